Context: an optimization exercise on an open-source flow, tuned for small area. The choices shown serve that exercise and are no tape-out recipe.
In this exercise RTL edits were held to simulation tests only and were not proved equivalent to the original.
Order is by start time. A run may have started before the one above it ended, and the first run may already hold edits.
The series may have gaps, and a smaller design here may also do less where the tests do not look.
No driver is modelled on the clock port, so clocking that relies on it looks cheaper here than on a real chip.
Power is estimated from default activity; no workload was simulated.

$ cat flow/config.mk
export PLATFORM = sky130hd
export DESIGN_NAME = fetch_top
export DESIGN_NICKNAME = fetch_top
export VERILOG_FILES = /design/flow/design.v
export SDC_FILE = /design/flow/constraint.sdc
export NUM_CORES = 4
export LEC_CHECK = 0
export CAP_MARGIN = 20
export CORE_MARGIN = 2
export CORE_UTILIZATION = 40
export SLEW_MARGIN = 20
$ cat flow/constraint.sdc
create_clock -name core_clock -period 8.0 [get_ports {CLK}]
set_input_delay 1.6000 -clock core_clock [delete_from_list [all_inputs] [get_ports {CLK}]]
set_output_delay 1.6000 -clock core_clock [all_outputs]
set_load 0.01 [all_outputs]
$ cat flow/design.v
module inst_rom (
    input  logic  CLK,
    input  logic [63:0] rom_addr,
    input  logic  rom_rd,
    output logic [31:0] rom_data
);
    localparam int INST_W = 32;
    typedef logic [INST_W-1:0] inst_t;
    localparam logic [6:0] OPC_LUI       = 7'b0110111;
    localparam logic [6:0] OPC_AUIPC     = 7'b0010111;
    localparam logic [6:0] OPC_JAL       = 7'b1101111;
    localparam logic [6:0] OPC_JALR      = 7'b1100111;
    localparam logic [6:0] OPC_BRANCH    = 7'b1100011;
    localparam logic [6:0] OPC_LOAD      = 7'b0000011;
    localparam logic [6:0] OPC_STORE     = 7'b0100011;
    localparam logic [6:0] OPC_OP_IMM    = 7'b0010011;
    localparam logic [6:0] OPC_OP        = 7'b0110011;
    localparam logic [6:0] OPC_MISC_MEM  = 7'b0001111;
    localparam logic [6:0] OPC_SYSTEM    = 7'b1110011;
    localparam logic [6:0] OPC_OP_IMM_32 = 7'b0011011;
    localparam logic [6:0] OPC_OP_32     = 7'b0111011;
    localparam logic [2:0] F3_JALR      = 3'b000;
    localparam logic [2:0] F3_LOAD_RSVD = 3'b111;
    localparam logic [2:0] F3_ADDW      = 3'b000;
    localparam logic [2:0] F3_SLLW      = 3'b001;
    localparam logic [2:0] F3_SRLW      = 3'b101;
    localparam inst_t NOP_INST = 32'h0000_0013;
    function automatic logic is_legal(inst_t inst);
        logic [6:0] opc;
        logic [2:0] f3;
        opc = inst[6:0];
        f3  = inst[14:12];
        case (opc)
            OPC_LUI, OPC_AUIPC, OPC_JAL, OPC_BRANCH,
            OPC_OP_IMM, OPC_OP, OPC_MISC_MEM, OPC_SYSTEM: is_legal = 1'b1;
            OPC_JALR:  is_legal = (f3 == F3_JALR);
            OPC_LOAD:  is_legal = (f3 != F3_LOAD_RSVD);
            OPC_STORE: is_legal = !inst[14];
            OPC_OP_IMM_32, OPC_OP_32:
                is_legal = (f3 == F3_ADDW) || (f3 == F3_SLLW) || (f3 == F3_SRLW);
            default:   is_legal = 1'b0;
        endcase
    endfunction
    localparam int ADDR_W = 64;
    typedef logic [ADDR_W-1:0] addr_t;
    typedef logic [1:0] pc_sel_t;
    localparam pc_sel_t SEL_SEQ    = 2'd0;
    localparam pc_sel_t SEL_BRANCH = 2'd1;
    localparam addr_t RESET_PC = '0;
    localparam int CACHE_LINES = 8;
    localparam int INDEX_W     = $clog2(CACHE_LINES);
    localparam int TAG_W       = ADDR_W - 2 - INDEX_W;
    localparam int ROM_WORDS = 64;
    localparam int ROM_AW    = $clog2(ROM_WORDS);
    localparam int ROM_BYTES = ROM_WORDS * 4;
    localparam int REFILL_CYCLES = 3;
    localparam int REFILL_CNT_W  = $clog2(REFILL_CYCLES);
    inst_t mem [ROM_WORDS];
    logic [ROM_AW-1:0] word_addr;
    initial begin
        $readmemh("prog.hex", mem);
    end
    assign word_addr = rom_addr[2 +: ROM_AW];
    always_ff @(posedge CLK) begin
        if (rom_rd) begin
            rom_data <= mem[word_addr];
        end
    end
endmodule
module legal_check (
    input  logic  de_v,
    input  logic [31:0] de_ir,
    input  logic  f_iam,
    input  logic  f_iaf,
    output logic  f_ii
);
    localparam int INST_W = 32;
    typedef logic [INST_W-1:0] inst_t;
    localparam logic [6:0] OPC_LUI       = 7'b0110111;
    localparam logic [6:0] OPC_AUIPC     = 7'b0010111;
    localparam logic [6:0] OPC_JAL       = 7'b1101111;
    localparam logic [6:0] OPC_JALR      = 7'b1100111;
    localparam logic [6:0] OPC_BRANCH    = 7'b1100011;
    localparam logic [6:0] OPC_LOAD      = 7'b0000011;
    localparam logic [6:0] OPC_STORE     = 7'b0100011;
    localparam logic [6:0] OPC_OP_IMM    = 7'b0010011;
    localparam logic [6:0] OPC_OP        = 7'b0110011;
    localparam logic [6:0] OPC_MISC_MEM  = 7'b0001111;
    localparam logic [6:0] OPC_SYSTEM    = 7'b1110011;
    localparam logic [6:0] OPC_OP_IMM_32 = 7'b0011011;
    localparam logic [6:0] OPC_OP_32     = 7'b0111011;
    localparam logic [2:0] F3_JALR      = 3'b000;
    localparam logic [2:0] F3_LOAD_RSVD = 3'b111;
    localparam logic [2:0] F3_ADDW      = 3'b000;
    localparam logic [2:0] F3_SLLW      = 3'b001;
    localparam logic [2:0] F3_SRLW      = 3'b101;
    localparam inst_t NOP_INST = 32'h0000_0013;
    function automatic logic is_legal(inst_t inst);
        logic [6:0] opc;
        logic [2:0] f3;
        opc = inst[6:0];
        f3  = inst[14:12];
        case (opc)
            OPC_LUI, OPC_AUIPC, OPC_JAL, OPC_BRANCH,
            OPC_OP_IMM, OPC_OP, OPC_MISC_MEM, OPC_SYSTEM: is_legal = 1'b1;
            OPC_JALR:  is_legal = (f3 == F3_JALR);
            OPC_LOAD:  is_legal = (f3 != F3_LOAD_RSVD);
            OPC_STORE: is_legal = !inst[14];
            OPC_OP_IMM_32, OPC_OP_32:
                is_legal = (f3 == F3_ADDW) || (f3 == F3_SLLW) || (f3 == F3_SRLW);
            default:   is_legal = 1'b0;
        endcase
    endfunction
    localparam int ADDR_W = 64;
    typedef logic [ADDR_W-1:0] addr_t;
    typedef logic [1:0] pc_sel_t;
    localparam pc_sel_t SEL_SEQ    = 2'd0;
    localparam pc_sel_t SEL_BRANCH = 2'd1;
    localparam addr_t RESET_PC = '0;
    localparam int CACHE_LINES = 8;
    localparam int INDEX_W     = $clog2(CACHE_LINES);
    localparam int TAG_W       = ADDR_W - 2 - INDEX_W;
    localparam int ROM_WORDS = 64;
    localparam int ROM_AW    = $clog2(ROM_WORDS);
    localparam int ROM_BYTES = ROM_WORDS * 4;
    localparam int REFILL_CYCLES = 3;
    localparam int REFILL_CNT_W  = $clog2(REFILL_CYCLES);
    logic legal;
    logic fetch_fault;
    assign legal       = is_legal(de_ir);
    assign fetch_fault = f_iam || f_iaf;
    assign f_ii = de_v && !fetch_fault && !legal;
endmodule
module inst_cache (
    input  logic  CLK,
    input  logic  reset,
    input  logic [63:0] fetch_pc,
    input  logic  fetch_req,
    input  logic [31:0] rom_data,
    output logic  cache_ready,
    output logic [31:0] cache_word,
    output logic [63:0] rom_addr,
    output logic  rom_rd
);
    localparam int INST_W = 32;
    typedef logic [INST_W-1:0] inst_t;
    localparam logic [6:0] OPC_LUI       = 7'b0110111;
    localparam logic [6:0] OPC_AUIPC     = 7'b0010111;
    localparam logic [6:0] OPC_JAL       = 7'b1101111;
    localparam logic [6:0] OPC_JALR      = 7'b1100111;
    localparam logic [6:0] OPC_BRANCH    = 7'b1100011;
    localparam logic [6:0] OPC_LOAD      = 7'b0000011;
    localparam logic [6:0] OPC_STORE     = 7'b0100011;
    localparam logic [6:0] OPC_OP_IMM    = 7'b0010011;
    localparam logic [6:0] OPC_OP        = 7'b0110011;
    localparam logic [6:0] OPC_MISC_MEM  = 7'b0001111;
    localparam logic [6:0] OPC_SYSTEM    = 7'b1110011;
    localparam logic [6:0] OPC_OP_IMM_32 = 7'b0011011;
    localparam logic [6:0] OPC_OP_32     = 7'b0111011;
    localparam logic [2:0] F3_JALR      = 3'b000;
    localparam logic [2:0] F3_LOAD_RSVD = 3'b111;
    localparam logic [2:0] F3_ADDW      = 3'b000;
    localparam logic [2:0] F3_SLLW      = 3'b001;
    localparam logic [2:0] F3_SRLW      = 3'b101;
    localparam inst_t NOP_INST = 32'h0000_0013;
    function automatic logic is_legal(inst_t inst);
        logic [6:0] opc;
        logic [2:0] f3;
        opc = inst[6:0];
        f3  = inst[14:12];
        case (opc)
            OPC_LUI, OPC_AUIPC, OPC_JAL, OPC_BRANCH,
            OPC_OP_IMM, OPC_OP, OPC_MISC_MEM, OPC_SYSTEM: is_legal = 1'b1;
            OPC_JALR:  is_legal = (f3 == F3_JALR);
            OPC_LOAD:  is_legal = (f3 != F3_LOAD_RSVD);
            OPC_STORE: is_legal = !inst[14];
            OPC_OP_IMM_32, OPC_OP_32:
                is_legal = (f3 == F3_ADDW) || (f3 == F3_SLLW) || (f3 == F3_SRLW);
            default:   is_legal = 1'b0;
        endcase
    endfunction
    localparam int ADDR_W = 64;
    typedef logic [ADDR_W-1:0] addr_t;
    typedef logic [1:0] pc_sel_t;
    localparam pc_sel_t SEL_SEQ    = 2'd0;
    localparam pc_sel_t SEL_BRANCH = 2'd1;
    localparam addr_t RESET_PC = '0;
    localparam int CACHE_LINES = 8;
    localparam int INDEX_W     = $clog2(CACHE_LINES);
    localparam int TAG_W       = ADDR_W - 2 - INDEX_W;
    localparam int ROM_WORDS = 64;
    localparam int ROM_AW    = $clog2(ROM_WORDS);
    localparam int ROM_BYTES = ROM_WORDS * 4;
    localparam int REFILL_CYCLES = 3;
    localparam int REFILL_CNT_W  = $clog2(REFILL_CYCLES);
    logic [TAG_W-1:0]       tag_mem [CACHE_LINES];
    inst_t                  word_mem [CACHE_LINES];
    logic [CACHE_LINES-1:0] line_v;
    logic [INDEX_W-1:0]      idx;
    logic [TAG_W-1:0]        tag;
    logic                    hit;
    logic                    busy;
    logic                    start;
    logic                    fill;
    logic [REFILL_CNT_W-1:0] cnt;
    addr_t                   refill_pc;
    logic [INDEX_W-1:0]      refill_idx;
    logic [TAG_W-1:0]        refill_tag;
    assign idx = fetch_pc[2 +: INDEX_W];
    assign tag = fetch_pc[ADDR_W-1 -: TAG_W];
    assign hit = line_v[idx] && (tag_mem[idx] == tag);
    assign cache_ready = fetch_req && hit;
    assign cache_word  = word_mem[idx];
    assign refill_idx = refill_pc[2 +: INDEX_W];
    assign refill_tag = refill_pc[ADDR_W-1 -: TAG_W];
    assign rom_addr   = refill_pc;
    assign start = !busy && fetch_req && !hit;
    assign fill  = busy && (cnt == REFILL_CNT_W'(REFILL_CYCLES - 1));
    always_ff @(posedge CLK) begin
        if (reset) begin
            busy   <= 1'b0;
            cnt    <= '0;
            rom_rd <= 1'b0;
            line_v <= '0;
        end else begin
            rom_rd <= start;
            if (start) begin
                busy <= 1'b1;
                cnt  <= '0;
            end else if (fill) begin
                busy               <= 1'b0;
                line_v[refill_idx] <= 1'b1;
            end else if (busy) begin
                cnt <= cnt + 1'b1;
            end
        end
    end
    always_ff @(posedge CLK) begin
        if (start) begin
            refill_pc <= fetch_pc;
        end
    end
    always_ff @(posedge CLK) begin
        if (fill) begin
            tag_mem[refill_idx]  <= refill_tag;
            word_mem[refill_idx] <= rom_data;
        end
    end
endmodule
module fetch_stage (
    input  logic    CLK,
    input  logic    reset,
    input  logic [1:0] pc_mux,
    input  logic [63:0] br_target,
    input  logic [63:0] mtvec,
    input  logic    trap,
    input  logic    br_stall_de,
    input  logic    br_stall_agex,
    input  logic    br_stall_mem,
    input  logic    mem_stall,
    input  logic    cache_ready,
    input  logic [31:0]   cache_word,
    output logic [63:0] fetch_pc,
    output logic    fetch_req,
    output logic    de_v,
    output logic [31:0]   de_ir,
    output logic [63:0] de_npc,
    output logic    f_iam,
    output logic    f_iaf
);
    localparam int INST_W = 32;
    typedef logic [INST_W-1:0] inst_t;
    localparam logic [6:0] OPC_LUI       = 7'b0110111;
    localparam logic [6:0] OPC_AUIPC     = 7'b0010111;
    localparam logic [6:0] OPC_JAL       = 7'b1101111;
    localparam logic [6:0] OPC_JALR      = 7'b1100111;
    localparam logic [6:0] OPC_BRANCH    = 7'b1100011;
    localparam logic [6:0] OPC_LOAD      = 7'b0000011;
    localparam logic [6:0] OPC_STORE     = 7'b0100011;
    localparam logic [6:0] OPC_OP_IMM    = 7'b0010011;
    localparam logic [6:0] OPC_OP        = 7'b0110011;
    localparam logic [6:0] OPC_MISC_MEM  = 7'b0001111;
    localparam logic [6:0] OPC_SYSTEM    = 7'b1110011;
    localparam logic [6:0] OPC_OP_IMM_32 = 7'b0011011;
    localparam logic [6:0] OPC_OP_32     = 7'b0111011;
    localparam logic [2:0] F3_JALR      = 3'b000;
    localparam logic [2:0] F3_LOAD_RSVD = 3'b111;
    localparam logic [2:0] F3_ADDW      = 3'b000;
    localparam logic [2:0] F3_SLLW      = 3'b001;
    localparam logic [2:0] F3_SRLW      = 3'b101;
    localparam inst_t NOP_INST = 32'h0000_0013;
    function automatic logic is_legal(inst_t inst);
        logic [6:0] opc;
        logic [2:0] f3;
        opc = inst[6:0];
        f3  = inst[14:12];
        case (opc)
            OPC_LUI, OPC_AUIPC, OPC_JAL, OPC_BRANCH,
            OPC_OP_IMM, OPC_OP, OPC_MISC_MEM, OPC_SYSTEM: is_legal = 1'b1;
            OPC_JALR:  is_legal = (f3 == F3_JALR);
            OPC_LOAD:  is_legal = (f3 != F3_LOAD_RSVD);
            OPC_STORE: is_legal = !inst[14];
            OPC_OP_IMM_32, OPC_OP_32:
                is_legal = (f3 == F3_ADDW) || (f3 == F3_SLLW) || (f3 == F3_SRLW);
            default:   is_legal = 1'b0;
        endcase
    endfunction
    localparam int ADDR_W = 64;
    typedef logic [ADDR_W-1:0] addr_t;
    typedef logic [1:0] pc_sel_t;
    localparam pc_sel_t SEL_SEQ    = 2'd0;
    localparam pc_sel_t SEL_BRANCH = 2'd1;
    localparam addr_t RESET_PC = '0;
    localparam int CACHE_LINES = 8;
    localparam int INDEX_W     = $clog2(CACHE_LINES);
    localparam int TAG_W       = ADDR_W - 2 - INDEX_W;
    localparam int ROM_WORDS = 64;
    localparam int ROM_AW    = $clog2(ROM_WORDS);
    localparam int ROM_BYTES = ROM_WORDS * 4;
    localparam int REFILL_CYCLES = 3;
    localparam int REFILL_CNT_W  = $clog2(REFILL_CYCLES);
    addr_t seq_pc;
    addr_t pc_next;
    logic  ld_pc;
    logic  v_next;
    logic  take_fault;
    logic  misaligned;
    logic  out_range;
    assign seq_pc     = fetch_pc + addr_t'(4);
    assign misaligned = |fetch_pc[1:0];
    assign out_range  = fetch_pc >= addr_t'(ROM_BYTES);
    assign fetch_req = !(misaligned || out_range);
    always_comb begin
        pc_next    = seq_pc;
        ld_pc      = 1'b0;
        v_next     = 1'b0;
        take_fault = 1'b0;
        if (trap) begin
            pc_next = mtvec;
            ld_pc   = 1'b1;
        end else if (br_stall_mem && pc_mux == SEL_BRANCH) begin
            pc_next = br_target;
            ld_pc   = 1'b1;
        end else if (br_stall_de || br_stall_agex || br_stall_mem) begin
            ld_pc = 1'b0;
        end else if (!fetch_req) begin
            ld_pc      = 1'b1;
            v_next     = 1'b1;
            take_fault = 1'b1;
        end else if (cache_ready) begin
            ld_pc  = 1'b1;
            v_next = 1'b1;
        end
    end
    always_ff @(posedge CLK) begin
        if (reset) begin
            fetch_pc <= RESET_PC;
            de_v     <= 1'b0;
            f_iam    <= 1'b0;
            f_iaf    <= 1'b0;
        end else if (!mem_stall) begin
            if (ld_pc) begin
                fetch_pc <= pc_next;
            end
            de_v  <= v_next;
            f_iam <= take_fault && misaligned;
            f_iaf <= take_fault && out_range;
        end
    end
    always_ff @(posedge CLK) begin
        if (!mem_stall && v_next) begin
            de_ir  <= take_fault ? NOP_INST : cache_word;
            de_npc <= seq_pc;
        end
    end
endmodule
module fetch_top (
    input  logic    CLK,
    input  logic    reset,
    input  logic [1:0] pc_mux,
    input  logic [63:0] br_target,
    input  logic [63:0] mtvec,
    input  logic    trap,
    input  logic    br_stall_de,
    input  logic    br_stall_agex,
    input  logic    br_stall_mem,
    input  logic    mem_stall,
    output logic    de_v,
    output logic [31:0]   de_ir,
    output logic [63:0] de_npc,
    output logic    f_iam,
    output logic    f_iaf,
    output logic    f_ii
);
    localparam int INST_W = 32;
    typedef logic [INST_W-1:0] inst_t;
    localparam logic [6:0] OPC_LUI       = 7'b0110111;
    localparam logic [6:0] OPC_AUIPC     = 7'b0010111;
    localparam logic [6:0] OPC_JAL       = 7'b1101111;
    localparam logic [6:0] OPC_JALR      = 7'b1100111;
    localparam logic [6:0] OPC_BRANCH    = 7'b1100011;
    localparam logic [6:0] OPC_LOAD      = 7'b0000011;
    localparam logic [6:0] OPC_STORE     = 7'b0100011;
    localparam logic [6:0] OPC_OP_IMM    = 7'b0010011;
    localparam logic [6:0] OPC_OP        = 7'b0110011;
    localparam logic [6:0] OPC_MISC_MEM  = 7'b0001111;
    localparam logic [6:0] OPC_SYSTEM    = 7'b1110011;
    localparam logic [6:0] OPC_OP_IMM_32 = 7'b0011011;
    localparam logic [6:0] OPC_OP_32     = 7'b0111011;
    localparam logic [2:0] F3_JALR      = 3'b000;
    localparam logic [2:0] F3_LOAD_RSVD = 3'b111;
    localparam logic [2:0] F3_ADDW      = 3'b000;
    localparam logic [2:0] F3_SLLW      = 3'b001;
    localparam logic [2:0] F3_SRLW      = 3'b101;
    localparam inst_t NOP_INST = 32'h0000_0013;
    function automatic logic is_legal(inst_t inst);
        logic [6:0] opc;
        logic [2:0] f3;
        opc = inst[6:0];
        f3  = inst[14:12];
        case (opc)
            OPC_LUI, OPC_AUIPC, OPC_JAL, OPC_BRANCH,
            OPC_OP_IMM, OPC_OP, OPC_MISC_MEM, OPC_SYSTEM: is_legal = 1'b1;
            OPC_JALR:  is_legal = (f3 == F3_JALR);
            OPC_LOAD:  is_legal = (f3 != F3_LOAD_RSVD);
            OPC_STORE: is_legal = !inst[14];
            OPC_OP_IMM_32, OPC_OP_32:
                is_legal = (f3 == F3_ADDW) || (f3 == F3_SLLW) || (f3 == F3_SRLW);
            default:   is_legal = 1'b0;
        endcase
    endfunction
    localparam int ADDR_W = 64;
    typedef logic [ADDR_W-1:0] addr_t;
    typedef logic [1:0] pc_sel_t;
    localparam pc_sel_t SEL_SEQ    = 2'd0;
    localparam pc_sel_t SEL_BRANCH = 2'd1;
    localparam addr_t RESET_PC = '0;
    localparam int CACHE_LINES = 8;
    localparam int INDEX_W     = $clog2(CACHE_LINES);
    localparam int TAG_W       = ADDR_W - 2 - INDEX_W;
    localparam int ROM_WORDS = 64;
    localparam int ROM_AW    = $clog2(ROM_WORDS);
    localparam int ROM_BYTES = ROM_WORDS * 4;
    localparam int REFILL_CYCLES = 3;
    localparam int REFILL_CNT_W  = $clog2(REFILL_CYCLES);
    addr_t fetch_pc;
    logic  fetch_req;
    logic  cache_ready;
    inst_t cache_word;
    addr_t rom_addr;
    logic  rom_rd;
    inst_t rom_data;
    fetch_stage u_fetch_stage (
        .CLK           (CLK),
        .reset         (reset),
        .pc_mux        (pc_mux),
        .br_target     (br_target),
        .mtvec         (mtvec),
        .trap          (trap),
        .br_stall_de   (br_stall_de),
        .br_stall_agex (br_stall_agex),
        .br_stall_mem  (br_stall_mem),
        .mem_stall     (mem_stall),
        .cache_ready   (cache_ready),
        .cache_word    (cache_word),
        .fetch_pc      (fetch_pc),
        .fetch_req     (fetch_req),
        .de_v          (de_v),
        .de_ir         (de_ir),
        .de_npc        (de_npc),
        .f_iam         (f_iam),
        .f_iaf         (f_iaf)
    );
    inst_cache u_inst_cache (
        .CLK         (CLK),
        .reset       (reset),
        .fetch_pc    (fetch_pc),
        .fetch_req   (fetch_req),
        .rom_data    (rom_data),
        .cache_ready (cache_ready),
        .cache_word  (cache_word),
        .rom_addr    (rom_addr),
        .rom_rd      (rom_rd)
    );
    inst_rom u_inst_rom (
        .CLK      (CLK),
        .rom_addr (rom_addr),
        .rom_rd   (rom_rd),
        .rom_data (rom_data)
    );
    legal_check u_legal_check (
        .de_v  (de_v),
        .de_ir (de_ir),
        .f_iam (f_iam),
        .f_iaf (f_iaf),
        .f_ii  (f_ii)
    );
endmodule
$ cat flow/prog.hex
// one 32-bit instruction word per line, hex, word address 0 to 63
// byte address of a word is its line number times 4
00100093
00200113
00208193
12345237
00000297
0080036f
000083e7
00000000
00208463
0000b503
00b13023
0000100f
00000073
0010059b
0010961b
0010d69b
002087bb
000090e7
00a00813
00b00893
0000f083
01100913
00014023
01200993
40208a33
0010a09b
00c0aab7
0000c0bb
00001b17
ffdffbef
ffffffff
00c00c13
00d00c93
00e00d13
0000007f
00f00d93
01000e13
0000000b
01100e93
01200f13
0000002f
01300f93
00108093
00110113
00118193
00120213
00128293
00130313
00138393
00140413
00148493
00150513
00158593
00160613
00168693
00170713
00178793
00180813
00188893
00190913
00198993
001a0a13
001a8a93
001b0b13

$ cat flow/run.sh
#!/bin/bash
# synth_recipe.tcl (not shown) runs the flow's synth.tcl, then flattens the netlist and writes it again
# the make line also repeats each setting of config.mk as NAME=value (left out here)
make -C /OpenROAD-flow-scripts/flow DESIGN_CONFIG=/design/flow/config.mk WORK_HOME=/design/flow/orfs CLKGATE_MAP_FILE= SYNTH_SCRIPT=/design/flow/synth_recipe.tcl finish
==> results of run 1 <==
==> power groups by stage <==
stage / Combinational, W / Clock [W] / Sequential (W)
after CTS: 0.000623 / 0.00448 / 0.00550
after global placement: 0.000616 / 0 / 0.00560
final: 0.000624 / 0.00441 / 0.00550
after global routing: 0.000665 / 0.00468 / 0.00550
after detailed placement: 0.000619 / 0 / 0.00560
after floorplan: 0.000420 / 0 / 0.00552
==> kinds of logic (layout without fill, tap and decap cells) <==
family	count (synthesis)	after routing	synth area share
XOR/XNOR	95	95	0.0211
AO/OA/AOI/OAI	370	370	0.0637
flip-flops	950	950	0.702
other	0	2	0
adder cells (fa/ha/maj)	19	19	0.00602
multiplexers	299	299	0.115
buffers and inverters	194	485	0.0244
AND/OR/NAND/NOR	564	564	0.0684
==> metrics by stage <==
step | instances | instance area (um^2) | hold slack (ns) | total power (W)
2_1_floorplan | 2491 | 39500 | 0.403 | 0.00594
3_3_place_gp | 3889 | 43100 | 0.444 | 0.00622
3_5_place_dp | 3889 | 43100 | 0.457 | 0.00622
4_1_cts | 4069 | 46200 | 0.460 | 0.0106
5_1_grt | 4070 | 46200 | 0.476 | 0.0108
6_report | 4071 | 46200 | 0.459 | 0.0105
==> path summary, 6_finish.rpt <==
check | startpoint | end | slack, ns | depth (start not counted)
max | flip-flop | u_fetch_stage.fetch_pc[59] | 2.61 | 12
max reg2reg | flip-flop | u_fetch_stage.fetch_pc[59] | 2.61 | 12
min | u_fetch_stage.fetch_pc[0] | u_fetch_stage.de_npc[0] | 0.46 | 0
min reg2reg | u_fetch_stage.fetch_pc[0] | u_fetch_stage.de_npc[0] | 0.46 | 0
==> worst reg2reg max path, stage by stage, from the launching register on <==
cell      delay, ns
dfxtp_4        0.85
buf_4          0.57
mux4_2         0.58
mux2i_1        0.19
xnor2_1        0.12
nor4_1         0.75
nand4_1        0.18
and4b_1        0.43
a211oi_4       0.16
nor2_8         0.46
buf_4          0.56
o21ai_1        0.20
a221oi_2       0.28
==> sequential cells by signal, summed over array words and instances, names as in the netlist, named ones only <==
name and flops:
u_fetch_stage.de_ir 27, u_fetch_stage.de_npc 64, u_fetch_stage.de_v 1, u_fetch_stage.f_iaf 1, u_fetch_stage.f_iam 1, u_fetch_stage.fetch_pc 64, u_inst_cache.busy 1, u_inst_cache.cnt 2
u_inst_cache.line_v 8, u_inst_cache.refill_pc 62, u_inst_cache.rom_rd 1, u_inst_cache.tag_mem 472, u_inst_cache.word_mem 216, u_inst_rom.rom_data 27
==> layer usage <==
| metal | wire length [um] | global-route usage | up-vias | share of wire |
|---|---|---|---|---|
| li1 | - | - | 10200 | - |
| met3 | 10800 | 0.0542 | 173 | 0.095 |
| met2 | 51800 | 0.341 | 1181 | 0.46 |
| met5 | 14 | 0 | - | 0.00012 |
| met4 | 2990 | 0.0666 | 2 | 0.026 |
| met1 | 47600 | 0.310 | 12200 | 0.42 |
==> area by class of cell <==
cell class	instances	share of cell area
Tap cell	1287	0.0349
Inverter	22	0.00179
Multi-Input combinational cell	1347	0.236
Antenna cell	2	0.000108
Timing Repair Buffer	283	0.0592
Clock buffer	136	0.0600
Sequential cell	950	0.600
Clock inverter	44	0.00737
==> layout by cell type, fill, tap and decap left out, types with 13 or more instances in the layout <==
cell / n
clkdlybuf4s50_1: 234
nand3_1: 40
clkbuf_16: 101
o21ai_0: 57
inv_1: 20
xnor2_1: 55
nand2_1: 96
or3_1: 22
ha_1: 19
a21oi_1: 106
o211ai_1: 13
nor4_1: 20
nor2b_1: 14
dfxtp_1: 76
mux2i_1: 167
a22oi_1: 18
o22ai_1: 13
clkbuf_1: 24
clkinv_2: 22
o31ai_1: 14
buf_4: 47
edfxtp_1: 868
clkinv_1: 13
nor3_1: 50
a211oi_1: 28
mux4_2: 122
nand4_1: 15
xor2_1: 40
nor2_1: 231
a22o_1: 34
==> summary.txt, run 1 <==
Timing
  • Fin crit share: 0.674
  • Relative slew margins: 0.269
  • Final WS setup: approximately 2.6 ns
  • Max Freq: 0.186 GHz
  • Slew @ Worst Pin: 1.09 ns
  • Final setup TNS: 0 ns
  • Max-slew violation count: 0
  • Clk_skew: 0.0292 ns
  • RSZ-0062 raised after global routing: false
  • Hold Vio Cnt, Final: 0
  • Final setup vio count: 0
  • Post-layout minimum cycle time: 5.39 ns

Layout
  • Layout cell share with drive strength beyond 1: 0.131
  • Fin util: 0.471
  • Area of the multi-input gates: 10900 um^2
  • Area growth from synthesis to layout: 16.9%
  • Fin nets: 2857
  • Sequential cell area: 27700 um^2
  • Fill cells: ~8.4k

Power
  • Pwr dens: 228 nW/um^2
  • Worst ir drop on vdd: 0.145 mV
  • Pleak: 14.7 nW
  • Reg power frac: 0.522
  • Switching pwr: 0.00235 W
  • Int Pwr: 0.00819 W
  • Sw Share: 0.223
  • Clock network power share: 0.419
  • Comb power frac: 0.059

Clock tree
  • CTS Buf Count: 97
  • Clock transition at path regs: ~0.060 ns
  • Clk latency of the worst-skew pair: just under 0.7 ns
  • Post-CTS setup buffers: 0
  • Post_cts resized: 0
  • Root Buffer: clkbuf_16
  • CTS tree: built
  • Sink count of the clock tree: 950
  • Hold buffers post-CTS: 0
  • H-Tree Depth: 3
  • Max Buffers Root-to-Sink: 3

Floorplan
  • Row cnt: 115
  • Die area: 101000 um^2
  • # IOs: approximately 240
  • Core Region: 98100 um^2
  • Chip height: 318 um
  • Starting density of the core: 0.402
  • Die Wd: 318 um

GRT
  • Grt ovf: 0
  • Initial antenna violation count: 6
  • Vias in the first global route: around 24k
  • Total Routing Usage GR: 0.221
  • Largest net degree at the start of global routing: 82
  • First-pass GRT wire length: 164 mm

Worst setup path
  • Crit path DAT: around 6.0 ns
  • Sequence of cells on the critical path: buf_4, mux4_2, mux2i_1, xnor2_1, nor4_1, nand4_1, and4b_1, a211oi_4, nor2_8, buf_4, o21ai_1, a221oi_2
  • Largest fanout on the critical path: 52
  • CP peak stage delay: 0.85 ns
  • Crit Path Class: reg2reg
  • Worst Setup Start Kind: flip-flop
  • WP buf/inv: 2
  • Worst endpoint required time: 8.59 ns
  • Type of destination of the critical path: flip-flop
  • Top delay family on crit path: simple AND/OR/NAND/NOR gates
  • CP max-delay cell: dfxtp_4
  • Crit path top cell by count: buf_4

Detailed routing
  • ANT nets after route: 0
  • Vias per inst: 5.82
  • TritonRoute pass-1 iters: 5
  • First DRT Iteration DRCs: 2902
  • Routed wire per std cell: 27.8 um
  • # DRC: 0
  • Total number of vias: 23.7k
  • Total wire length: approximately 110 mm

Yosys
  • Post-synth EDFFs: about 870
  • Count of distinct cell types in the synthesized netlist: 80
  • Share of the synthesized area in the top cell type: 0.660
  • Most frequent cell after synthesis: edfxtp_1
  • Synth cell count leaders: edfxtp_1 (868), nor2_1 (232), mux2i_1 (167), mux4_2 (122), a21oi_1 (106)
  • Net Count, Synth: 2647
  • Largest area contributor in the netlist: edfxtp_1
  • Yosys reg bits: 950
  • Cell Area, Synth: 39500 um^2
  • Ys flop type: edfxtp_1
  • Mapped Avg Cell Area: 15.9 um^2
  • Seq/Total Area, Yosys: 0.702
  • Top post-synthesis cells by area: edfxtp_1 (66%), mux4_2 (7.0%), mux2i_1 (4.2%)
  • Post-Synthesis Cells: about 2.5k
  • FFs w/ async S/R, synth: 0
  • Synth warnings: 4

Run status
  • Status: timing/DRC/antenna clean

Placed design
  • Port buffer count: roughly 240
  • Setup WS pre-CTS: ~2.6 ns
  • Placer congestion estimate: 0.885
  • HPWL Detailed: 70.8 mm

Run
  • Number of max-cap violations: 0

Worst hold path
  • HP Class: reg2reg
==> run 2: changes to the inputs <==
==> flow/design.v (replaced) <==
module inst_rom (
    input  logic [5:0]  word_addr,
    output logic [31:0] prev_word
);
    logic [31:0] mem [64];
    logic [31:0] prev [64];
    initial begin
        $readmemh("prog.hex", mem);
    end
    for (genvar k = 0; k < 64; k++) begin : g_prev
        assign prev[k] = mem[(k + 63) % 64];
    end
    assign prev_word = prev[word_addr];
endmodule
module legal_check (
    input  logic        de_v,
    input  logic [31:0] de_ir,
    input  logic        fault,
    output logic        f_ii
);
    localparam logic [6:0] OPC_LUI       = 7'b0110111;
    localparam logic [6:0] OPC_AUIPC     = 7'b0010111;
    localparam logic [6:0] OPC_JAL       = 7'b1101111;
    localparam logic [6:0] OPC_JALR      = 7'b1100111;
    localparam logic [6:0] OPC_BRANCH    = 7'b1100011;
    localparam logic [6:0] OPC_LOAD      = 7'b0000011;
    localparam logic [6:0] OPC_STORE     = 7'b0100011;
    localparam logic [6:0] OPC_OP_IMM    = 7'b0010011;
    localparam logic [6:0] OPC_OP        = 7'b0110011;
    localparam logic [6:0] OPC_MISC_MEM  = 7'b0001111;
    localparam logic [6:0] OPC_SYSTEM    = 7'b1110011;
    localparam logic [6:0] OPC_OP_IMM_32 = 7'b0011011;
    localparam logic [6:0] OPC_OP_32     = 7'b0111011;
    localparam logic [2:0] F3_JALR      = 3'b000;
    localparam logic [2:0] F3_LOAD_RSVD = 3'b111;
    localparam logic [2:0] F3_ADDW      = 3'b000;
    localparam logic [2:0] F3_SLLW      = 3'b001;
    localparam logic [2:0] F3_SRLW      = 3'b101;
    function automatic logic is_legal(logic [31:0] inst);
        logic [6:0] opc;
        logic [2:0] f3;
        opc = inst[6:0];
        f3  = inst[14:12];
        case (opc)
            OPC_LUI, OPC_AUIPC, OPC_JAL, OPC_BRANCH,
            OPC_OP_IMM, OPC_OP, OPC_MISC_MEM, OPC_SYSTEM: is_legal = 1'b1;
            OPC_JALR:  is_legal = (f3 == F3_JALR);
            OPC_LOAD:  is_legal = (f3 != F3_LOAD_RSVD);
            OPC_STORE: is_legal = !inst[14];
            OPC_OP_IMM_32, OPC_OP_32:
                is_legal = (f3 == F3_ADDW) || (f3 == F3_SLLW) || (f3 == F3_SRLW);
            default:   is_legal = 1'b0;
        endcase
    endfunction
    assign f_ii = de_v && !fault && !is_legal(de_ir);
endmodule
module inst_cache (
    input  logic       CLK,
    input  logic       reset,
    input  logic [5:0] fetch_pc,    
    input  logic       fetch_req,
    output logic       hit
);
    logic [2:0] tag_mem [8];
    logic [7:0] line_v;
    logic [1:0] cnt;         
    logic [5:0] refill_pc;
    logic       start;
    logic       fill;
    assign hit   = line_v[fetch_pc[2:0]] && (tag_mem[fetch_pc[2:0]] == fetch_pc[5:3]);
    assign start = (cnt == 2'd0) && fetch_req && !hit;
    assign fill  = (cnt == 2'd3);
    always_ff @(posedge CLK) begin
        if (reset) begin
            cnt    <= 2'd0;
            line_v <= 8'd0;
        end else begin
            if (start || cnt != 2'd0) begin
                cnt <= cnt + 2'd1;
            end
            if (fill) begin
                line_v[refill_pc[2:0]] <= 1'b1;
            end
        end
    end
    always_ff @(posedge CLK) begin
        if (cnt == 2'd0) begin
            refill_pc <= fetch_pc;
        end
    end
    always_ff @(posedge CLK) begin
        if (fill) begin
            tag_mem[refill_pc[2:0]] <= refill_pc[5:3];
        end
    end
endmodule
module fetch_stage (
    input  logic    CLK,
    input  logic    reset,
    input  logic [1:0] pc_mux,
    input  logic [63:0] br_target,
    input  logic [63:0] mtvec,
    input  logic    trap,
    input  logic    br_stall_de,
    input  logic    br_stall_agex,
    input  logic    br_stall_mem,
    input  logic    mem_stall,
    input  logic    cache_hit,
    output logic [63:0] fetch_pc,
    output logic    fetch_req,
    output logic    de_v,
    output logic    fault,
    output logic    f_iam,
    output logic    f_iaf
);
    logic [63:0] seq_pc;
    logic [63:0] pc_next;
    logic        branch;
    logic        ld_pc;
    logic        v_next;
    logic        misaligned;
    logic        hi_zero;
    logic        prev_in_rom;
    assign seq_pc     = fetch_pc + 64'd4;
    assign misaligned = |fetch_pc[1:0];
    assign hi_zero    = ~|fetch_pc[63:9];
    assign fetch_req = !misaligned && hi_zero && !fetch_pc[8];
    assign branch = br_stall_mem && (pc_mux == 2'd1);
    assign v_next = !trap && !br_stall_de && !br_stall_agex && !br_stall_mem &&
                    (!fetch_req || cache_hit);
    assign ld_pc  = trap || branch || v_next;
    assign pc_next = trap ? mtvec : branch ? br_target : seq_pc;
    always_ff @(posedge CLK) begin
        if (reset) begin
            fetch_pc <= 64'd0;
            de_v     <= 1'b0;
        end else if (!mem_stall) begin
            if (ld_pc) begin
                fetch_pc <= pc_next;
            end
            de_v <= v_next;
        end
    end
    assign prev_in_rom = hi_zero && (fetch_pc[8] ^ (|fetch_pc[7:2]));
    assign fault = misaligned || !prev_in_rom;
    assign f_iam = de_v && misaligned;
    assign f_iaf = de_v && !prev_in_rom;
endmodule
module fetch_top (
    input  logic    CLK,
    input  logic    reset,
    input  logic [1:0] pc_mux,
    input  logic [63:0] br_target,
    input  logic [63:0] mtvec,
    input  logic    trap,
    input  logic    br_stall_de,
    input  logic    br_stall_agex,
    input  logic    br_stall_mem,
    input  logic    mem_stall,
    output logic    de_v,
    output logic [31:0]   de_ir,
    output logic [63:0] de_npc,
    output logic    f_iam,
    output logic    f_iaf,
    output logic    f_ii
);
    localparam logic [31:0] NOP_INST = 32'h0000_0013;
    logic [63:0] fetch_pc;
    logic        fetch_req;
    logic        cache_hit;
    logic        fault;
    logic [31:0] rom_word;
    fetch_stage u_fetch_stage (
        .CLK           (CLK),
        .reset         (reset),
        .pc_mux        (pc_mux),
        .br_target     (br_target),
        .mtvec         (mtvec),
        .trap          (trap),
        .br_stall_de   (br_stall_de),
        .br_stall_agex (br_stall_agex),
        .br_stall_mem  (br_stall_mem),
        .mem_stall     (mem_stall),
        .cache_hit     (cache_hit),
        .fetch_pc      (fetch_pc),
        .fetch_req     (fetch_req),
        .de_v          (de_v),
        .fault         (fault),
        .f_iam         (f_iam),
        .f_iaf         (f_iaf)
    );
    inst_cache u_inst_cache (
        .CLK       (CLK),
        .reset     (reset),
        .fetch_pc  (fetch_pc[7:2]),
        .fetch_req (fetch_req),
        .hit       (cache_hit)
    );
    inst_rom u_inst_rom (
        .word_addr (fetch_pc[7:2]),
        .prev_word (rom_word)
    );
    assign de_npc = fetch_pc;
    assign de_ir  = fault ? NOP_INST : rom_word;
    legal_check u_legal_check (
        .de_v  (de_v),
        .de_ir (rom_word),
        .fault (fault),
        .f_ii  (f_ii)
    );
endmodule
==> summary.txt, run 2 <==
Layout
  • Most frequent cells in the layout: clkdlybuf4s50_1 (234), nor2_1 (133), nand2_1 (127)
  • Area growth from synthesis to layout: 32.7%
  • Fill cells: 2035
  • Sequential cell area: 2460 um^2
  • Fin nets: 1448
  • Commonest non-fill, non-tap cell in the layout: clkdlybuf4s50_1
  • Layout Cells excl Fill: 1581
  • Fin util: 0.536
  • Area of the multi-input gates: 5450 um^2
  • N_diodes: 0
  • Max FFs per register: 64
  • Layout cell share with drive strength beyond 1: 0.0651
  • Top reg by flops: u_fetch_stage.fetch_pc

Detailed routing
  • ANT nets after route: 0
  • TritonRoute pass-1 iters: 6
  • First DRT Iteration DRCs: 807
  • Total number of vias: 9761
  • Routed wire per std cell: between 20 and 25 um
  • # DRC: 0
  • Total wire length: 34.3 mm
  • Vias per inst: 6.17

Placed design
  • Port buffer count: approximately 240
  • HPWL Detailed: roughly 25 mm
  • Placed insts: 1564
  • Placer congestion estimate: 0.930

Worst setup path
  • Crit Path Class: reg2out
  • Worst endpoint required time: 6.40 ns
  • CP peak stage delay: 0.82 ns
  • WP buf/inv: 2
  • R2R depth: 8
  • Type of destination of the critical path: output port
  • Worst Setup Start Kind: flip-flop
  • CP max-delay cell: a2111oi_1
  • CP Depth: 10
  • Crit path DAT: 4.71 ns
  • Sequence of cells on the critical path: inv_1, ha_1, or2_2, o311ai_0, nand4_1, a2111oi_1, nand2_1, mux2_2, a211oi_1, clkdlybuf4s50_1
  • Top delay family on crit path: compound AO/OA/AOI/OAI gates
  • Largest fanout on the critical path: 23

Timing
  • Clk_skew: approximately 0.013 ns
  • Hold Vio Cnt, Final: 0
  • RSZ-0062 raised after global routing: false
  • Slew @ Worst Pin: approximately 0.9 ns
  • Fin crit share: 0.789
  • Max Freq: 0.159 GHz
  • Post-layout minimum cycle time: 6.31 ns
  • Relative slew margins: 0.392
  • Max-slew violation count: 0
  • Final setup vio count: 0
  • Final setup TNS: 0 ns

Floorplan
  • Chip height: approximately 150 um
  • Row cnt: 53
  • # IOs: 237
  • Die area: 22200 um^2
  • Die Wd: 149 um
  • Starting density of the core: 0.404
  • Core Region: 20800 um^2

Clock tree
  • Sink count of the clock tree: approximately 110
  • Max Buffers Root-to-Sink: 2
  • Hold buffers post-CTS: 0
  • CTS tree: built
  • Post-CTS setup buffers: 0
  • Root Buffer: clkbuf_16
  • Post_cts resized: 0
  • CTS Buf Count: 9
  • Clock transition at path regs: 0.08 ns
  • Clk latency of the worst-skew pair: ~0.37 ns
  • H-Tree Depth: 3

GRT
  • Grt ovf: 0
  • Vias in the first global route: 9192
  • Largest net degree at the start of global routing: 77
  • Total Routing Usage GR: 0.303
  • First-pass GRT wire length: 52.6 mm
  • Initial antenna violation count: 1

Power
  • Int Pwr: 0.00102 W
  • Pwr dens: around 140 nW/um^2
  • Worst ir drop on vdd: 0.0952 mV
  • Sw Share: 0.346
  • Switching pwr: 0.000540 W
  • Pleak: 3.64 nW
  • Clock network power share: 0.301
  • Comb power frac: 0.280
  • Reg power frac: 0.420

Yosys
  • Seq/Total Area, Yosys: 0.293
  • Yosys reg bits: 108
  • Count of distinct cell types in the synthesized netlist: 79
  • Top post-synthesis cells by area: dfxtp_1 (19%), edfxtp_1 (11%), a21oi_1 (6.3%)
  • Post-Synthesis Cells: 1138
  • Largest area contributor in the netlist: dfxtp_1
  • Synth warnings: 5
  • Ys flop type: dfxtp_1
  • Post-synth EDFFs: 30
  • FFs w/ async S/R, synth: 0
  • Share of the synthesized area in the top cell type: 0.186
  • Synth cell count leaders: nor2_1 (135), nand2_1 (127), a21oi_1 (106), dfxtp_1 (78), clkbuf_1 (72)
  • Net Count, Synth: ~1.3k
  • Cell Area, Synth: 8420 um^2
  • Most frequent cell after synthesis: nor2_1
  • Mapped Avg Cell Area: 7.40 um^2

Worst hold path
  • Hold path cells: 2
  • HP Class: reg2reg

Run status
  • Status: timing/DRC/antenna clean

Run
  • Number of max-cap violations: 0
-- run 2: cell types whose count changed in the layout (fill, tap and decap cells not counted), moves of 31 or more --
cell,change
mux4_2,-116
clkbuf_16,-92
xnor2_1,-50
mux2i_1,-154
nor2_1,-98
edfxtp_1,-838
a22o_1,-34
nand2_1,+31
-- run 2: layout make-up --
cell class                      count  share of cell area
Clock buffer                        9              0.0202
Multi-Input combinational cell    903               0.488
Inverter                           20             0.00672
Clock inverter                      7             0.00751
Sequential cell                   108               0.221
Tap cell                          275              0.0308
Timing Repair Buffer              259               0.226
-- run 2: kinds of logic (layout without fill, tap and decap cells) --
logic type,count (synthesis),count (layout),synth area share
flip-flops,108,108,0.293
multiplexers,25,25,0.0395
AO/OA/AOI/OAI,361,361,0.289
AND/OR/NAND/NOR,490,490,0.284
adder cells (fa/ha/maj),10,10,0.0149
XOR/XNOR,17,17,0.0177
buffers and inverters,127,295,0.0618
-- run 2: power groups by stage --
stage | sequential [W] | clock [W] | combinational (W)
after global routing | 0.000661 | 0.000492 | 0.000470
final | 0.000655 | 0.000469 | 0.000436
after floorplan | 0.000649 | 0 | 0.000242
after global placement | 0.000666 | 0 | 0.000433
after detailed placement | 0.000665 | 0 | 0.000430
after CTS | 0.000653 | 0.000473 | 0.000432
-- run 2: worst min-delay path, stage by stage (launching register included) --
cell     delay, ns
dfxtp_1       0.33
a21oi_1       0.04
nor2_1        0.07
-- run 2: final timing paths --
check	from	to	slack, ns
hold reg to reg	u_inst_cache.line_v[4]	u_inst_cache.line_v[4]	0.48
setup reg to reg	flip-flop	u_fetch_stage.fetch_pc[53]	4.37
setup / recovery	u_fetch_stage.fetch_pc[2]	f_ii	1.69
hold / removal	u_inst_cache.line_v[4]	u_inst_cache.line_v[4]	0.48
-- run 2: per-layer routing --
| metal | wire [um] | GRT usage | up-vias |
|---|---|---|---|
| met1 | 14000 | 0.391 | 4576 |
| li1 | - | - | 4597 |
| met3 | 2860 | 0.0593 | 74 |
| met5 | 11 | 0 | - |
| met2 | 16100 | 0.498 | 512 |
| met4 | 1280 | 0.121 | 2 |
-- run 2: through the flow --
step | power [W] | area [um^2] | setup WS (ns) | hold WS, ns
after floorplan | 0.000891 | 8420 | 3.08 | 0.431
after global placement | 0.00110 | 10900 | 2.17 | 0.454
after detailed placement | 0.00110 | 10900 | 2.08 | 0.465
after CTS | 0.00156 | 11200 | 1.66 | 0.487
after global routing | 0.00162 | 11200 | 1.28 | 0.499
final | 0.00156 | 11200 | 1.69 | 0.477
==> run 3: changes to the inputs <==
--- a/flow/design.v
+++ b/flow/design.v
@@ -113,31 +113,42 @@
     output logic    f_iam,
     output logic    f_iaf
 );
-    logic [63:0] seq_pc;
     logic [63:0] pc_next;
     logic        branch;
-    logic        ld_pc;
     logic        v_next;
     logic        misaligned;
     logic        hi_zero;
     logic        prev_in_rom;
-    assign seq_pc     = fetch_pc + 64'd4;
     assign misaligned = |fetch_pc[1:0];
     assign hi_zero    = ~|fetch_pc[63:9];
     assign fetch_req = !misaligned && hi_zero && !fetch_pc[8];
+    logic        adv;       
+    logic        keep;      
+    logic        ld_trap;
+    logic        ld_br;
+    logic [63:2] inc;       
     assign branch = br_stall_mem && (pc_mux == 2'd1);
     assign v_next = !trap && !br_stall_de && !br_stall_agex && !br_stall_mem &&
                     (!fetch_req || cache_hit);
-    assign ld_pc  = trap || branch || v_next;
-    assign pc_next = trap ? mtvec : branch ? br_target : seq_pc;
+    assign ld_trap = !reset && !mem_stall && trap;
+    assign ld_br   = !reset && !mem_stall && !trap && branch;
+    assign adv     = !reset && !mem_stall && v_next;
+    assign keep    = !reset && !ld_trap && !ld_br;
+    assign inc[2] = adv;
+    for (genvar i = 3; i < 64; i++) begin : g_inc
+        assign inc[i] = inc[i-1] && fetch_pc[i-1];
+    end
+    assign pc_next[1:0]  = ({2{ld_trap}} & mtvec[1:0]) | ({2{ld_br}} & br_target[1:0]) |
+                           ({2{keep}} & fetch_pc[1:0]);
+    assign pc_next[63:2] = ({62{ld_trap}} & mtvec[63:2]) | ({62{ld_br}} & br_target[63:2]) |
+                           ({62{keep}} & (fetch_pc[63:2] ^ inc));
+    always_ff @(posedge CLK) begin
+        fetch_pc <= pc_next;
+    end
     always_ff @(posedge CLK) begin
         if (reset) begin
-            fetch_pc <= 64'd0;
-            de_v     <= 1'b0;
+            de_v <= 1'b0;
         end else if (!mem_stall) begin
-            if (ld_pc) begin
-                fetch_pc <= pc_next;
-            end
             de_v <= v_next;
         end
     end
==> summary.txt, run 3 <==
Detailed routing
  • First DRT Iteration DRCs: 754
  • Routed wire per std cell: 20.4 um
  • Total number of vias: 7172
  • # DRC: 0
  • Total wire length: approximately 25 mm
  • ANT nets after route: 0
  • TritonRoute pass-1 iters: 9
  • Vias per inst: 5.82

GRT
  • First-pass GRT wire length: 38.9 mm
  • Total Routing Usage GR: 0.282
  • Initial antenna violation count: 2
  • Largest net degree at the start of global routing: 66
  • Grt ovf: 0
  • Vias in the first global route: 7285

Timing
  • Slew @ Worst Pin: 0.792 ns
  • Clk_skew: 0.0128 ns
  • Final setup vio count: 25
  • Post-layout minimum cycle time: 11.63 ns
  • Final WS setup: -3.63 ns
  • Fin crit share: 1.45
  • Hold Vio Cnt, Final: 0
  • Relative slew margins: 0.471
  • Max Freq: 0.0860 GHz
  • Max-slew violation count: 0
  • RSZ-0062 raised after global routing: true
  • Hold slack: 0.479 ns

Yosys
  • Count of distinct cell types in the synthesized netlist: 66
  • Yosys reg bits: 105
  • Mapped Avg Cell Area: 9.08 um^2
  • Ys flop type: dfxtp_1
  • Most frequent cell after synthesis: dfxtp_1
  • Net Count, Synth: 925
  • Post-synth EDFFs: 30
  • FFs w/ async S/R, synth: 0
  • Seq/Total Area, Yosys: 0.366
  • Synth cell count leaders: dfxtp_1 (75), inv_1 (73), ha_1 (66), a222oi_1 (64), nor2_1 (59)
  • Post-Synthesis Cells: between 700 and 800
  • Largest area contributor in the netlist: dfxtp_1
  • Cell Area, Synth: between 6000 and 7000 um^2
  • Share of the synthesized area in the top cell type: 0.229
  • Synth warnings: 5
  • Top post-synthesis cells by area: dfxtp_1 (23%), edfxtp_1 (14%), ha_1 (13%)

Layout
  • Layout Cells excl Fill: 1232
  • Most frequent cells in the layout: clkdlybuf4s50_1 (230), buf_4 (105), inv_1 (73)
  • Area of the multi-input gates: between 4000 and 5000 um^2
  • Fin util: 0.691
  • Max FFs per register: 64
  • Fill cells: 1222
  • Sequential cell area: 2410 um^2
  • Area growth from synthesis to layout: 68.0%
  • Fin nets: roughly 1.2k
  • Layout cell share with drive strength beyond 1: 0.240
  • Commonest non-fill, non-tap cell in the layout: clkdlybuf4s50_1
  • Top reg by flops: u_fetch_stage.fetch_pc

Floorplan
  • Row cnt: 46
  • Core Region: 15900 um^2
  • Die Wd: 132 um
  • # IOs: 237
  • Starting density of the core: 0.411
  • Chip height: 132 um
  • Die area: 17400 um^2

Placed design
  • Setup WS pre-CTS: -4.47 ns
  • Placer congestion estimate: 0.904
  • HPWL Detailed: approximately 19 mm
  • Placed insts: 1206
  • Port buffer count: 236

Clock tree
  • Root Buffer: clkbuf_16
  • H-Tree Depth: 3
  • Hold buffers post-CTS: 0
  • Clk latency of the worst-skew pair: approximately 0.35 ns
  • CTS Buf Count: 9
  • Max Buffers Root-to-Sink: 2
  • CTS tree: built
  • Clock transition at path regs: 0.08 ns
  • Sink count of the clock tree: 105

Worst setup path
  • Crit path top cell by count: ha_4
  • Crit Path Class: in2reg
  • CP max-delay cell: a222oi_1
  • CP startpoint: mem_stall
  • R2R Path Start: u_fetch_stage.fetch_pc[2]
  • Largest fanout on the critical path: 2
  • Type of destination of the critical path: flip-flop
  • Crit path DAT: 11.87 ns
  • Worst Setup Start Kind: input port
  • CP peak stage delay: 0.28 ns
  • Worst endpoint required time: 8.23 ns

Run
  • Number of max-cap violations: 0

Worst hold path
  • Hold Startpoint: u_inst_cache.line_v[1]
  • HP Class: reg2reg

Power
  • Pwr dens: 143 nW/um^2
  • Worst ir drop on vdd: 0.124 mV
  • Pleak: roughly 4.4 nW
  • Total power: 0.00157 W

Run status
  • Status: finished with violations
  • SO Faults: negative setup slack
-- run 3: cell count changes after synthesis, moves of 14 or more --
cell      delta
o211ai_1    -14
inv_1       +54
nor4_1      -20
a222oi_1    +64
nor2_1      -76
a21oi_1     -66
nand3_1     -40
nand2_1     -94
o21ai_0     -14
ha_1        +56
nor3_1      -23
a211oi_1    -44
clkbuf_1    -40
-- run 3: path summary, 6_finish.rpt --
check,slack (ns),to,cells after the start
hold / removal,0.48,u_inst_cache.line_v[1],2
setup / recovery,-3.63,u_fetch_stage.fetch_pc[63],68
setup reg to reg,-3.63,u_fetch_stage.fetch_pc[63],72
hold reg to reg,0.48,u_inst_cache.line_v[1],2
-- run 3: report_power, final --
part	internal (W)	switching (W)
combinational	0.000240	0.000229
clock	0.000226	0.000226
sequential	0.000606	0.0000472
total	0.00107	0.000502
-- run 3: metrics by stage --
step                      setup TNS (ns)  instance area (um^2)
after floorplan                   -49.20                  7320
after global placement            -64.82                 10400
after detailed placement          -68.57                 10400
after CTS                         -46.28                 10900
after global routing              -52.27                 11000
final                             -45.44                 11000
-- run 3: worst max-delay path: cells and delay by family --
family / cells / cell delay, ns
AOI/OAI and AO/OA: 1 / 0.28
buffers and inverters: 2 / 0.14
adders and majority gates: 61 / 9.38
and+or+nand+nor: 3 / 0.27
xor gates and xnor gates: 1 / 0.13
-- run 3: metal layers --
metal / vias to the layer above / GRT usage / part of all wire
li1: 3318 / - / -
met1: 3464 / 0.311 / 0.36
met2: 330 / 0.510 / 0.52
met3: 60 / 0.0727 / 0.079
met4: 0 / 0.121 / 0.033
met5: - / 0 / 0
-- run 3: kinds of logic after synthesis --
logic type                 after synthesis  synth area share
AOI/OAI and AO/OA                      210             0.242
xor gates and xnor gates                 7           0.00935
adders and majority gates               66             0.126
buffers and inverters                  143            0.0906
DFF                                    105             0.366
muxes                                   13            0.0280
and+or+nand+nor                        178             0.138
-- run 3: area by class of cell --
class	instances	share of cell area
diodes	2	0.000454
clock buffers	9	0.0204
clock inverters	7	0.00829
inverters	75	0.0256
multi-input cells	474	0.412
flip-flops and latches	105	0.219
well taps	216	0.0245
repair buffers	344	0.289
-- run 3: repair_timing --
action | 4_1_cts | 5_1_grt
gates resized for setup | 57 | 11
endpoints found under the setup margin | 28 | 27
pin swaps | 16 | 11
setup buffers | 2 | 6
==> run 4: changes to the inputs <==
==> flow/flow/run.sh (new file) <==
#!/bin/bash
# The standard layout, with each port buffered by the smallest buffer cell
# instead of the one buffer_ports picks by default.
set -euo pipefail
export BUFFER_PORTS_ARGS="-buffer_cell sky130_fd_sc_hd__buf_1"
bash standard.sh finish > flow_make.log 2>&1
==> flow/standard.sh (new file) <==
#!/bin/bash
# synth_recipe.tcl (not shown) runs the flow's synth.tcl, then flattens the netlist and writes it again
# the make line also repeats each setting of config.mk as NAME=value (left out here)
make -C /OpenROAD-flow-scripts/flow DESIGN_CONFIG=/design/flow/config.mk WORK_HOME=/design/flow/orfs CLKGATE_MAP_FILE= SYNTH_SCRIPT=/design/flow/synth_recipe.tcl "${@:-finish}"
removed: flow/run.sh
==> summary.txt, run 4 <==
Run status
  • Status: finished with violations
  • SO Faults: negative setup slack

Run
  • Number of max-cap violations: 0

Layout
  • Commonest non-fill, non-tap cell in the layout: buf_1
  • Layout cell share with drive strength beyond 1: 0.212
  • Area growth from synthesis to layout: 42.2%
  • Max FFs per register: 64
  • Layout Cells excl Fill: 1221
  • Fin nets: 1203
  • Top reg by flops: u_fetch_stage.fetch_pc
  • Fin util: 0.585
  • N_diodes: 0
  • Most frequent cells in the layout: buf_1 (236), buf_4 (98), inv_1 (73)

Yosys
  • Post-Synthesis Cells: 722
  • Seq/Total Area, Yosys: 0.366
  • Ys flop type: dfxtp_1
  • Yosys reg bits: between 100 and 150
  • Top post-synthesis cells by area: dfxtp_1 (23%), edfxtp_1 (14%), ha_1 (13%)
  • Largest area contributor in the netlist: dfxtp_1
  • FFs w/ async S/R, synth: 0
  • Synth cell count leaders: dfxtp_1 (75), inv_1 (73), ha_1 (66), a222oi_1 (64), nor2_1 (59)
  • Net Count, Synth: 925
  • Share of the synthesized area in the top cell type: 0.229
  • Count of distinct cell types in the synthesized netlist: 66
  • Most frequent cell after synthesis: dfxtp_1
  • Post-synth EDFFs: 30
  • Synth warnings: 5
  • Cell Area, Synth: 6560 um^2
  • Mapped Avg Cell Area: approximately 9 um^2

Clock tree
  • Sink count of the clock tree: ~110
  • CTS tree: built
  • H-Tree Depth: 3
  • Hold buffers post-CTS: 0
  • Clock transition at path regs: 0.08 ns
  • Clk latency of the worst-skew pair: 0.36 ns
  • Root Buffer: clkbuf_16
  • CTS Buf Count: 9
  • Post-CTS setup buffers: 0
  • Max Buffers Root-to-Sink: 2

Placed design
  • Setup WS pre-CTS: -4.07 ns
  • Port buffer count: 236
  • Placer congestion estimate: 0.935
  • HPWL Detailed: 18.0 mm
  • Placed insts: 1205

Worst setup path
  • Worst endpoint required time: 8.23 ns
  • Type of destination of the critical path: flip-flop
  • Crit path top cell by count: ha_4
  • Worst Setup Start Kind: flip-flop
  • Crit path DAT: between 10 and 15 ns
  • CP max-delay cell: dfxtp_4
  • Crit Path Class: reg2reg
  • Largest fanout on the critical path: 5
  • CP peak stage delay: between 0.4 and 0.5 ns

GRT
  • Largest net degree at the start of global routing: 66
  • Total Routing Usage GR: 0.265
  • Initial antenna violation count: 0
  • Vias in the first global route: 7036
  • Grt ovf: 0
  • First-pass GRT wire length: roughly 37 mm

Detailed routing
  • ANT nets after route: 0
  • First DRT Iteration DRCs: 784
  • Vias per inst: 5.71
  • Routed wire per std cell: 19.2 um
  • Total wire length: 23.5 mm
  • Total number of vias: 6976
  • TritonRoute pass-1 iters: 7
  • # DRC: 0

Timing
  • Fin crit share: 1.47
  • Post-layout minimum cycle time: 11.74 ns
  • Clk_skew: roughly 0.018 ns
  • Max-slew violation count: 0
  • Final WS setup: -3.74 ns
  • Hold slack: 0.472 ns
  • Final setup vio count: 25
  • Relative slew margins: 0.383
  • Slew @ Worst Pin: 0.923 ns
  • Max Freq: 0.0852 GHz
  • RSZ-0062 raised after global routing: true
  • Hold Vio Cnt, Final: 0

Power
  • Worst ir drop on vdd: roughly 0.12 mV
  • Clock network power share: 0.303
  • Pwr dens: 159 nW/um^2
  • Pleak: 3.70 nW
  • Switching pwr: roughly 0.00048 W
  • Sw Share: 0.326
  • Total power: 0.00148 W
  • Comb power frac: 0.255
  • Int Pwr: 0.000999 W
  • Reg power frac: 0.442

Floorplan
  • Row cnt: 46
  • Core Region: roughly 16000 um^2
  • Chip height: 132 um
  • # IOs: 237
  • Die area: around 17000 um^2
  • Die Wd: 132 um
  • Starting density of the core: 0.411

Worst hold path
  • HP Class: reg2reg
## run 4: cell counts after synthesis
Identical to the previous run, type by type.
## run 4: path summary, 6_finish.rpt
kind,start,to,slack [ns],cells after the start
worst max-delay path,u_fetch_stage.fetch_pc[3],u_fetch_stage.fetch_pc[63],-3.74,71
worst min-delay path,u_inst_cache.line_v[6],u_inst_cache.line_v[6],0.47,2
worst max register to register,u_fetch_stage.fetch_pc[3],u_fetch_stage.fetch_pc[63],-3.74,71
worst min register to register,u_inst_cache.line_v[6],u_inst_cache.line_v[6],0.47,2
## run 4: critical path: cells and delay by family (launching register included)
family,cells,cell delay (ns)
and+or+nand+nor,1,0.03
buffers and inverters,2,0.21
muxes,1,0.31
adders and majority gates,61,9.32
AOI/OAI and AO/OA,4,0.94
xor gates and xnor gates,2,0.30
DFF,1,0.41
## run 4: metal layers
metal	share of wire	up-vias	global-route usage
li1	-	3291	-
met5	0	-	0
met2	0.51	284	0.486
met4	0.023	0	0.0900
met1	0.40	3362	0.306
met3	0.066	39	0.0546
## run 4: cells by family (layout without fill, tap and decap cells)
kind of cell,after synthesis,in the layout,synth area share
AO/OA/AOI/OAI,210,210,0.242
XOR/XNOR,7,7,0.00935
AND/OR/NAND/NOR,178,178,0.138
multiplexers,13,13,0.0280
adder cells (fa/ha/maj),66,66,0.126
flip-flops,105,105,0.366
buffers and inverters,143,426,0.0906
## run 4: area by class of cell
class | count | area, um^2
multi-input cells | 474 | 4410
flip-flops and latches | 105 | 2410
well taps | 216 | 270
clock buffers | 10 | 239
fillers | 1472 | 6620
inverters | 75 | 282
repair buffers | 335 | 1640
clock inverters | 6 | 68.8
## run 4: repair_timing
item                       4_1_cts  5_1_grt
resized for setup               13        5
pin swaps                        8        5
setup endpoints to repair       27       28
## run 4: power by group through the flow
stage                     sequential (W)  clock, W  combinational [W]
after floorplan                 0.000670         0           0.000205
after global placement          0.000660         0           0.000366
after detailed placement        0.000664         0           0.000372
after CTS                       0.000653  0.000463           0.000377
after global routing            0.000660  0.000481           0.000415
final                           0.000654  0.000449           0.000378
## run 4: stage by stage
| step | setup TNS (ns) | cell area (um^2) |
|---|---|---|
| CTS | -49.03 | 9300 |
| detailed placement | -56.82 | 8930 |
| finish | -47.99 | 9320 |
| floorplan | -49.20 | 7320 |
| global placement | -53.63 | 8930 |
| global route | -54.88 | 9320 |
==> run 5: changes to the inputs <==
--- a/flow/design.v
+++ b/flow/design.v
@@ -1,58 +1,385 @@
 module inst_rom (
     input  logic [5:0]  word_addr,
-    output logic [31:0] prev_word
+    input  logic        fault,
+    output logic [31:0] de_ir,
+    output logic        illegal
 );
-    logic [31:0] mem [64];
-    logic [31:0] prev [64];
-    initial begin
-        $readmemh("prog.hex", mem);
-    end
-    for (genvar k = 0; k < 64; k++) begin : g_prev
-        assign prev[k] = mem[(k + 63) % 64];
-    end
-    assign prev_word = prev[word_addr];
+    logic n000;
+    logic n001;
+    logic n002;
+    logic n003;
+    logic n004;
+    logic n005;
+    logic n006;
+    logic n007;
+    logic n008;
+    logic n009;
+    logic n010;
+    logic n011;
+    logic n012;
+    logic n013;
+    logic n014;
+    logic n015;
+    logic n016;
+    logic n017;
+    logic n018;
+    logic n019;
+    logic n020;
+    logic n021;
+    logic n022;
+    logic n023;
+    logic n024;
+    logic n025;
+    logic n026;
+    logic n027;
+    logic n028;
+    logic n029;
+    logic n030;
+    logic n031;
+    logic n032;
+    logic n033;
+    logic n034;
+    logic n035;
+    logic n036;
+    logic n037;
+    logic n038;
+    logic n039;
+    logic n040;
+    logic n041;
+    logic n042;
+    logic n043;
+    logic n044;
+    logic n045;
+    logic n046;
+    logic n047;
+    logic n048;
+    logic n049;
+    logic n050;
+    logic n051;
+    logic n052;
+    logic n053;
+    logic n054;
+    logic n055;
+    logic n056;
+    logic n057;
+    logic n058;
+    logic n059;
+    logic n060;
+    logic n061;
+    logic n062;
+    logic n063;
+    logic n064;
+    logic n065;
+    logic n066;
+    logic n067;
+    logic n068;
+    logic n069;
+    logic n070;
+    logic n071;
+    logic n072;
+    logic n073;
+    logic n074;
+    logic n075;
+    logic n076;
+    logic n077;
+    logic n078;
+    logic n079;
+    logic n080;
+    logic n081;
+    logic n082;
+    logic n083;
+    logic n084;
+    logic n085;
+    logic n086;
+    logic n087;
+    logic n088;
+    logic n089;
+    logic n090;
+    logic n091;
+    logic n092;
+    logic n093;
+    logic n094;
+    logic n095;
+    logic n096;
+    logic n097;
+    logic n098;
+    logic n099;
+    logic n100;
+    logic n101;
+    logic n102;
+    logic n103;
+    logic n104;
+    logic n105;
+    logic n106;
+    logic n107;
+    logic n108;
+    logic n109;
+    logic n110;
+    logic n111;
+    logic n112;
+    logic n113;
+    logic n114;
+    logic n115;
+    logic n116;
+    logic n117;
+    logic n118;
+    logic n119;
+    logic n120;
+    logic n121;
+    logic n122;
+    logic n123;
+    logic n124;
+    logic n125;
+    logic n126;
+    logic n127;
+    logic n128;
+    logic n129;
+    logic n130;
+    logic n131;
+    logic n132;
+    logic n133;
+    logic n134;
+    logic n135;
+    logic n136;
+    logic n137;
+    logic n138;
+    logic n139;
+    logic n140;
+    logic n141;
+    logic n142;
+    logic n143;
+    logic n144;
+    logic n145;
+    logic n146;
+    logic n147;
+    logic n148;
+    logic n149;
+    logic n150;
+    logic n151;
+    logic n152;
+    logic n153;
+    logic n154;
+    logic n155;
+    logic n156;
+    logic n157;
+    logic n158;
+    logic n159;
+    logic n160;
+    logic n161;
+    logic n162;
+    logic n163;
+    logic n164;
+    logic n165;
+    logic n166;
+    logic n167;
+    logic n168;
+    logic n169;
+    assign n072 = n071 ? word_addr[0] : n115;
+    assign n073 = n004 & ~(n031);
+    assign n074 = ~((n166 & word_addr[2]) | n073);
+    assign n075 = n072 | ~(n074);
+    assign n076 = ~((n025 | word_addr[4]) & n147);
+    assign de_ir[9] = n075 & ~(n076);
+    assign n077 = de_ir[9] & de_ir[16];
+    assign n078 = n156 & ~(n016);
+    assign de_ir[19] = n077 ? n037 : n078;
+    assign n079 = n017 | n108;
+    assign de_ir[18] = de_ir[25] | ~(n079);
+    assign n080 = de_ir[16] | word_addr[5];
+    assign n081 = n021 | ~(de_ir[9]);
+    assign de_ir[17] = n080 & ~(n081);
+    assign n082 = de_ir[2] | ~(n042);
+    assign n083 = n137 & n159;
+    assign n084 = n083 | n128;
+    assign n085 = n084 & ~(n150);
+    assign n086 = n082 & ~(n085);
+    assign n087 = word_addr[4] & ~(n022);
+    assign n088 = word_addr[1] & ~(n064);
+    assign n089 = ~((n088 | n087) & n132);
+    assign de_ir[13] = ~n089;
+    assign n090 = n089 & ~(fault);
+    assign de_ir[15] = n086 ? de_ir[13] : n090;
+    assign n091 = n163 | ~(n110);
+    assign de_ir[14] = de_ir[25] | ~(n091);
+    assign n092 = n111 & ~(n135);
+    assign n093 = n083 | ~(n047);
+    assign n094 = ~((n093 | n092) & n109);
+    assign de_ir[12] = ~((n089 | n137) & n094);
+    assign de_ir[11] = de_ir[19] | n020;
+    assign de_ir[10] = n140 | ~(n017);
+    assign n095 = ~((n033 | n154) & n059);
+    assign de_ir[8] = n095 | n062;
+    assign n096 = n037 & ~(n166);
+    assign n097 = n157 | ~(n096);
+    assign n098 = n111 ? word_addr[3] : word_addr[4];
+    assign n099 = n098 & n127;
+    assign n100 = ~((n097 & word_addr[0]) | n099);
+    assign n101 = n100 & n059;
+    assign de_ir[7] = n052 & ~(n101);
+    assign n102 = n050 ^ n148;
+    assign de_ir[6] = de_ir[5] & ~(n102);
+    assign n103 = ~(n033 & n009);
+    assign de_ir[0] = n103 | n134;
+    assign n104 = ~n118;
+    assign n105 = ~((n144 | n104) & n037);
+    assign n106 = ~(n105 | n087);
+    assign illegal = ~((n106 & n103) | n003);
+    assign n107 = n007 | n116;
+    assign de_ir[30] = de_ir[5] & ~(n107);
+    assign n108 = ~word_addr[4];
+    assign n109 = ~(fault | word_addr[5]);
+    assign n110 = n109 & ~(n108);
+    assign n111 = word_addr[1] & word_addr[2];
+    assign n112 = ~(n111 & word_addr[3]);
+    assign de_ir[26] = n110 & ~(n112);
+    assign n113 = word_addr[1] & ~(word_addr[3]);
+    assign n114 = ~(word_addr[4] | word_addr[0]);
+    assign n115 = ~(word_addr[1] | word_addr[2]);
+    assign n116 = ~(n115 | n111);
+    assign n117 = ~word_addr[3];
+    assign n118 = word_addr[2] & ~(word_addr[0]);
+    assign n119 = n117 & ~(n118);
+    assign n120 = n119 & n116;
+    assign n121 = ~(word_addr[0] | word_addr[2]);
+    assign n122 = word_addr[3] ? n115 : n121;
+    assign n123 = ~(n122 | n120);
+    assign n124 = word_addr[5] & ~(word_addr[4]);
+    assign n125 = n124 & ~(n123);
+    assign n126 = ~((n114 & n113) | n125);
+    assign n127 = ~(word_addr[0] | word_addr[5]);
+    assign n128 = word_addr[1] & ~(word_addr[4]);
+    assign n129 = word_addr[0] & word_addr[2];
+    assign n130 = n128 & ~(n129);
+    assign n131 = ~((n115 & word_addr[4]) | n130);
+    assign n132 = n109 & ~(n113);
+    assign n133 = word_addr[3] & ~(n114);
+    assign n134 = n133 | ~(n132);
+    assign n135 = ~(word_addr[3] & word_addr[0]);
+    assign n136 = n135 | ~(n109);
+    assign n137 = word_addr[4] & ~(word_addr[2]);
+    assign n138 = n137 | n116;
+    assign n139 = n138 | n136;
+    assign n140 = ~((n134 | n131) & n139);
+    assign n141 = ~(n140 | n127);
+    assign n142 = ~n114;
+    assign n143 = word_addr[3] & ~(word_addr[1]);
+    assign n144 = ~(n143 & word_addr[4]);
+    assign n145 = ~((n144 & n142) | word_addr[2]);
+    assign n146 = ~((n131 & n117) | n145);
+    assign n147 = ~fault;
+    assign n148 = ~(word_addr[4] | word_addr[1]);
+    assign n149 = ~n148;
+    assign n150 = n114 | word_addr[5];
+    assign n151 = ~((n150 | n149) & n147);
+    assign n152 = n146 & ~(n151);
+    assign n153 = ~n152;
+    assign de_ir[3] = ~((n141 & n126) | n153);
+    assign n154 = ~n109;
+    assign n155 = ~word_addr[1];
+    assign n156 = word_addr[4] & word_addr[3];
+    assign n157 = n155 ? n117 : n156;
+    assign n158 = ~word_addr[2];
+    assign n159 = ~(word_addr[3] | word_addr[0]);
+    assign n160 = n135 & ~(n159);
+    assign n161 = ~(word_addr[3] | word_addr[1]);
+    assign n162 = n161 & n121;
+    assign n163 = ~((n160 & word_addr[2]) | n162);
+    assign n164 = n163 & ~(n158);
+    assign n165 = ~word_addr[0];
+    assign n166 = ~(word_addr[4] | word_addr[3]);
+    assign n167 = ~(n166 | n156);
+    assign n168 = n167 ? n165 : n157;
+    assign n169 = n158 & ~(n168);
+    assign n000 = ~((n164 & n157) | n169);
+    assign n001 = n000 & ~(n154);
+    assign n002 = n001 | n132;
+    assign n003 = ~(n002 | de_ir[3]);
+    assign n004 = n156 | word_addr[5];
+    assign n005 = word_addr[2] & ~(word_addr[3]);
+    assign n006 = ~n005;
+    assign n007 = ~n156;
+    assign n008 = word_addr[2] | ~(word_addr[3]);
+    assign n009 = n121 & ~(n161);
+    assign n010 = n009 | ~(n008);
+    assign n011 = word_addr[3] & ~(word_addr[0]);
+    assign n012 = n108 ? n155 : n111;
+    assign n013 = n012 & n011;
+    assign n014 = ~((n010 & n007) | n013);
+    assign n015 = ~((n006 | n168) & n014);
+    assign de_ir[4] = n003 | ~(n015);
+    assign n016 = fault | ~(word_addr[5]);
+    assign n017 = n016 | n146;
+    assign n018 = word_addr[4] ? n154 : n017;
+    assign n019 = n018 | de_ir[3];
+    assign n020 = de_ir[4] & ~(n019);
+    assign n021 = n108 & ~(n017);
+    assign n022 = n143 | ~(n129);
+    assign n023 = n011 | n127;
+    assign n024 = n022 & ~(n023);
+    assign n025 = ~n024;
+    assign n026 = word_addr[0] & ~(n166);
+    assign n027 = ~(n026 & n007);
+    assign n028 = n160 & ~(n131);
+    assign n029 = n111 | n108;
+    assign n030 = n129 & ~(n029);
+    assign n031 = n137 | n155;
+    assign n032 = n030 | ~(n031);
+    assign n033 = ~((n032 & n027) | n028);
+    assign n034 = n110 & ~(n033);
+    assign n035 = ~((n034 | n021) & n025);
+    assign n036 = n020 & ~(n035);
+    assign n037 = ~word_addr[5];
+    assign n038 = ~(n118 & n037);
+    assign n039 = n038 & ~(n026);
+    assign n040 = ~((n113 | word_addr[2]) & n037);
+    assign n041 = ~n040;
+    assign n042 = ~((n041 & n167) | n039);
+    assign n043 = n109 & ~(n155);
+    assign n044 = n042 ? n043 : n020;
+    assign de_ir[23] = n044 & ~(n036);
+    assign de_ir[22] = de_ir[23] & n004;
+    assign n045 = ~(n161 | n111);
+    assign n046 = ~(n045 | n167);
+    assign n047 = ~((n148 & n118) | n030);
+    assign n048 = ~((n158 & word_addr[5]) | n120);
+    assign n049 = n048 ^ n047;
+    assign n050 = ~((n046 & n041) | n049);
+    assign n051 = de_ir[22] | ~(n050);
+    assign de_ir[2] = n051 & ~(n003);
+    assign n052 = n126 & ~(fault);
+    assign n053 = n133 & ~(n155);
+    assign n054 = n045 & ~(n053);
+    assign n055 = n005 | n137;
+    assign n056 = ~((n055 & word_addr[0]) | n054);
+    assign n057 = ~((n056 | word_addr[5]) & n052);
+    assign de_ir[25] = de_ir[2] & ~(n057);
+    assign de_ir[24] = ~n035;
+    assign n058 = n162 | n142;
+    assign n059 = n058 | n017;
+    assign de_ir[21] = ~((n000 | n154) & n059);
+    assign de_ir[20] = ~n057;
+    assign n060 = n166 ? n121 : word_addr[5];
+    assign n061 = ~(n060 & n155);
+    assign n062 = n052 & ~(n061);
+    assign n063 = ~(n038 | n167);
+    assign n064 = word_addr[2] & ~(word_addr[4]);
+    assign n065 = ~(n064 & n053);
+    assign n066 = ~((n119 & word_addr[1]) | n026);
+    assign n067 = n047 & ~(n066);
+    assign n068 = ~((n067 & n065) | n063);
+    assign de_ir[5] = ~(n068 | n003);
+    assign n069 = n031 | n166;
+    assign n070 = de_ir[5] & ~(n069);
+    assign de_ir[16] = n070 | n062;
+    assign n071 = word_addr[3] & ~(word_addr[5]);
+    assign { de_ir[31], de_ir[29:27], de_ir[1] } = { de_ir[26], de_ir[26:25], de_ir[26], de_ir[0] };
 endmodule
 module legal_check (
-    input  logic        de_v,
-    input  logic [31:0] de_ir,
-    input  logic        fault,
-    output logic        f_ii
+    input  logic de_v,
+    input  logic illegal,    
+    output logic f_ii
 );
-    localparam logic [6:0] OPC_LUI       = 7'b0110111;
-    localparam logic [6:0] OPC_AUIPC     = 7'b0010111;
-    localparam logic [6:0] OPC_JAL       = 7'b1101111;
-    localparam logic [6:0] OPC_JALR      = 7'b1100111;
-    localparam logic [6:0] OPC_BRANCH    = 7'b1100011;
-    localparam logic [6:0] OPC_LOAD      = 7'b0000011;
-    localparam logic [6:0] OPC_STORE     = 7'b0100011;
-    localparam logic [6:0] OPC_OP_IMM    = 7'b0010011;
-    localparam logic [6:0] OPC_OP        = 7'b0110011;
-    localparam logic [6:0] OPC_MISC_MEM  = 7'b0001111;
-    localparam logic [6:0] OPC_SYSTEM    = 7'b1110011;
-    localparam logic [6:0] OPC_OP_IMM_32 = 7'b0011011;
-    localparam logic [6:0] OPC_OP_32     = 7'b0111011;
-    localparam logic [2:0] F3_JALR      = 3'b000;
-    localparam logic [2:0] F3_LOAD_RSVD = 3'b111;
-    localparam logic [2:0] F3_ADDW      = 3'b000;
-    localparam logic [2:0] F3_SLLW      = 3'b001;
-    localparam logic [2:0] F3_SRLW      = 3'b101;
-    function automatic logic is_legal(logic [31:0] inst);
-        logic [6:0] opc;
-        logic [2:0] f3;
-        opc = inst[6:0];
-        f3  = inst[14:12];
-        case (opc)
-            OPC_LUI, OPC_AUIPC, OPC_JAL, OPC_BRANCH,
-            OPC_OP_IMM, OPC_OP, OPC_MISC_MEM, OPC_SYSTEM: is_legal = 1'b1;
-            OPC_JALR:  is_legal = (f3 == F3_JALR);
-            OPC_LOAD:  is_legal = (f3 != F3_LOAD_RSVD);
-            OPC_STORE: is_legal = !inst[14];
-            OPC_OP_IMM_32, OPC_OP_32:
-                is_legal = (f3 == F3_ADDW) || (f3 == F3_SLLW) || (f3 == F3_SRLW);
-            default:   is_legal = 1'b0;
-        endcase
-    endfunction
-    assign f_ii = de_v && !fault && !is_legal(de_ir);
+    assign f_ii = de_v && illegal;
 endmodule
 module inst_cache (
     input  logic       CLK,
@@ -134,9 +461,26 @@
     assign ld_br   = !reset && !mem_stall && !trap && branch;
     assign adv     = !reset && !mem_stall && v_next;
     assign keep    = !reset && !ld_trap && !ld_br;
-    assign inc[2] = adv;
-    for (genvar i = 3; i < 64; i++) begin : g_inc
-        assign inc[i] = inc[i-1] && fetch_pc[i-1];
+    localparam int BLK = 16;
+    logic [63:2] ones;      
+    logic [63/BLK:0] blk;      
+    for (genvar i = 2; i < 64; i++) begin : g_ones
+        if ((i - 2) % BLK == 0) begin : g_first
+            assign ones[i] = fetch_pc[i];
+        end else begin : g_next
+            assign ones[i] = ones[i-1] && fetch_pc[i];
+        end
+    end
+    assign blk[0] = adv;
+    for (genvar j = 1; j <= 61/BLK; j++) begin : g_blk
+        assign blk[j] = blk[j-1] && ones[BLK*j+1];
+    end
+    for (genvar i = 2; i < 64; i++) begin : g_inc
+        if ((i - 2) % BLK == 0) begin : g_first
+            assign inc[i] = blk[(i-2)/BLK];
+        end else begin : g_next
+            assign inc[i] = blk[(i-2)/BLK] && ones[i-1];
+        end
     end
     assign pc_next[1:0]  = ({2{ld_trap}} & mtvec[1:0]) | ({2{ld_br}} & br_target[1:0]) |
                            ({2{keep}} & fetch_pc[1:0]);
@@ -175,12 +519,11 @@
     output logic    f_iaf,
     output logic    f_ii
 );
-    localparam logic [31:0] NOP_INST = 32'h0000_0013;
     logic [63:0] fetch_pc;
     logic        fetch_req;
     logic        cache_hit;
     logic        fault;
-    logic [31:0] rom_word;
+    logic        illegal;
     fetch_stage u_fetch_stage (
         .CLK           (CLK),
         .reset         (reset),
@@ -207,16 +550,16 @@
         .fetch_req (fetch_req),
         .hit       (cache_hit)
     );
+    assign de_npc = fetch_pc;
     inst_rom u_inst_rom (
         .word_addr (fetch_pc[7:2]),
-        .prev_word (rom_word)
+        .fault     (fault),
+        .de_ir     (de_ir),
+        .illegal   (illegal)
     );
-    assign de_npc = fetch_pc;
-    assign de_ir  = fault ? NOP_INST : rom_word;
     legal_check u_legal_check (
-        .de_v  (de_v),
-        .de_ir (rom_word),
-        .fault (fault),
-        .f_ii  (f_ii)
+        .de_v    (de_v),
+        .illegal (illegal),
+        .f_ii    (f_ii)
     );
 endmodule
removed: flow/prog.hex
==> summary.txt, run 5 <==
Floorplan
  • Die area: 17200 um^2
  • Chip height: 131 um
  • Die Wd: 131 um
  • Row cnt: 46
  • Core Region: 15800 um^2
  • # IOs: around 240
  • Starting density of the core: 0.407

Layout
  • Most frequent cells in the layout: buf_1 (236), dfxtp_1 (75), nor2_1 (60)
  • Fin nets: 1098
  • Layout Cells excl Fill: about 1.2k
  • Layout cell share with drive strength beyond 1: 0.0589
  • Top reg by flops: u_fetch_stage.fetch_pc
  • Max FFs per register: 64
  • Area growth from synthesis to layout: 21.0%
  • Commonest non-fill, non-tap cell in the layout: buf_1
  • N_diodes: 0
  • Fill cells: roughly 1.6k

Worst setup path
  • Top delay family on crit path: compound AO/OA/AOI/OAI gates
  • Sequence of cells on the critical path: clkinv_1, ha_1, nand2_1, o31a_1, o22ai_1, a21o_1, a2111oi_0, o21ai_0, mux2i_1, o21bai_1, buf_1
  • CP max-delay cell: dfxtp_1
  • Worst endpoint required time: between 6 and 7 ns
  • Worst Setup Start Kind: flip-flop
  • Crit Path Class: reg2out
  • Largest fanout on the critical path: 24
  • Type of destination of the critical path: output port
  • CP peak stage delay: 0.85 ns
  • Crit path DAT: 4.06 ns
  • WP buf/inv: 2

Yosys
  • Mapped Avg Cell Area: slightly below 9 um^2
  • Cell Area, Synth: 6450 um^2
  • Largest area contributor in the netlist: dfxtp_1
  • Net Count, Synth: 888
  • Count of distinct cell types in the synthesized netlist: 70
  • Yosys reg bits: 105
  • FFs w/ async S/R, synth: 0
  • Top post-synthesis cells by area: dfxtp_1 (23%), edfxtp_1 (14%), xnor2_1 (6.5%)
  • Synth warnings: 2
  • Seq/Total Area, Yosys: 0.373
  • Ys flop type: dfxtp_1
  • Share of the synthesized area in the top cell type: 0.233
  • Most frequent cell after synthesis: dfxtp_1
  • Synth cell count leaders: dfxtp_1 (75), nor2_1 (60), a22oi_1 (52), o21ai_0 (52), nand2_1 (50)
  • Post-Synthesis Cells: 735
  • Post-synth EDFFs: 30

Timing
  • Slew @ Worst Pin: 0.974 ns
  • Final setup vio count: 0
  • Final setup TNS: 0 ns
  • Post-layout minimum cycle time: 5.66 ns
  • Relative slew margins: 0.350
  • RSZ-0062 raised after global routing: false
  • Max-slew violation count: 0
  • Hold Vio Cnt, Final: 0
  • Clk_skew: 0.0112 ns
  • Fin crit share: 0.708
  • Max Freq: 0.177 GHz

Detailed routing
  • First DRT Iteration DRCs: 536
  • ANT nets after route: 0
  • Vias per inst: between 5 and 6
  • # DRC: 0
  • Total wire length: 21.5 mm
  • Total number of vias: 6529
  • Routed wire per std cell: 18.4 um
  • TritonRoute pass-1 iters: 5

GRT
  • Largest net degree at the start of global routing: 67
  • Vias in the first global route: 5870
  • Total Routing Usage GR: 0.245
  • Grt ovf: 0
  • First-pass GRT wire length: about 32 mm
  • Initial antenna violation count: 0

Clock tree
  • H-Tree Depth: 3
  • Clock transition at path regs: 0.07 ns
  • Root Buffer: clkbuf_16
  • Post_cts resized: 0
  • Post-CTS setup buffers: 0
  • CTS tree: built
  • CTS Buf Count: 9
  • Sink count of the clock tree: around 110
  • Hold buffers post-CTS: 0
  • Max Buffers Root-to-Sink: 2
  • Clk latency of the worst-skew pair: 0.35 ns

Power
  • Pleak: 2.61 nW
  • Total power: 0.00139 W
  • Worst ir drop on vdd: 0.0940 mV
  • Pwr dens: 178 nW/um^2

Placed design
  • Placed insts: about 1.2k
  • Port buffer count: 236
  • Placer congestion estimate: 0.919
  • HPWL Detailed: around 16 mm

Run status
  • Status: timing/DRC/antenna clean

Run
  • Number of max-cap violations: 0

Worst hold path
  • HP Class: reg2reg
[run 5: power breakdown]
group,internal [W],leakage (nW),switching (W)
Clock,0.000249,0.150,0.000212
Combinational,0.000106,1.56,0.000168
Sequential,0.000596,0.905,0.0000565
[run 5: cell families after synthesis]
| logic type | Yosys count | synth area share |
|---|---|---|
| flops | 105 | 0.373 |
| fa+ha+maj | 16 | 0.0310 |
| buf+inv | 79 | 0.0504 |
| compound gates | 203 | 0.210 |
| simple gates | 252 | 0.209 |
| xor+xnor | 65 | 0.0883 |
| mux | 15 | 0.0390 |
[run 5: per-stage QoR]
stage	instance area (um^2)	util	worst slack [ns]	hold WS (ns)
after floorplan	6450	-	2.99	0.431
after detailed placement	7490	0.473	2.83	0.463
final	7800	0.493	2.34	0.475
after CTS	7800	0.493	2.41	0.481
after global routing	7800	0.493	1.99	0.523
after global placement	7490	0.473	2.91	0.448
[run 5: cell type report]
class,count,area [um^2],area share
clock buffer,9,225,0.0289
inverter,32,120,0.0154
tap,216,270,0.0346
sequential,105,2400,0.308
clock inverter,7,86.3,0.0111
timing repair buffer,246,961,0.123
multi-input combinational,551,3740,0.479
[run 5: path summary, 6_finish.rpt]
path,cells after the start,start,slack (ns),end
max,11,u_fetch_stage.fetch_pc[5],2.34,de_ir[11]
min,2,u_inst_cache.line_v[2],0.47,u_inst_cache.line_v[2]
max reg2reg,9,u_fetch_stage.fetch_pc[7],4.41,u_fetch_stage.fetch_pc[63]
min reg2reg,2,u_inst_cache.line_v[2],0.47,u_inst_cache.line_v[2]
[run 5: routing by layer]
metal  up-vias  wire (um)  global-route usage
met4         0        565              0.0914
met5         -          0                   0
li1       3160          -                   -
met2       284       9910               0.386
met1      3054       9560               0.335
met3        31       1450              0.0440
[run 5: worst register-to-register path: stages (launching register included)]
cell and delay [ns]:
dfxtp_1 0.63, buf_4 0.33, nand3_2 0.18, nor4_4 0.50, nand4_4 0.23, nor4_4 0.56, nand4_1 0.44, nor3_1 0.34
xnor2_1 0.14, o21ai_0 0.09
==> run 6: changes to the inputs <==
==> flow/run.sh (new file) <==
#!/bin/bash
# synth_recipe.tcl (not shown) runs the flow's synth.tcl, then flattens the netlist and writes it again
# the make line also repeats each setting of config.mk as NAME=value (left out here)
make -C /OpenROAD-flow-scripts/flow DESIGN_CONFIG=/design/flow/config.mk WORK_HOME=/design/flow/orfs CLKGATE_MAP_FILE= SYNTH_SCRIPT=/design/flow/synth_recipe.tcl finish
removed: flow/flow/run.sh
removed: flow/standard.sh
==> summary.txt, run 6 <==
Yosys
  • Synth cell count leaders: dfxtp_1 (75), nor2_1 (60), a22oi_1 (52), o21ai_0 (52), nand2_1 (50)
  • Largest area contributor in the netlist: dfxtp_1
  • Cell Area, Synth: 6450 um^2
  • Share of the synthesized area in the top cell type: 0.233
  • Net Count, Synth: 888
  • Seq/Total Area, Yosys: 0.373
  • Post-synth EDFFs: 30
  • Post-Synthesis Cells: 735
  • Synth warnings: 2
  • Count of distinct cell types in the synthesized netlist: 70
  • Top post-synthesis cells by area: dfxtp_1 (23%), edfxtp_1 (14%), xnor2_1 (6.5%)
  • Ys flop type: dfxtp_1
  • Yosys reg bits: 105
  • FFs w/ async S/R, synth: 0
  • Mapped Avg Cell Area: 8.77 um^2
  • Most frequent cell after synthesis: dfxtp_1

Detailed routing
  • Highest metal used: met4
  • WL met1: about 9.9 mm
  • Met2 routed WL: 11.4 mm
  • Met3 Wirelength: 1.87 mm
  • TritonRoute pass-1 iters: 5
  • Routed wire per std cell: 20.4 um
  • Total number of vias: 6637
  • First DRT Iteration DRCs: 619
  • Total wire length: ~24 mm
  • # DRC: 0
  • Vias per inst: 5.69
  • ANT nets after route: 0

Worst setup path
  • Setup crit end: de_ir[18]
  • CP startpoint: u_fetch_stage.fetch_pc[5]
  • Worst endpoint required time: 6.40 ns
  • Largest fanout on the critical path: 24
  • R2R depth: 9
  • Crit Path Class: reg2out
  • Reg2reg setup slack: 3.98 ns
  • R2R Path Start: u_fetch_stage.fetch_pc[2]
  • Crit path DAT: 4.70 ns
  • Reg2reg end: u_fetch_stage.fetch_pc[11]
  • Worst Setup Start Kind: flip-flop
  • Type of destination of the critical path: output port

Floorplan
  • Die Wd: 131 um
  • Starting density of the core: 0.407
  • Chip height: 131 um
  • Core Region: 15800 um^2
  • Die area: 17200 um^2
  • # IOs: 237
  • Row cnt: 46

Clock tree
  • CTS Buf Count: 9
  • CTS tree: built
  • Sink count of the clock tree: 105
  • Clk latency of the worst-skew pair: 0.36 ns
  • Hold buffers post-CTS: 0
  • Post_cts resized: 0
  • Root Buffer: clkbuf_16
  • Max Buffers Root-to-Sink: 2
  • Clock transition at path regs: 0.08 ns
  • Post-CTS setup buffers: 0
  • H-Tree Depth: 3

Timing
  • Final setup TNS: 0 ns
  • Slew @ Worst Pin: 0.982 ns
  • Final setup vio count: 0
  • Hold slack: 0.471 ns
  • RSZ-0062 raised after global routing: false
  • Post-layout minimum cycle time: approximately 6.3 ns
  • Hold Vio Cnt, Final: 0
  • Relative slew margins: 0.345
  • Max-slew violation count: 0
  • Max Freq: 0.159 GHz
  • Fin crit share: 0.787
  • Clk_skew: 0.0120 ns

Worst hold path
  • HP Class: reg2reg
  • Hold Startpoint: u_inst_cache.line_v[6]

Layout
  • Top reg by flops: u_fetch_stage.fetch_pc
  • Fill cells: 1369
  • Area growth from synthesis to layout: 43.5%
  • N_diodes: 0
  • Commonest non-fill, non-tap cell in the layout: clkdlybuf4s50_1
  • Most frequent cells in the layout: clkdlybuf4s50_1 (236), dfxtp_1 (75), nor2_1 (60)
  • Layout cell share with drive strength beyond 1: 0.0589
  • Fin nets: 1098
  • Max FFs per register: 64
  • Layout Cells excl Fill: 1166

Placed design
  • Port buffer count: 236
  • Placer congestion estimate: approximately 0.91
  • HPWL Detailed: 18.0 mm
  • Placed insts: 1150

Power
  • Pwr dens: 156 nW/um^2
  • Pleak: ~3.2 nW
  • Total power: 0.00144 W
  • Worst ir drop on vdd: between 0.1 and 0.15 mV

GRT
  • First-pass GRT wire length: 35.5 mm
  • Initial antenna violation count: 0
  • Total Routing Usage GR: 0.272
  • Grt ovf: 0
  • Largest net degree at the start of global routing: 66
  • Vias in the first global route: 6405

Run status
  • Status: timing/DRC/antenna clean

Run
  • Number of max-cap violations: 0
run 6: metrics by stage:
step,instance area (um^2),util,setup slack (ns)
2_1_floorplan,6450,-,2.99
3_3_place_gp,8970,0.567,2.33
3_5_place_dp,8970,0.567,2.23
4_1_cts,9250,0.585,1.81
5_1_grt,9250,0.585,1.40
6_report,9250,0.585,1.70
run 6: layer usage:
metal | track usage | vias up
li1 | - | 3153
met1 | 0.359 | 3123
met2 | 0.434 | 317
met3 | 0.0729 | 44
met4 | 0.0926 | 0
met5 | 0 | -
run 6: area by class of cell:
cell class	instances	area [um^2]	share of cell area
Multi-Input combinational cell	551	3740	0.404
Timing Repair Buffer	246	2440	0.263
Sequential cell	105	2400	0.260
Tap cell	216	270	0.0292
Clock buffer	9	225	0.0243
Inverter	32	120	0.0130
Clock inverter	7	60.1	0.00649
run 6: cell families (layout without fill, tap and decap cells):
| logic type | count (synthesis) | in the layout | synth area share |
|---|---|---|---|
| flip-flops | 105 | 105 | 0.373 |
| buffers and inverters | 79 | 294 | 0.0504 |
| adder cells (fa/ha/maj) | 16 | 16 | 0.0310 |
| AO/OA/AOI/OAI | 203 | 203 | 0.210 |
| multiplexers | 15 | 15 | 0.0390 |
| XOR/XNOR | 65 | 65 | 0.0883 |
| AND/OR/NAND/NOR | 252 | 252 | 0.209 |
run 6: how the worst min path moves through the flow:
stage | cells after the start | end | slack (ns)
2_1_floorplan | 2 | u_inst_cache.line_v[2] | 0.43
3_3_place_gp | 2 | u_inst_cache.line_v[1] | 0.45
3_5_place_dp | 2 | u_inst_cache.line_v[6] | 0.46
4_1_cts | 2 | u_inst_cache.line_v[6] | 0.48
5_1_grt | 2 | u_inst_cache.line_v[6] | 0.50
6_report | 2 | u_inst_cache.line_v[6] | 0.47
run 6: report_power, final:
group / switching (W) / total [W] / internal (W)
combinational: 0.000172 / 0.000346 / 0.000174
sequential: 0.0000593 / 0.000655 / 0.000596
clock: 0.000223 / 0.000439 / 0.000216
total: 0.000454 / 0.00144 / 0.000986
run 6: critical path, cell delays in order (launching register included):
cell and delay (ns):
dfxtp_1 0.83, clkinv_1 0.56, ha_1 0.52, nand2_1 0.12
o31ai_1 0.07, a222oi_1 0.55, a211o_1 0.23, a21oi_1 0.09
o2bb2ai_1 0.25, a21oi_1 0.17, o32ai_1 0.34, clkdlybuf4s50_1 0.59
==> run 7: changes to the inputs <==
==> flow/flow/run.sh (new file) <==
#!/bin/bash
# The standard layout, with two changes:
#  * after the standard synthesis, its combinational cells are mapped again by
#    ABC with an area-oriented script (flip-flops, their names and cell types
#    are left as the standard synthesis made them);
#  * each port is buffered by the smallest buffer cell instead of the one
#    buffer_ports picks by default.
set -euo pipefail
HERE=$(pwd)
LIB=$FLOW_HOME/platforms/sky130hd/lib/sky130_fd_sc_hd__tt_025C_1v80.lib
YOSYS=${YOSYS_EXE:-$FLOW_HOME/../tools/install/yosys/bin/yosys}
command -v "$YOSYS" > /dev/null || YOSYS=yosys
R=$HERE/orfs/results/sky130hd/fetch_top/base

bash standard.sh synth > flow_synth.log 2>&1

cp $R/1_2_yosys.v $HERE/std_netlist.v
python3 flow/mkmap.py $LIB $HERE/comb_cells.v > flow_mkmap.log 2>&1
cat > $HERE/resyn.ys <<EOT
read_liberty -lib $LIB
read_verilog $HERE/std_netlist.v
hierarchy -top fetch_top
techmap -map $HERE/comb_cells.v
opt -purge
techmap
opt -purge
abc -liberty $LIB -dont_use *probe* -dont_use *lpflow* -script $HERE/flow/resyn.abc
setundef -zero
splitnets
opt_clean -purge
hilomap -singleton -hicell sky130_fd_sc_hd__conb_1 HI -locell sky130_fd_sc_hd__conb_1 LO
insbuf -buf sky130_fd_sc_hd__buf_4 A X
stat -liberty $LIB
write_verilog -noattr -noexpr -nohex -nodec $HERE/resyn_netlist.v
EOT
"$YOSYS" -s $HERE/resyn.ys > flow_resyn.log 2>&1

# hand the new netlist to the rest of the flow
cp $HERE/resyn_netlist.v $R/1_2_yosys.v
rm -f $R/1_synth.odb $R/1_synth.sdc
export BUFFER_PORTS_ARGS="-buffer_cell sky130_fd_sc_hd__buf_1"
bash standard.sh synth > flow_synth2.log 2>&1
bash standard.sh finish > flow_finish.log 2>&1
==> flow/flow/mkmap.py (new file) <==
#!/usr/bin/env python3
# Write a Yosys techmap file that turns each combinational sky130hd cell into its
# liberty function (flip-flops, latches and cells without a function are left out).
import re, sys
lib = open(sys.argv[1]).read()
out = open(sys.argv[2], 'w')
# split into cell groups
for m in re.finditer(r'\n\s*cell\s*\(\s*"?([\w]+)"?\s*\)\s*\{', lib):
    name = m.group(1)
    start = m.end()
    # find matching brace
    depth = 1; i = start
    while depth:
        c = lib[i]
        if c == '{': depth += 1
        elif c == '}': depth -= 1
        i += 1
    body = lib[start:i]
    if re.search(r'\b(ff|latch|statetable)\s*\(', body):
        continue
    pins = []
    for pm in re.finditer(r'\n\s*pin\s*\(\s*"?([\w]+)"?\s*\)\s*\{', body):
        pstart = pm.end(); depth = 1; j = pstart
        while depth:
            c = body[j]
            if c == '{': depth += 1
            elif c == '}': depth -= 1
            j += 1
        pb = body[pstart:j]
        d = re.search(r'direction\s*:\s*"?(\w+)"?', pb)
        f = re.search(r'\n\s*function\s*:\s*"([^"]*)"', pb)
        pins.append((pm.group(1), d.group(1) if d else None, f.group(1) if f else None))
    outs = [p for p in pins if p[1] == 'output']
    ins = [p for p in pins if p[1] == 'input']
    if not outs or any(p[2] is None for p in outs) or not ins:
        continue
    out.write(f"module {name} ({', '.join(p[0] for p in ins + outs)});\n")
    for p in ins: out.write(f"  input {p[0]};\n")
    for p in outs: out.write(f"  output {p[0]};\n")
    for p in outs:
        fn = p[2].replace('!', '~').replace("'", '')
        out.write(f"  assign {p[0]} = {fn};\n")
    out.write("endmodule\n")
==> flow/flow/resyn.abc (new file) <==
strash
&get -n
&dch -f
&nf -R 1000
&put
==> flow/standard.sh (new file) <==
#!/bin/bash
# synth_recipe.tcl (not shown) runs the flow's synth.tcl, then flattens the netlist and writes it again
# the make line also repeats each setting of config.mk as NAME=value (left out here)
make -C /OpenROAD-flow-scripts/flow DESIGN_CONFIG=/design/flow/config.mk WORK_HOME=/design/flow/orfs CLKGATE_MAP_FILE= SYNTH_SCRIPT=/design/flow/synth_recipe.tcl "${@:-finish}"
removed: flow/run.sh
==> summary.txt, run 7 <==
Run status
  • Status: timing/DRC/antenna clean

Yosys
  • Mapped Avg Cell Area: 8.29 um^2
  • Cell Area, Synth: ~5900 um^2
  • Synth warnings: 2
  • Net Count, Synth: about 840
  • Post-Synthesis Cells: around 700

Power
  • Int Pwr: approximately 0.00093 W
  • Pleak: 2.35 nW
  • Worst ir drop on vdd: 0.0991 mV
  • Sw Share: 0.280
  • Comb power frac: 0.157
  • Switching pwr: 0.000361 W
  • Clock network power share: 0.359
  • Reg power frac: 0.484
  • Pwr dens: 177 nW/um^2

Detailed routing
  • ANT nets after route: 0
  • First DRT Iteration DRCs: 777
  • TritonRoute pass-1 iters: 5
  • Total number of vias: 6636
  • # DRC: 0
  • Total wire length: 20.8 mm
  • Vias per inst: 5.80
  • Routed wire per std cell: 18.2 um

Worst setup path
  • R2R depth: 18
  • Worst endpoint required time: 6.40 ns
  • CP max-delay cell: nor4_1
  • Crit path DAT: 4.67 ns
  • Worst Setup Start Kind: flip-flop
  • Reg2reg setup slack: 2.62 ns
  • Largest fanout on the critical path: 11
  • Crit Path Class: reg2out
  • CP peak stage delay: 0.72 ns
  • Sequence of cells on the critical path: nor4_1, nand4_1, nor3_1, nand3_1, nor2_1, nand2_1, or2_0, o22ai_1, nand2_1, o41ai_1, nand2_1, nand4_1, o21ai_0, a31o_1, buf_1
  • Type of destination of the critical path: output port
  • Crit path top cell by count: nand2_1

Layout
  • Layout cell share with drive strength beyond 1: 0.0292
  • Fin util: 0.507
  • Max FFs per register: between 60 and 70
  • Area growth from synthesis to layout: 24.7%
  • Top reg by flops: u_fetch_stage.fetch_pc
  • N_diodes: 0
  • Fin nets: 1092
  • Commonest non-fill, non-tap cell in the layout: buf_1
  • Most frequent cells in the layout: buf_1 (236), nor2_1 (94), dfxtp_1 (75)

Clock tree
  • H-Tree Depth: 3
  • Post-CTS setup buffers: 0
  • Clock transition at path regs: 0.07 ns
  • Max Buffers Root-to-Sink: 2
  • CTS tree: built
  • Sink count of the clock tree: 105
  • Post_cts resized: 0
  • CTS Buf Count: 9
  • Hold buffers post-CTS: 0
  • Clk latency of the worst-skew pair: 0.35 ns
  • Root Buffer: clkbuf_16

GRT
  • First-pass GRT wire length: 32.7 mm
  • Grt ovf: 0
  • Vias in the first global route: 6014
  • GR peak layer: met2
  • Global Route met2 Usage: 0.406
  • Total Routing Usage GR: 0.259
  • Global-route met3 utilization: 0.0565
  • Initial antenna violation count: 0
  • Largest net degree at the start of global routing: 73
  • Grt met1 use: 0.359

Floorplan
  • # IOs: 237
  • Die Wd: 125 um
  • Starting density of the core: 0.406
  • Core Region: around 14000 um^2
  • Chip height: 125 um
  • Row cnt: 44
  • Die area: 15600 um^2

Placed design
  • HPWL Detailed: 15.6 mm
  • Placer congestion estimate: ~0.94
  • Port buffer count: 236

Timing
  • Fin crit share: 0.784
  • Relative slew margins: 0.366
  • Final setup vio count: 0
  • Max-slew violation count: 0
  • RSZ-0062 raised after global routing: false
  • Final setup TNS: 0 ns
  • Hold slack: 0.477 ns
  • Post-layout minimum cycle time: 6.27 ns
  • Clk_skew: 0.00935 ns
  • Hold Vio Cnt, Final: 0
  • Slew @ Worst Pin: 0.949 ns
  • Max Freq: 0.159 GHz

Worst hold path
  • Hold path cells: 2
  • HP Class: reg2reg

Run
  • Number of max-cap violations: 0
-- run 7: critical path, delay by kind of cell (launching register included) --
family / cells / cell delay, ns
AND/OR/NAND/NOR: 10 / 2.60
AO/OA/AOI/OAI: 4 / 1.21
buffers and inverters: 1 / 0.12
flip-flops: 1 / 0.37
-- run 7: metrics by stage --
step / area, um^2 / total power, W / worst slack (ns) / std cells
2_1_floorplan: 5860 / 0.000744 / 0.647 / 707
3_3_place_gp: 7000 / 0.000838 / 1.91 / 1128
3_5_place_dp: 7000 / 0.000837 / 1.73 / 1128
4_1_cts: 7310 / 0.00129 / 1.81 / 1144
5_1_grt: 7310 / 0.00135 / 1.27 / 1144
6_report: 7310 / 0.00129 / 1.73 / 1144
-- run 7: area by class of cell --
type / count / area (um^2)
flip-flops and latches: 105 / 2400
inverters: 10 / 37.5
well taps: 184 / 230
clock buffers: 11 / 264
clock inverters: 5 / 50.0
fillers: 1488 / 7110
repair buffers: 248 / 976
multi-input cells: 581 / 3350
-- run 7: power groups by stage --
stage / sequential, W / clock, W / combinational [W]
after CTS: 0.000624 / 0.000469 / 0.000201
final: 0.000625 / 0.000464 / 0.000202
after floorplan: 0.000641 / 0 / 0.000103
after global placement: 0.000636 / 0 / 0.000202
after global routing: 0.000630 / 0.000492 / 0.000224
after detailed placement: 0.000636 / 0 / 0.000201
-- run 7: per-layer routing --
layer / part of all wire / wire length (um)
met1: 0.45 / 9260
met2: 0.45 / 9450
met5: 0 / 0
met3: 0.079 / 1640
met4: 0.021 / 437
-- run 7: final timing paths --
check / from / end
setup reg to reg: u_fetch_stage.fetch_pc[2] / u_fetch_stage.fetch_pc[61]
setup / recovery: u_fetch_stage.fetch_pc[11] / de_ir[11]
hold / removal: u_inst_cache.line_v[2] / u_inst_cache.line_v[2]
hold reg to reg: u_inst_cache.line_v[2] / u_inst_cache.line_v[2]
==> run 8: changes to the inputs <==
--- a/flow/flow/run.sh
+++ b/flow/flow/run.sh
@@ -4,7 +4,8 @@
 #    ABC with an area-oriented script (flip-flops, their names and cell types
 #    are left as the standard synthesis made them);
 #  * each port is buffered by the smallest buffer cell instead of the one
-#    buffer_ports picks by default.
+#    buffer_ports picks by default;
+#  * clock tree synthesis without dummy loads and with smaller clock buffers.
 set -euo pipefail
 HERE=$(pwd)
 LIB=$FLOW_HOME/platforms/sky130hd/lib/sky130_fd_sc_hd__tt_025C_1v80.lib
@@ -39,5 +40,6 @@
 cp $HERE/resyn_netlist.v $R/1_2_yosys.v
 rm -f $R/1_synth.odb $R/1_synth.sdc
 export BUFFER_PORTS_ARGS="-buffer_cell sky130_fd_sc_hd__buf_1"
+export CTS_ARGS="-sink_clustering_enable -repair_clock_nets -dont_use_dummy_load -buf_list sky130_fd_sc_hd__clkbuf_8 -root_buf sky130_fd_sc_hd__clkbuf_8"
 bash standard.sh synth > flow_synth2.log 2>&1
 bash standard.sh finish > flow_finish.log 2>&1
==> summary.txt, run 8 <==
Run status
  • Status: timing/DRC/antenna clean

GRT
  • Largest net degree at the start of global routing: 73
  • Initial antenna violation count: 0
  • Vias in the first global route: between 5k and 6k
  • Total Routing Usage GR: 0.258
  • First-pass GRT wire length: 32.6 mm
  • Grt ovf: 0

Run
  • Number of max-cap violations: 0

Timing
  • Clk_skew: 0.0289 ns
  • Slew @ Worst Pin: 0.909 ns
  • Hold Vio Cnt, Final: 0
  • RSZ-0062 raised after global routing: false
  • Post-layout minimum cycle time: 6.35 ns
  • Relative slew margins: 0.393
  • Fin crit share: 0.794
  • Max Freq: 0.158 GHz
  • Final setup vio count: 0
  • Final setup TNS: 0 ns
  • Final WS setup: 1.65 ns
  • Max-slew violation count: 0

Floorplan
  • Row cnt: 44
  • Chip height: 125 um
  • Die Wd: 125 um
  • Starting density of the core: 0.406
  • Die area: 15600 um^2
  • # IOs: between 200 and 250
  • Core Region: 14400 um^2

Worst setup path
  • Worst endpoint required time: between 6 and 7 ns
  • Type of destination of the critical path: output port
  • CP startpoint: u_fetch_stage.fetch_pc[11]
  • Crit path DAT: 4.75 ns
  • Crit Path Class: reg2out
  • Worst Setup Start Kind: flip-flop
  • Largest fanout on the critical path: 11
  • R2R Path Start: u_fetch_stage.fetch_pc[2]

Detailed routing
  • TritonRoute pass-1 iters: 6
  • Routed wire per std cell: 18.4 um
  • Vias per inst: a little under 6
  • Total wire length: 20.9 mm
  • ANT nets after route: 0
  • First DRT Iteration DRCs: about 670
  • # DRC: 0
  • Total number of vias: between 6k and 7k

Power
  • Pwr dens: 154 nW/um^2
  • Pleak: ~2.3 nW
  • Total power: roughly 0.0011 W
  • Worst ir drop on vdd: 0.0934 mV

Clock tree
  • Clock transition at path regs: 0.09 ns
  • Root Buffer: clkbuf_8
  • CTS Buf Count: 9
  • Post-CTS setup buffers: 0
  • Hold buffers post-CTS: 0
  • H-Tree Depth: 3
  • Sink count of the clock tree: roughly 110
  • Max Buffers Root-to-Sink: 2
  • Clk latency of the worst-skew pair: ~0.38 ns
  • Post_cts resized: 0
  • CTS tree: built

Layout
  • Layout cell share with drive strength beyond 1: 0.0252
  • Max FFs per register: 64
  • Top reg by flops: u_fetch_stage.fetch_pc
  • Commonest non-fill, non-tap cell in the layout: buf_1
  • Fin nets: 1092
  • Most frequent cells in the layout: buf_1 (236), nor2_1 (94), dfxtp_1 (75)
  • N_diodes: 0
  • Finished Cell Area: 7120 um^2
  • Fin util: 0.494
  • Area growth from synthesis to layout: 21.5%

Placed design
  • DP Area: 7000 um^2
  • Placer congestion estimate: 0.938
  • Setup WS pre-CTS: 1.73 ns
  • HPWL Detailed: 15.6 mm
  • Port buffer count: 236

Yosys
  • Net Count, Synth: 844
  • Mapped Avg Cell Area: 8.29 um^2
  • Synth warnings: 2
  • Post-Synthesis Cells: 707
  • Cell Area, Synth: roughly 6000 um^2

Worst hold path
  • HP Class: reg2reg
  • Hold Startpoint: u_inst_cache.line_v[2]
-- run 8: area by class of cell --
class | count | area (um^2)
Inverter | 10 | 37.5
Multi-Input combinational cell | 581 | 3350
Sequential cell | 105 | 2400
Timing Repair Buffer | 248 | 976
Clock buffer | 9 | 124
Tap cell | 184 | 230
Fill cell | 1517 | 7300
-- run 8: critical path, cell delays in order, from the launching register on --
cell,delay [ns]
dfxtp_1,0.38
nor4_1,0.74
nand4_1,0.20
nor3_1,0.17
nand3_1,0.18
nor2_1,0.25
nand2_1,0.20
or2_0,0.44
o22ai_1,0.35
nand2_1,0.18
o41ai_1,0.56
nand2_1,0.14
nand4_1,0.12
o21ai_0,0.11
a31o_1,0.21
buf_1,0.12
-- run 8: metrics by stage --
step | hold WS, ns | instances
2_1_floorplan | 0.440 | 707
3_3_place_gp | 0.448 | 1128
6_report | 0.477 | 1137
5_1_grt | 0.500 | 1137
4_1_cts | 0.482 | 1137
3_5_place_dp | 0.462 | 1128
-- run 8: final timing paths --
check,end,slack [ns],cells after the start
worst max-delay path,de_ir[11],1.65,15
worst max register to register,u_fetch_stage.fetch_pc[61],2.61,18
worst min-delay path,u_inst_cache.line_v[2],0.48,2
worst min register to register,u_inst_cache.line_v[2],0.48,2
-- run 8: power by group --
part / internal [W] / leakage [nW] / switching (W)
clock: 0.000101 / 0.0647 / 0.000166
combinational: 0.0000781 / 1.29 / 0.000125
sequential: 0.000584 / 0.904 / 0.0000411
-- run 8: layer usage --
metal / GRT usage / up-vias / wire [um]
li1: - / 3203 / -
met2: 0.404 / 334 / 9440
met1: 0.359 / 3106 / 9360
met3: 0.0501 / 42 / 1580
met4: 0.0895 / 0 / 531
met5: 0 / - / 0
==> run 9: changes to the inputs <==
--- a/flow/flow/run.sh
+++ b/flow/flow/run.sh
@@ -40,6 +40,6 @@
 cp $HERE/resyn_netlist.v $R/1_2_yosys.v
 rm -f $R/1_synth.odb $R/1_synth.sdc
 export BUFFER_PORTS_ARGS="-buffer_cell sky130_fd_sc_hd__buf_1"
-export CTS_ARGS="-sink_clustering_enable -repair_clock_nets -dont_use_dummy_load -buf_list sky130_fd_sc_hd__clkbuf_8 -root_buf sky130_fd_sc_hd__clkbuf_8"
+export CTS_ARGS="-sink_clustering_enable -repair_clock_nets -dont_use_dummy_load -buf_list sky130_fd_sc_hd__clkbuf_8 -root_buf sky130_fd_sc_hd__clkbuf_8 -sink_clustering_size 35 -sink_clustering_max_diameter 100"
 bash standard.sh synth > flow_synth2.log 2>&1
 bash standard.sh finish > flow_finish.log 2>&1
==> flow/flow/resyn.abc (replaced) <==
strash; &get -n; &dc2; &dc2; &dch -f; &nf -R 1000; &put
==> summary.txt, run 9 <==
Run status
  • Status: timing/DRC/antenna clean

Floorplan
  • Die Wd: 123 um
  • Chip height: 123 um
  • Die area: 15200 um^2
  • Starting density of the core: 0.409
  • # IOs: 237
  • Row cnt: 43
  • Core Region: 13900 um^2

Timing
  • Max Freq: 0.149 GHz
  • Final WS setup: 1.29 ns
  • Clk_skew: 0.0367 ns
  • Max-slew violation count: 0
  • Relative slew margins: 0.454
  • Fin crit share: 0.838
  • Final setup TNS: 0 ns
  • Post-layout minimum cycle time: about 6.7 ns
  • Final setup vio count: 0
  • Slew @ Worst Pin: 0.820 ns
  • RSZ-0062 raised after global routing: false
  • Hold Vio Cnt, Final: 0

Yosys
  • Cell Area, Synth: ~5700 um^2
  • Net Count, Synth: 807
  • Synth warnings: 2
  • Mapped Avg Cell Area: 8.48 um^2
  • Post-Synthesis Cells: 670

Worst setup path
  • Top delay family on crit path: simple AND/OR/NAND/NOR gates
  • WP buf/inv: 2
  • Crit Path Class: in2reg
  • R2R depth: 21
  • CP peak stage delay: between 0.4 and 0.5 ns
  • Largest fanout on the critical path: 8
  • Worst Setup Start Kind: input port
  • Worst endpoint required time: 8.27 ns
  • Reg2reg end: u_fetch_stage.fetch_pc[61]
  • CP max-delay cell: nor3_1
  • Crit path DAT: roughly 7 ns
  • Type of destination of the critical path: flip-flop
  • Crit path top cell by count: and3_1
  • Sequence of cells on the critical path: buf_1, or3_1, nor4_1, nand4_1, nor4_1, buf_4, and3_1, and3_1, and2_0, nand3_1, nor3_1, and3_1, and3_1, and3_1, and2_0, and3_1, and4_1, and2_0, and3_1, nor3_1, a221o_1
  • R2R Path Start: u_fetch_stage.fetch_pc[4]
  • Reg2reg setup slack: ~2.3 ns

Worst hold path
  • Hold Startpoint: u_inst_cache.line_v[3]
  • Hold path cells: 2
  • HP Class: reg2reg
  • Hold Crit Endpoint: u_inst_cache.line_v[3]

Power
  • Worst ir drop on vdd: 0.0902 mV
  • Int Pwr: 0.000745 W
  • Comb power frac: 0.182
  • Sw Share: 0.303
  • Pleak: 2.31 nW
  • Switching pwr: between 0.0003 and 0.0004 W
  • Pwr dens: ~150 nW/um^2
  • Clock network power share: 0.256
  • Reg power frac: 0.562

Placed design
  • Setup WS pre-CTS: ~0.95 ns
  • HPWL Detailed: roughly 16 mm
  • Placer congestion estimate: ~0.95
  • Port buffer count: 236

Detailed routing
  • Total number of vias: 6547
  • TritonRoute pass-1 iters: 7
  • Vias per inst: 5.96
  • ANT nets after route: 0
  • Routed wire per std cell: 19.5 um
  • First DRT Iteration DRCs: 584
  • # DRC: 0
  • Total wire length: 21.4 mm

Layout
  • Max FFs per register: 64
  • Most frequent cells in the layout: buf_1 (236), nor2_1 (87), dfxtp_1 (75)
  • Fin nets: 1057
  • Top reg by flops: u_fetch_stage.fetch_pc
  • Layout cell share with drive strength beyond 1: 0.0283
  • Area growth from synthesis to layout: 22.4%
  • Commonest non-fill, non-tap cell in the layout: buf_1

Run
  • Number of max-cap violations: 0

Clock tree
  • Clock transition at path regs: 0.09 ns
  • Max Buffers Root-to-Sink: 2
  • Root Buffer: clkbuf_8
  • Clk latency of the worst-skew pair: around 0.4 ns
  • H-Tree Depth: 3
  • Post-CTS setup buffers: 0
  • Post_cts resized: 0
  • CTS tree: built
  • Sink count of the clock tree: 105
  • CTS Buf Count: 9
  • Hold buffers post-CTS: 0

GRT
  • Grt ovf: 0
  • Initial antenna violation count: 0
  • Largest net degree at the start of global routing: just over 70
  • Total Routing Usage GR: 0.277
  • Vias in the first global route: ~6k
  • First-pass GRT wire length: 32.2 mm
[run 9: layout make-up]
type,count,area (um^2)
multi-input cells,545,3180
inverters,9,33.8
well taps,180,225
clock buffers,9,124
flip-flops and latches,105,2400
repair buffers,250,991
fillers,1460,6930
diodes,1,2.50
[run 9: how the worst max path moves through the flow]
stage,slack (ns),from,cells after the start,endpoint
floorplan,0.48,mem_stall,5,u_fetch_stage.fetch_pc[12]
global placement,1.26,mem_stall,21,u_fetch_stage.fetch_pc[61]
detailed placement,0.95,mem_stall,21,u_fetch_stage.fetch_pc[61]
CTS,1.33,mem_stall,21,u_fetch_stage.fetch_pc[61]
global route,0.79,mem_stall,22,u_fetch_stage.fetch_pc[63]
finish,1.29,mem_stall,21,u_fetch_stage.fetch_pc[61]
[run 9: worst min-delay path: stages, from the launching register on]
cell	delay, ns
dfxtp_1	0.33
nor2_1	0.05
nor2_1	0.07
[run 9: routing by layer]
metal | up-vias | track usage | part of all wire
met5 | - | 0 | 0
met4 | 0 | 0.0923 | 0.018
li1 | 3103 | - | -
met1 | 3102 | 0.371 | 0.42
met2 | 314 | 0.448 | 0.48
met3 | 28 | 0.0554 | 0.080
[run 9: power by group through the flow]
stage                     Sequential [W]  Combinational, W  Clock (W)
after floorplan                 0.000619         0.0000945          0
after global placement          0.000612          0.000191          0
after detailed placement        0.000613          0.000192          0
after CTS                       0.000600          0.000193   0.000277
after global routing            0.000605          0.000213   0.000302
final                           0.000601          0.000195   0.000274
[run 9: stage by stage]
stage	utilization	hold slack, ns	cell area [um^2]	cells	total power (W)
2_1_floorplan	-	0.435	5680	670	0.000713
3_3_place_gp	0.492	0.454	6830	1089	0.000803
3_5_place_dp	0.492	0.472	6830	1089	0.000804
4_1_cts	0.501	0.486	6950	1098	0.00107
5_1_grt	0.501	0.515	6950	1098	0.00112
6_report	0.501	0.485	6960	1099	0.00107
==> run 10: changes to the inputs <==
==> flow/config.mk (replaced) <==
export PLATFORM = sky130hd
export DESIGN_NAME = fetch_top
export DESIGN_NICKNAME = fetch_top
export VERILOG_FILES = /design/flow/design.v
export SDC_FILE = /design/flow/constraint.sdc
export NUM_CORES = 4
export LEC_CHECK = 0
export CAP_MARGIN = 10
export CORE_MARGIN = 2
export CORE_UTILIZATION = 60
export SLEW_MARGIN = 10
==> summary.txt, run 10 <==
Power
  • Reg power frac: 0.569
  • Sw Share: 0.294
  • Int Pwr: approximately 0.00074 W
  • Pleak: roughly 2.3 nW
  • Switching pwr: 0.000310 W
  • Pwr dens: 154 nW/um^2
  • Worst ir drop on vdd: 0.105 mV
  • Clock network power share: 0.248
  • Comb power frac: 0.183

Worst setup path
  • CP peak stage delay: 0.64 ns
  • Worst Setup Start Kind: input port
  • Crit path DAT: between 7 and 8 ns
  • Crit Path Class: in2reg
  • R2R Path Start: u_fetch_stage.fetch_pc[3]
  • Top delay family on crit path: simple AND/OR/NAND/NOR gates
  • Crit path top cell by count: and3_1
  • Worst endpoint required time: 8.23 ns
  • Type of destination of the critical path: flip-flop
  • Largest fanout on the critical path: 8
  • Sequence of cells on the critical path: buf_1, or3_1, nor4_1, nand4_1, nor4_1, and3_1, and3_1, and2_0, nand3_1, nor3_1, and3_1, and3_1, and3_1, and2_0, and3_1, and4_1, and2_0, and3_1, nand2_1, xor2_1, o21ai_0
  • CP startpoint: mem_stall
  • WP buf/inv: 1
  • CP max-delay cell: nor4_1

Timing
  • Post-layout minimum cycle time: 7.06 ns
  • Max Freq: 0.142 GHz
  • Hold slack: 0.485 ns
  • Final setup vio count: 0
  • RSZ-0062 raised after global routing: false
  • Final WS setup: 0.943 ns
  • Hold Vio Cnt, Final: 0
  • Slew @ Worst Pin: 0.878 ns
  • Fin crit share: 0.882
  • Final setup TNS: 0 ns
  • Relative slew margins: 0.410
  • Max-slew violation count: 0
  • Clk_skew: 0.0472 ns

Clock tree
  • H-Tree Depth: 3
  • Clock transition at path regs: 0.12 ns
  • Sink count of the clock tree: 105
  • Post-CTS setup buffers: 0
  • Hold buffers post-CTS: 0
  • Max Buffers Root-to-Sink: 2
  • Clk latency of the worst-skew pair: 0.38 ns
  • CTS Buf Count: 9
  • Post_cts resized: 0
  • Root Buffer: clkbuf_8
  • CTS tree: built

Detailed routing
  • Total number of vias: 6623
  • Routed wire per std cell: about 19 um
  • Total wire length: 19.6 mm
  • First DRT Iteration DRCs: 594
  • ANT nets after route: 0
  • TritonRoute pass-1 iters: 5
  • # DRC: 0
  • Vias per inst: 6.46

Layout
  • N_diodes: 0
  • Commonest non-fill, non-tap cell in the layout: buf_1
  • Top reg by flops: u_fetch_stage.fetch_pc
  • Fin nets: 1054
  • Fill cells: 778
  • Layout Cells excl Fill: 1026
  • Layout cell share with drive strength beyond 1: 0.0251
  • Most frequent cells in the layout: buf_1 (236), nor2_1 (87), dfxtp_1 (75)
  • Max FFs per register: 64
  • Area growth from synthesis to layout: 20.5%

Placed design
  • Port buffer count: 236
  • Setup WS pre-CTS: 0.768 ns
  • HPWL Detailed: 14.3 mm
  • Placed insts: roughly 1k
  • Placer congestion estimate: 0.987

Yosys
  • Post-Synthesis Cells: 670
  • Cell Area, Synth: between 5000 and 6000 um^2
  • Mapped Avg Cell Area: 8.48 um^2
  • Synth warnings: 2
  • Net Count, Synth: approximately 810

Floorplan
  • Starting density of the core: 0.618
  • Die Wd: 101 um
  • Chip height: 101 um
  • Row cnt: 35
  • Core Region: around 9200 um^2
  • Die area: 10300 um^2
  • # IOs: around 240

GRT
  • Total Routing Usage GR: 0.369
  • Largest net degree at the start of global routing: 72
  • Initial antenna violation count: 0
  • Vias in the first global route: 6139
  • Grt ovf: 0
  • First-pass GRT wire length: 29.9 mm

Run
  • Number of max-cap violations: 0

Run status
  • Status: timing/DRC/antenna clean

Worst hold path
  • HP Class: reg2reg
  • Hold Startpoint: u_inst_cache.line_v[0]
-- run 10: worst paths after layout --
check                                     to  slack [ns]  cells after the start
setup reg to reg  u_fetch_stage.fetch_pc[63]        2.38                     21
setup / recovery  u_fetch_stage.fetch_pc[63]        0.94                     21
hold reg to reg       u_inst_cache.line_v[0]        0.49                      2
hold / removal        u_inst_cache.line_v[0]        0.49                      2
-- run 10: metal layers --
| metal | share of wire | routed length (um) | global-route usage | up-vias |
|---|---|---|---|---|
| li1 | - | - | - | 3095 |
| met1 | 0.37 | 7180 | 0.442 | 3031 |
| met2 | 0.50 | 9790 | 0.654 | 431 |
| met3 | 0.095 | 1850 | 0.0794 | 66 |
| met4 | 0.038 | 744 | 0.134 | 0 |
| met5 | 0 | 0 | 0 | - |
-- run 10: layout make-up --
cell class,count,area (um^2),area share
multi-input combinational,545,3180,0.464
sequential,105,2400,0.351
timing repair buffer,247,968,0.141
tap,111,139,0.0203
clock buffer,9,124,0.0181
inverter,9,33.8,0.00494
-- run 10: worst min-delay path: cells and delay by family (launching register included) --
| family | cells | cell delay [ns] |
|---|---|---|
| flops | 1 | 0.35 |
| simple gates | 2 | 0.12 |
-- run 10: metrics by stage --
step | area [um^2] | util | total power (W)
2_1_floorplan | 5680 | - | 0.000713
3_5_place_dp | 6720 | 0.731 | 0.000798
6_report | 6840 | 0.744 | 0.00105
5_1_grt | 6840 | 0.744 | 0.00109
3_3_place_gp | 6720 | 0.731 | 0.000794
4_1_cts | 6840 | 0.744 | 0.00105
-- run 10: power groups by stage --
stage / sequential, W / combinational, W / clock, W
floorplan: 0.000619 / 0.0000945 / 0
global placement: 0.000609 / 0.000185 / 0
detailed placement: 0.000610 / 0.000188 / 0
CTS: 0.000598 / 0.000189 / 0.000261
global route: 0.000603 / 0.000211 / 0.000281
finish: 0.000600 / 0.000193 / 0.000262
==> run 11: changes to the inputs <==
--- a/flow/design.v
+++ b/flow/design.v
@@ -484,8 +484,8 @@
     end
     assign pc_next[1:0]  = ({2{ld_trap}} & mtvec[1:0]) | ({2{ld_br}} & br_target[1:0]) |
                            ({2{keep}} & fetch_pc[1:0]);
-    assign pc_next[63:2] = ({62{ld_trap}} & mtvec[63:2]) | ({62{ld_br}} & br_target[63:2]) |
-                           ({62{keep}} & (fetch_pc[63:2] ^ inc));
+    assign pc_next[63:2] = (({62{ld_trap}} & mtvec[63:2]) | ({62{ld_br}} & br_target[63:2]) |
+                            ({62{keep}} & fetch_pc[63:2])) ^ inc;
     always_ff @(posedge CLK) begin
         fetch_pc <= pc_next;
     end
==> flow/flow/run.sh (replaced) <==
#!/bin/bash
# The standard layout, with three changes:
#  * after the standard synthesis, its combinational cells are mapped again by
#    ABC with area-oriented scripts (flip-flops, their names and cell types
#    are left as the standard synthesis made them); of the scripts below, the
#    smallest netlist whose worst setup slack (OpenSTA, no wires) is at least
#    -0.1 ns is kept;
#  * each port is buffered by the smallest buffer cell instead of the one
#    buffer_ports picks by default;
#  * clock tree synthesis without dummy loads and with smaller clock buffers.
set -euo pipefail
HERE=$(pwd)
LIB=$FLOW_HOME/platforms/sky130hd/lib/sky130_fd_sc_hd__tt_025C_1v80.lib
YOSYS=${YOSYS_EXE:-$FLOW_HOME/../tools/install/yosys/bin/yosys}
command -v "$YOSYS" > /dev/null || YOSYS=yosys
R=$HERE/orfs/results/sky130hd/fetch_top/base

bash standard.sh synth > flow_synth.log 2>&1

cp $R/1_2_yosys.v $HERE/std_netlist.v
python3 flow/mkmap.py $LIB $HERE/comb_cells.v > flow_mkmap.log 2>&1

best=""
best_area=""
best_slack=""
for s in d3 f1 f2 f4; do
  cat > $HERE/resyn_$s.ys <<EOT
read_liberty -lib $LIB
read_verilog $HERE/std_netlist.v
hierarchy -top fetch_top
techmap -map $HERE/comb_cells.v
opt -purge
techmap
opt -purge
abc -liberty $LIB -dont_use *probe* -dont_use *lpflow* -script $HERE/flow/$s.abc
setundef -zero
splitnets
opt_clean -purge
hilomap -singleton -hicell sky130_fd_sc_hd__conb_1 HI -locell sky130_fd_sc_hd__conb_1 LO
insbuf -buf sky130_fd_sc_hd__buf_4 A X
stat -liberty $LIB
write_verilog -noattr -noexpr -nohex -nodec $HERE/resyn_$s.v
EOT
  if ! "$YOSYS" -s $HERE/resyn_$s.ys > flow_resyn_$s.log 2>&1; then continue; fi
  area=$(grep "Chip area" flow_resyn_$s.log | tail -1 | awk '{print $NF}')
  cat > $HERE/sta_$s.tcl <<EOT
read_liberty $LIB
read_verilog $HERE/resyn_$s.v
link_design fetch_top
read_sdc $HERE/constraint.sdc
set_wire_load_model -name "Small"
report_worst_slack -max -digits 3
EOT
  openroad -no_init -exit $HERE/sta_$s.tcl > flow_sta_$s.log 2>&1 || continue
  slack=$(grep "worst slack" flow_sta_$s.log | tail -1 | awk '{print $NF}')
  [[ -n "$area" && -n "$slack" ]] || continue
  echo "script $s area $area slack $slack" >> flow_choice.log
  if awk -v s="$slack" 'BEGIN{exit !(s >= -0.1)}'; then
    if [[ -z "$best" ]] || awk -v a="$area" -v b="$best_area" 'BEGIN{exit !(a < b)}'; then
      best=$s; best_area=$area; best_slack=$slack
    fi
  fi
done
[[ -n "$best" ]] || best=d3
echo "chosen $best" >> flow_choice.log

# hand the new netlist to the rest of the flow
cp $HERE/resyn_$best.v $R/1_2_yosys.v
rm -f $R/1_synth.odb $R/1_synth.sdc
export BUFFER_PORTS_ARGS="-buffer_cell sky130_fd_sc_hd__buf_1"
export CTS_ARGS="-sink_clustering_enable -repair_clock_nets -dont_use_dummy_load -buf_list sky130_fd_sc_hd__clkbuf_8 -root_buf sky130_fd_sc_hd__clkbuf_8 -sink_clustering_size 35 -sink_clustering_max_diameter 100"
bash standard.sh synth > flow_synth2.log 2>&1
bash standard.sh finish > flow_finish.log 2>&1
==> flow/flow/d3.abc (new file) <==
strash; &get -n; &dc2; &dc2; &dch -f; &nf -R 1000; &put
==> flow/flow/f1.abc (new file) <==
strash; &get -n; &dc2; &dc2; &b; &dch -f; &nf -R 1000; &put
==> flow/flow/f2.abc (new file) <==
strash; &get -n; &deepsyn -T 30; &b -d; &dch -f; &nf -R 1000; &put
==> flow/flow/f4.abc (new file) <==
strash; &get -n; &dc2; &dc2; &b -d; &dch -f; &nf -R 1000; &put
removed: flow/flow/resyn.abc
==> summary.txt, run 11 <==
Run status
  • Status: timing/DRC/antenna clean

Clock tree
  • Max Buffers Root-to-Sink: 2
  • Clock transition at path regs: 0.10 ns
  • CTS tree: built
  • Hold buffers post-CTS: 0
  • Post_cts resized: 0
  • Sink count of the clock tree: 105
  • H-Tree Depth: 3
  • Post-CTS setup buffers: 0
  • Clk latency of the worst-skew pair: 0.38 ns
  • CTS Buf Count: 9
  • Root Buffer: clkbuf_8

Floorplan
  • # IOs: 237
  • Core Region: 9640 um^2
  • Chip height: 103 um
  • Die area: 10600 um^2
  • Starting density of the core: 0.612
  • Row cnt: 36
  • Die Wd: approximately 100 um

Yosys
  • Synth warnings: 2
  • Cell Area, Synth: 5900 um^2
  • Mapped Avg Cell Area: 8.23 um^2
  • Net Count, Synth: 854
  • Post-Synthesis Cells: ~720

Timing
  • Hold Vio Cnt, Final: 0
  • Max Freq: 0.143 GHz
  • Slew @ Worst Pin: 0.955 ns
  • Final WS setup: 1.01 ns
  • Final setup TNS: 0 ns
  • Relative slew margins: 0.363
  • Max-slew violation count: 0
  • Final setup vio count: 0
  • Clk_skew: 0.0509 ns
  • Fin crit share: 0.874
  • Post-layout minimum cycle time: 6.99 ns
  • RSZ-0062 raised after global routing: false

Detailed routing
  • Routed wire per std cell: 18.2 um
  • TritonRoute pass-1 iters: 8
  • First DRT Iteration DRCs: between 600 and 700
  • ANT nets after route: 0
  • Vias per inst: 6.35
  • Total number of vias: between 6k and 7k
  • # DRC: 0
  • Total wire length: 19.9 mm

Power
  • Switching pwr: 0.000305 W
  • Int Pwr: approximately 0.00074 W
  • Pleak: 2.31 nW
  • Comb power frac: 0.183
  • Worst ir drop on vdd: 0.0835 mV
  • Reg power frac: 0.568
  • Total power: 0.00105 W
  • Pwr dens: 147 nW/um^2
  • Clock network power share: 0.249
  • Sw Share: 0.292

GRT
  • Total Routing Usage GR: 0.356
  • Initial antenna violation count: 1
  • Grt ovf: 0
  • First-pass GRT wire length: 29.4 mm
  • Largest net degree at the start of global routing: 66
  • Vias in the first global route: between 6k and 7k

Worst setup path
  • Crit Path Class: in2reg
  • Worst endpoint required time: around 8.3 ns
  • Type of destination of the critical path: flip-flop
  • Largest fanout on the critical path: 5
  • Crit path DAT: 7.25 ns
  • Worst Setup Start Kind: input port

Layout
  • Most frequent cells in the layout: buf_1 (235), nor2_1 (104), nand2_1 (83)
  • Finished Cell Area: 7100 um^2
  • Fin nets: 1101
  • Top reg by flops: u_fetch_stage.fetch_pc
  • N_diodes: 0
  • Layout cell share with drive strength beyond 1: 0.0260
  • Fin util: 0.737
  • Max FFs per register: 64
  • Commonest non-fill, non-tap cell in the layout: buf_1
  • Area growth from synthesis to layout: 20.3%

Placed design
  • HPWL Detailed: about 14 mm
  • Port buffer count: about 240
  • Setup WS pre-CTS: 0.708 ns
  • DP Area: 6960 um^2
  • Placer congestion estimate: 1.02

Worst hold path
  • HP Class: reg2reg

Run
  • Number of max-cap violations: 0
run 11: routing by layer:
layer | part of all wire | vias up | global-route usage
li1 | - | 3226 | -
met1 | 0.38 | 3194 | 0.432
met2 | 0.49 | 463 | 0.599
met3 | 0.10 | 64 | 0.0934
met4 | 0.032 | 2 | 0.151
met5 | 0.00060 | - | 0
run 11: stage by stage:
step           std cells  hold WS, ns
2_1_floorplan        717        0.441
3_3_place_gp        1085        0.454
3_5_place_dp        1085        0.464
4_1_cts             1094        0.491
5_1_grt             1095        0.516
6_report            1095        0.491
run 11: layout make-up:
cell class                      instances  area, um^2
Tap cell                              133         166
Clock buffer                            9         124
Timing Repair Buffer                  247         977
Multi-Input combinational cell        587        3380
Fill cell                             825        2540
Sequential cell                       105        2400
Inverter                               14        52.6
run 11: power by group through the flow:
stage	clock (W)	sequential, W	combinational (W)
2_1_floorplan	0	0.000612	0.0000963
3_3_place_gp	0	0.000604	0.000182
3_5_place_dp	0	0.000606	0.000185
4_1_cts	0.000260	0.000594	0.000186
5_1_grt	0.000284	0.000597	0.000209
6_report	0.000260	0.000595	0.000191
run 11: critical path, stage by stage:
cell and delay (ns):
clkbuf_2 0.14, or3_1 0.39, or4_1 0.52, nor4_1 0.49, and2_0 0.29, and3_1 0.26, and3_1 0.26, and3_1 0.19
and2_0 0.24, nand2_1 0.11, nor3_1 0.37, and3_1 0.30, nand2b_1 0.16, nor4_1 0.30, nand3_1 0.21, nor4_1 0.41
and2_0 0.32, and3_1 0.25, and2_0 0.21, nand2_1 0.08, xnor2_1 0.13
run 11: path summary, 6_finish.rpt:
path	cells after the start	end	start	slack, ns
min	2	u_inst_cache.line_v[2]	u_inst_cache.line_v[2]	0.49
min reg2reg	2	u_inst_cache.line_v[2]	u_inst_cache.line_v[2]	0.49
max	21	u_fetch_stage.fetch_pc[63]	reset	1.01
max reg2reg	20	u_fetch_stage.fetch_pc[63]	u_fetch_stage.fetch_pc[3]	2.42
==> run 12: changes to the inputs <==
--- a/flow/design.v
+++ b/flow/design.v
@@ -484,8 +484,8 @@
     end
     assign pc_next[1:0]  = ({2{ld_trap}} & mtvec[1:0]) | ({2{ld_br}} & br_target[1:0]) |
                            ({2{keep}} & fetch_pc[1:0]);
-    assign pc_next[63:2] = (({62{ld_trap}} & mtvec[63:2]) | ({62{ld_br}} & br_target[63:2]) |
-                            ({62{keep}} & fetch_pc[63:2])) ^ inc;
+    assign pc_next[63:2] = ({62{ld_trap}} & mtvec[63:2]) | ({62{ld_br}} & br_target[63:2]) |
+                           ({62{keep}} & (fetch_pc[63:2] ^ inc));
     always_ff @(posedge CLK) begin
         fetch_pc <= pc_next;
     end
--- a/flow/flow/run.sh
+++ b/flow/flow/run.sh
@@ -4,7 +4,7 @@
 #    ABC with area-oriented scripts (flip-flops, their names and cell types
 #    are left as the standard synthesis made them); of the scripts below, the
 #    smallest netlist whose worst setup slack (OpenSTA, no wires) is at least
-#    -0.1 ns is kept;
+#    -1.0 ns is kept (timing repair in the layout closes the rest);
 #  * each port is buffered by the smallest buffer cell instead of the one
 #    buffer_ports picks by default;
 #  * clock tree synthesis without dummy loads and with smaller clock buffers.
@@ -23,7 +23,7 @@
 best=""
 best_area=""
 best_slack=""
-for s in d3 f1 f2 f4; do
+for s in d3 f1 f2 f4 d1; do
   cat > $HERE/resyn_$s.ys <<EOT
 read_liberty -lib $LIB
 read_verilog $HERE/std_netlist.v
@@ -44,6 +44,8 @@
   if ! "$YOSYS" -s $HERE/resyn_$s.ys > flow_resyn_$s.log 2>&1; then continue; fi
   area=$(grep "Chip area" flow_resyn_$s.log | tail -1 | awk '{print $NF}')
   cat > $HERE/sta_$s.tcl <<EOT
+read_lef $FLOW_HOME/platforms/sky130hd/lef/sky130_fd_sc_hd.tlef
+read_lef $FLOW_HOME/platforms/sky130hd/lef/sky130_fd_sc_hd_merged.lef
 read_liberty $LIB
 read_verilog $HERE/resyn_$s.v
 link_design fetch_top
@@ -55,7 +57,7 @@
   slack=$(grep "worst slack" flow_sta_$s.log | tail -1 | awk '{print $NF}')
   [[ -n "$area" && -n "$slack" ]] || continue
   echo "script $s area $area slack $slack" >> flow_choice.log
-  if awk -v s="$slack" 'BEGIN{exit !(s >= -0.1)}'; then
+  if awk -v s="$slack" 'BEGIN{exit !(s >= -1.0)}'; then
     if [[ -z "$best" ]] || awk -v a="$area" -v b="$best_area" 'BEGIN{exit !(a < b)}'; then
       best=$s; best_area=$area; best_slack=$slack
     fi
@@ -68,6 +70,6 @@
 cp $HERE/resyn_$best.v $R/1_2_yosys.v
 rm -f $R/1_synth.odb $R/1_synth.sdc
 export BUFFER_PORTS_ARGS="-buffer_cell sky130_fd_sc_hd__buf_1"
-export CTS_ARGS="-sink_clustering_enable -repair_clock_nets -dont_use_dummy_load -buf_list sky130_fd_sc_hd__clkbuf_8 -root_buf sky130_fd_sc_hd__clkbuf_8 -sink_clustering_size 35 -sink_clustering_max_diameter 100"
+export CTS_ARGS="-sink_clustering_enable -repair_clock_nets -dont_use_dummy_load -buf_list sky130_fd_sc_hd__clkbuf_8 -root_buf sky130_fd_sc_hd__clkbuf_8 -sink_clustering_size 16 -sink_clustering_max_diameter 60"
 bash standard.sh synth > flow_synth2.log 2>&1
 bash standard.sh finish > flow_finish.log 2>&1
==> flow/flow/d1.abc (new file) <==
strash; &get -n; &deepsyn -T 60; &b; &dch -f; &nf -R 1000; &put
==> summary.txt, run 12 <==
Run status
  • Status: timing/DRC/antenna clean

Placed design
  • Port buffer count: 236
  • HPWL Detailed: ~14 mm
  • Placed insts: 1011
  • DP Area: 6700 um^2
  • Placer congestion estimate: 0.969

Floorplan
  • Die area: 9980 um^2
  • Starting density of the core: 0.609
  • # IOs: 237
  • Core Region: 9060 um^2
  • Row cnt: 35
  • Die Wd: approximately 100 um
  • Chip height: 99.9 um

Detailed routing
  • Vias per inst: 6.26
  • Total wire length: 18.8 mm
  • Total number of vias: approximately 6.4k
  • Routed wire per std cell: around 18 um
  • First DRT Iteration DRCs: 444
  • TritonRoute pass-1 iters: 5
  • # DRC: 0
  • ANT nets after route: 0

Clock tree
  • Max Buffers Root-to-Sink: 2
  • CTS tree: built
  • CTS Buf Count: 9
  • Root Buffer: clkbuf_8
  • H-Tree Depth: 3
  • Clk latency of the worst-skew pair: 0.37 ns
  • Sink count of the clock tree: between 100 and 150
  • Clock transition at path regs: about 0.10 ns

GRT
  • Vias in the first global route: 5989
  • Grt ovf: 0
  • First-pass GRT wire length: 29.2 mm
  • Total Routing Usage GR: 0.366
  • Largest net degree at the start of global routing: 68
  • Initial antenna violation count: 0

Timing
  • Fin crit share: 0.953
  • Final setup TNS: 0 ns
  • Final setup vio count: 0
  • Max-slew violation count: 0
  • RSZ-0062 raised after global routing: false
  • Hold slack: 0.490 ns
  • Hold Vio Cnt, Final: 0
  • Relative slew margins: 0.454
  • Post-layout minimum cycle time: roughly 7.6 ns
  • Max Freq: between 0.1 and 0.15 GHz
  • Clk_skew: 0.0519 ns
  • Slew @ Worst Pin: about 0.82 ns

Run
  • Number of max-cap violations: 0

Layout
  • Fin util: 0.760
  • Max FFs per register: 64
  • Top reg by flops: u_fetch_stage.fetch_pc
  • Commonest non-fill, non-tap cell in the layout: buf_1
  • Most frequent cells in the layout: buf_1 (236), dfxtp_1 (75), nor2_1 (73)
  • Layout Cells excl Fill: 1021
  • Layout cell share with drive strength beyond 1: 0.0604
  • Area growth from synthesis to layout: 24.8%
  • Fill cells: 708
  • Fin nets: between 1k and 1.5k
  • N_diodes: 0
  • Finished Cell Area: around 6900 um^2

Yosys
  • Synth warnings: 2
  • Cell Area, Synth: 5520 um^2
  • Net Count, Synth: approximately 790
  • Post-Synthesis Cells: 648
  • Mapped Avg Cell Area: 8.52 um^2

Power
  • Pwr dens: 154 nW/um^2
  • Worst ir drop on vdd: 0.103 mV
  • Pleak: 2.43 nW

Worst hold path
  • HP Class: reg2reg

Worst setup path
  • Crit path DAT: 7.86 ns
  • CP peak stage delay: ~0.42 ns
  • CP max-delay cell: or3_4
  • Largest fanout on the critical path: 7
  • Worst Setup Start Kind: input port
  • Crit Path Class: in2reg
  • Worst endpoint required time: about 8 ns
  • Type of destination of the critical path: flip-flop
## run 12: per-stage QoR
step	setup slack, ns	power (W)
floorplan	0.00239	0.000720
finish	0.376	0.00106
detailed placement	-0.0881	0.000804
global route	0.0115	0.00110
global placement	0.143	0.000799
CTS	0.248	0.00106
## run 12: area by class of cell
type                    count  area, um^2  share of cell area
multi-input cells         523        3090               0.449
repair buffers            264        1100               0.159
inverters                   9        33.8             0.00490
clock buffers               9         124              0.0180
well taps                 111         139              0.0202
flip-flops and latches    105        2400               0.349
## run 12: where the power goes
part	switching (W)	total (W)	leakage [nW]	internal [W]
clock	0.000159	0.000261	0.0647	0.000102
sequential	0.0000287	0.000599	0.906	0.000570
combinational	0.000122	0.000199	1.46	0.0000769
total	0.000310	0.00106	2.43	0.000749
## run 12: what timing repair did
| action | 4_1_cts | 5_1_grt |
|---|---|---|
| setup buffers | 0 | 1 |
| resized for setup | 0 | 11 |
| hold buffers | 0 | 0 |
| setup endpoints to repair | 0 | 4 |
## run 12: final timing paths
check,start,end,slack [ns],depth (start not counted)
hold reg to reg,u_inst_cache.line_v[3],u_inst_cache.line_v[3],0.49,2
hold / removal,u_inst_cache.line_v[3],u_inst_cache.line_v[3],0.49,2
setup / recovery,mem_stall,u_fetch_stage.fetch_pc[62],0.38,34
setup reg to reg,u_fetch_stage.fetch_pc[4],u_fetch_stage.fetch_pc[62],1.38,34
## run 12: critical path: cells and delay by family
family	cells	cell delay, ns
buf+inv	1	0.11
simple gates	32	5.83
compound gates	1	0.29
## run 12: per-layer routing
layer  GRT usage  vias to the layer above  part of all wire
li1            -                     3035                 -
met1       0.428                     2967              0.38
met5           0                        -                 0
met3      0.0822                       52             0.078
met2       0.648                      340              0.51
met4       0.151                        0             0.033
==> run 13: changes to the inputs <==
--- a/flow/flow/run.sh
+++ b/flow/flow/run.sh
@@ -4,10 +4,12 @@
 #    ABC with area-oriented scripts (flip-flops, their names and cell types
 #    are left as the standard synthesis made them); of the scripts below, the
 #    smallest netlist whose worst setup slack (OpenSTA, no wires) is at least
-#    -1.0 ns is kept (timing repair in the layout closes the rest);
+#    -0.1 ns is kept;
 #  * each port is buffered by the smallest buffer cell instead of the one
 #    buffer_ports picks by default;
-#  * clock tree synthesis without dummy loads and with smaller clock buffers.
+#  * clock tree synthesis without dummy loads and with smaller clock buffers;
+#    a clock buffer whose sinks would see a slew over 100 ps is upsized again
+#    (flow/fixclk.tcl, run right after clock tree synthesis).
 set -euo pipefail
 HERE=$(pwd)
 LIB=$FLOW_HOME/platforms/sky130hd/lib/sky130_fd_sc_hd__tt_025C_1v80.lib
@@ -23,7 +25,7 @@
 best=""
 best_area=""
 best_slack=""
-for s in d3 f1 f2 f4 d1; do
+for s in d3 f1 f2 f4; do
   cat > $HERE/resyn_$s.ys <<EOT
 read_liberty -lib $LIB
 read_verilog $HERE/std_netlist.v
@@ -57,7 +59,7 @@
   slack=$(grep "worst slack" flow_sta_$s.log | tail -1 | awk '{print $NF}')
   [[ -n "$area" && -n "$slack" ]] || continue
   echo "script $s area $area slack $slack" >> flow_choice.log
-  if awk -v s="$slack" 'BEGIN{exit !(s >= -1.0)}'; then
+  if awk -v s="$slack" 'BEGIN{exit !(s >= -0.1)}'; then
     if [[ -z "$best" ]] || awk -v a="$area" -v b="$best_area" 'BEGIN{exit !(a < b)}'; then
       best=$s; best_area=$area; best_slack=$slack
     fi
@@ -70,6 +72,7 @@
 cp $HERE/resyn_$best.v $R/1_2_yosys.v
 rm -f $R/1_synth.odb $R/1_synth.sdc
 export BUFFER_PORTS_ARGS="-buffer_cell sky130_fd_sc_hd__buf_1"
-export CTS_ARGS="-sink_clustering_enable -repair_clock_nets -dont_use_dummy_load -buf_list sky130_fd_sc_hd__clkbuf_8 -root_buf sky130_fd_sc_hd__clkbuf_8 -sink_clustering_size 16 -sink_clustering_max_diameter 60"
+export CTS_ARGS="-sink_clustering_enable -repair_clock_nets -dont_use_dummy_load -buf_list sky130_fd_sc_hd__clkbuf_8 -root_buf sky130_fd_sc_hd__clkbuf_8 -sink_clustering_size 35 -sink_clustering_max_diameter 100"
+export POST_CTS_TCL=$HERE/flow/fixclk.tcl
 bash standard.sh synth > flow_synth2.log 2>&1
 bash standard.sh finish > flow_finish.log 2>&1
==> flow/flow/fixclk.tcl (new file) <==
# Upsize each clock tree buffer whose sinks see a slew over 100 ps (placement
# estimate) to clkbuf_16, then legalize the placement again.
estimate_parasitics -placement
set fixed 0
foreach inst [get_cells clkbuf_*] {
  set worst 0
  foreach pin [get_pins -of_objects $inst -filter "direction == output"] {
    foreach sink [get_pins -of_objects [get_nets -of_objects $pin] -filter "direction == input"] {
      set s [get_property $sink slew_max]
      if {$s > $worst} { set worst $s }
    }
  }
  if {$worst > 0.100} {
    replace_cell $inst sky130_fd_sc_hd__clkbuf_16
    incr fixed
  }
}
puts "fixclk: upsized $fixed clock buffers"
if {$fixed > 0} {
  detailed_placement
  estimate_parasitics -placement
}
removed: flow/flow/d1.abc
==> summary.txt, run 13 <==
Worst setup path
  • CP startpoint: mem_stall
  • Largest fanout on the critical path: 9
  • CP peak stage delay: 0.44 ns
  • Crit path top cell by count: and3_1
  • Reg2reg setup slack: between 1 and 1.5 ns
  • Crit path DAT: between 7 and 8 ns
  • R2R Path Start: u_fetch_stage.fetch_pc[3]
  • Crit Path Class: in2reg
  • Top delay family on crit path: simple AND/OR/NAND/NOR gates
  • CP max-delay cell: or3_1
  • WP buf/inv: 2
  • Worst Setup Start Kind: input port
  • Worst endpoint required time: 8.23 ns
  • Type of destination of the critical path: flip-flop

Detailed routing
  • Total wire length: 19.3 mm
  • Routed wire per std cell: around 19 um
  • ANT nets after route: 0
  • Total number of vias: 6593
  • Vias per inst: 6.41
  • First DRT Iteration DRCs: 591
  • # DRC: 0
  • TritonRoute pass-1 iters: 6

GRT
  • Largest net degree at the start of global routing: 73
  • First-pass GRT wire length: 29.7 mm
  • Grt ovf: 0
  • Initial antenna violation count: 0
  • Total Routing Usage GR: 0.368
  • Vias in the first global route: 6215

Timing
  • Post-layout minimum cycle time: 7.52 ns
  • Clk_skew: ~0.036 ns
  • Max Freq: 0.133 GHz
  • Final setup vio count: 0
  • Max-slew violation count: 0
  • Relative slew margins: 0.248
  • Hold Vio Cnt, Final: 0
  • Final setup TNS: 0 ns
  • Fin crit share: 0.939
  • Slew @ Worst Pin: 1.13 ns
  • RSZ-0062 raised after global routing: false

Clock tree
  • CTS tree: built
  • Sink count of the clock tree: 105
  • Clock transition at path regs: 0.10 ns
  • Clk latency of the worst-skew pair: 0.33 ns

Worst hold path
  • HP Class: reg2reg
  • Hold Startpoint: u_inst_cache.cnt[0]

Power
  • Pleak: 2.30 nW
  • Total power: 0.00108 W
  • Pwr dens: 157 nW/um^2
  • Worst ir drop on vdd: 0.107 mV

Placed design
  • Port buffer count: 236
  • HPWL Detailed: 14.2 mm
  • Placer congestion estimate: 0.951

Layout
  • Top reg by flops: u_fetch_stage.fetch_pc
  • Max FFs per register: 64
  • Fin util: 0.744
  • Most frequent cells in the layout: buf_1 (236), nor2_1 (84), dfxtp_1 (75)
  • Area growth from synthesis to layout: 20.9%
  • Fin nets: 1056
  • N_diodes: 0
  • Commonest non-fill, non-tap cell in the layout: buf_1
  • Layout cell share with drive strength beyond 1: 0.0251

Floorplan
  • # IOs: 237
  • Starting density of the core: 0.615
  • Row cnt: 35
  • Core Region: about 9200 um^2
  • Die area: 10200 um^2
  • Die Wd: 101 um
  • Chip height: 101 um

Yosys
  • Cell Area, Synth: 5660 um^2
  • Post-Synthesis Cells: 673
  • Synth warnings: 2
  • Net Count, Synth: 810
  • Mapped Avg Cell Area: 8.41 um^2

Run status
  • Status: timing/DRC/antenna clean

Run
  • Number of max-cap violations: 0
-- run 13: worst paths after layout --
check / endpoint / cells past startpoint
hold reg to reg: u_inst_cache.cnt[0] / 1
setup / recovery: u_fetch_stage.fetch_pc[61] / 26
hold / removal: u_inst_cache.cnt[0] / 1
setup reg to reg: u_fetch_stage.fetch_pc[61] / 25
-- run 13: metal layers --
| metal | wire length (um) | vias to the layer above | GRT usage |
|---|---|---|---|
| met5 | 0 | - | 0 |
| met4 | 660 | 0 | 0.156 |
| met3 | 1860 | 56 | 0.0950 |
| met2 | 9670 | 403 | 0.638 |
| met1 | 7140 | 3034 | 0.428 |
| li1 | - | 3100 | - |
-- run 13: cell type report --
type,count,area (um^2)
multi-input cells,545,3150
flip-flops and latches,105,2400
clock buffers,9,146
well taps,111,139
fillers,732,2350
inverters,12,45.0
repair buffers,246,961
-- run 13: through the flow --
step	setup slack [ns]	hold slack [ns]	std cells	cell area, um^2
floorplan	0.362	0.439	673	5660
global placement	0.502	0.451	1019	6690
detailed placement	0.224	0.469	1019	6690
global route	0.0120	0.525	1028	6840
finish	0.484	0.479	1028	6840
-- run 13: power breakdown --
part	internal [W]	switching [W]	leakage (nW)
registers	0.000569	0.0000307	0.906
logic	0.0000719	0.000116	1.32
clock network	0.000124	0.000164	0.0750
==> run 14: changes to the inputs <==
--- a/flow/flow/run.sh
+++ b/flow/flow/run.sh
@@ -4,7 +4,7 @@
 #    ABC with area-oriented scripts (flip-flops, their names and cell types
 #    are left as the standard synthesis made them); of the scripts below, the
 #    smallest netlist whose worst setup slack (OpenSTA, no wires) is at least
-#    -0.1 ns is kept;
+#    -0.05 ns is kept;
 #  * each port is buffered by the smallest buffer cell instead of the one
 #    buffer_ports picks by default;
 #  * clock tree synthesis without dummy loads and with smaller clock buffers;
@@ -25,7 +25,7 @@
 best=""
 best_area=""
 best_slack=""
-for s in d3 f1 f2 f4; do
+for s in d3 f1 s3 s7 s22 s26; do
   cat > $HERE/resyn_$s.ys <<EOT
 read_liberty -lib $LIB
 read_verilog $HERE/std_netlist.v
@@ -59,7 +59,7 @@
   slack=$(grep "worst slack" flow_sta_$s.log | tail -1 | awk '{print $NF}')
   [[ -n "$area" && -n "$slack" ]] || continue
   echo "script $s area $area slack $slack" >> flow_choice.log
-  if awk -v s="$slack" 'BEGIN{exit !(s >= -0.1)}'; then
+  if awk -v s="$slack" 'BEGIN{exit !(s >= -0.05)}'; then
     if [[ -z "$best" ]] || awk -v a="$area" -v b="$best_area" 'BEGIN{exit !(a < b)}'; then
       best=$s; best_area=$area; best_slack=$slack
     fi
==> flow/flow/s22.abc (new file) <==
strash
&get -n
&dc2
&dc2
&b
&dc2
&b
&dch -f
&nf -R 1000
&put
==> flow/flow/s26.abc (new file) <==
strash
&get -n
&dc2
&b
&dc2
&b
&dch -f
&nf -R 1000 -p
&put
==> flow/flow/s3.abc (new file) <==
strash
&get -n
&dc2
&dc2
&dc2
&b
&dch -f
&nf -R 1000
&put
==> flow/flow/s7.abc (new file) <==
strash
&get -n
&dc2
&b
&dc2
&b
&dch -f
&nf -R 1000
&put
removed: flow/flow/f2.abc
removed: flow/flow/f4.abc
==> summary.txt, run 14 <==
Timing
  • Hold Vio Cnt, Final: 0
  • RSZ-0062 raised after global routing: false
  • Relative slew margins: 0.250
  • Max-slew violation count: 0
  • Fin crit share: 0.955
  • Final setup vio count: 0
  • Slew @ Worst Pin: 1.12 ns
  • Hold slack: between 0.4 and 0.5 ns
  • Post-layout minimum cycle time: 7.64 ns
  • Clk_skew: 0.0297 ns
  • Max Freq: 0.131 GHz

Yosys
  • Cell Area, Synth: 5620 um^2
  • Mapped Avg Cell Area: 8.47 um^2
  • Synth warnings: 2
  • Post-Synthesis Cells: 663
  • Net Count, Synth: 800

Worst setup path
  • Top delay family on crit path: simple AND/OR/NAND/NOR gates
  • Crit Path Class: in2reg
  • Crit path DAT: 7.83 ns
  • Worst endpoint required time: 8.19 ns
  • R2R depth: 28
  • CP startpoint: reset
  • Largest fanout on the critical path: 8
  • CP peak stage delay: a little over 0.4 ns
  • Worst Setup Start Kind: input port
  • CP max-delay cell: or3_1
  • WP buf/inv: 1
  • Crit path top cell by count: and3_1
  • R2R Path Start: u_fetch_stage.fetch_pc[5]
  • Reg2reg setup slack: 1.66 ns
  • Reg2reg end: u_fetch_stage.fetch_pc[63]
  • Type of destination of the critical path: flip-flop

Power
  • Pleak: 2.39 nW
  • Switching pwr: 0.000319 W
  • Comb power frac: 0.181
  • Int Pwr: 0.000764 W
  • Clock network power share: 0.266
  • Reg power frac: 0.552
  • Pwr dens: 158 nW/um^2
  • Worst ir drop on vdd: 0.0990 mV
  • Sw Share: 0.295

Clock tree
  • Clk latency of the worst-skew pair: 0.38 ns
  • Clock transition at path regs: 0.08 ns
  • CTS tree: built
  • Sink count of the clock tree: 105

Layout
  • Fin nets: between 1k and 1.5k
  • Most frequent cells in the layout: buf_1 (236), nor2_1 (88), dfxtp_1 (75)
  • Layout cell share with drive strength beyond 1: 0.0405
  • Fill cells: 717
  • Area of the multi-input gates: about 3100 um^2
  • Layout Cells excl Fill: slightly above 1k
  • N_diodes: 0
  • Top reg by flops: u_fetch_stage.fetch_pc
  • Commonest non-fill, non-tap cell in the layout: buf_1
  • Max FFs per register: 64
  • Sequential cell area: 2400 um^2
  • Area growth from synthesis to layout: 22.3%

Floorplan
  • Starting density of the core: 0.614
  • Die area: 10200 um^2
  • # IOs: 237
  • Core Region: around 9000 um^2
  • Die Wd: 101 um
  • Row cnt: 35
  • Chip height: 101 um

GRT
  • Total Routing Usage GR: 0.389
  • Vias in the first global route: 6241
  • Initial antenna violation count: 0
  • First-pass GRT wire length: 30.8 mm
  • Grt ovf: 0
  • Largest net degree at the start of global routing: 68

Detailed routing
  • ANT nets after route: 0
  • Total number of vias: 6891
  • Vias per inst: 6.73
  • Total wire length: 20.7 mm
  • TritonRoute pass-1 iters: 5
  • Routed wire per std cell: 20.2 um
  • First DRT Iteration DRCs: 687
  • # DRC: 0

Worst hold path
  • Hold Startpoint: u_inst_cache.cnt[0]
  • HP Class: reg2reg
  • Hold Crit Endpoint: u_inst_cache.cnt[0]
  • Hold path cells: 1

Run
  • Number of max-cap violations: 0

Placed design
  • Port buffer count: 236
  • Placer congestion estimate: 1.03
  • Placed insts: 1015
  • HPWL Detailed: 15.3 mm

Run status
  • Status: timing/DRC/antenna clean
run 14: area by class of cell:
cell class | instances | share of cell area
clock buffer | 9 | 0.0213
inverter | 13 | 0.00710
multi-input combinational | 534 | 0.455
sequential | 105 | 0.350
tap | 111 | 0.0202
timing repair buffer | 252 | 0.146
run 14: worst max-delay path by stage:
stage / to / cells past startpoint
after floorplan: u_fetch_stage.fetch_pc[23] / 5
after global placement: u_fetch_stage.fetch_pc[63] / 29
after detailed placement: u_fetch_stage.fetch_pc[63] / 29
after global routing: u_fetch_stage.fetch_pc[63] / 29
final: u_fetch_stage.fetch_pc[63] / 29
run 14: power by group through the flow:
stage	logic, W	clock network, W	registers, W
2_1_floorplan	0.0000944	0	0.000617
3_3_place_gp	0.000187	0	0.000607
3_5_place_dp	0.000190	0	0.000609
5_1_grt	0.000211	0.000305	0.000601
6_report	0.000197	0.000289	0.000599
run 14: through the flow:
stage | area (um^2) | setup slack, ns | power (W) | setup TNS, ns | utilization
final | 6870 | 0.359 | 0.00108 | 0 | 0.751
after global routing | 6870 | 0.0475 | 0.00112 | 0 | 0.751
after detailed placement | 6690 | -0.361 | 0.000798 | -0.892 | 0.731
after global placement | 6690 | 0.171 | 0.000794 | 0 | 0.731
after floorplan | 5620 | 0.404 | 0.000711 | 0 | -
run 14: metal layers:
metal / vias to the layer above / track usage / wire, um
met5: - / 0 / 0
met4: 0 / 0.208 / 973
li1: 3072 / - / -
met3: 89 / 0.0735 / 2550
met2: 593 / 0.630 / 9740
met1: 3137 / 0.492 / 7450
==> run 15: changes to the inputs <==
--- a/flow/config.mk
+++ b/flow/config.mk
@@ -7,5 +7,5 @@
 export LEC_CHECK = 0
 export CAP_MARGIN = 10
 export CORE_MARGIN = 2
-export CORE_UTILIZATION = 60
+export CORE_UTILIZATION = 75
 export SLEW_MARGIN = 10
==> summary.txt, run 15 <==
Yosys
  • Mapped Avg Cell Area: 8.47 um^2
  • Cell Area, Synth: 5620 um^2
  • Synth warnings: 2
  • Net Count, Synth: 800
  • Post-Synthesis Cells: 663

Floorplan
  • Chip height: between 90 and 100 um
  • # IOs: 237
  • Die Wd: 90.5 um
  • Starting density of the core: 0.774
  • Row cnt: 31

Run status
  • Status: aborted with a tool error
  • Exit stage: global placement (3_3_place_gp)
  • Error: [ERROR GPL-0301] Utilization 102.259 % exceeds 100%.

Placed design
  • Port buffer count: roughly 240
==> run 16: changes to the inputs <==
--- a/flow/flow/run.sh
+++ b/flow/flow/run.sh
@@ -4,7 +4,7 @@
 #    ABC with area-oriented scripts (flip-flops, their names and cell types
 #    are left as the standard synthesis made them); of the scripts below, the
 #    smallest netlist whose worst setup slack (OpenSTA, no wires) is at least
-#    -0.05 ns is kept;
+#    -0.1 ns is kept;
 #  * each port is buffered by the smallest buffer cell instead of the one
 #    buffer_ports picks by default;
 #  * clock tree synthesis without dummy loads and with smaller clock buffers;
@@ -25,7 +25,7 @@
 best=""
 best_area=""
 best_slack=""
-for s in d3 f1 s3 s7 s22 s26; do
+for s in d3 f1 f2 f4; do
   cat > $HERE/resyn_$s.ys <<EOT
 read_liberty -lib $LIB
 read_verilog $HERE/std_netlist.v
@@ -59,7 +59,7 @@
   slack=$(grep "worst slack" flow_sta_$s.log | tail -1 | awk '{print $NF}')
   [[ -n "$area" && -n "$slack" ]] || continue
   echo "script $s area $area slack $slack" >> flow_choice.log
-  if awk -v s="$slack" 'BEGIN{exit !(s >= -0.05)}'; then
+  if awk -v s="$slack" 'BEGIN{exit !(s >= -0.1)}'; then
     if [[ -z "$best" ]] || awk -v a="$area" -v b="$best_area" 'BEGIN{exit !(a < b)}'; then
       best=$s; best_area=$area; best_slack=$slack
     fi
==> flow/flow/f2.abc (new file) <==
strash; &get -n; &deepsyn -T 30; &b -d; &dch -f; &nf -R 1000; &put
==> flow/flow/f4.abc (new file) <==
strash; &get -n; &dc2; &dc2; &b -d; &dch -f; &nf -R 1000; &put
==> flow/config.mk (replaced) <==
export PLATFORM = sky130hd
export DESIGN_NAME = fetch_top
export DESIGN_NICKNAME = fetch_top
export VERILOG_FILES = /design/flow/design.v
export SDC_FILE = /design/flow/constraint.sdc
export NUM_CORES = 4
export LEC_CHECK = 0
export CAP_MARGIN = 0
export CORE_MARGIN = 2
export CORE_UTILIZATION = 60
export SLEW_MARGIN = 0
removed: flow/flow/s22.abc
removed: flow/flow/s26.abc
removed: flow/flow/s3.abc
removed: flow/flow/s7.abc
==> summary.txt, run 16 <==
Worst setup path
  • Crit path DAT: slightly below 8 ns
  • Worst Setup Start Kind: input port
  • Worst endpoint required time: 8.23 ns
  • Crit Path Class: in2reg
  • Type of destination of the critical path: flip-flop
  • WP buf/inv: 2
  • Crit path top cell by count: and3_1
  • Top delay family on crit path: simple AND/OR/NAND/NOR gates
  • Largest fanout on the critical path: 9
  • R2R Path Start: u_fetch_stage.fetch_pc[3]
  • CP peak stage delay: 0.44 ns
  • CP startpoint: mem_stall
  • CP max-delay cell: or3_1

GRT
  • Largest net degree at the start of global routing: 73
  • Vias in the first global route: 6215
  • Total Routing Usage GR: 0.368
  • Grt ovf: 0
  • Initial antenna violation count: 0
  • First-pass GRT wire length: 29.7 mm

Layout
  • Area growth from synthesis to layout: 20.9%
  • Fill cells: 732
  • Layout cell share with drive strength beyond 1: 0.0251
  • N_diodes: 0
  • Top reg by flops: u_fetch_stage.fetch_pc
  • Most frequent cells in the layout: buf_1 (236), nor2_1 (84), dfxtp_1 (75)
  • Max FFs per register: 64
  • Fin nets: about 1.1k
  • Sequential cell area: 2400 um^2
  • Commonest non-fill, non-tap cell in the layout: buf_1
  • Area of the multi-input gates: 3150 um^2

Yosys
  • Mapped Avg Cell Area: 8.41 um^2
  • Net Count, Synth: 810
  • Post-Synthesis Cells: 673
  • Synth warnings: 2
  • Cell Area, Synth: 5660 um^2

Timing
  • Final setup vio count: 0
  • Slew @ Worst Pin: between 1 and 1.5 ns
  • Post-layout minimum cycle time: 7.52 ns
  • Hold Vio Cnt, Final: 0
  • Hold slack: 0.479 ns
  • Clk_skew: ~0.036 ns
  • Final WS setup: 0.484 ns
  • Relative slew margins: 0.248
  • Max Freq: 0.133 GHz
  • RSZ-0062 raised after global routing: false
  • Max-slew violation count: 0
  • Fin crit share: 0.939
  • Final setup TNS: 0 ns

Detailed routing
  • TritonRoute pass-1 iters: 6
  • # DRC: 0
  • Vias per inst: 6.41
  • ANT nets after route: 0
  • Total wire length: 19.3 mm
  • First DRT Iteration DRCs: just under 600
  • Total number of vias: between 6k and 7k
  • Routed wire per std cell: 18.8 um

Floorplan
  • # IOs: approximately 240
  • Starting density of the core: 0.615
  • Core Region: 9200 um^2
  • Chip height: 101 um
  • Row cnt: 35
  • Die Wd: approximately 100 um
  • Die area: 10200 um^2

Clock tree
  • Clock transition at path regs: 0.10 ns
  • CTS tree: built
  • Clk latency of the worst-skew pair: 0.33 ns
  • Sink count of the clock tree: 105

Run
  • Number of max-cap violations: 0

Power
  • Pleak: 2.30 nW
  • Pwr dens: 157 nW/um^2
  • Worst ir drop on vdd: 0.107 mV
  • Total power: 0.00108 W

Placed design
  • Port buffer count: roughly 240
  • Setup WS pre-CTS: 0.224 ns
  • Placer congestion estimate: around 0.95
  • HPWL Detailed: ~14 mm

Worst hold path
  • HP Class: reg2reg
  • Hold Startpoint: u_inst_cache.cnt[0]

Run status
  • Status: timing/DRC/antenna clean
[run 16: power by group]
part / internal, W / total (W) / switching (W)
sequential: 0.000569 / 0.000600 / 0.0000307
clock: 0.000124 / 0.000288 / 0.000164
combinational: 0.0000719 / 0.000188 / 0.000116
total: 0.000765 / 0.00108 / 0.000311
[run 16: layer usage]
metal  vias to the layer above  wire (um)  GRT usage
met5                         -          0          0
met4                         0        660      0.156
met3                        56       1860     0.0950
met2                       403       9670      0.638
met1                      3034       7140      0.428
li1                       3100          -          -
[run 16: path summary, 6_finish.rpt]
check	to	slack, ns	depth (start not counted)
setup reg to reg	u_fetch_stage.fetch_pc[61]	1.24	25
hold reg to reg	u_inst_cache.cnt[0]	0.48	1
setup / recovery	u_fetch_stage.fetch_pc[61]	0.48	26
hold / removal	u_inst_cache.cnt[0]	0.48	1
[run 16: area by class of cell]
type                       instances  share of cell area
inverter                          12             0.00658
multi-input combinational        545               0.460
sequential                       105               0.351
timing repair buffer             246               0.140
clock buffer                       9              0.0214
tap                              111              0.0203
[run 16: per-stage QoR]
step,utilization,cells,instance area (um^2)
6_report,0.744,1028,6840
5_1_grt,0.744,1028,6840
3_5_place_dp,0.727,1019,6690
3_3_place_gp,0.727,1019,6690
2_1_floorplan,-,673,5660
==> run 17: changes to the inputs <==
--- a/flow/config.mk
+++ b/flow/config.mk
@@ -5,7 +5,8 @@
 export SDC_FILE = /design/flow/constraint.sdc
 export NUM_CORES = 4
 export LEC_CHECK = 0
-export CAP_MARGIN = 0
+export CAP_MARGIN = 10
 export CORE_MARGIN = 2
 export CORE_UTILIZATION = 60
-export SLEW_MARGIN = 0
+export GPL_TIMING_DRIVEN = 0
+export SLEW_MARGIN = 10
==> summary.txt, run 17 <==
Power
  • Int Pwr: 0.000767 W
  • Clock network power share: 0.266
  • Pwr dens: 155 nW/um^2
  • Reg power frac: 0.566
  • Pleak: about 2.4 nW
  • Switching pwr: 0.000312 W
  • Sw Share: 0.289
  • Total power: 0.00108 W
  • Comb power frac: 0.168
  • Worst ir drop on vdd: roughly 0.094 mV

Floorplan
  • Die area: 10200 um^2
  • Row cnt: 35
  • # IOs: 237
  • Chip height: 101 um
  • Core Region: around 9200 um^2
  • Starting density of the core: 0.615
  • Die Wd: between 100 and 150 um

Timing
  • Final setup vio count: 0
  • Max-slew violation count: 0
  • Fin crit share: 0.963
  • Max Freq: 0.130 GHz
  • RSZ-0062 raised after global routing: false
  • Slew @ Worst Pin: 1.23 ns
  • Clk_skew: 0.0366 ns
  • Post-layout minimum cycle time: 7.70 ns
  • Relative slew margins: 0.178
  • Hold Vio Cnt, Final: 0
  • Final setup TNS: 0 ns

Worst setup path
  • WP buf/inv: 1
  • Top delay family on crit path: simple AND/OR/NAND/NOR gates
  • Type of destination of the critical path: flip-flop
  • Worst endpoint required time: slightly above 8 ns
  • Worst Setup Start Kind: input port
  • CP peak stage delay: 0.48 ns
  • CP max-delay cell: or3_1
  • Largest fanout on the critical path: 22
  • Crit path top cell by count: and3_1
  • Crit Path Class: in2reg
  • Crit path DAT: ~8 ns

Layout
  • Fin nets: 1069
  • Commonest non-fill, non-tap cell in the layout: buf_1
  • Fill cells: 724
  • N_diodes: 0
  • Most frequent cells in the layout: buf_1 (235), nor2_1 (84), dfxtp_1 (75)
  • Max FFs per register: 64
  • Layout cell share with drive strength beyond 1: 0.0430
  • Top reg by flops: u_fetch_stage.fetch_pc
  • Area growth from synthesis to layout: 23.4%
  • Layout Cells excl Fill: 1041

Detailed routing
  • Routed wire per std cell: 19.0 um
  • First DRT Iteration DRCs: 648
  • Vias per inst: 6.55
  • Total wire length: 19.8 mm
  • TritonRoute pass-1 iters: 6
  • Total number of vias: 6816
  • # DRC: 0
  • ANT nets after route: 0

Placed design
  • Placer congestion estimate: 1.01
  • HPWL Detailed: around 15 mm
  • Placed insts: 1030
  • Port buffer count: roughly 240

Yosys
  • Post-Synthesis Cells: 673
  • Net Count, Synth: a little over 800
  • Cell Area, Synth: 5660 um^2
  • Mapped Avg Cell Area: between 8 and 9 um^2
  • Synth warnings: 2

Run
  • Number of max-cap violations: 0

GRT
  • Vias in the first global route: 6205
  • Grt ovf: 0
  • First-pass GRT wire length: between 20 and 30 mm
  • Total Routing Usage GR: 0.371
  • Initial antenna violation count: 0
  • Largest net degree at the start of global routing: 34

Worst hold path
  • HP Class: reg2reg

Clock tree
  • CTS tree: built
  • Clock transition at path regs: 0.10 ns
  • Clk latency of the worst-skew pair: 0.33 ns
  • Sink count of the clock tree: 105

Run status
  • Status: timing/DRC/antenna clean
run 17: power by group through the flow:
stage | logic (W) | registers, W | clock network, W
3_3_place_gp | 0.000169 | 0.000619 | 0
2_1_floorplan | 0.0000934 | 0.000618 | 0
3_5_place_dp | 0.000175 | 0.000621 | 0
6_report | 0.000181 | 0.000611 | 0.000287
5_1_grt | 0.000196 | 0.000615 | 0.000303
run 17: worst reg2reg max path, delay by kind of cell, from the launching register on:
kind	cells	cell delay, ns
flops	1	1.05
compound gates	1	0.34
simple gates	23	5.52
run 17: final cells by class:
cell class                 count  area (um^2)  share of cell area
clock buffer                   9          146              0.0210
sequential                   105         2400               0.344
timing repair buffer         248          988               0.142
multi-input combinational    545         3170               0.455
tap                          111          139              0.0199
inverter                      12         45.0             0.00646
buffer                        11         82.6              0.0118
run 17: per-stage QoR:
step                setup slack, ns  hold WS [ns]  instance area, um^2   util
floorplan                     0.362         0.439                 5660      -
global placement              -3.74         0.448                 6680  0.727
detailed placement           -0.817         0.461                 6780  0.738
global route                 0.0351         0.508                 6980  0.759
finish                        0.297         0.475                 6980  0.759
run 17: final timing paths:
| path | start | endpoint | slack [ns] | cells after the start |
|---|---|---|---|---|
| setup / recovery | reset | u_fetch_stage.fetch_pc[61] | 0.30 | 25 |
| hold / removal | u_fetch_stage.fetch_pc[1] | u_fetch_stage.fetch_pc[1] | 0.47 | 2 |
| setup reg to reg | u_fetch_stage.fetch_pc[2] | u_fetch_stage.fetch_pc[61] | 1.01 | 24 |
| hold reg to reg | u_fetch_stage.fetch_pc[1] | u_fetch_stage.fetch_pc[1] | 0.47 | 2 |
run 17: layer usage:
| metal | routed length [um] | global-route usage | vias up |
|---|---|---|---|
| met5 | 0 | 0 | - |
| met4 | 892 | 0.184 | 0 |
| met3 | 1960 | 0.0867 | 85 |
| met2 | 9820 | 0.628 | 455 |
| met1 | 7090 | 0.441 | 3160 |
| li1 | - | - | 3116 |

## static timing again, ports no longer ideal
The results above use ideal ports. As a check the final layouts listed here were re-extracted and re-timed, cells and wires unchanged. Step 1, drivers: a clkbuf_16 drives CLK and a buf_2 each remaining input, both assumed. Step 2 also shifts input and output timing later by t, the mid clock arrival at the registers, as if the neighbouring blocks saw the same clock. a / b / c = no drivers / after step 1 / after step 2; a / b = the first two.
run	t (ns)	slack for setup (ns)	worst setup path at the end	clock arrival spread, ns	cell pins on the clock port's net
run 1	0.732	2.612 / 2.612 / 2.612	register to register	0.029 / 0.029	1
run 2	0.410	1.691 / 1.642 / 2.053	register to output	0.013 / 0.013	1
run 3	0.394	-3.634 / -3.638 / -4.031	input to register	0.012 / 0.013	1
run 4	0.396	-3.736 / -3.736 / -4.076	input to register	0.017 / 0.017	1
run 5	0.394	2.337 / 2.292 / 2.686	register to output	0.011 / 0.012	1
run 6	0.404	1.703 / 1.657 / 2.061	register to output	0.012 / 0.012	1
run 7	0.381	1.728 / 1.690 / 1.698	input to register	0.011 / 0.011	1
run 8	0.404	1.652 / 1.616 / 1.719	input to register	0.028 / 0.029	1
run 9	0.413	1.294 / 1.307 / 0.893	input to register	0.037 / 0.037	1
run 10	0.396	0.943 / 0.954 / 0.558	input to register	0.047 / 0.047	1
run 11	0.395	1.010 / 1.025 / 0.630	input to register	0.051 / 0.051	1
run 12	0.384	0.376 / 0.387 / 0.003	input to register	0.052 / 0.052	1
run 13	0.357	0.484 / 0.504 / 0.147	input to register	0.036 / 0.036	1
run 14	0.402	0.359 / 0.369 / -0.033	input to register	0.029 / 0.030	1
run 16	0.357	0.484 / 0.504 / 0.147	input to register	0.036 / 0.036	1
run 17	0.356	0.297 / 0.316 / -0.039	input to register	0.037 / 0.037	1
Met with ideal ports but missed after step 2: setup timing in run 14 and run 17. For run 9, which loses most, drivers alone change the setup slack by +0.013 ns; drivers and shift together by -0.401 ns.
